Context: an optimization exercise on an open-source flow, tuned for small area, a short achievable clock period and few clock cycles. The choices shown serve that exercise and are no tape-out recipe. The RTL was checked by simulation tests, not by an equivalence proof against the original design. Order is by start time. A run may have started before the one above it ended, and the first run may already hold edits. Not every run is shown, and edits may drop behaviour that the tests do not exercise. No activity file was given, so power comes from the tool's default toggle rates.

==> flow/design.v <==
package rid_pkg;
  localparam int unsigned SPEED_DEPTH_DEF = 10;
  localparam int unsigned ACCEL_DEPTH_DEF = 100;
  localparam int unsigned IN_DATA_W  = 80;
  localparam int unsigned OUT_DATA_W = 56;
  localparam int unsigned CMD_W      = 2;
  localparam int unsigned REG_IDX_W  = 2;
  localparam int unsigned REG_DATA_W = 32;
  localparam logic signed [15:0] SPEED_LIMIT_RST = -16'sd256;
  localparam logic [15:0] RECIP_5 = 16'd52429;
  typedef enum logic [CMD_W-1:0] {
    CMD_SPEED = 2'd0,
    CMD_ACCEL = 2'd1,
    CMD_EVAL  = 2'd2,
    CMD_NONE  = 2'd3
  } cmd_e;
  typedef enum logic [REG_IDX_W-1:0] {
    REG_PEAK_X      = 2'd0,
    REG_Z_SPREAD    = 2'd1,
    REG_HOLD        = 2'd2,
    REG_SPEED_LIMIT = 2'd3
  } reg_e;
  typedef enum logic [2:0] {
    ST_IDLE,
    ST_STORE,
    ST_SCAN,
    ST_DRAIN,
    ST_DECIDE
  } state_e;
  typedef struct packed {
    logic        neg;
    logic [16:0] t;
  } scale_pre_t;
  typedef struct packed {
    logic en;
    logic first;
    logic acc_en;
    logic acc_ok;
    logic spd_en;
  } scan_ctl_t;
  function automatic logic [17:0] scale_pre(input logic signed [15:0] g);
    logic signed [21:0] n;
    logic [20:0]        mag;
    logic [20:0]        rnd;
    n     = (22'(g) <<< 5) + (22'(g) <<< 4) + 22'(g);
    mag   = n[21] ? 21'(-n) : n[20:0];
    rnd   = mag + 21'd40;
    scale_pre = {n[21], rnd[20:4]};
  endfunction
  function automatic logic signed [15:0] scale_post(input logic [17:0] p);
    logic [32:0] prod;
    logic [14:0] q;
    logic [15:0] m;
    prod = 33'(p[16:0]) * 33'(RECIP_5);
    q    = prod[32:18];
    m    = {1'b0, q};
    scale_post = p[17] ? 16'(-m) : m;
  endfunction
endpackage
module rid_ram #(
  parameter int unsigned WIDTH = 32,
  parameter int unsigned DEPTH = 100
) (
  input  logic                                   clk_i,
  input  logic                                   we_i,
  input  logic [((DEPTH > 1) ? $clog2(DEPTH) : 1)-1:0] waddr_i,
  input  logic [WIDTH-1:0]                       wdata_i,
  input  logic [((DEPTH > 1) ? $clog2(DEPTH) : 1)-1:0] raddr_i,
  output logic [WIDTH-1:0]                       rdata_o
);
  logic [WIDTH-1:0] mem_q [DEPTH];
  logic [WIDTH-1:0] rdata_q;
  always_ff @(posedge clk_i) begin
    if (we_i) begin
      mem_q[waddr_i] <= wdata_i;
    end
    rdata_q <= mem_q[raddr_i];
  end
  assign rdata_o = rdata_q;
endmodule
module rid_scan #(
  parameter int unsigned SUM_W = 20
) (
  input  logic                    clk_i,
  input  rid_pkg::scan_ctl_t      ctl_i,
  input  logic signed [15:0]      x_i,
  input  logic signed [15:0]      z_i,
  input  logic signed [15:0]      spd_i,
  output logic signed [SUM_W-1:0] sum_o,
  output logic signed [15:0]      xmax_o,
  output logic signed [15:0]      zmax_o,
  output logic signed [15:0]      zmin_o
);
  logic signed [SUM_W-1:0] sum_q, sum_d;
  logic signed [15:0]      xmax_q, xmax_d;
  logic signed [15:0]      zmax_q, zmax_d;
  logic signed [15:0]      zmin_q, zmin_d;
  logic signed [15:0]      x_v, z_v;
  logic signed [SUM_W-1:0] spd_v;
  assign x_v   = ctl_i.acc_ok ? x_i : 16'sd0;
  assign z_v   = ctl_i.acc_ok ? z_i : 16'sd0;
  assign spd_v = ctl_i.spd_en ? SUM_W'(spd_i) : '0;
  always_comb begin
    sum_d  = sum_q;
    xmax_d = xmax_q;
    zmax_d = zmax_q;
    zmin_d = zmin_q;
    if (ctl_i.first) begin
      sum_d  = spd_v;
      xmax_d = x_v;
      zmax_d = z_v;
      zmin_d = z_v;
    end else begin
      sum_d = sum_q + spd_v;
      if (ctl_i.acc_en) begin
        if (x_v > xmax_q) xmax_d = x_v;
        if (z_v > zmax_q) zmax_d = z_v;
        if (z_v < zmin_q) zmin_d = z_v;
      end
    end
  end
  always_ff @(posedge clk_i) begin
    if (ctl_i.en) begin
      sum_q  <= sum_d;
      xmax_q <= xmax_d;
      zmax_q <= zmax_d;
      zmin_q <= zmin_d;
    end
  end
  assign sum_o  = sum_q;
  assign xmax_o = xmax_q;
  assign zmax_o = zmax_q;
  assign zmin_o = zmin_q;
endmodule
module reverse_impact_detector_unit #(
  parameter int unsigned SPEED_DEPTH = rid_pkg::SPEED_DEPTH_DEF,
  parameter int unsigned ACCEL_DEPTH = rid_pkg::ACCEL_DEPTH_DEF
) (
  input  logic                            clk_i,
  input  logic                            rst_ni,
  input  logic                            s_axis_tvalid,
  output logic                            s_axis_tready,
  input  logic [rid_pkg::IN_DATA_W-1:0]   s_axis_tdata,
  input  logic [rid_pkg::CMD_W-1:0]       s_axis_tuser,
  output logic                            m_axis_tvalid,
  input  logic                            m_axis_tready,
  output logic [rid_pkg::OUT_DATA_W-1:0]  m_axis_tdata,
  input  logic                            cfg_we_i,
  input  logic [rid_pkg::REG_IDX_W-1:0]   cfg_idx_i,
  input  logic [rid_pkg::REG_DATA_W-1:0]  cfg_data_i
);
  localparam int unsigned SCAN_N = (SPEED_DEPTH > ACCEL_DEPTH) ? SPEED_DEPTH : ACCEL_DEPTH;
  localparam int unsigned CNT_W  = $clog2(SCAN_N + 1);
  localparam int unsigned AW     = (ACCEL_DEPTH > 1) ? $clog2(ACCEL_DEPTH) : 1;
  localparam int unsigned SW     = (SPEED_DEPTH > 1) ? $clog2(SPEED_DEPTH) : 1;
  localparam int unsigned FILL_W = $clog2(ACCEL_DEPTH + 1);
  localparam int unsigned SUM_W  = 16 + $clog2(SPEED_DEPTH);
  localparam int unsigned LIM_W  = 16 + $clog2(SPEED_DEPTH + 1);
  localparam logic signed [LIM_W-1:0] SD_S = LIM_W'(SPEED_DEPTH);
  logic signed [15:0] peak_thr_q;
  logic [15:0]        zspread_thr_q;
  logic [31:0]        hold_q;
  logic signed [15:0] limit_q;
  rid_pkg::state_e    state_q, state_d;
  logic signed [15:0] speed_win_q [SPEED_DEPTH];
  logic [SW-1:0]      spd_slot_q;
  logic [AW-1:0]      acc_slot_q;
  logic [FILL_W-1:0]  fill_q;
  logic               detected_q;
  logic [31:0]        onset_q;
  logic [31:0]        now_q;
  logic [CNT_W-1:0]   cnt_q;
  rid_pkg::scale_pre_t pre_x_q, pre_z_q;
  rid_pkg::scan_ctl_t ctl_q, ctl_d;
  logic signed [15:0] spd_q, spd_d;
  logic [rid_pkg::OUT_DATA_W-1:0] out_q, out_d;
  logic               m_valid_q;
  logic               s_acc;
  rid_pkg::cmd_e      cmd;
  logic               out_free;
  logic               ram_we;
  logic               issue;
  logic               load_out;
  logic [31:0]        ram_wdata, ram_rdata;
  logic signed [SUM_W-1:0] sum;
  logic signed [15:0] xmax, zmax, zmin;
  logic signed [16:0] zdiff;
  logic [15:0]        spread;
  logic signed [LIM_W-1:0] sum_cmp, lim_prod;
  logic signed [31:0] sum_ext;
  logic               cond;
  logic [31:0]        elapsed;
  logic               det_d;
  logic [31:0]        onset_d;
  assign s_acc    = s_axis_tvalid & s_axis_tready;
  assign cmd      = rid_pkg::cmd_e'(s_axis_tuser);
  assign out_free = !m_valid_q || m_axis_tready;
  always_comb begin
    state_d = state_q;
    case (state_q)
      rid_pkg::ST_IDLE: begin
        if (s_acc) begin
          case (cmd)
            rid_pkg::CMD_ACCEL: state_d = rid_pkg::ST_STORE;
            rid_pkg::CMD_EVAL:  state_d = rid_pkg::ST_SCAN;
            default:            state_d = rid_pkg::ST_IDLE;
          endcase
        end
      end
      rid_pkg::ST_STORE: state_d = rid_pkg::ST_IDLE;
      rid_pkg::ST_SCAN: begin
        if (cnt_q == CNT_W'(SCAN_N - 1)) state_d = rid_pkg::ST_DRAIN;
      end
      rid_pkg::ST_DRAIN: state_d = rid_pkg::ST_DECIDE;
      rid_pkg::ST_DECIDE: begin
        if (out_free) state_d = rid_pkg::ST_IDLE;
      end
      default: state_d = rid_pkg::ST_IDLE;
    endcase
  end
  always_comb begin
    s_axis_tready = 1'b0;
    ram_we        = 1'b0;
    issue         = 1'b0;
    load_out      = 1'b0;
    case (state_q)
      rid_pkg::ST_IDLE:   s_axis_tready = 1'b1;
      rid_pkg::ST_STORE:  ram_we        = 1'b1;
      rid_pkg::ST_SCAN:   issue         = 1'b1;
      rid_pkg::ST_DECIDE: load_out      = out_free;
      default: ;
    endcase
  end
  always_ff @(posedge clk_i or negedge rst_ni) begin
    if (!rst_ni) begin
      state_q <= rid_pkg::ST_IDLE;
    end else begin
      state_q <= state_d;
    end
  end
  always_ff @(posedge clk_i or negedge rst_ni) begin
    if (!rst_ni) begin
      peak_thr_q    <= '0;
      zspread_thr_q <= '0;
      hold_q        <= '0;
      limit_q       <= rid_pkg::SPEED_LIMIT_RST;
    end else if (cfg_we_i) begin
      case (cfg_idx_i)
        rid_pkg::REG_PEAK_X:      peak_thr_q    <= cfg_data_i[15:0];
        rid_pkg::REG_Z_SPREAD:    zspread_thr_q <= cfg_data_i[15:0];
        rid_pkg::REG_HOLD:        hold_q        <= cfg_data_i;
        rid_pkg::REG_SPEED_LIMIT: limit_q       <= cfg_data_i[15:0];
        default: ;
      endcase
    end
  end
  always_ff @(posedge clk_i or negedge rst_ni) begin
    if (!rst_ni) begin
      for (int i = 0; i < SPEED_DEPTH; i++) speed_win_q[i] <= '0;
      spd_slot_q <= '0;
    end else if (s_acc && cmd == rid_pkg::CMD_SPEED) begin
      speed_win_q[spd_slot_q] <= s_axis_tdata[15:0];
      spd_slot_q <= (spd_slot_q == SW'(SPEED_DEPTH - 1)) ? '0 : spd_slot_q + 1'b1;
    end
  end
  always_ff @(posedge clk_i) begin
    if (s_acc) begin
      pre_x_q <= rid_pkg::scale_pre(s_axis_tdata[31:16]);
      pre_z_q <= rid_pkg::scale_pre(s_axis_tdata[47:32]);
      now_q   <= s_axis_tdata[79:48];
    end
  end
  assign ram_wdata = {rid_pkg::scale_post(pre_z_q), rid_pkg::scale_post(pre_x_q)};
  always_ff @(posedge clk_i or negedge rst_ni) begin
    if (!rst_ni) begin
      acc_slot_q <= '0;
      fill_q     <= '0;
    end else if (ram_we) begin
      acc_slot_q <= (acc_slot_q == AW'(ACCEL_DEPTH - 1)) ? '0 : acc_slot_q + 1'b1;
      if (fill_q != FILL_W'(ACCEL_DEPTH)) fill_q <= fill_q + 1'b1;
    end
  end
  rid_ram #(
    .WIDTH (32),
    .DEPTH (ACCEL_DEPTH)
  ) u_accel_ram (
    .clk_i   (clk_i),
    .we_i    (ram_we),
    .waddr_i (acc_slot_q),
    .wdata_i (ram_wdata),
    .raddr_i (cnt_q[AW-1:0]),
    .rdata_o (ram_rdata)
  );
  always_comb begin
    ctl_d.en     = issue;
    ctl_d.first  = (cnt_q == '0);
    ctl_d.acc_en = (cnt_q < CNT_W'(ACCEL_DEPTH));
    ctl_d.acc_ok = (cnt_q < CNT_W'(fill_q));
    ctl_d.spd_en = (cnt_q < CNT_W'(SPEED_DEPTH));
    spd_d        = ctl_d.spd_en ? speed_win_q[cnt_q[SW-1:0]] : 16'sd0;
  end
  always_ff @(posedge clk_i or negedge rst_ni) begin
    if (!rst_ni) begin
      cnt_q <= '0;
      ctl_q <= '0;
    end else begin
      cnt_q <= issue ? cnt_q + 1'b1 : '0;
      ctl_q <= ctl_d;
    end
  end
  always_ff @(posedge clk_i) begin
    spd_q <= spd_d;
  end
  rid_scan #(
    .SUM_W (SUM_W)
  ) u_scan (
    .clk_i  (clk_i),
    .ctl_i  (ctl_q),
    .x_i    (ram_rdata[15:0]),
    .z_i    (ram_rdata[31:16]),
    .spd_i  (spd_q),
    .sum_o  (sum),
    .xmax_o (xmax),
    .zmax_o (zmax),
    .zmin_o (zmin)
  );
  assign zdiff    = 17'(zmax) - 17'(zmin);
  assign spread   = zdiff[15:0];
  assign sum_cmp  = LIM_W'(sum);
  assign lim_prod = LIM_W'(limit_q) * SD_S;
  assign sum_ext  = 32'(sum);
  assign elapsed  = now_q - onset_q;
  assign cond     = (sum < 0) && (sum_cmp > lim_prod) &&
                    (xmax > peak_thr_q) && (spread > zspread_thr_q);
  always_comb begin
    det_d   = detected_q;
    onset_d = onset_q;
    if (cond) begin
      if (!detected_q) begin
        det_d   = 1'b1;
        onset_d = now_q;
      end
    end else if (detected_q && elapsed > hold_q) begin
      det_d = 1'b0;
    end
    out_d = {3'b000, sum_ext[19:0], spread, xmax, det_d};
  end
  always_ff @(posedge clk_i or negedge rst_ni) begin
    if (!rst_ni) begin
      detected_q <= 1'b0;
      onset_q    <= '0;
      m_valid_q  <= 1'b0;
    end else begin
      if (load_out) begin
        detected_q <= det_d;
        onset_q    <= onset_d;
        m_valid_q  <= 1'b1;
      end else if (m_axis_tready) begin
        m_valid_q  <= 1'b0;
      end
    end
  end
  always_ff @(posedge clk_i) begin
    if (load_out) out_q <= out_d;
  end
  assign m_axis_tvalid = m_valid_q;
  assign m_axis_tdata  = out_q;
endmodule
==> flow/run.sh <==
#!/bin/bash
# synth_recipe.tcl (not shown) runs the flow's synth.tcl, then flattens the netlist and writes it again
# the make line also repeats each setting of config.mk as NAME=value (left out here)
make -C /OpenROAD-flow-scripts/flow DESIGN_CONFIG=/design/flow/config.mk WORK_HOME=/design/flow/orfs CLKGATE_MAP_FILE= SYNTH_SCRIPT=/design/flow/synth_recipe.tcl finish
==> flow/config.mk <==
export PLATFORM = sky130hd
export DESIGN_NAME = reverse_impact_detector_unit
export DESIGN_NICKNAME = reverse_impact_detector_unit
export VERILOG_FILES = /design/flow/design.v
export SDC_FILE = /design/flow/constraint.sdc
export NUM_CORES = 4
export LEC_CHECK = 0
export CAP_MARGIN = 20
export CORE_MARGIN = 2
export CORE_UTILIZATION = 40
export SLEW_MARGIN = 20
==> flow/constraint.sdc <==
create_clock -name core_clock -period 10.0 [get_ports {clk_i}]
set_input_delay 2.0000 -clock core_clock [delete_from_list [all_inputs] [get_ports {clk_i}]]
set_output_delay 2.0000 -clock core_clock [all_outputs]
set_load 0.01 [all_outputs]
==> impl_metrics.csv, run 1 <==
group,metric,value,unit
route,drt_iter0_drc,9104,
global_route,grt_max_degree,129,
floorplanning,die_h,642,µm
clocking,cts-root-buf,"clkbuf_16",
global_route,grt_use_total,20.3,%
yosys,synth_ff_type,"edfxtp_1",
route,wl_per_cell,28.9,µm
clocking,clkLatencyLatePin,960,ps
timing,whs,495,ps
yosys,yosys_warnings,4,
clocking,cts_buffers,382,
global_route,antenna_found_initial,35,
route,top_layer_used,"met5",
route,wirelength,426000,µm
final_layout,area_delta_synth_final,14.0,%
worst_setup_path,critPathKind,"flip-flop to flip-flop",
min_path,hold_class,"flip-flop to flip-flop",
yosys,syn_avg_cell_area,19.0,µm²
floorplanning,rows,234,
yosys,synth_simple_gate_area_share,2.59,%
yosys,synth_top_area_cell,"edfxtp_1",
final_layout,final_util,45.7,%
global_route,grt_pass1_wl,611000,µm
worst_setup_path,end_kind,"flip-flop",
yosys,synth_fa_ha_area_share,6.79,%
final_layout,fillCellCount,34100,
timing,finClkSkew,72.9,ps
run,drv_cap,0,
clocking,cts_sinks,3744,
status,outcome,"finished clean",
final_layout,layout_common_cells,"edfxtp_1, mux4_2, ha_1, inv_1, clkbuf_16",
clocking,postCtsResizedCells,0,
route,route.met3.wl,30400,µm
floorplanning,start_util,40.1,%
clocking,path_clk_slew,60,ps
floorplanning,die_area,412000,µm²
yosys,syn_inst,8567,
clocking,clk_path_buf_depth,4,
final_layout,nets,9868,
timing,worst_slew_pin_slew,1160,ps
worst_setup_path,worstPathRequired,10690,ps
global_route,grt_overflow,0,
worst_setup_path,critPathMaxFanout,48,
yosys,synth_mux_area_share,16.4,%
floorplanning,core,406000,µm²
worst_setup_path,cp_data_arrival_time,9050,ps
yosys,postSynth.asyncResetShare,8.20,%
timing,setup_tns,0,ps
placed_design,routabilityCongestion,0.833,
placed_design,hpwl,242000,µm
route,met1_length,177000,µm
route,drc,0,
timing,final.period_utilization,83.5,%
route,vias_per_cell,5.68,
route,via_count,83700,
timing,rsz0062_at_grt,"false",
clocking,holdBufCountCts,0,
yosys,synth_comb_area_leader,"multiplexers",
timing,slew_violations,0,
timing,finalHoldViolCount,0,
yosys,synth_xor_area_share,1.31,%
final_layout,drive_gt1_share,24.3,%
global_route,first_global_vias,85500,
final_layout,final_common_cell,"edfxtp_1",
route,dr_wl_met2,208000,µm
placed_design,portBuffers,175,
clocking,htreeDepth,5,
route,firstDrtPassIters,5,
route,final_antenna_net_count,0,
timing,fin_crit,8350,ps
floorplanning,num_io_pins,179,
worst_setup_path,start_kind,"flip-flop",
yosys,ys_top_cells_by_area,"edfxtp_1, mux4_2, dfrtp_1",
timing,fmax,0.120,GHz
yosys,synth_area,163000,µm²
yosys,ys_types,97,
floorplanning,die_w,642,µm
yosys,yosysTopAreaCellShare,62.5,%
clocking,post_cts_buffers,0,
timing,finalSetupViolations,0,
yosys,ys_seq_elements,3744,
yosys,synth_compound_area_share,2.95,%
yosys,synth_seq_area_share,67.8,%
clocking,cts_tree,"done",
yosys,synth-edff-count,3389,
timing,relSlewSlack,22.7,%
worst max-delay path, stage by stage, from the launching register on:
cell	delay, ps
edfxtp_1	530
ha_1	420
ha_1	310
inv_1	50
fa_1	500
inv_1	60
fa_1	530
inv_1	50
fa_1	480
inv_1	50
fa_1	430
ha_1	300
a21o_1	160
a21o_1	170
a21oi_1	180
o21ai_0	130
a31oi_1	570
inv_1	90
a21oi_1	200
xor2_1	300
ha_1	280
o211ai_1	160
or3_1	400
o31ai_1	530
xor2_4	670
buf_4	500
registers in the layout, indices dropped and copies added (netlist names), 5 cells and up:
signal / cells
u_accel_ram.rdata_q: 32
hold_q: 32
u_accel_ram.mem_q: 3200
peak_thr_q: 16
out_q: 53
zspread_thr_q: 16
u_scan.xmax_q: 16
u_scan.sum_q: 20
now_q: 32
ctl_q: 5
cnt_q: 7
speed_win_q: 160
limit_q: 16
u_scan.zmax_q: 16
u_scan.zmin_q: 16
onset_q: 32
acc_slot_q: 7
pre_x_q: 18
fill_q: 7
spd_q: 16
pre_z_q: 18
metrics by stage:
| step | setup WS (ps) | std cells | instance area (µm²) |
|---|---|---|---|
| 3_5_place_dp | 1630 | 14000 | 173000 |
| 4_1_cts | 1540 | 14700 | 185000 |
| 6_report | 1650 | 14700 | 186000 |
| 3_3_place_gp | 1580 | 14000 | 173000 |
| 2_1_floorplan | 19.9 | 8569 | 163000 |
| 5_1_grt | 1060 | 14700 | 186000 |
worst paths after layout:
path                        startpoint                        end  slack, ps  cells past startpoint
max in group asynchronous       rst_ni         speed_win_q[6][15]       7470                      2
min reg2reg                  fill_q[6]                  fill_q[6]        490                      1
max reg2reg                pre_z_q[10]  u_accel_ram.mem_q[30][30]       1650                     25
min in group asynchronous       rst_ni              spd_slot_q[3]       1060                      1
max                        pre_z_q[10]  u_accel_ram.mem_q[30][30]       1650                     25
min                          fill_q[6]                  fill_q[6]        490                      1
cells by family (layout without fill, tap and decap cells):
| kind of cell | Yosys count | in the layout |
|---|---|---|
| other | 1 | 18 |
| adders and majority gates | 758 | 758 |
| AOI/OAI and AO/OA | 715 | 715 |
| muxes | 1356 | 1356 |
| buffers and inverters | 892 | 1619 |
| xor gates and xnor gates | 243 | 243 |
| DFF | 3744 | 3744 |
| and+or+nand+nor | 858 | 858 |
area by class of cell:
type | instances | area (µm²) | share of cell area [%]
diodes | 15 | 37.5 | 0.0202
clock buffers | 495 | 10300 | 5.56
clock inverters | 195 | 1980 | 1.07
inverters | 533 | 2000 | 1.08
multi-input cells | 3933 | 50200 | 27.1
flip-flops and latches | 3744 | 110000 | 59.5
well taps | 5428 | 6790 | 3.66
repair buffers | 396 | 3730 | 2.01
metal layers:
layer | global-route usage [%] | vias up
met2 | 33.6 | 2997
met3 | 3.37 | 535
li1 | - | 35000
met4 | 4.90 | 20
met5 | 0 | -
met1 | 28.1 | 45200
Yosys cell counts (152+ instances only):
cell type and n:
ha_1 549, edfxtp_1 3389, fa_1 208, nand2_1 241, mux2_2 293, o21ai_0 167
clkbuf_1 242, inv_1 533, dfrtp_1 299, nor2_1 220, mux4_2 1024, xnor2_1 152
Testbench counts, summed over its fixed seeds: cycles 95,684.
Power of run 1 is not shown: default switching activity piles up to over one toggle a cycle in this logic, so the estimate is an artifact.
==> run 2: changes to the inputs <==
==> flow/design.v (replaced) <==
package rid_pkg;
  localparam int unsigned SPEED_DEPTH = 10;
  localparam int unsigned ACCEL_DEPTH = 100;
  localparam int unsigned BLK         = 10;                
  localparam int unsigned NBLK        = ACCEL_DEPTH / BLK - 1;   
  localparam logic [1:0] CMD_SPEED = 2'd0;
  localparam logic [1:0] CMD_ACCEL = 2'd1;
  localparam logic [1:0] CMD_EVAL  = 2'd2;
  localparam logic signed [15:0] SPEED_LIMIT_RST = -16'sd256;
  function automatic logic [48:0] comb(input logic [48:0] a, input logic [48:0] b);
    logic signed [15:0] ax, az1, az0, bx, bz1, bz0;
    logic sx, smx, smn;
    ax  = a[47:32];
    az1 = a[31:16];
    az0 = a[15:0];
    bx  = b[47:32];
    bz1 = b[31:16];
    bz0 = b[15:0];
    sx  = a[48] & (ax > bx);
    smx = a[48] & (az1 > bz1);
    smn = a[48] & (az0 < bz0);
    comb = {b[48], sx ? a[47:32] : b[47:32], smx ? a[31:16] : b[31:16],
            smn ? a[15:0] : b[15:0]};
  endfunction
  function automatic logic [48:0] lpair(input logic va, input logic signed [15:0] xa,
                                        input logic signed [15:0] za, input logic vb,
                                        input logic signed [15:0] xb,
                                        input logic signed [15:0] zb);
    logic sx, gz;
    sx = va & (xa > xb);
    gz = za > zb;
    lpair = {vb, sx ? xa : xb, (va & gz) ? za : zb, (va & ~gz) ? za : zb};
  endfunction
  function automatic logic [17:0] conv_w(input logic [15:0] g);
    logic signed [21:0] gs, u;
    gs = {{6{g[15]}}, g};
    u  = (gs <<< 5) + (gs <<< 4) + gs + 22'sd40 - 22'(g[15]);
    conv_w = u[21:4];
  endfunction
  function automatic logic [27:0] conv_b(input logic [17:0] w);
    logic signed [27:0] ws, a;
    ws = {{10{w[17]}}, w};
    a  = ws + (ws <<< 1);
    conv_b = a + (a <<< 4) + (a <<< 8);
  endfunction
  function automatic logic [15:0] conv_q(input logic [27:0] b);
    logic signed [39:0] bs, c;
    bs = {{12{b[27]}}, b};
    c  = bs + (bs <<< 12) + 40'sd1048576;
    conv_q = c[39:24];
  endfunction
endpackage
module rid_ram #(
  parameter int unsigned DEPTH = 100,
  parameter int unsigned NOUT  = 9
) (
  input  logic                 clk_i,
  input  logic                 we_i,
  input  logic [15:0]          x_i,
  input  logic [15:0]          z_i,
  output logic [NOUT-1:0][15:0] x_o,
  output logic [NOUT-1:0][15:0] z_o
);
  logic [15:0] x_q [DEPTH];
  logic [15:0] z_q [DEPTH];
  always_ff @(posedge clk_i) begin
    if (we_i) begin
      x_q[0] <= x_i;
      z_q[0] <= z_i;
      for (int i = 1; i < DEPTH; i++) begin
        x_q[i] <= x_q[i-1];
        z_q[i] <= z_q[i-1];
      end
    end
  end
  for (genvar k = 0; k < NOUT; k++) begin : g_out
    assign x_o[k] = x_q[DEPTH-NOUT+k];
    assign z_o[k] = z_q[DEPTH-NOUT+k];
  end
endmodule
module rid_scan (
  input  logic                               clk_i,
  input  logic [3:0]                         m_i,       
  input  logic                               full_i,    
  input  logic [8:0][15:0]                   x_i,       
  input  logic [8:0][15:0]                   z_i,
  input  logic [47:0]                        p_i,       
  input  logic [rid_pkg::NBLK-1:0][47:0]     b_i,       
  output logic [47:0]                        st_o       
);
  logic [8:0]  v;
  logic [48:0] l1 [5];
  logic [48:0] l2 [3];
  logic [48:0] o3, o4;
  logic [48:0] pb [10];
  logic [48:0] q1 [5];
  logic [48:0] q2 [3];
  logic [48:0] q3 [2];
  logic [48:0] q4;
  logic [48:0] o4_q, q4_q;
  logic        full_q;
  logic [48:0] of;
  logic [48:0] st;
  for (genvar k = 0; k < 9; k++) begin : g_v
    assign v[k] = (4'(k + 1) >= m_i);
  end
  always_comb begin
    for (int k = 0; k < 4; k++)
      l1[k] = rid_pkg::lpair(v[2*k], x_i[2*k], z_i[2*k], v[2*k+1], x_i[2*k+1], z_i[2*k+1]);
    l1[4] = {v[8], x_i[8], z_i[8], z_i[8]};
    l2[0] = rid_pkg::comb(l1[0], l1[1]);
    l2[1] = rid_pkg::comb(l1[2], l1[3]);
    o3    = rid_pkg::comb(l2[0], l2[1]);
    o4    = rid_pkg::comb(o3, l1[4]);
    pb[0] = {1'b1, p_i};
    for (int j = 0; j < 9; j++) pb[j+1] = {1'b1, b_i[j]};
    for (int j = 0; j < 5; j++) q1[j] = rid_pkg::comb(pb[2*j], pb[2*j+1]);
    q2[0] = rid_pkg::comb(q1[0], q1[1]);
    q2[1] = rid_pkg::comb(q1[2], q1[3]);
    q2[2] = q1[4];
    q3[0] = rid_pkg::comb(q2[0], q2[1]);
    q3[1] = q2[2];
    q4    = rid_pkg::comb(q3[0], q3[1]);
  end
  always_ff @(posedge clk_i) begin
    o4_q   <= o4;
    q4_q   <= q4;
    full_q <= full_i;
  end
  assign of = full_q ? o4_q : {1'b1, 48'd0};
  assign st = rid_pkg::comb(of, q4_q);
  always_ff @(posedge clk_i) begin
    st_o <= st[47:0];
  end
endmodule
module reverse_impact_detector_unit #(
  parameter int unsigned SPEED_DEPTH = rid_pkg::SPEED_DEPTH,
  parameter int unsigned ACCEL_DEPTH = rid_pkg::ACCEL_DEPTH
) (
  input  logic         clk_i,
  input  logic         rst_ni,
  input  logic         s_axis_tvalid,
  output logic         s_axis_tready,
  input  logic [79:0]  s_axis_tdata,
  input  logic [1:0]   s_axis_tuser,
  output logic         m_axis_tvalid,
  input  logic         m_axis_tready,
  output logic [55:0]  m_axis_tdata,
  input  logic         cfg_we_i,
  input  logic [1:0]   cfg_idx_i,
  input  logic [31:0]  cfg_data_i
);
  logic signed [15:0] peak_thr_q;
  logic [15:0]        zspread_thr_q;
  logic [31:0]        hold_q;
  logic signed [15:0] limit_q;
  logic signed [19:0] lim10_q;
  always_ff @(posedge clk_i or negedge rst_ni) begin
    if (!rst_ni) begin
      peak_thr_q    <= '0;
      zspread_thr_q <= '0;
      hold_q        <= '0;
      limit_q       <= rid_pkg::SPEED_LIMIT_RST;
    end else if (cfg_we_i) begin
      case (cfg_idx_i)
        2'd0: peak_thr_q    <= cfg_data_i[15:0];
        2'd1: zspread_thr_q <= cfg_data_i[15:0];
        2'd2: hold_q        <= cfg_data_i;
        2'd3: limit_q       <= cfg_data_i[15:0];
        default: ;
      endcase
    end
  end
  always_ff @(posedge clk_i) begin
    lim10_q <= (20'(limit_q) <<< 3) + (20'(limit_q) <<< 1);
  end
  logic        tready_q;
  logic        acc;
  logic        s1s_q, s1a_q, s1e_q;
  logic signed [15:0] d_spd_q;
  logic [15:0] d_ax_q, d_az_q;
  logic [31:0] now1_q;
  logic [1:0]  rsv_q;           
  logic        e1_adv, e1_stuck, s1e_d, pop;
  logic [1:0]  rsv_adv;
  assign acc      = s_axis_tvalid & tready_q;
  assign e1_adv   = s1e_q & (rsv_q != 2'd2);
  assign e1_stuck = s1e_q & ~e1_adv;
  assign s1e_d    = (acc & (s_axis_tuser == rid_pkg::CMD_EVAL)) | e1_stuck;
  assign rsv_adv  = rsv_q + 2'(e1_adv);
  always_ff @(posedge clk_i or negedge rst_ni) begin
    if (!rst_ni) begin
      tready_q <= 1'b0;
      s1s_q    <= 1'b0;
      s1a_q    <= 1'b0;
      s1e_q    <= 1'b0;
      rsv_q    <= '0;
    end else begin
      tready_q <= ~(s1e_d & (rsv_adv == 2'd2));
      s1s_q    <= acc & (s_axis_tuser == rid_pkg::CMD_SPEED);
      s1a_q    <= acc & (s_axis_tuser == rid_pkg::CMD_ACCEL);
      s1e_q    <= s1e_d;
      rsv_q    <= rsv_adv - 2'(pop);
    end
  end
  always_ff @(posedge clk_i) begin
    d_spd_q <= s_axis_tdata[15:0];
    d_ax_q  <= s_axis_tdata[31:16];
    d_az_q  <= s_axis_tdata[47:32];
    if (acc) now1_q <= s_axis_tdata[79:48];
  end
  assign s_axis_tready = tready_q;
  logic signed [15:0] spd_q [SPEED_DEPTH];
  logic signed [19:0] sum_q;
  always_ff @(posedge clk_i or negedge rst_ni) begin
    if (!rst_ni) begin
      for (int i = 0; i < SPEED_DEPTH; i++) spd_q[i] <= '0;
      sum_q <= '0;
    end else if (s1s_q) begin
      spd_q[0] <= d_spd_q;
      for (int i = 1; i < SPEED_DEPTH; i++) spd_q[i] <= spd_q[i-1];
      sum_q <= sum_q + 20'(d_spd_q) - 20'(spd_q[SPEED_DEPTH-1]);
    end
  end
  logic        a2_q, a3_q, a4_q;
  logic [17:0] wx_q, wz_q;
  logic [27:0] bx_q, bz_q;
  logic [15:0] qx_q, qz_q;
  always_ff @(posedge clk_i or negedge rst_ni) begin
    if (!rst_ni) begin
      a2_q <= 1'b0;
      a3_q <= 1'b0;
      a4_q <= 1'b0;
    end else begin
      a2_q <= s1a_q;
      a3_q <= a2_q;
      a4_q <= a3_q;
    end
  end
  always_ff @(posedge clk_i) begin
    wx_q <= rid_pkg::conv_w(d_ax_q);
    wz_q <= rid_pkg::conv_w(d_az_q);
    bx_q <= rid_pkg::conv_b(wx_q);
    bz_q <= rid_pkg::conv_b(wz_q);
    qx_q <= rid_pkg::conv_q(bx_q);
    qz_q <= rid_pkg::conv_q(bz_q);
  end
  logic [8:0][15:0] old_x, old_z;
  rid_ram #(
    .DEPTH (ACCEL_DEPTH),
    .NOUT  (9)
  ) u_win (
    .clk_i (clk_i),
    .we_i  (a4_q),
    .x_i   (qx_q),
    .z_i   (qz_q),
    .x_o   (old_x),
    .z_o   (old_z)
  );
  logic [47:0]           p_q;
  logic [rid_pkg::NBLK-1:0][47:0] b_q;
  logic [3:0]            m_q;
  logic [6:0]            wcnt_q;
  logic                  full_q;
  logic [48:0]           p_upd;
  assign p_upd = rid_pkg::comb({1'b1, qx_q, qz_q, qz_q}, {1'b1, p_q});
  always_ff @(posedge clk_i or negedge rst_ni) begin
    if (!rst_ni) begin
      p_q    <= '0;
      b_q    <= '0;
      m_q    <= 4'd10;
      wcnt_q <= '0;
      full_q <= 1'b0;
    end else if (a4_q) begin
      if (m_q == 4'd10) begin
        b_q <= {b_q[rid_pkg::NBLK-2:0], p_q};
        p_q <= {qx_q, qz_q, qz_q};
        m_q <= 4'd1;
      end else begin
        p_q <= p_upd[47:0];
        m_q <= m_q + 4'd1;
      end
      if (!full_q) begin
        wcnt_q <= wcnt_q + 7'd1;
        if (wcnt_q == 7'd99) full_q <= 1'b1;
      end
    end
  end
  logic [47:0] st;    
  rid_scan u_scan (
    .clk_i  (clk_i),
    .m_i    (m_q),
    .full_i (full_q),
    .x_i    (old_x),
    .z_i    (old_z),
    .p_i    (p_q),
    .b_i    (b_q),
    .st_o   (st)
  );
  logic        e2_q, e3_q, e4_q, e5_q, e6_q;
  logic        wp_q, rp_q;
  logic [31:0] snow_q [2];
  logic [19:0] ssum_q [2];
  logic        scs_q  [2];
  logic        cs2;
  assign cs2 = sum_q[19] & (sum_q > lim10_q);
  always_ff @(posedge clk_i or negedge rst_ni) begin
    if (!rst_ni) begin
      e2_q <= 1'b0;
      e3_q <= 1'b0;
      e4_q <= 1'b0;
      e5_q <= 1'b0;
      e6_q <= 1'b0;
      wp_q <= 1'b0;
      rp_q <= 1'b0;
    end else begin
      e2_q <= e1_adv;
      e3_q <= e2_q;
      e4_q <= e3_q;
      e5_q <= e4_q;
      e6_q <= e5_q;
      if (e1_adv) wp_q <= ~wp_q;
      if (e6_q)   rp_q <= ~rp_q;
    end
  end
  always_ff @(posedge clk_i) begin
    if (e1_adv) snow_q[wp_q] <= now1_q;
    if (e2_q) begin
      ssum_q[~wp_q] <= sum_q;
      scs_q[~wp_q]  <= cs2;
    end
  end
  logic        det_q, setp_q, gta_q, gtb_q;
  logic [31:0] onset_q;
  logic [31:0] now5, now6;
  logic        gt, cond, det_d, set;
  logic signed [15:0] xmax;
  logic [15:0] zmax, zmin, spread;
  logic [55:0] pd;
  assign now6 = snow_q[rp_q];
  assign now5 = e6_q ? snow_q[~rp_q] : snow_q[rp_q];
  always_ff @(posedge clk_i) begin
    gta_q <= (now5 - now6) > hold_q;
    gtb_q <= (now5 - onset_q) > hold_q;
  end
  assign {xmax, zmax, zmin} = st;
  assign spread = zmax - zmin;
  assign gt     = setp_q ? gta_q : gtb_q;
  assign cond   = scs_q[rp_q] & (xmax > peak_thr_q) & (spread > zspread_thr_q);
  assign det_d  = cond | (det_q & ~gt);
  assign set    = cond & ~det_q;
  assign pd     = {3'b000, ssum_q[rp_q], spread, xmax, det_d};
  always_ff @(posedge clk_i or negedge rst_ni) begin
    if (!rst_ni) begin
      det_q   <= 1'b0;
      onset_q <= '0;
      setp_q  <= 1'b0;
    end else begin
      setp_q <= e6_q & set;
      if (e6_q) begin
        det_q <= det_d;
        if (set) onset_q <= now6;
      end
    end
  end
  logic        out_v_q, sk_v_q;
  logic [55:0] out_q, sk_q;
  logic        out_en;
  assign pop    = out_v_q & m_axis_tready;
  assign out_en = pop | ~out_v_q;
  always_ff @(posedge clk_i or negedge rst_ni) begin
    if (!rst_ni) begin
      out_v_q <= 1'b0;
      sk_v_q  <= 1'b0;
    end else begin
      out_v_q <= out_en ? (sk_v_q | e6_q) : 1'b1;
      sk_v_q  <= out_v_q & (pop ? (sk_v_q & e6_q) : (sk_v_q | e6_q));
    end
  end
  always_ff @(posedge clk_i) begin
    if (out_en) out_q <= sk_v_q ? sk_q : pd;
    if (e6_q & out_v_q & (~pop | sk_v_q)) sk_q <= pd;
  end
  assign m_axis_tvalid = out_v_q;
  assign m_axis_tdata  = out_q;
endmodule
==> impl_metrics.csv, run 2 <==
group,metric,value,unit
final_layout,multiInputGateArea,54800,µm²
timing,relSlewSlack,18.5,%
clocking,cts-root-buf,"clkbuf_16",
worst_setup_path,setup.worst_path.start,"u_win.z_q[93][11]",
route,met1_length,173000,µm
placed_design,dp.cells,19200,
yosys,syn_avg_cell_area,14.9,µm²
route,wirelength,354000,µm
min_path,hp-start,"e4_q",
clocking,cts_tree,"done",
global_route,grt_use_total,14.4,%
route,via_count,97800,
worst_setup_path,end_kind,"flip-flop",
final_layout,nets,15100,
clocking,path_clk_slew,60,ps
worst_setup_path,max_stage_delay,470,ps
placed_design,portBuffers,175,
clocking,clk_path_buf_depth,4,
yosys,yosysMostFrequentCell,"edfxtp_1",
route,dr_wl_met2,159000,µm
worst_setup_path,critPathMaxFanout,16,
floorplanning,core,474000,µm²
timing,finalHoldViolCount,0,
final_layout,drive_gt1_share,13.0,%
floorplanning,rows,253,
floorplanning,start_util,40.1,%
worst_setup_path,worstPathRequired,10840,ps
timing,final.period_utilization,94.2,%
yosys,yosys_warnings,12,
global_route,grt_max_degree,213,
route,vias_per_cell,4.85,
floorplanning,die_w,694,µm
yosys,synth_seq_area_share,68.5,%
timing,fin_crit,9420,ps
route,final_antenna_net_count,0,
min_path,hold_class,"flip-flop to flip-flop",
route,firstDrtPassIters,5,
final_layout,stdcell_count,20200,
final_layout,area_delta_synth_final,14.6,%
timing,worst_slew_pin_slew,1220,ps
yosys,syn_inst,12800,
route,route.met3.wl,12600,µm
placed_design,routabilityCongestion,0.861,
timing,finClkSkew,108,ps
worst_setup_path,critPathKind,"flip-flop to flip-flop",
yosys,ys_types,95,
route,top_layer_used,"met4",
global_route,antenna_found_initial,15,
route,drt_iter0_drc,6734,
worst_setup_path,start_kind,"flip-flop",
placed_design,hpwl,241000,µm
yosys,yosysTopAreaCellShare,54.4,%
clocking,clkLatencyLatePin,1060,ps
floorplanning,num_io_pins,179,
worst_setup_path,reg2reg_setup_slack,580,ps
worst_setup_path,cp_data_arrival_time,10260,ps
yosys,synth-edff-count,3444,
yosys,ys_top_cells_by_area,"edfxtp_1, dfrtp_1, ha_1",
clocking,htreeDepth,5,
floorplanning,die_area,481000,µm²
global_route,grt_pass1_wl,552000,µm
status,outcome,"finished clean",
yosys,synth_common_cells,"edfxtp_1, ha_1, inv_1",
global_route,grt_overflow,0,
worst_setup_path,crit_slowest_cell,"edfxtp_1",
floorplanning,die_h,694,µm
clocking,cts_buffers,465,
final_layout,layout_common_cells,"edfxtp_1, ha_1, inv_1, dfrtp_1, o21ai_0",
yosys,postSynth.asyncResetShare,17.5,%
yosys,synth_ff_type,"edfxtp_1",
final_layout,regArea,130000,µm²
final_layout,fillCellCount,41400,
yosys,synth_area,190000,µm²
global_route,first_global_vias,96900,
final_layout,top_regs,"u_win.x_q x1600, u_win.z_q x1600, b_q x432",
timing,fmax,0.106,GHz
worst_setup_path,crit_top_cell,"o21a_1",
final_layout,final_common_cell,"edfxtp_1",
clocking,cts_sinks,4587,
yosys,ys_seq_elements,4587,
timing,slew_violations,0,
worst_setup_path,regToRegStartpoint,"u_win.z_q[93][11]",
route,wl_per_cell,17.5,µm
timing,finalSetupViolations,0,
yosys,synth_top_area_cell,"edfxtp_1",
run,drv_cap,0,
route,drc,0,
clocking,holdBufCountCts,0,
-- run 2: cell types whose count changed in the layout (fill, tap and decap cells not counted), sizes merged, moves of 131 or more --
cell and change:
a21oi +362, buf +131, dfrtp +495, dfxtp +291, ha +813, inv +752
mux2 +301, mux2i +509, mux4 -1024, nand2 +439, nand4 +144, nor2 +156
o21ai +567
-- run 2: area by class of cell --
class / instances / area share, %
sequential: 4587 / 59.8
multi-input combinational: 6657 / 25.1
clock buffer: 600 / 5.80
tap: 6247 / 3.59
timing repair buffer: 530 / 2.23
inverter: 1280 / 2.20
clock inverter: 259 / 1.26
antenna: 5 / 0.00574
-- run 2: kinds of logic after synthesis --
group                      share of synthesized area, %
AOI/OAI and AO/OA                                  6.26
and+or+nand+nor                                    4.75
buffers and inverters                              3.08
muxes                                              6.45
adders and majority gates                          9.85
other                                           0.00197
DFF                                                68.5
xor gates and xnor gates                           1.10
-- run 2: worst paths after layout --
path	end	depth (start not counted)
hold reg to reg	e5_q	0
setup reg to reg	u_scan.o4_q[25]	50
hold / removal	e5_q	0
min in group asynchronous	hold_q[17]	1
max in group asynchronous	b_q[230]	3
setup / recovery	u_scan.o4_q[25]	50
-- run 2: timing repair --
item / in CTS / in global routing
setup endpoints to repair: 0 / 96
setup buffers: 0 / 74
hold endpoints to repair: 0 / 0
resized for setup: 0 / 141
-- run 2: metal layers --
layer,global-route usage (%),vias to the layer above
met1,21.0,47700
met5,0,-
li1,-,48200
met4,3.82,0
met3,1.97,540
met2,22.5,1251
-- run 2: through the flow --
stage	instance area, µm²	worst slack [ps]	hold slack (ps)	setup TNS, ps	util [%]
2_1_floorplan	190000	-15280	331	-	-
3_3_place_gp	201000	73.7	334	0	42.5
3_5_place_dp	201000	98.1	335	0	42.5
4_1_cts	217000	47.0	348	0	45.7
5_1_grt	218000	-82.0	365	-1840	46.0
6_report	218000	581	350	0	46.0
-- run 2: critical path, delay by kind of cell, from the launching register on --
kind / cells / cell delay [ps]
AO/OA/AOI/OAI: 26 / 4230
AND/OR/NAND/NOR: 13 / 1740
adder cells (fa/ha/maj): 4 / 1250
multiplexers: 3 / 950
buffers and inverters: 3 / 510
flip-flops: 1 / 470
XOR/XNOR: 1 / 120
Testbench counts for the RTL of run 2, summed over its fixed seeds: cycles 8,602.
Power of run 2 is not shown: the default activity estimate is doubtful for this run.
==> run 3: changes to the inputs <==
--- a/flow/design.v
+++ b/flow/design.v
@@ -8,16 +8,30 @@
   localparam logic [1:0] CMD_EVAL  = 2'd2;
   localparam logic signed [15:0] SPEED_LIMIT_RST = -16'sd256;
+  function automatic logic sgt(input logic [15:0] a, input logic [15:0] b);
+    logic [15:0] g, e;
+    logic [7:0]  g1, e1;
+    logic [3:0]  g2, e2;
+    logic [1:0]  g3, e3;
+    g = {~a[15] & b[15], a[14:0] & ~b[14:0]};
+    e = ~(a ^ b);
+    for (int i = 0; i < 8; i++) begin
+      g1[i] = g[2*i+1] | (e[2*i+1] & g[2*i]);
+      e1[i] = e[2*i+1] & e[2*i];
+    end
+    for (int i = 0; i < 4; i++) begin
+      g2[i] = g1[2*i+1] | (e1[2*i+1] & g1[2*i]);
+      e2[i] = e1[2*i+1] & e1[2*i];
+    end
+    for (int i = 0; i < 2; i++) begin
+      g3[i] = g2[2*i+1] | (e2[2*i+1] & g2[2*i]);
+      e3[i] = e2[2*i+1] & e2[2*i];
+    end
+    sgt = g3[1] | (e3[1] & g3[0]);
+  endfunction
   function automatic logic [48:0] comb(input logic [48:0] a, input logic [48:0] b);
-    logic signed [15:0] ax, az1, az0, bx, bz1, bz0;
     logic sx, smx, smn;
-    ax  = a[47:32];
-    az1 = a[31:16];
-    az0 = a[15:0];
-    bx  = b[47:32];
-    bz1 = b[31:16];
-    bz0 = b[15:0];
-    sx  = a[48] & (ax > bx);
-    smx = a[48] & (az1 > bz1);
-    smn = a[48] & (az0 < bz0);
+    sx  = a[48] & sgt(a[47:32], b[47:32]);
+    smx = a[48] & sgt(a[31:16], b[31:16]);
+    smn = a[48] & sgt(b[15:0], a[15:0]);
     comb = {b[48], sx ? a[47:32] : b[47:32], smx ? a[31:16] : b[31:16],
             smn ? a[15:0] : b[15:0]};
@@ -28,8 +42,14 @@
                                         input logic signed [15:0] zb);
     logic sx, gz;
-    sx = va & (xa > xb);
-    gz = za > zb;
+    sx = va & sgt(xa, xb);
+    gz = sgt(za, zb);
     lpair = {vb, sx ? xa : xb, (va & gz) ? za : zb, (va & ~gz) ? za : zb};
   endfunction
+  function automatic logic elapsed_gt(input logic [31:0] now, input logic [31:0] onset,
+                                      input logic [31:0] hold);
+    logic [33:0] t;
+    t = {2'b00, now} + {2'b00, ~onset} + {2'b00, ~hold} + 34'd1;
+    elapsed_gt = (t[33:32] - 2'(now >= onset)) != 2'd0;
+  endfunction
   function automatic logic [17:0] conv_w(input logic [15:0] g);
     logic signed [21:0] gs, u;
@@ -39,8 +59,7 @@
   endfunction
   function automatic logic [27:0] conv_b(input logic [17:0] w);
-    logic signed [27:0] ws, a;
+    logic signed [27:0] ws;
     ws = {{10{w[17]}}, w};
-    a  = ws + (ws <<< 1);
-    conv_b = a + (a <<< 4) + (a <<< 8);
+    conv_b = ws + (ws <<< 1) + (ws <<< 4) + (ws <<< 5) + (ws <<< 8) + (ws <<< 9);
   endfunction
   function automatic logic [15:0] conv_q(input logic [27:0] b);
@@ -87,19 +106,17 @@
   input  logic [47:0]                        p_i,       
   input  logic [rid_pkg::NBLK-1:0][47:0]     b_i,       
-  output logic [47:0]                        st_o       
+  input  logic [rid_pkg::NBLK-1:0]           bv_i,
+  output logic [15:0]                        xmax_o,
+  output logic [15:0]                        spread_o
 );
   logic [8:0]  v;
   logic [48:0] l1 [5];
-  logic [48:0] l2 [3];
-  logic [48:0] o3, o4;
   logic [48:0] pb [10];
   logic [48:0] q1 [5];
-  logic [48:0] q2 [3];
-  logic [48:0] q3 [2];
-  logic [48:0] q4;
-  logic [48:0] o4_q, q4_q;
-  logic        full_q;
-  logic [48:0] of;
-  logic [48:0] st;
+  logic [48:0] a_o [3];     
+  logic [48:0] a_p [3];     
+  logic [48:0] b_o, b_p;    
+  logic        full_a, full_b;
+  logic [48:0] of, st;
   for (genvar k = 0; k < 9; k++) begin : g_v
     assign v[k] = (4'(k + 1) >= m_i);
@@ -109,27 +126,27 @@
       l1[k] = rid_pkg::lpair(v[2*k], x_i[2*k], z_i[2*k], v[2*k+1], x_i[2*k+1], z_i[2*k+1]);
     l1[4] = {v[8], x_i[8], z_i[8], z_i[8]};
-    l2[0] = rid_pkg::comb(l1[0], l1[1]);
-    l2[1] = rid_pkg::comb(l1[2], l1[3]);
-    o3    = rid_pkg::comb(l2[0], l2[1]);
-    o4    = rid_pkg::comb(o3, l1[4]);
     pb[0] = {1'b1, p_i};
-    for (int j = 0; j < 9; j++) pb[j+1] = {1'b1, b_i[j]};
-    for (int j = 0; j < 5; j++) q1[j] = rid_pkg::comb(pb[2*j], pb[2*j+1]);
-    q2[0] = rid_pkg::comb(q1[0], q1[1]);
-    q2[1] = rid_pkg::comb(q1[2], q1[3]);
-    q2[2] = q1[4];
-    q3[0] = rid_pkg::comb(q2[0], q2[1]);
-    q3[1] = q2[2];
-    q4    = rid_pkg::comb(q3[0], q3[1]);
-  end
-  always_ff @(posedge clk_i) begin
-    o4_q   <= o4;
-    q4_q   <= q4;
-    full_q <= full_i;
+    for (int j = 0; j < 9; j++) pb[j+1] = {bv_i[j], b_i[j]};
+    for (int j = 0; j < 5; j++) q1[j] = rid_pkg::comb(pb[2*j+1], pb[2*j]);
   end
-  assign of = full_q ? o4_q : {1'b1, 48'd0};
-  assign st = rid_pkg::comb(of, q4_q);
   always_ff @(posedge clk_i) begin
-    st_o <= st[47:0];
+    a_o[0] <= rid_pkg::comb(l1[0], l1[1]);
+    a_o[1] <= rid_pkg::comb(l1[2], l1[3]);
+    a_o[2] <= l1[4];
+    a_p[0] <= rid_pkg::comb(q1[1], q1[0]);
+    a_p[1] <= rid_pkg::comb(q1[3], q1[2]);
+    a_p[2] <= q1[4];
+    full_a <= full_i;
+  end
+  always_ff @(posedge clk_i) begin
+    b_o    <= rid_pkg::comb(rid_pkg::comb(a_o[0], a_o[1]), a_o[2]);
+    b_p    <= rid_pkg::comb(a_p[2], rid_pkg::comb(a_p[1], a_p[0]));
+    full_b <= full_a;
+  end
+  assign of = full_b ? b_o : {1'b1, 48'd0};
+  assign st = rid_pkg::comb(of, b_p);
+  always_ff @(posedge clk_i) begin
+    xmax_o   <= st[47:32];
+    spread_o <= st[31:16] - st[15:0];
   end
 endmodule
@@ -260,4 +277,5 @@
   logic [47:0]           p_q;
   logic [rid_pkg::NBLK-1:0][47:0] b_q;
+  logic [rid_pkg::NBLK-1:0]       bv_q;
   logic [3:0]            m_q;
   logic [6:0]            wcnt_q;
@@ -268,5 +286,5 @@
     if (!rst_ni) begin
       p_q    <= '0;
-      b_q    <= '0;
+      bv_q   <= '0;
       m_q    <= 4'd10;
       wcnt_q <= '0;
@@ -274,6 +292,6 @@
     end else if (a4_q) begin
       if (m_q == 4'd10) begin
-        b_q <= {b_q[rid_pkg::NBLK-2:0], p_q};
-        p_q <= {qx_q, qz_q, qz_q};
+        bv_q <= {bv_q[rid_pkg::NBLK-2:0], 1'b1};
+        p_q  <= {qx_q, qz_q, qz_q};
         m_q <= 4'd1;
       end else begin
@@ -287,5 +305,9 @@
     end
   end
-  logic [47:0] st;    
+  always_ff @(posedge clk_i) begin
+    if (a4_q && m_q == 4'd10) b_q <= {b_q[rid_pkg::NBLK-2:0], p_q};
+  end
+  logic signed [15:0] xmax;      
+  logic [15:0]        spread;
   rid_scan u_scan (
     .clk_i  (clk_i),
@@ -294,9 +316,11 @@
     .x_i    (old_x),
     .z_i    (old_z),
-    .p_i    (p_q),
-    .b_i    (b_q),
-    .st_o   (st)
+    .p_i      (p_q),
+    .b_i      (b_q),
+    .bv_i     (bv_q),
+    .xmax_o   (xmax),
+    .spread_o (spread)
   );
-  logic        e2_q, e3_q, e4_q, e5_q, e6_q;
+  logic        e2_q, e3_q, e4_q, e5_q, e6_q, e7_q;
   logic        wp_q, rp_q;
   logic [31:0] snow_q [2];
@@ -312,4 +336,5 @@
       e5_q <= 1'b0;
       e6_q <= 1'b0;
+      e7_q <= 1'b0;
       wp_q <= 1'b0;
       rp_q <= 1'b0;
@@ -320,6 +345,7 @@
       e5_q <= e4_q;
       e6_q <= e5_q;
+      e7_q <= e6_q;
       if (e1_adv) wp_q <= ~wp_q;
-      if (e6_q)   rp_q <= ~rp_q;
+      if (e7_q)   rp_q <= ~rp_q;
     end
   end
@@ -333,17 +359,13 @@
   logic        det_q, setp_q, gta_q, gtb_q;
   logic [31:0] onset_q;
-  logic [31:0] now5, now6;
+  logic [31:0] now6, now7;
   logic        gt, cond, det_d, set;
-  logic signed [15:0] xmax;
-  logic [15:0] zmax, zmin, spread;
   logic [55:0] pd;
-  assign now6 = snow_q[rp_q];
-  assign now5 = e6_q ? snow_q[~rp_q] : snow_q[rp_q];
+  assign now7 = snow_q[rp_q];
+  assign now6 = e7_q ? snow_q[~rp_q] : snow_q[rp_q];
   always_ff @(posedge clk_i) begin
-    gta_q <= (now5 - now6) > hold_q;
-    gtb_q <= (now5 - onset_q) > hold_q;
+    gta_q <= rid_pkg::elapsed_gt(now6, now7, hold_q);
+    gtb_q <= rid_pkg::elapsed_gt(now6, onset_q, hold_q);
   end
-  assign {xmax, zmax, zmin} = st;
-  assign spread = zmax - zmin;
   assign gt     = setp_q ? gta_q : gtb_q;
   assign cond   = scs_q[rp_q] & (xmax > peak_thr_q) & (spread > zspread_thr_q);
@@ -357,8 +379,8 @@
       setp_q  <= 1'b0;
     end else begin
-      setp_q <= e6_q & set;
-      if (e6_q) begin
+      setp_q <= e7_q & set;
+      if (e7_q) begin
         det_q <= det_d;
-        if (set) onset_q <= now6;
+        if (set) onset_q <= now7;
       end
     end
@@ -374,11 +396,11 @@
       sk_v_q  <= 1'b0;
     end else begin
-      out_v_q <= out_en ? (sk_v_q | e6_q) : 1'b1;
-      sk_v_q  <= out_v_q & (pop ? (sk_v_q & e6_q) : (sk_v_q | e6_q));
+      out_v_q <= out_en ? (sk_v_q | e7_q) : 1'b1;
+      sk_v_q  <= out_v_q & (pop ? (sk_v_q & e7_q) : (sk_v_q | e7_q));
     end
   end
   always_ff @(posedge clk_i) begin
     if (out_en) out_q <= sk_v_q ? sk_q : pd;
-    if (e6_q & out_v_q & (~pop | sk_v_q)) sk_q <= pd;
+    if (e7_q & out_v_q & (~pop | sk_v_q)) sk_q <= pd;
   end
   assign m_axis_tvalid = out_v_q;
==> impl_metrics.csv, run 3 <==
group,metric,value,unit
yosys,yosys_warnings,11,
placed_design,portBuffers,175,
worst_setup_path,critPathMaxFanout,31,
route,via_count,91700,
min_path,hold_class,"flip-flop to flip-flop",
route,final_antenna_net_count,0,
timing,slew_violations,0,
global_route,grt_pass1_wl,523000,µm
final_layout,final_common_cell,"edfxtp_1",
route,firstDrtPassIters,8,
clocking,cts_buffers,519,
status,outcome,"finished clean",
timing,finClkSkew,62.7,ps
yosys,synth_top_area_cell,"edfxtp_1",
yosys,synth_comb_area_leader,"adder cells",
yosys,synth_fa_ha_area_share,10.9,%
worst_setup_path,worstPathRequired,10930,ps
yosys,ys_seq_elements,4859,
global_route,grt_use_total,13.4,%
yosys,ys_top_cells_by_area,"edfxtp_1, ha_1, dfxtp_1",
yosys,yosysTopAreaCellShare,60.2,%
route,wirelength,334000,µm
clocking,cts-root-buf,"clkbuf_16",
pwr,ir_drop,0.959,mV
worst_setup_path,crit_slowest_cell,"dfxtp_1",
yosys,synth_common_cells,"edfxtp_1, inv_1, ha_1",
clocking,cts_tree,"done",
global_route,met3_usage,1.89,%
worst_setup_path,cp_data_arrival_time,7100,ps
worst_setup_path,crit_top_cell,"a21oi_1",
placed_design,placed_area,203000,µm²
worst_setup_path,path_delay_family,"compound AO/OA/AOI/OAI gates",
pwr,power_density,293,nW/µm²
final_layout,top_regs,"u_win.x_q x1600, u_win.z_q x1600, b_q x432",
pwr,p_leak,81.3,nW
placed_design,dp.cells,18400,
timing,relSlewSlack,19.0,%
yosys,synth_simple_gate_area_share,2.99,%
floorplanning,rows,255,
final_layout,layout_common_cells,"edfxtp_1, inv_1, ha_1, dfxtp_1, mux2i_1",
timing,finalSetupViolations,0,
placed_design,hpwl,224000,µm
timing,finalHoldViolCount,0,
floorplanning,die_w,699,µm
yosys,postSynth.asyncResetShare,7.86,%
clocking,post_cts_buffers,0,
floorplanning,die_area,489000,µm²
clocking,cts_sinks,4859,
clocking,clkLatencyLatePin,1010,ps
route,wl_per_cell,17.3,µm
floorplanning,die_h,699,µm
timing,rsz0062_at_grt,"false",
final_layout,nets,14200,
route,drt_iter0_drc,6353,
global_route,antenna_found_initial,22,
final_layout,stdcell_count,19300,
timing,fin_crit,6170,ps
global_route,first_global_vias,92100,
yosys,synth_mux_area_share,6.03,%
yosys,syn_avg_cell_area,16.3,µm²
worst_setup_path,critPathKind,"flip-flop to flip-flop",
yosys,synth_ff_type,"edfxtp_1",
final_layout,fillCellCount,41800,
run,drv_cap,0,
yosys,yosysMostFrequentCell,"edfxtp_1",
worst_setup_path,start_kind,"flip-flop",
timing,fmax,0.162,GHz
worst_setup_path,max_stage_delay,800,ps
floorplanning,start_util,40.1,%
worst_setup_path,end_kind,"flip-flop",
route,drc,0,
clocking,postCtsResizedCells,0,
yosys,ys_types,95,
timing,setup_tns,0,ps
yosys,synth_seq_area_share,71.4,%
final_layout,drive_gt1_share,11.2,%
yosys,synth_xor_area_share,0.702,%
clocking,holdBufCountCts,0,
global_route,grt_busiest_layer,"met2",
final_layout,design_area,220000,µm²
global_route,grtUsageMet1,19.7,%
yosys,syn_inst,11900,
final_layout,final_util,45.7,%
clocking,clk_path_buf_depth,4,
timing,final.period_utilization,61.7,%
yosys,synth_area,193000,µm²
yosys,synth-edff-count,3876,
clocking,htreeDepth,6,
clocking,path_clk_slew,60,ps
final_layout,area_delta_synth_final,13.9,%
floorplanning,core,482000,µm²
timing,worst_slew_pin_slew,1210,ps
global_route,grt_max_degree,204,
route,vias_per_cell,4.74,
global_route,grt_overflow,0,
worst_setup_path,cp_num_buf_inv,3,
placed_design,routabilityCongestion,0.810,
global_route,gr-usage-met2,20.8,%
yosys,synth_compound_area_share,4.83,%
floorplanning,num_io_pins,179,
## run 3: cell types whose count changed after synthesis, moves of 65 or more
cell / delta
inv_1: +128
dfxtp_1: +262
o21ai_0: -445
nand4_1: -65
dfrtp_1: -422
clkbuf_1: -108
edfxtp_1: +432
nand2b_1: -71
fa_1: +136
nand2_1: -401
## run 3: kinds of logic (layout without fill, tap and decap cells)
| kind of cell | after synthesis | count (layout) |
|---|---|---|
| other | 1 | 6 |
| AOI/OAI and AO/OA | 1469 | 1469 |
| adders and majority gates | 1555 | 1555 |
| buffers and inverters | 1576 | 2614 |
| DFF | 4859 | 4859 |
| and+or+nand+nor | 1165 | 1165 |
| muxes | 1099 | 1099 |
| xor gates and xnor gates | 155 | 155 |
## run 3: worst paths after layout
| kind | startpoint | to | slack [ps] | cells past startpoint |
|---|---|---|---|---|
| max reg2reg | u_scan.full_b | u_scan.spread_o[14] | 3830 | 26 |
| min in group asynchronous | rst_ni | spd_q[4][3] | 980 | 1 |
| max | u_scan.full_b | u_scan.spread_o[14] | 3830 | 26 |
| min reg2reg | u_win.x_q[99][10] | u_scan.a_o[2][42] | 340 | 0 |
| min | u_win.x_q[99][10] | u_scan.a_o[2][42] | 340 | 0 |
| max in group asynchronous | rst_ni | p_q[12] | 7060 | 3 |
## run 3: layout make-up
| cell class | instances | area, µm² | share of cell area [%] |
|---|---|---|---|
| Timing Repair Buffer | 263 | 2590 | 1.18 |
| Antenna cell | 3 | 7.51 | 0.00341 |
| Clock inverter | 275 | 2480 | 1.13 |
| Multi-Input combinational cell | 5446 | 49400 | 22.5 |
| Sequential cell | 4859 | 138000 | 62.7 |
| Inverter | 1407 | 5290 | 2.40 |
| Clock buffer | 669 | 14200 | 6.45 |
| Tap cell | 6425 | 8040 | 3.65 |
## run 3: layer usage
metal  share of wire (%)  routed length (µm)
met5                   0                   0
met4                 2.6                8700
met2                  45              149000
met3                 3.4               11500
met1                  49              165000
## run 3: power by group
part           total [mW]  switching [mW]  internal, mW
Sequential           25.4            1.48          23.9
Combinational        20.6            11.3          9.28
Clock                18.6            7.78          10.8
## run 3: through the flow
step	hold WS, ps	total power [mW]	worst slack [ps]
CTS	335	65.5	3820
floorplan	310	41.6	-16550
detailed placement	320	46.5	3880
global route	338	69.3	3150
global placement	316	46.3	3760
finish	335	64.5	3830
Testbench counts for the RTL of run 3, summed over its fixed seeds: cycles 8,659.
==> run 4: changes to the inputs <==
--- a/flow/config.mk
+++ b/flow/config.mk
@@ -9,3 +9,4 @@
 export CORE_MARGIN = 2
 export CORE_UTILIZATION = 40
+export SETUP_SLACK_MARGIN = 5
 export SLEW_MARGIN = 20
==> impl_metrics.csv, run 4 <==
group,metric,value,unit
placed_design,portBuffers,175,
placed_design,routabilityCongestion,0.810,
global_route,grt_overflow,0,
clocking,cts_sinks,4859,
global_route,grt_max_degree,204,
yosys,synth_area,193000,µm²
worst_setup_path,start_kind,"flip-flop",
final_layout,final_common_cell,"edfxtp_1",
clocking,holdBufCountCts,0,
yosys,synth-edff-count,3876,
worst_setup_path,end_kind,"flip-flop",
final_layout,drive_gt1_share,11.8,%
worst_setup_path,worstPathRequired,10930,ps
worst_setup_path,path_delay_family,"compound AO/OA/AOI/OAI gates",
yosys,syn_avg_cell_area,16.3,µm²
final_layout,nets,14200,
final_layout,stdcell_count,19400,
placed_design,placed_area,203000,µm²
worst_setup_path,reg2reg_depth,24,
route,drt_iter0_drc,6305,
floorplanning,die_area,489000,µm²
yosys,ys_seq_elements,4859,
yosys,synth_ff_type,"edfxtp_1",
final_layout,regArea,138000,µm²
floorplanning,rows,255,
global_route,first_global_vias,92200,
worst_setup_path,regToRegStartpoint,"u_scan.full_b",
route,drc,0,
timing,relSlewSlack,10.4,%
worst_setup_path,crit_chain,"buf_12, nand2_1, ha_1, a31o_2, a21o_1, a2111oi_4, o2111a_1, nor4bb_2, o21ai_2, nand2_1, o21ai_1, ha_1, inv_1, fa_1, a21o_1, a21oi_2, o21bai_1, a21oi_2, o21bai_1, a211oi_2, o21ai_1, a31o_2, a21oi_1, xnor2_1",
worst_setup_path,r2r-end,"u_scan.spread_o[14]",
final_layout,multiInputGateArea,49800,µm²
worst_setup_path,crit_slowest_cell,"fa_1",
floorplanning,die_w,699,µm
clocking,cts-root-buf,"clkbuf_16",
timing,fmax,0.207,GHz
timing,worst_slew_pin_slew,1340,ps
min_path,hp-start,"u_scan.full_a",
final_layout,top_regs,"u_win.x_q x1600, u_win.z_q x1600, b_q x432",
timing,rsz0062_at_grt,"true",
pwr,ir_drop,0.925,mV
min_path,hold_class,"flip-flop to flip-flop",
route,wirelength,335000,µm
yosys,ys_types,95,
worst_setup_path,critPathMaxFanout,16,
yosys,syn_inst,11900,
clocking,cts_buffers,519,
timing,finClkSkew,64.6,ps
floorplanning,num_io_pins,179,
clocking,htreeDepth,6,
final_layout,layout_common_cells,"edfxtp_1, inv_1, ha_1, dfxtp_1, mux2i_1",
yosys,ys_top_cells_by_area,"edfxtp_1, ha_1, dfxtp_1",
route,via_count,91800,
yosys,yosysTopAreaCellShare,60.2,%
pwr,power_density,293,nW/µm²
worst_setup_path,critPathKind,"flip-flop to flip-flop",
pwr,p_leak,81.6,nW
timing,final.period_utilization,48.4,%
route,wl_per_cell,17.3,µm
floorplanning,die_h,699,µm
final_layout,design_area,221000,µm²
placed_design,dp.cells,18400,
clocking,cts_tree,"done",
worst_setup_path,max_stage_delay,450,ps
final_layout,area_delta_synth_final,14.2,%
timing,setup_tns,0,ps
yosys,postSynth.asyncResetShare,7.86,%
worst_setup_path,cp_num_buf_inv,2,
global_route,grt_pass1_wl,523000,µm
min_path,holdPathEnd,"u_scan.full_b",
clocking,clk_path_buf_depth,4,
placed_design,hpwl,224000,µm
status,outcome,"finished clean",
final_layout,fillCellCount,41800,
clocking,clkLatencyLatePin,1010,ps
timing,finalSetupViolations,0,
yosys,synth_seq_area_share,71.4,%
global_route,grt_use_total,13.4,%
yosys,synth_common_cells,"edfxtp_1, inv_1, ha_1",
route,final_antenna_net_count,0,
worst_setup_path,reg2reg_setup_slack,5160,ps
yosys,yosysMostFrequentCell,"edfxtp_1",
timing,fin_crit,4840,ps
route,vias_per_cell,4.74,
min_path,whs_path_depth,0,
floorplanning,core,482000,µm²
run,drv_cap,0,
route,firstDrtPassIters,8,
timing,slew_violations,0,
timing,finalHoldViolCount,0,
yosys,synth_top_area_cell,"edfxtp_1",
clocking,path_clk_slew,60,ps
yosys,yosys_warnings,11,
global_route,antenna_found_initial,23,
floorplanning,start_util,40.1,%
worst_setup_path,cp_data_arrival_time,5770,ps
run 4: cell counts after synthesis:
Identical to the previous run, type by type.
run 4: worst max path at each step:
stage                  start                  end  depth (start not counted)  slack, ps
6_report       u_scan.full_b  u_scan.spread_o[14]                         24       5160
5_1_grt        u_scan.full_b  u_scan.spread_o[14]                         24       4840
4_1_cts        u_scan.full_b  u_scan.spread_o[14]                         26       4880
3_5_place_dp   u_scan.full_b  u_scan.spread_o[14]                         26       3880
3_3_place_gp   u_scan.full_b  u_scan.spread_o[14]                         26       3760
2_1_floorplan           a4_q              bv_q[5]                          4     -16550
run 4: report_power, final:
| part | leakage, nW | internal, mW | switching (mW) | total (mW) |
|---|---|---|---|---|
| Clock | 8.12 | 10.8 | 7.78 | 18.6 |
| Sequential | 39.6 | 23.9 | 1.49 | 25.4 |
| Combinational | 33.8 | 9.41 | 11.4 | 20.8 |
run 4: cell families (layout without fill, tap and decap cells):
logic type	after synthesis	after routing	synth area share [%]
compound gates	1469	1470	4.83
xor+xnor	155	155	0.702
fa+ha+maj	1555	1555	10.9
buf+inv	1576	2647	3.10
flops	4859	4859	71.4
mux	1099	1099	6.03
other cells	1	6	0.00194
simple gates	1165	1166	2.99
run 4: area by class of cell:
class,count,share of cell area (%)
Clock inverter,275,1.12
Inverter,1407,2.39
Clock buffer,669,6.43
Tap cell,6425,3.64
Sequential cell,4859,62.5
Multi-Input combinational cell,5448,22.5
Timing Repair Buffer,296,1.36
Antenna cell,3,0.00340
run 4: per-layer routing:
metal	global-route usage, %	routed length [µm]	vias up
li1	-	-	44900
met1	19.7	166000	45100
met2	20.8	149000	1217
met3	1.90	11600	561
met4	3.95	8790	0
met5	0	0	-
run 4: stage by stage:
stage | power [mW] | hold WS, ps | utilization (%) | worst slack (ps)
after floorplan | 41.6 | 310 | - | -16550
after CTS | 65.6 | 335 | 45.7 | 4880
after detailed placement | 46.5 | 320 | 42.2 | 3880
final | 64.8 | 334 | 45.8 | 5160
after global placement | 46.3 | 316 | 42.2 | 3760
after global routing | 69.6 | 338 | 45.8 | 4840
run 4: what timing repair did:
action,CTS,global route
endpoints found under the setup margin,239,237
setup buffers,22,9
gates cloned,0,5
gates resized for setup,32,73
pin swaps,4,13
==> run 5: changes to the inputs <==
==> flow/design.v (replaced) <==
package rid_pkg;
  localparam int unsigned SPEED_DEPTH = 10;
  localparam int unsigned ACCEL_DEPTH = 100;
  localparam int unsigned BLK         = 10;                      
  localparam int unsigned NBLK        = ACCEL_DEPTH / BLK - 1;   
  localparam logic [1:0] CMD_SPEED = 2'd0;
  localparam logic [1:0] CMD_ACCEL = 2'd1;
  localparam logic [1:0] CMD_EVAL  = 2'd2;
  localparam logic signed [15:0] SPEED_LIMIT_RST = -16'sd256;
  function automatic logic sgt(input logic [15:0] a, input logic [15:0] b);
    logic [15:0] g, l;
    logic [7:0]  g1, l1;
    logic [3:0]  g2, l2;
    logic [1:0]  g3, l3;
    g = {~a[15] & b[15], a[14:0] & ~b[14:0]};
    l = {a[15] & ~b[15], ~a[14:0] & b[14:0]};
    for (int i = 0; i < 8; i++) begin
      g1[i] = g[2*i+1] | (~l[2*i+1] & g[2*i]);
      l1[i] = l[2*i+1] | (~g[2*i+1] & l[2*i]);
    end
    for (int i = 0; i < 4; i++) begin
      g2[i] = g1[2*i+1] | (~l1[2*i+1] & g1[2*i]);
      l2[i] = l1[2*i+1] | (~g1[2*i+1] & l1[2*i]);
    end
    for (int i = 0; i < 2; i++) begin
      g3[i] = g2[2*i+1] | (~l2[2*i+1] & g2[2*i]);
      l3[i] = l2[2*i+1] | (~g2[2*i+1] & l2[2*i]);
    end
    sgt = g3[1] | (~l3[1] & g3[0]);
  endfunction
  function automatic logic [48:0] comb(input logic [48:0] a, input logic [48:0] b);
    logic sx, smx, smn;
    sx  = a[48] & sgt(a[47:32], b[47:32]);
    smx = a[48] & sgt(a[31:16], b[31:16]);
    smn = a[48] & sgt(b[15:0], a[15:0]);
    comb = {b[48], sx ? a[47:32] : b[47:32], smx ? a[31:16] : b[31:16],
            smn ? a[15:0] : b[15:0]};
  endfunction
  function automatic logic [48:0] combc(input logic [48:0] a, input logic [48:0] b,
                                        input logic [2:0] c);
    logic sx, smx, smn;
    sx  = a[48] & c[2];
    smx = a[48] & c[1];
    smn = a[48] & c[0];
    combc = {b[48], sx ? a[47:32] : b[47:32], smx ? a[31:16] : b[31:16],
             smn ? a[15:0] : b[15:0]};
  endfunction
  function automatic logic [2:0] combcmp(input logic [47:0] a, input logic [47:0] b);
    combcmp = {sgt(a[47:32], b[47:32]), sgt(a[31:16], b[31:16]), sgt(b[15:0], a[15:0])};
  endfunction
  function automatic logic elapsed_gt(input logic [31:0] now, input logic [31:0] onset,
                                      input logic [31:0] hold);
    logic [33:0] a, b, c, s, k, t;
    a = {2'b00, now};
    b = {2'b00, ~onset};
    c = {2'b00, ~hold};
    s = a ^ b ^ c;
    k = {(a[32:0] & b[32:0]) | (a[32:0] & c[32:0]) | (b[32:0] & c[32:0]), 1'b1};
    t = s + k;
    elapsed_gt = t[33:32] != {1'b0, now >= onset};
  endfunction
  function automatic logic spread_gt(input logic [15:0] zmax, input logic [15:0] zmin,
                                     input logic [15:0] thr);
    logic [17:0] a, b, c, s, k, t;
    a = {{2{zmax[15]}}, zmax};
    b = ~{{2{zmin[15]}}, zmin};
    c = ~{2'b00, thr};
    s = a ^ b ^ c;
    k = {(a[16:0] & b[16:0]) | (a[16:0] & c[16:0]) | (b[16:0] & c[16:0]), 1'b1};
    t = s + k;
    spread_gt = ~t[17];
  endfunction
  function automatic logic [17:0] conv_w(input logic [15:0] g);
    logic [21:0] a, b, c, d, s1, k1, s2, k2, u;
    a = {{1{g[15]}}, g, 5'd0};
    b = {{2{g[15]}}, g, 4'd0};
    c = {{6{g[15]}}, g};
    d = g[15] ? 22'd39 : 22'd40;
    s1 = a ^ b ^ c;
    k1 = {(a[20:0] & b[20:0]) | (a[20:0] & c[20:0]) | (b[20:0] & c[20:0]), 1'b0};
    s2 = s1 ^ k1 ^ d;
    k2 = {(s1[20:0] & k1[20:0]) | (s1[20:0] & d[20:0]) | (k1[20:0] & d[20:0]), 1'b0};
    u  = s2 + k2;
    conv_w = u[21:4];
  endfunction
  function automatic logic [23:0] conv_t(input logic [17:0] w);
    logic [23:0] a, b, c, d, s1, k1, s2, k2;
    a = {{6{w[17]}}, w};
    b = {{5{w[17]}}, w, 1'b0};
    c = {{2{w[17]}}, w, 4'd0};
    d = {{1{w[17]}}, w, 5'd0};
    s1 = a ^ b ^ c;
    k1 = {(a[22:0] & b[22:0]) | (a[22:0] & c[22:0]) | (b[22:0] & c[22:0]), 1'b0};
    s2 = s1 ^ k1 ^ d;
    k2 = {(s1[22:0] & k1[22:0]) | (s1[22:0] & d[22:0]) | (k1[22:0] & d[22:0]), 1'b0};
    conv_t = s2 + k2;
  endfunction
  function automatic logic [15:0] conv_q(input logic [23:0] t);
    logic [39:0] a, b, c, d, s1, k1, s2, k2, r;
    a = {{16{t[23]}}, t};
    b = {{8{t[23]}}, t, 8'd0};
    c = {t, 16'd0};
    d = 40'd1048576;
    s1 = a ^ b ^ c;
    k1 = {(a[38:0] & b[38:0]) | (a[38:0] & c[38:0]) | (b[38:0] & c[38:0]), 1'b0};
    s2 = s1 ^ k1 ^ d;
    k2 = {(s1[38:0] & k1[38:0]) | (s1[38:0] & d[38:0]) | (k1[38:0] & d[38:0]), 1'b0};
    r  = s2 + k2;
    conv_q = r[39:24];
  endfunction
endpackage
module rid_ram #(
  parameter int unsigned DEPTH = 100
) (
  input  logic                 clk_i,
  input  logic                 we_i,
  input  logic [15:0]          x_i,
  input  logic [15:0]          z_i,
  output logic [8:0][15:0]     x_o,     
  output logic [8:0][15:0]     z_o,
  output logic [3:0]           cx_o,    
  output logic [3:0]           cz_o     
);
  localparam int unsigned B0 = DEPTH - 10;    
  logic [15:0] x_q [DEPTH];
  logic [15:0] z_q [DEPTH];
  logic [7:0]  cx_q, cz_q;                    
  always_ff @(posedge clk_i) begin
    if (we_i) begin
      x_q[0] <= x_i;
      z_q[0] <= z_i;
      for (int i = 1; i < DEPTH; i++) begin
        x_q[i] <= x_q[i-1];
        z_q[i] <= z_q[i-1];
      end
      cx_q <= {cx_q[6:0], rid_pkg::sgt(x_q[B0-1], x_q[B0])};
      cz_q <= {cz_q[6:0], rid_pkg::sgt(z_q[B0-1], z_q[B0])};
    end
  end
  for (genvar k = 0; k < 9; k++) begin : g_out
    assign x_o[k] = x_q[DEPTH-9+k];
    assign z_o[k] = z_q[DEPTH-9+k];
  end
  for (genvar i = 0; i < 4; i++) begin : g_cmp
    assign cx_o[i] = cx_q[1+2*i];
    assign cz_o[i] = cz_q[1+2*i];
  end
endmodule
module rid_scan (
  input  logic                               clk_i,
  input  logic [3:0]                         m_i,       
  input  logic                               full_i,    
  input  logic [8:0][15:0]                   x_i,       
  input  logic [8:0][15:0]                   z_i,
  input  logic [3:0]                         cx_i,      
  input  logic [3:0]                         cz_i,      
  input  logic [47:0]                        p_i,       
  input  logic [rid_pkg::NBLK-1:0][47:0]     b_i,       
  input  logic [rid_pkg::NBLK-1:0]           bv_i,
  input  logic [3:0][2:0]                    cb_i,      
  output logic [47:0]                        st_o
);
  logic [8:0]  v;
  logic [48:0] o1 [5];
  logic [48:0] p1 [6];
  logic [48:0] a_o [3], a_p [3];    
  logic [48:0] b_o [2], b_p [2];    
  logic [48:0] c_o, c_p;            
  logic        full_a, full_b, full_c;
  logic [48:0] of, st;
  for (genvar k = 0; k < 9; k++) begin : g_v
    assign v[k] = (4'(k + 1) >= m_i);
  end
  always_comb begin
    for (int i = 0; i < 4; i++)
      o1[i] = {v[2*i+1],
               (v[2*i] & cx_i[i])  ? x_i[2*i] : x_i[2*i+1],
               (v[2*i] & cz_i[i])  ? z_i[2*i] : z_i[2*i+1],
               (v[2*i] & ~cz_i[i]) ? z_i[2*i] : z_i[2*i+1]};
    o1[4] = {v[8], x_i[8], z_i[8], z_i[8]};
    p1[0] = {1'b1, p_i};
    for (int i = 0; i < 4; i++)
      p1[i+1] = rid_pkg::combc({bv_i[2*i+1], b_i[2*i+1]}, {bv_i[2*i], b_i[2*i]}, cb_i[i]);
    p1[5] = {bv_i[8], b_i[8]};
  end
  always_ff @(posedge clk_i) begin
    a_o[0] <= rid_pkg::comb(o1[0], o1[1]);
    a_o[1] <= rid_pkg::comb(o1[2], o1[3]);
    a_o[2] <= o1[4];
    a_p[0] <= rid_pkg::comb(p1[1], p1[0]);
    a_p[1] <= rid_pkg::comb(p1[3], p1[2]);
    a_p[2] <= rid_pkg::comb(p1[5], p1[4]);
    full_a <= full_i;
  end
  always_ff @(posedge clk_i) begin
    b_o[0] <= rid_pkg::comb(a_o[0], a_o[1]);
    b_o[1] <= a_o[2];
    b_p[0] <= rid_pkg::comb(a_p[1], a_p[0]);
    b_p[1] <= a_p[2];
    full_b <= full_a;
  end
  always_ff @(posedge clk_i) begin
    c_o    <= rid_pkg::comb(b_o[0], b_o[1]);
    c_p    <= rid_pkg::comb(b_p[1], b_p[0]);
    full_c <= full_b;
  end
  assign of = full_c ? c_o : {1'b1, 48'd0};
  assign st = rid_pkg::comb(of, c_p);
  always_ff @(posedge clk_i) begin
    st_o <= st[47:0];
  end
endmodule
module reverse_impact_detector_unit #(
  parameter int unsigned SPEED_DEPTH = rid_pkg::SPEED_DEPTH,
  parameter int unsigned ACCEL_DEPTH = rid_pkg::ACCEL_DEPTH
) (
  input  logic         clk_i,
  input  logic         rst_ni,
  input  logic         s_axis_tvalid,
  output logic         s_axis_tready,
  input  logic [79:0]  s_axis_tdata,
  input  logic [1:0]   s_axis_tuser,
  output logic         m_axis_tvalid,
  input  logic         m_axis_tready,
  output logic [55:0]  m_axis_tdata,
  input  logic         cfg_we_i,
  input  logic [1:0]   cfg_idx_i,
  input  logic [31:0]  cfg_data_i
);
  localparam int unsigned NBLK = rid_pkg::NBLK;
  logic signed [15:0] peak_thr_q;
  logic [15:0]        zspread_thr_q;
  logic [31:0]        hold_q;
  logic signed [15:0] limit_q;
  logic signed [19:0] lim10_q;
  always_ff @(posedge clk_i or negedge rst_ni) begin
    if (!rst_ni) begin
      peak_thr_q    <= '0;
      zspread_thr_q <= '0;
      hold_q        <= '0;
      limit_q       <= rid_pkg::SPEED_LIMIT_RST;
    end else if (cfg_we_i) begin
      case (cfg_idx_i)
        2'd0: peak_thr_q    <= cfg_data_i[15:0];
        2'd1: zspread_thr_q <= cfg_data_i[15:0];
        2'd2: hold_q        <= cfg_data_i;
        2'd3: limit_q       <= cfg_data_i[15:0];
        default: ;
      endcase
    end
  end
  always_ff @(posedge clk_i) begin
    lim10_q <= (20'(limit_q) <<< 3) + (20'(limit_q) <<< 1);
  end
  logic               tready_q;
  logic               acc;
  logic               s1s_q, s1a_q, s1e_q;
  logic signed [15:0] d_spd_q;
  logic [15:0]        d_ax_q, d_az_q;
  logic [31:0]        now1_q;
  logic [1:0]         rsv_q;    
  logic               e1_adv, e1_stuck, s1e_d, pop;
  logic [1:0]         rsv_adv;
  assign acc      = s_axis_tvalid & tready_q;
  assign e1_adv   = s1e_q & (rsv_q != 2'd2);
  assign e1_stuck = s1e_q & ~e1_adv;
  assign s1e_d    = (acc & (s_axis_tuser == rid_pkg::CMD_EVAL)) | e1_stuck;
  assign rsv_adv  = rsv_q + 2'(e1_adv);
  always_ff @(posedge clk_i or negedge rst_ni) begin
    if (!rst_ni) begin
      tready_q <= 1'b0;
      s1s_q    <= 1'b0;
      s1a_q    <= 1'b0;
      s1e_q    <= 1'b0;
      rsv_q    <= '0;
    end else begin
      tready_q <= ~(s1e_d & (rsv_adv == 2'd2));
      s1s_q    <= acc & (s_axis_tuser == rid_pkg::CMD_SPEED);
      s1a_q    <= acc & (s_axis_tuser == rid_pkg::CMD_ACCEL);
      s1e_q    <= s1e_d;
      rsv_q    <= rsv_adv - 2'(pop);
    end
  end
  always_ff @(posedge clk_i) begin
    d_spd_q <= s_axis_tdata[15:0];
    d_ax_q  <= s_axis_tdata[31:16];
    d_az_q  <= s_axis_tdata[47:32];
    if (acc) now1_q <= s_axis_tdata[79:48];
  end
  assign s_axis_tready = tready_q;
  logic signed [15:0] spd_q [SPEED_DEPTH];
  logic signed [19:0] sum_q;
  logic [19:0]        sa, sb, sc, ss, sk;
  assign sa = sum_q;
  assign sb = {{4{d_spd_q[15]}}, d_spd_q};
  assign sc = ~{{4{spd_q[SPEED_DEPTH-1][15]}}, spd_q[SPEED_DEPTH-1]};
  assign ss = sa ^ sb ^ sc;
  assign sk = {(sa[18:0] & sb[18:0]) | (sa[18:0] & sc[18:0]) | (sb[18:0] & sc[18:0]), 1'b1};
  always_ff @(posedge clk_i or negedge rst_ni) begin
    if (!rst_ni) begin
      for (int i = 0; i < SPEED_DEPTH; i++) spd_q[i] <= '0;
      sum_q <= '0;
    end else if (s1s_q) begin
      spd_q[0] <= d_spd_q;
      for (int i = 1; i < SPEED_DEPTH; i++) spd_q[i] <= spd_q[i-1];
      sum_q <= ss + sk;
    end
  end
  logic        a2_q, a3_q, a4_q;
  logic [17:0] wx_q, wz_q;
  logic [23:0] tx_q, tz_q;
  logic [15:0] qx_q, qz_q;
  always_ff @(posedge clk_i or negedge rst_ni) begin
    if (!rst_ni) begin
      a2_q <= 1'b0;
      a3_q <= 1'b0;
      a4_q <= 1'b0;
    end else begin
      a2_q <= s1a_q;
      a3_q <= a2_q;
      a4_q <= a3_q;
    end
  end
  always_ff @(posedge clk_i) begin
    wx_q <= rid_pkg::conv_w(d_ax_q);
    wz_q <= rid_pkg::conv_w(d_az_q);
    tx_q <= rid_pkg::conv_t(wx_q);
    tz_q <= rid_pkg::conv_t(wz_q);
    qx_q <= rid_pkg::conv_q(tx_q);
    qz_q <= rid_pkg::conv_q(tz_q);
  end
  logic [8:0][15:0] old_x, old_z;
  logic [3:0]       old_cx, old_cz;
  rid_ram #(
    .DEPTH (ACCEL_DEPTH)
  ) u_win (
    .clk_i (clk_i),
    .we_i  (a4_q),
    .x_i   (qx_q),
    .z_i   (qz_q),
    .x_o   (old_x),
    .z_o   (old_z),
    .cx_o  (old_cx),
    .cz_o  (old_cz)
  );
  logic [47:0]            p_q;
  logic [NBLK-1:0][47:0]  b_q;
  logic [NBLK-1:0]        bv_q;
  logic [NBLK-2:0][2:0]   cb_q;
  logic [3:0]             m_q;
  logic [6:0]             wcnt_q;
  logic                   full_q;
  logic [48:0]            p_upd;
  logic                   push;
  assign p_upd = rid_pkg::comb({1'b1, qx_q, qz_q, qz_q}, {1'b1, p_q});
  assign push  = a4_q && (m_q == 4'd10);
  always_ff @(posedge clk_i or negedge rst_ni) begin
    if (!rst_ni) begin
      p_q    <= '0;
      bv_q   <= '0;
      m_q    <= 4'd10;
      wcnt_q <= '0;
      full_q <= 1'b0;
    end else if (a4_q) begin
      if (push) begin
        bv_q <= {bv_q[NBLK-2:0], 1'b1};
        p_q  <= {qx_q, qz_q, qz_q};
        m_q  <= 4'd1;
      end else begin
        p_q  <= p_upd[47:0];
        m_q  <= m_q + 4'd1;
      end
      if (!full_q) begin
        wcnt_q <= wcnt_q + 7'd1;
        if (wcnt_q == 7'd99) full_q <= 1'b1;
      end
    end
  end
  always_ff @(posedge clk_i) begin
    if (push) begin
      b_q  <= {b_q[NBLK-2:0], p_q};
      cb_q <= {cb_q[NBLK-3:0], rid_pkg::combcmp(b_q[0], p_q)};
    end
  end
  logic [3:0][2:0] cb_pair;
  for (genvar i = 0; i < 4; i++) begin : g_cb
    assign cb_pair[i] = cb_q[2*i];
  end
  logic [47:0] st;    
  rid_scan u_scan (
    .clk_i  (clk_i),
    .m_i    (m_q),
    .full_i (full_q),
    .x_i    (old_x),
    .z_i    (old_z),
    .cx_i   (old_cx),
    .cz_i   (old_cz),
    .p_i    (p_q),
    .b_i    (b_q),
    .bv_i   (bv_q),
    .cb_i   (cb_pair),
    .st_o   (st)
  );
  logic        e2_q, e3_q, e4_q, e5_q, e6_q, e7_q, e8_q;
  logic        wp_q, rp_q;
  logic [31:0] snow_q [2];
  logic [19:0] ssum_q [2];
  logic        scs_q  [2];
  logic        cs2;
  assign cs2 = sum_q[19] & (sum_q > lim10_q);
  always_ff @(posedge clk_i or negedge rst_ni) begin
    if (!rst_ni) begin
      e2_q <= 1'b0;
      e3_q <= 1'b0;
      e4_q <= 1'b0;
      e5_q <= 1'b0;
      e6_q <= 1'b0;
      e7_q <= 1'b0;
      e8_q <= 1'b0;
      wp_q <= 1'b0;
      rp_q <= 1'b0;
    end else begin
      e2_q <= e1_adv;
      e3_q <= e2_q;
      e4_q <= e3_q;
      e5_q <= e4_q;
      e6_q <= e5_q;
      e7_q <= e6_q;
      e8_q <= e7_q;
      if (e1_adv) wp_q <= ~wp_q;
      if (e8_q)   rp_q <= ~rp_q;
    end
  end
  always_ff @(posedge clk_i) begin
    if (e1_adv) snow_q[wp_q] <= now1_q;
    if (e2_q) begin
      ssum_q[~wp_q] <= sum_q;
      scs_q[~wp_q]  <= cs2;
    end
  end
  logic               det_q, setp_q, gta_q, gtb_q;
  logic [31:0]        onset_q;
  logic [31:0]        now7, now8;
  logic               gt, cond, det_d, set;
  logic [15:0]        xmax, zmax, zmin, spread;
  logic [55:0]        pd;
  assign now8 = snow_q[rp_q];
  assign now7 = snow_q[rp_q ^ e8_q];
  always_ff @(posedge clk_i) begin
    gta_q <= rid_pkg::elapsed_gt(now7, now8, hold_q);
    gtb_q <= rid_pkg::elapsed_gt(now7, onset_q, hold_q);
  end
  assign {xmax, zmax, zmin} = st;
  assign spread = zmax - zmin;
  assign gt     = setp_q ? gta_q : gtb_q;
  assign cond   = scs_q[rp_q] & rid_pkg::sgt(xmax, peak_thr_q) &
                  rid_pkg::spread_gt(zmax, zmin, zspread_thr_q);
  assign det_d  = cond | (det_q & ~gt);
  assign set    = cond & ~det_q;
  assign pd     = {3'b000, ssum_q[rp_q], spread, xmax, det_d};
  always_ff @(posedge clk_i or negedge rst_ni) begin
    if (!rst_ni) begin
      det_q   <= 1'b0;
      onset_q <= '0;
      setp_q  <= 1'b0;
    end else begin
      setp_q <= e8_q & set;
      if (e8_q) begin
        det_q <= det_d;
        if (set) onset_q <= now8;
      end
    end
  end
  logic        out_v_q, sk_v_q;
  logic [55:0] out_q, sk_q;
  logic        out_en;
  assign pop    = out_v_q & m_axis_tready;
  assign out_en = pop | ~out_v_q;
  always_ff @(posedge clk_i or negedge rst_ni) begin
    if (!rst_ni) begin
      out_v_q <= 1'b0;
      sk_v_q  <= 1'b0;
    end else begin
      out_v_q <= out_en ? (sk_v_q | e8_q) : 1'b1;
      sk_v_q  <= out_v_q & (pop ? (sk_v_q & e8_q) : (sk_v_q | e8_q));
    end
  end
  always_ff @(posedge clk_i) begin
    if (out_en) out_q <= sk_v_q ? sk_q : pd;
    if (e8_q & out_v_q & (~pop | sk_v_q)) sk_q <= pd;
  end
  assign m_axis_tvalid = out_v_q;
  assign m_axis_tdata  = out_q;
endmodule
==> impl_metrics.csv, run 5 <==
group,metric,value,unit
worst_setup_path,r2r-end,"wz_q[17]",
yosys,postSynth.asyncResetShare,7.53,%
global_route,grt_max_degree,203,
timing,finalHoldViolCount,0,
final_layout,fillCellCount,39200,
global_route,grt_use_total,13.2,%
route,firstDrtPassIters,7,
timing,final.period_utilization,46.9,%
global_route,grt_pass1_wl,503000,µm
worst_setup_path,end_kind,"flip-flop",
yosys,yosys_warnings,12,
clocking,post_cts_buffers,0,
clocking,clk_path_buf_depth,4,
timing,setup_tns,0,ps
final_layout,final_common_cell,"edfxtp_1",
timing,slew_violations,0,
worst_setup_path,critPathKind,"flip-flop to flip-flop",
route,wl_per_cell,18.0,µm
global_route,first_global_vias,89600,
final_layout,drive_gt1_share,13.5,%
floorplanning,start_util,40.2,%
pwr,power.total,60.9,mW
timing,worst_slew_pin_slew,1210,ps
worst_setup_path,critPathMaxFanout,12,
worst_setup_path,start_kind,"flip-flop",
timing,finClkSkew,80.6,ps
global_route,antenna_found_initial,12,
min_path,whs_path_depth,0,
yosys,ys_top_cells_by_area,"edfxtp_1, dfxtp_1, dfrtp_1",
global_route,grt_busiest_layer,"met2",
pwr,power_density,284,nW/µm²
global_route,grt_overflow,0,
clocking,clkLatencyLatePin,1040,ps
pwr,ir_drop,0.405,mV
floorplanning,die_area,474000,µm²
clocking,htreeDepth,6,
yosys,synth_common_cells,"edfxtp_1, inv_1, dfxtp_1",
pwr,p_leak,73.3,nW
floorplanning,num_io_pins,179,
timing,timing.final.ws_setup,5310,ps
yosys,synth-edff-count,3913,
min_path,holdPathEnd,"u_scan.b_p[1][45]",
floorplanning,die_w,689,µm
route,drt_iter0_drc,6518,
floorplanning,rows,251,
final_layout,area_delta_synth_final,14.4,%
yosys,synth_ff_type,"edfxtp_1",
route,wirelength,322000,µm
worst_setup_path,cp_data_arrival_time,5590,ps
status,outcome,"finished clean",
timing,fin_crit,4690,ps
placed_design,portBuffers,175,
timing,rsz0062_at_grt,"true",
yosys,synth_seq_area_share,76.2,%
yosys,synth_top_area_cell,"edfxtp_1",
route,vias_per_cell,4.85,
worst_setup_path,reg2reg_setup_slack,5310,ps
floorplanning,die_h,689,µm
min_path,hold_class,"flip-flop to flip-flop",
run,drv_cap,0,
floorplanning,core,467000,µm²
clocking,cts_buffers,528,
yosys,syn_inst,10700,
worst_setup_path,worstPathRequired,10910,ps
route,via_count,87100,
clocking,cts_sinks,5085,
worst_setup_path,regToRegStartpoint,"d_az_q[15]",
clocking,cts_tree,"done",
final_layout,layout_common_cells,"edfxtp_1, inv_1, dfxtp_1, mux2_2, clkbuf_16",
timing,fmax,0.213,GHz
final_layout,nets,12200,
yosys,synth_area,188000,µm²
placed_design,routabilityCongestion,0.841,
timing,finalSetupViolations,0,
clocking,cts-root-buf,"clkbuf_16",
global_route,grtUsageMet1,18.7,%
final_layout,final_util,45.9,%
route,drc,0,
global_route,gr-usage-met2,21.0,%
yosys,ys_seq_elements,5085,
placed_design,pre_cts_slack,4960,ps
yosys,ys_types,101,
route,final_antenna_net_count,0,
worst_setup_path,reg2reg_depth,14,
final_layout,top_regs,"u_win.x_q x1600, u_win.z_q x1600, b_q x432",
clocking,path_clk_slew,60,ps
yosys,syn_avg_cell_area,17.5,µm²
global_route,met3_usage,2.11,%
min_path,hp-start,"u_scan.a_p[2][45]",
placed_design,hpwl,207000,µm
yosys,yosysTopAreaCellShare,62.7,%
yosys,yosysMostFrequentCell,"edfxtp_1",
timing,relSlewSlack,19.2,%
==> run 5: cell types whose count changed after synthesis, moves of 157 or more <==
| cell | delta |
|---|---|
| dfxtp_1 | +188 |
| maj3_1 | +291 |
| inv_1 | -561 |
| ha_1 | -844 |
| a21o_1 | -157 |
| a21oi_1 | -214 |
==> run 5: timing repair <==
action                                  4_1_cts  5_1_grt
gates resized for setup                       1        4
endpoints found under the setup margin       15       25
hold buffers                                  0        0
==> run 5: routing by layer <==
metal,part of all wire (%),vias up
li1,-,41100
met4,2.7,0
met5,0,-
met3,4.1,578
met1,47,43900
met2,46,1556
==> run 5: through the flow <==
step | std cells | hold slack, ps | instance area, µm²
final | 18000 | 296 | 215000
after CTS | 17900 | 299 | 214000
after global routing | 18000 | 299 | 215000
after detailed placement | 17000 | 312 | 197000
after global placement | 17000 | 313 | 197000
after floorplan | 10700 | 310 | 188000
==> run 5: worst max-delay path by stage <==
stage / endpoint / startpoint / cells past startpoint / slack (ps)
6_report: wz_q[17] / d_az_q[15] / 14 / 5310
5_1_grt: wz_q[17] / d_az_q[15] / 14 / 4930
3_5_place_dp: u_scan.a_p[1][9] / bv_q[5] / 12 / 4960
3_3_place_gp: wz_q[17] / d_az_q[15] / 14 / 5000
4_1_cts: wz_q[17] / d_az_q[15] / 14 / 5060
2_1_floorplan: p_q[28] / a4_q / 5 / -16050
==> run 5: kinds of logic after synthesis <==
family	Yosys count	share of synthesized area [%]
buffers and inverters	1002	2.08
multiplexers	1198	6.86
other	1	0.00200
flip-flops	5085	76.2
XOR/XNOR	139	0.649
AO/OA/AOI/OAI	1123	3.97
AND/OR/NAND/NOR	1114	2.90
adder cells (fa/ha/maj)	1028	7.34
==> run 5: where the power goes <==
| group | leakage [nW] | internal [mW] | switching [mW] | total [mW] |
|---|---|---|---|---|
| Clock | 8.36 | 11.2 | 8.02 | 19.2 |
| Combinational | 23.4 | 6.84 | 8.02 | 14.9 |
| Sequential | 41.5 | 24.9 | 1.91 | 26.8 |
| Total | 73.3 | 42.9 | 18.0 | 60.9 |
==> run 5: cell type report <==
cell class | instances | area, µm² | share of cell area [%]
clock buffer | 699 | 14600 | 6.81
inverter | 848 | 3190 | 1.49
clock inverter | 253 | 2630 | 1.23
timing repair buffer | 261 | 2550 | 1.19
tap | 6198 | 7750 | 3.61
antenna | 5 | 12.5 | 0.00583
sequential | 5085 | 143000 | 66.6
multi-input combinational | 4605 | 40900 | 19.1
==> run 5: worst max-delay path: stages (launching register included) <==
cell	delay (ps)
dfxtp_2	500
ha_1	290
ha_1	300
a41o_1	220
a21oi_1	240
o21bai_1	160
a221oi_1	520
o21ai_0	300
a211oi_1	470
o21ai_0	280
and4_1	260
a2111oi_0	630
inv_1	120
a21oi_1	200
xnor2_1	130
Testbench counts for the RTL of run 5, summed over its fixed seeds: cycles 8,732.
==> run 6: changes to the inputs <==
--- a/flow/design.v
+++ b/flow/design.v
@@ -49,15 +49,4 @@
     combcmp = {sgt(a[47:32], b[47:32]), sgt(a[31:16], b[31:16]), sgt(b[15:0], a[15:0])};
   endfunction
-  function automatic logic elapsed_gt(input logic [31:0] now, input logic [31:0] onset,
-                                      input logic [31:0] hold);
-    logic [33:0] a, b, c, s, k, t;
-    a = {2'b00, now};
-    b = {2'b00, ~onset};
-    c = {2'b00, ~hold};
-    s = a ^ b ^ c;
-    k = {(a[32:0] & b[32:0]) | (a[32:0] & c[32:0]) | (b[32:0] & c[32:0]), 1'b1};
-    t = s + k;
-    elapsed_gt = t[33:32] != {1'b0, now >= onset};
-  endfunction
   function automatic logic spread_gt(input logic [15:0] zmax, input logic [15:0] zmin,
                                      input logic [15:0] thr);
@@ -439,19 +428,27 @@
     end
   end
-  logic               det_q, setp_q, gta_q, gtb_q;
+  logic               det_q, lset_q, gta_q, gtb_q, ha6_q, ha7_q, sel6_q;
+  logic [31:0]        da_q, db_q;
   logic [31:0]        onset_q;
-  logic [31:0]        now7, now8;
-  logic               gt, cond, det_d, set;
+  logic [31:0]        now6, nowa, now8;
+  logic               ha, gt, cond, det_d, set;
   logic [15:0]        xmax, zmax, zmin, spread;
   logic [55:0]        pd;
+  assign ha   = e7_q | e8_q;
+  assign nowa = snow_q[rp_q];
+  assign now6 = snow_q[sel6_q];
   assign now8 = snow_q[rp_q];
-  assign now7 = snow_q[rp_q ^ e8_q];
   always_ff @(posedge clk_i) begin
-    gta_q <= rid_pkg::elapsed_gt(now7, now8, hold_q);
-    gtb_q <= rid_pkg::elapsed_gt(now7, onset_q, hold_q);
+    da_q  <= now6 - nowa;
+    db_q  <= now6 - onset_q;
+    ha6_q <= ha;
+    gta_q <= da_q > hold_q;
+    gtb_q <= db_q > hold_q;
+    ha7_q <= ha6_q;
+    sel6_q <= rp_q ^ e8_q ^ (e6_q | e7_q);
   end
   assign {xmax, zmax, zmin} = st;
   assign spread = zmax - zmin;
-  assign gt     = setp_q ? gta_q : gtb_q;
+  assign gt     = (ha7_q & lset_q) ? gta_q : gtb_q;
   assign cond   = scs_q[rp_q] & rid_pkg::sgt(xmax, peak_thr_q) &
                   rid_pkg::spread_gt(zmax, zmin, zspread_thr_q);
@@ -463,9 +460,9 @@
       det_q   <= 1'b0;
       onset_q <= '0;
-      setp_q  <= 1'b0;
+      lset_q  <= 1'b0;
     end else begin
-      setp_q <= e8_q & set;
       if (e8_q) begin
-        det_q <= det_d;
+        lset_q <= set;
+        det_q  <= det_d;
         if (set) onset_q <= now8;
       end
==> flow/flow/run.sh (new file) <==
#!/bin/bash
set -euo pipefail
sed 's/"\${@:-finish}"/SETUP_SLACK_MARGIN=6.3 "${@:-finish}"/' standard.sh > standard_margin.sh
grep -q 'SETUP_SLACK_MARGIN=6.3' standard_margin.sh
bash standard_margin.sh > make_flow.log 2>&1
test -f out/final.def
==> flow/standard.sh (new file) <==
#!/bin/bash
# synth_recipe.tcl (not shown) runs the flow's synth.tcl, then flattens the netlist and writes it again
# the make line also repeats each setting of config.mk as NAME=value (left out here)
make -C /OpenROAD-flow-scripts/flow DESIGN_CONFIG=/design/flow/config.mk WORK_HOME=/design/flow/orfs CLKGATE_MAP_FILE= SYNTH_SCRIPT=/design/flow/synth_recipe.tcl "${@:-finish}"
--- a/flow/config.mk
+++ b/flow/config.mk
@@ -9,4 +9,3 @@
 export CORE_MARGIN = 2
 export CORE_UTILIZATION = 40
-export SETUP_SLACK_MARGIN = 5
 export SLEW_MARGIN = 20
removed: flow/run.sh
==> impl_metrics.csv, run 6 <==
group,metric,value,unit
worst_setup_path,reg2reg_setup_slack,6070,ps
yosys,postSynth.asyncResetShare,7.43,%
timing,fin_crit,3930,ps
timing,rsz0062_at_grt,"true",
yosys,synth_seq_area_share,76.0,%
final_layout,fillCellCount,39500,
route,wl_per_cell,18.5,µm
pwr,power.total,64.8,mW
worst_setup_path,end_kind,"flip-flop",
placed_design,portBuffers,175,
route,wirelength,346000,µm
clocking,path_clk_slew,60,ps
final_layout,nets,12800,
clocking,cts-root-buf,"clkbuf_16",
yosys,syn_inst,11100,
yosys,yosysMostFrequentCell,"edfxtp_1",
worst_setup_path,r2r-end,"u_scan.a_o[0][23]",
global_route,grt_max_degree,223,
worst_setup_path,setup.worst_path.start,"m_q[3]",
worst_setup_path,critPathMaxFanout,5,
worst_setup_path,critPathKind,"flip-flop to flip-flop",
timing,finalSetupViolations,0,
yosys,synth-edff-count,3913,
floorplanning,die_w,693,µm
clocking,htreeDepth,6,
worst_setup_path,worstPathRequired,10840,ps
clocking,cts_tree,"done",
global_route,grt_overflow,0,
route,firstDrtPassIters,5,
worst_setup_path,max_stage_delay,480,ps
pwr,ir_drop,0.451,mV
min_path,hold_class,"flip-flop to flip-flop",
clocking,cts_buffers,540,
status,outcome,"finished clean",
clocking,clkLatencyLatePin,1040,ps
route,vias_per_cell,4.89,
route,drt_iter0_drc,6602,
global_route,first_global_vias,93800,
placed_design,pre_cts_slack,4880,ps
yosys,synth_common_cells,"edfxtp_1, inv_1, dfxtp_1",
timing,final.period_utilization,39.3,%
yosys,synth_ff_type,"edfxtp_1",
final_layout,top_regs,"u_win.x_q x1600, u_win.z_q x1600, b_q x432",
final_layout,area_delta_synth_final,17.4,%
timing,timing.final.ws_setup,6070,ps
pwr,power_density,291,nW/µm²
run,drv_cap,0,
yosys,synth_top_area_cell,"edfxtp_1",
global_route,grt_pass1_wl,534000,µm
clocking,clk_path_buf_depth,4,
worst_setup_path,crit_chain,"buf_12, buf_4, nor4b_4, buf_12, mux2i_4, nand2b_4, maj3_2, maj3_2, maj3_2, maj3_2, maj3_2, a211o_1, o21ai_4, o21ai_4, buf_12, mux2i_1",
placed_design,routabilityCongestion,0.840,
yosys,ys_types,96,
timing,setup_tns,0,ps
pwr,p_leak,76.8,nW
timing,worst_slew_pin_slew,1070,ps
worst_setup_path,cp_num_buf_inv,4,
global_route,grt_use_total,13.9,%
timing,slew_violations,0,
floorplanning,start_util,40.2,%
yosys,ys_seq_elements,5152,
worst_setup_path,path_delay_family,"adder cells",
route,via_count,91400,
final_layout,layout_common_cells,"edfxtp_1, inv_1, dfxtp_1, clkbuf_16, mux2i_1",
yosys,yosys_warnings,12,
timing,finalHoldViolCount,0,
yosys,yosysTopAreaCellShare,61.9,%
placed_design,dp.cells,17400,
worst_setup_path,cp_data_arrival_time,4770,ps
timing,finClkSkew,83.4,ps
final_layout,final_common_cell,"edfxtp_1",
min_path,hp-start,"u_scan.a_p[2][23]",
worst_setup_path,reg2reg_depth,16,
yosys,syn_avg_cell_area,17.1,µm²
placed_design,placed_area,199000,µm²
final_layout,stdcell_count,18700,
global_route,antenna_found_initial,13,
min_path,holdPathEnd,"u_scan.b_p[1][23]",
clocking,cts_sinks,5152,
worst_setup_path,crit_top_cell,"maj3_2",
yosys,synth_area,190000,µm²
final_layout,drive_gt1_share,19.3,%
floorplanning,die_area,480000,µm²
floorplanning,rows,252,
timing,relSlewSlack,27.8,%
final_layout,design_area,223000,µm²
worst_setup_path,crit_slowest_cell,"dfstp_4",
yosys,ys_top_cells_by_area,"edfxtp_1, dfxtp_1, dfrtp_1",
floorplanning,core,472000,µm²
worst_setup_path,regToRegStartpoint,"m_q[3]",
floorplanning,die_h,693,µm
floorplanning,num_io_pins,179,
worst_setup_path,start_kind,"flip-flop",
placed_design,hpwl,216000,µm
timing,fmax,0.254,GHz
route,final_antenna_net_count,0,
min_path,whs_path_depth,0,
route,drc,0,
==> run 6: per-layer routing <==
layer,track usage [%],vias to the layer above,share of wire (%)
li1,-,43000,-
met1,19.4,46000,47
met2,22.3,1712,47
met3,2.31,624,4.3
met4,4.27,0,2.7
met5,0,-,0
==> run 6: area by class of cell <==
type,instances,area [µm²],share of cell area (%)
Inverter,890,3380,1.52
Sequential cell,5152,144000,64.8
Clock buffer,727,14800,6.65
Timing Repair Buffer,560,5530,2.48
Clock inverter,250,2740,1.23
Antenna cell,3,7.51,0.00337
Tap cell,6223,7790,3.49
Multi-Input combinational cell,4872,44100,19.8
==> run 6: per-stage QoR <==
| step | util (%) | hold WS (ps) |
|---|---|---|
| 3_3_place_gp | 42.3 | 311 |
| 4_1_cts | 46.7 | 291 |
| 3_5_place_dp | 42.3 | 312 |
| 6_report | 47.2 | 284 |
| 2_1_floorplan | - | 310 |
| 5_1_grt | 47.2 | 296 |
==> run 6: cell families after synthesis <==
kind of cell	share of synthesized area, %
multiplexers	6.72
other	0.00198
buffers and inverters	2.14
XOR/XNOR	0.813
AO/OA/AOI/OAI	4.24
adder cells (fa/ha/maj)	6.98
flip-flops	76.0
AND/OR/NAND/NOR	3.07
==> run 6: repair_timing <==
action	CTS	global route
cloned	25	13
resized for setup	740	332
pin swaps	216	248
hold buffers	0	0
endpoints found under the setup margin	1924	1403
setup buffers	154	125
==> run 6: power breakdown <==
| group | total (mW) | leakage (nW) | internal [mW] | switching, mW |
|---|---|---|---|---|
| sequential | 27.0 | 42.1 | 25.3 | 1.71 |
| clock | 19.5 | 8.51 | 11.3 | 8.24 |
| combinational | 18.3 | 26.2 | 8.71 | 9.56 |
==> run 6: worst reg2reg max path: cells and delay by family (launching register included) <==
| family | cells | cell delay [ps] |
|---|---|---|
| and+or+nand+nor | 2 | 450 |
| DFF | 1 | 480 |
| adders and majority gates | 5 | 1520 |
| buffers and inverters | 4 | 600 |
| AOI/OAI and AO/OA | 3 | 510 |
| muxes | 2 | 180 |
==> run 6: worst max path at each step <==
stage | to | cells after the start
floorplan | b_q[0] | 4
global placement | da_q[31] | 16
detailed placement | da_q[31] | 16
CTS | u_scan.a_o[0][11] | 14
global route | onset_q[17] | 18
finish | u_scan.a_o[0][23] | 16
Testbench counts for the RTL of run 6, summed over its fixed seeds: cycles 8,732.
==> run 7: changes to the inputs <==
==> flow/run.sh (new file) <==
#!/bin/bash
# synth_recipe.tcl (not shown) runs the flow's synth.tcl, then flattens the netlist and writes it again
# the make line also repeats each setting of config.mk as NAME=value (left out here)
make -C /OpenROAD-flow-scripts/flow DESIGN_CONFIG=/design/flow/config.mk WORK_HOME=/design/flow/orfs CLKGATE_MAP_FILE= SYNTH_SCRIPT=/design/flow/synth_recipe.tcl finish
--- a/flow/config.mk
+++ b/flow/config.mk
@@ -8,4 +8,5 @@
 export CAP_MARGIN = 20
 export CORE_MARGIN = 2
-export CORE_UTILIZATION = 40
+export CORE_UTILIZATION = 60
+export SETUP_SLACK_MARGIN = 5
 export SLEW_MARGIN = 20
removed: flow/flow/run.sh
removed: flow/standard.sh
==> impl_metrics.csv, run 7 <==
group,metric,value,unit
yosys,yosysTopAreaCellShare,61.9,%
worst_setup_path,critPathMaxFanout,33,
clocking,postCtsResizedCells,2,
global_route,grt_max_degree,295,
placed_design,routabilityCongestion,0.855,
yosys,ys_types,96,
route,wl_per_cell,19.4,µm
yosys,ys_seq_elements,5152,
clocking,holdBufCountCts,0,
floorplanning,die_w,566,µm
timing,worst_slew_pin_slew,1210,ps
timing,finalHoldViolCount,0,
route,final_antenna_net_count,0,
floorplanning,die_h,566,µm
global_route,grt_overflow,0,
floorplanning,num_io_pins,179,
final_layout,layout_common_cells,"edfxtp_1, inv_1, dfxtp_1, mux2i_1, clkbuf_16",
yosys,synth_mux_area_share,6.72,%
final_layout,nets,12500,
global_route,grt_busiest_layer,"met1",
yosys,synth_comb_area_leader,"adder cells",
timing,fin_crit,4770,ps
clocking,path_clk_slew,60,ps
route,firstDrtPassIters,6,
yosys,yosysMostFrequentCell,"edfxtp_1",
worst_setup_path,worstPathRequired,10850,ps
clocking,cts-root-buf,"clkbuf_16",
min_path,hold_class,"flip-flop to flip-flop",
worst_setup_path,start_kind,"flip-flop",
global_route,first_global_vias,89500,
global_route,grtUsageMet1,29.5,%
yosys,synth_xor_area_share,0.813,%
global_route,met3_usage,2.83,%
timing,final.period_utilization,47.7,%
placed_design,pre_cts_slack,4820,ps
final_layout,top_regs,"u_win.x_q x1600, u_win.z_q x1600, b_q x432",
floorplanning,core,315000,µm²
clocking,clkLatencyLatePin,980,ps
status,outcome,"finished clean",
yosys,synth_common_cells,"edfxtp_1, inv_1, dfxtp_1",
route,wirelength,316000,µm
worst_setup_path,cp_data_arrival_time,5630,ps
yosys,yosys_warnings,12,
timing,setup_tns,0,ps
worst_setup_path,end_kind,"flip-flop",
global_route,grt_use_total,19.4,%
yosys,syn_inst,11100,
global_route,gr-usage-met2,29.5,%
clocking,cts_buffers,526,
yosys,synth_simple_gate_area_share,3.07,%
route,vias_per_cell,5.45,
yosys,synth-edff-count,3913,
pwr,power_density,286,nW/µm²
global_route,antenna_found_initial,13,
worst_setup_path,critPathKind,"flip-flop to flip-flop",
final_layout,area_delta_synth_final,12.8,%
floorplanning,die_area,321000,µm²
route,drt_iter0_drc,6831,
yosys,synth_area,190000,µm²
timing,finalSetupViolations,0,
yosys,synth_ff_type,"edfxtp_1",
yosys,synth_top_area_cell,"edfxtp_1",
pwr,ir_drop,0.262,mV
yosys,synth_compound_area_share,4.24,%
timing,relSlewSlack,19.2,%
yosys,postSynth.asyncResetShare,7.43,%
clocking,post_cts_buffers,0,
final_layout,final_common_cell,"edfxtp_1",
run,drv_cap,0,
yosys,synth_seq_area_share,76.0,%
floorplanning,rows,206,
global_route,grt_pass1_wl,496000,µm
clocking,htreeDepth,6,
clocking,clk_path_buf_depth,4,
pwr,p_leak,74.1,nW
clocking,cts_sinks,5152,
clocking,cts_tree,"done",
final_layout,final_util,68.0,%
placed_design,portBuffers,175,
route,via_count,88800,
pwr,power.total,61.2,mW
worst_setup_path,reg2reg_setup_slack,5230,ps
yosys,syn_avg_cell_area,17.1,µm²
floorplanning,start_util,60.3,%
placed_design,hpwl,202000,µm
timing,rsz0062_at_grt,"true",
timing,finClkSkew,29.7,ps
final_layout,drive_gt1_share,12.5,%
yosys,ys_top_cells_by_area,"edfxtp_1, dfxtp_1, dfrtp_1",
timing,slew_violations,0,
timing,fmax,0.210,GHz
route,drc,0,
yosys,synth_fa_ha_area_share,6.98,%
timing,timing.final.ws_setup,5230,ps
==> run 7: worst paths after layout <==
check / startpoint / endpoint / depth (start not counted)
worst max-delay path: rp_q / da_q[31] / 15
worst min-delay path: u_scan.a_p[2][29] / u_scan.b_p[1][29] / 0
worst max register to register: rp_q / da_q[31] / 15
worst min register to register: u_scan.a_p[2][29] / u_scan.b_p[1][29] / 0
max in group asynchronous: rst_ni / spd_q[7][7] / 3
min in group asynchronous: rst_ni / m_q[0] / 1
==> run 7: logic make-up (layout without fill, tap and decap cells) <==
| group | Yosys count | in the layout |
|---|---|---|
| compound gates | 1259 | 1259 |
| xor+xnor | 176 | 176 |
| fa+ha+maj | 1036 | 1036 |
| buf+inv | 1062 | 2118 |
| flops | 5152 | 5152 |
| mux | 1188 | 1188 |
| other cells | 1 | 9 |
| simple gates | 1197 | 1197 |
==> run 7: worst max-delay path, stage by stage (launching register included) <==
cell and delay [ps]:
dfrtp_4 770, mux2_2 430, inv_1 90, ha_1 220
nor2b_1 130, o21ai_0 220, a21boi_0 180, o21a_1 220
o211ai_1 250, a21oi_1 130, a2111oi_0 580, o311ai_0 410
nand2_1 240, o2111ai_1 200, mux2i_1 160, a2111oi_0 400
==> run 7: routing by layer <==
metal | wire length [µm] | up-vias
met2 | 141000 | 1683
li1 | - | 42300
met3 | 13800 | 544
met5 | 13 | -
met4 | 8170 | 2
met1 | 153000 | 44300
==> run 7: area by class of cell <==
cell class	count	area, µm²
Sequential cell	5152	144000
Fill cell	20800	101000
Multi-Input combinational cell	4859	41600
Clock buffer	711	14500
Tap cell	4160	5200
Inverter	890	3370
Timing Repair Buffer	263	2560
Clock inverter	254	2500
Antenna cell	6	15.0
==> run 7: through the flow <==
stage,instances,hold WS (ps),cell area (µm²)
3_5_place_dp,15300,312,197000
3_3_place_gp,15300,310,197000
4_1_cts,16300,320,214000
5_1_grt,16300,326,214000
2_1_floorplan,11100,310,190000
6_report,16300,320,214000
==> run 7: power breakdown <==
part	switching, mW	internal [mW]	total (mW)
Sequential	1.72	25.3	27.0
Clock	7.88	11.2	19.0
Combinational	8.21	6.91	15.1
==> run 8: changes to the inputs <==
--- a/flow/design.v
+++ b/flow/design.v
@@ -138,5 +138,4 @@
 module rid_scan (
   input  logic                               clk_i,
-  input  logic [3:0]                         m_i,       
   input  logic                               full_i,    
   input  logic [8:0][15:0]                   x_i,       
@@ -150,5 +149,4 @@
   output logic [47:0]                        st_o
 );
-  logic [8:0]  v;
   logic [48:0] o1 [5];
   logic [48:0] p1 [6];
@@ -158,14 +156,11 @@
   logic        full_a, full_b, full_c;
   logic [48:0] of, st;
-  for (genvar k = 0; k < 9; k++) begin : g_v
-    assign v[k] = (4'(k + 1) >= m_i);
-  end
   always_comb begin
     for (int i = 0; i < 4; i++)
-      o1[i] = {v[2*i+1],
-               (v[2*i] & cx_i[i])  ? x_i[2*i] : x_i[2*i+1],
-               (v[2*i] & cz_i[i])  ? z_i[2*i] : z_i[2*i+1],
-               (v[2*i] & ~cz_i[i]) ? z_i[2*i] : z_i[2*i+1]};
-    o1[4] = {v[8], x_i[8], z_i[8], z_i[8]};
+      o1[i] = {1'b1,
+               cx_i[i]  ? x_i[2*i] : x_i[2*i+1],
+               cz_i[i]  ? z_i[2*i] : z_i[2*i+1],
+               ~cz_i[i] ? z_i[2*i] : z_i[2*i+1]};
+    o1[4] = {1'b1, x_i[8], z_i[8], z_i[8]};
     p1[0] = {1'b1, p_i};
     for (int i = 0; i < 4; i++)
@@ -379,5 +374,4 @@
   rid_scan u_scan (
     .clk_i  (clk_i),
-    .m_i    (m_q),
     .full_i (full_q),
     .x_i    (old_x),
@@ -428,5 +422,5 @@
     end
   end
-  logic               det_q, lset_q, gta_q, gtb_q, ha6_q, ha7_q, sel6_q;
+  logic               det_q, lset_q, gta_q, gtb_q, ha6_q, ha7_q;
   logic [31:0]        da_q, db_q;
   logic [31:0]        onset_q;
@@ -437,5 +431,5 @@
   assign ha   = e7_q | e8_q;
   assign nowa = snow_q[rp_q];
-  assign now6 = snow_q[sel6_q];
+  assign now6 = snow_q[rp_q ^ ha];
   assign now8 = snow_q[rp_q];
   always_ff @(posedge clk_i) begin
@@ -446,5 +440,4 @@
     gtb_q <= db_q > hold_q;
     ha7_q <= ha6_q;
-    sel6_q <= rp_q ^ e8_q ^ (e6_q | e7_q);
   end
   assign {xmax, zmax, zmin} = st;
@@ -469,21 +462,29 @@
     end
   end
-  logic        out_v_q, sk_v_q;
-  logic [55:0] out_q, sk_q;
-  logic        out_en;
-  assign pop    = out_v_q & m_axis_tready;
-  assign out_en = pop | ~out_v_q;
+  logic [55:0] ent_q [2];
+  logic        qwp_q, qrp_q, out_v_q;
+  logic [1:0]  cnt_q;
+  logic [55:0] out_q;
+  logic        qrp_n;
+  logic [1:0]  cnt_p;
+  assign pop   = out_v_q & m_axis_tready;
+  assign qrp_n = qrp_q ^ pop;
+  assign cnt_p = cnt_q - 2'(pop);
   always_ff @(posedge clk_i or negedge rst_ni) begin
     if (!rst_ni) begin
+      qwp_q   <= 1'b0;
+      qrp_q   <= 1'b0;
+      cnt_q   <= '0;
       out_v_q <= 1'b0;
-      sk_v_q  <= 1'b0;
     end else begin
-      out_v_q <= out_en ? (sk_v_q | e8_q) : 1'b1;
-      sk_v_q  <= out_v_q & (pop ? (sk_v_q & e8_q) : (sk_v_q | e8_q));
+      if (e8_q) qwp_q <= ~qwp_q;
+      qrp_q   <= qrp_n;
+      cnt_q   <= cnt_p + 2'(e8_q);
+      out_v_q <= (cnt_p != 2'd0) | e8_q;
     end
   end
   always_ff @(posedge clk_i) begin
-    if (out_en) out_q <= sk_v_q ? sk_q : pd;
-    if (e8_q & out_v_q & (~pop | sk_v_q)) sk_q <= pd;
+    if (e8_q) ent_q[qwp_q] <= pd;
+    out_q <= (cnt_p == 2'd0) ? pd : ent_q[qrp_n];
   end
   assign m_axis_tvalid = out_v_q;
==> flow/flow/run.sh (new file) <==
#!/bin/bash
set -euo pipefail
W=$PWD
mkdir -p scripts_abc
for f in "$FLOW_HOME"/scripts/*; do
  ln -sfn "$f" "scripts_abc/$(basename "$f")"
done
rm -f scripts_abc/abc_speed.script
cp flow/abc_speed.script scripts_abc/abc_speed.script
sed 's|"\${@:-finish}"|SCRIPTS_DIR='"$W"'/scripts_abc "${@:-finish}"|' standard.sh > standard_synth_abc.sh
sed 's|"\${@:-finish}"|SETUP_SLACK_MARGIN=6.3 "${@:-finish}"|' standard.sh > standard_margin.sh
grep -q 'scripts_abc' standard_synth_abc.sh
grep -q 'SETUP_SLACK_MARGIN=6.3' standard_margin.sh
bash standard_synth_abc.sh synth > make_synth.log 2>&1
R=orfs/results/${FLOW_PLATFORM}/reverse_impact_detector_unit/base
md5sum "$R/1_2_yosys.v" > synth_netlist.md5
bash standard_margin.sh > make_flow.log 2>&1
if md5sum -c --status synth_netlist.md5; then
  echo "layout built on the delay-mapped synthesis" >> make_flow.log
else
  echo "WARNING: synthesis was run again by the layout make" >> make_flow.log
fi
test -f out/final.def
==> flow/flow/abc_speed.script (new file) <==
strash
dch
map -D 2000
strash
dch
map -D 2000
buffer -c
topo
stime -c
upsize -c
dnsize -c
==> flow/standard.sh (new file) <==
#!/bin/bash
# synth_recipe.tcl (not shown) runs the flow's synth.tcl, then flattens the netlist and writes it again
# the make line also repeats each setting of config.mk as NAME=value (left out here)
make -C /OpenROAD-flow-scripts/flow DESIGN_CONFIG=/design/flow/config.mk WORK_HOME=/design/flow/orfs CLKGATE_MAP_FILE= SYNTH_SCRIPT=/design/flow/synth_recipe.tcl "${@:-finish}"
--- a/flow/config.mk
+++ b/flow/config.mk
@@ -8,5 +8,4 @@
 export CAP_MARGIN = 20
 export CORE_MARGIN = 2
-export CORE_UTILIZATION = 60
-export SETUP_SLACK_MARGIN = 5
+export CORE_UTILIZATION = 40
 export SLEW_MARGIN = 20
removed: flow/run.sh
==> impl_metrics.csv, run 8 <==
group,metric,value,unit
worst_setup_path,end_kind,"flip-flop",
route,drt_iter0_drc,7228,
yosys,yosysMostFrequentCell,"edfxtp_1",
route,wl_per_cell,15.8,µm
final_layout,layout_common_cells,"edfxtp_1, nand2_1, inv_1, o21ai_0, dfxtp_1",
clocking,cts_tree,"done",
timing,whs,308,ps
final_layout,stdcell_count,20400,
timing,relSlewSlack,30.7,%
yosys,ys_types,82,
global_route,grt_busiest_layer,"met2",
floorplanning,die_w,691,µm
final_layout,top_regs,"u_win.x_q x1600, u_win.z_q x1600, b_q x432",
yosys,synth_top_area_cell,"edfxtp_1",
worst_setup_path,start_kind,"flip-flop",
final_layout,fillCellCount,40600,
min_path,hold_class,"flip-flop to flip-flop",
route,firstDrtPassIters,8,
worst_setup_path,setup.worst_path.start,"zspread_thr_q[1]",
worst_setup_path,max_stage_delay,490,ps
yosys,synth_seq_area_share,76.8,%
worst_setup_path,crit_chain,"inv_2, fa_1, ha_1, inv_1, o21bai_1, a21oi_1, o21bai_1, a21oi_1, o21ai_1, a21oi_1, nor2_1, o211ai_1, o311ai_2, xor2_2, o2111ai_2, or3_4, clkbuf_16, nand2_1, o21ai_0",
timing,fmax,0.251,GHz
status,outcome,"finished clean",
yosys,ys_seq_elements,5201,
final_layout,final_util,46.5,%
run,drv_cap,0,
timing,finalSetupViolations,0,
floorplanning,core,471000,µm²
floorplanning,die_area,478000,µm²
worst_setup_path,critPathMaxFanout,16,
timing,timing.final.ws_setup,6020,ps
timing,finalHoldViolCount,0,
yosys,synth_common_cells,"edfxtp_1, nand2_1, inv_1",
worst_setup_path,crit_slowest_cell,"or3_4",
timing,worst_slew_pin_slew,1040,ps
global_route,grt_overflow,0,
route,via_count,96500,
final_layout,area_delta_synth_final,15.9,%
yosys,postSynth.asyncResetShare,7.42,%
clocking,clkLatencyLatePin,1050,ps
worst_setup_path,regToRegStartpoint,"zspread_thr_q[1]",
clocking,cts_buffers,539,
route,wirelength,323000,µm
route,final_antenna_net_count,0,
global_route,grt_pass1_wl,503000,µm
route,vias_per_cell,4.72,
clocking,clk_path_buf_depth,4,
final_layout,design_area,219000,µm²
clocking,path_clk_slew,60,ps
floorplanning,num_io_pins,179,
timing,fin_crit,3980,ps
floorplanning,start_util,40.1,%
global_route,gr-usage-met2,20.4,%
timing,final.period_utilization,39.8,%
yosys,synth-edff-count,3913,
clocking,cts-root-buf,"clkbuf_16",
pwr,power.total,65.4,mW
final_layout,final_common_cell,"edfxtp_1",
worst_setup_path,reg2reg_setup_slack,6020,ps
placed_design,portBuffers,175,
placed_design,routabilityCongestion,0.820,
pwr,ir_drop,0.245,mV
yosys,synth_ff_type,"edfxtp_1",
yosys,syn_avg_cell_area,14.5,µm²
pwr,p_leak,77.5,nW
min_path,hp-start,"u_scan.a_p[2][24]",
timing,setup_tns,0,ps
worst_setup_path,crit_top_cell,"a21oi_1",
placed_design,placed_area,198000,µm²
timing,finClkSkew,66.6,ps
global_route,met3_usage,2.11,%
clocking,htreeDepth,6,
worst_setup_path,worstPathRequired,10890,ps
yosys,synth_area,189000,µm²
yosys,ys_top_cells_by_area,"edfxtp_1, dfxtp_1, dfrtp_1",
global_route,antenna_found_initial,8,
global_route,grt_max_degree,196,
timing,slew_violations,0,
yosys,yosys_warnings,12,
placed_design,pre_cts_slack,5000,ps
global_route,grtUsageMet1,18.7,%
clocking,cts_sinks,5201,
floorplanning,die_h,691,µm
placed_design,dp.cells,19300,
worst_setup_path,critPathKind,"flip-flop to flip-flop",
timing,rsz0062_at_grt,"true",
pwr,power_density,299,nW/µm²
global_route,first_global_vias,92300,
yosys,syn_inst,13100,
placed_design,hpwl,203000,µm
route,drc,0,
worst_setup_path,cp_data_arrival_time,4870,ps
final_layout,drive_gt1_share,10.6,%
final_layout,nets,14500,
yosys,yosysTopAreaCellShare,62.2,%
global_route,grt_use_total,13.0,%
floorplanning,rows,252,
==> run 8: changes by cell type after synthesis, sizes merged, moves of 148 or more <==
cell,before,now
nor2,275,729
a21oi,362,634
maj3,384,2
mux2,609,93
o21ai,287,1054
nand2,340,1777
mux2i,579,66
xor2,48,196
inv,888,1439
==> run 8: report_power, final <==
group | leakage (nW) | internal (mW) | switching, mW | total [mW]
registers | 42.4 | 25.6 | 1.62 | 27.2
logic | 26.5 | 7.68 | 10.9 | 18.6
clock network | 8.56 | 11.4 | 8.21 | 19.6
==> run 8: cell type report <==
type | instances | area [µm²] | share of cell area [%]
Antenna cell | 3 | 7.51 | 0.00343
Clock buffer | 702 | 14800 | 6.75
Clock inverter | 275 | 2790 | 1.27
Inverter | 1440 | 5440 | 2.48
Multi-Input combinational cell | 6157 | 38800 | 17.7
Sequential cell | 5201 | 145000 | 66.4
Tap cell | 6223 | 7790 | 3.56
Timing Repair Buffer | 418 | 4020 | 1.84
Timing Repair inverter | 1 | 8.76 | 0.00400
==> run 8: final timing paths <==
check | to | cells after the start
max | onset_q[0] | 19
min | u_scan.b_p[1][24] | 0
max reg2reg | onset_q[0] | 19
min reg2reg | u_scan.b_p[1][24] | 0
max in group asynchronous | bv_q[1] | 3
min in group asynchronous | hold_q[25] | 1
==> run 8: repair_timing <==
item	in CTS	in global routing
pin swaps	36	114
resized for setup	404	250
setup buffers	51	78
hold buffers	0	0
cloned	8	9
endpoints found under the setup margin	1943	1019
==> run 8: worst max-delay path: cells and delay by family, from the launching register on <==
kind	cells	cell delay, ps
buffers and inverters	3	320
adders and majority gates	2	750
and+or+nand+nor	3	630
AOI/OAI and AO/OA	10	1390
xor gates and xnor gates	1	390
DFF	1	340
==> run 8: logic make-up (layout without fill, tap and decap cells) <==
logic type | after synthesis | after routing | share of synthesized area (%)
AO/OA/AOI/OAI | 2301 | 2305 | 6.94
XOR/XNOR | 224 | 224 | 1.04
adder cells (fa/ha/maj) | 655 | 655 | 4.97
buffers and inverters | 1710 | 2836 | 3.45
flip-flops | 5201 | 5201 | 76.8
multiplexers | 159 | 159 | 0.906
other | 1 | 6 | 0.00198
AND/OR/NAND/NOR | 2809 | 2811 | 5.85
==> run 8: per-layer routing <==
layer	vias up	routed length, µm
met5	-	0
met4	0	7660
met3	517	13600
met2	1626	146000
met1	46700	155000
li1	47700	-
Testbench counts for the RTL of run 8, summed over its fixed seeds: cycles 8,732.
==> run 9: changes to the inputs <==
--- a/flow/design.v
+++ b/flow/design.v
@@ -152,7 +152,6 @@
   logic [48:0] p1 [6];
   logic [48:0] a_o [3], a_p [3];    
-  logic [48:0] b_o [2], b_p [2];    
   logic [48:0] c_o, c_p;            
-  logic        full_a, full_b, full_c;
+  logic        full_a, full_c;
   logic [48:0] of, st;
   always_comb begin
@@ -178,14 +177,7 @@
   end
   always_ff @(posedge clk_i) begin
-    b_o[0] <= rid_pkg::comb(a_o[0], a_o[1]);
-    b_o[1] <= a_o[2];
-    b_p[0] <= rid_pkg::comb(a_p[1], a_p[0]);
-    b_p[1] <= a_p[2];
-    full_b <= full_a;
-  end
-  always_ff @(posedge clk_i) begin
-    c_o    <= rid_pkg::comb(b_o[0], b_o[1]);
-    c_p    <= rid_pkg::comb(b_p[1], b_p[0]);
-    full_c <= full_b;
+    c_o    <= rid_pkg::comb(rid_pkg::comb(a_o[0], a_o[1]), a_o[2]);
+    c_p    <= rid_pkg::comb(a_p[2], rid_pkg::comb(a_p[1], a_p[0]));
+    full_c <= full_a;
   end
   assign of = full_c ? c_o : {1'b1, 48'd0};
@@ -273,20 +265,28 @@
   end
   assign s_axis_tready = tready_q;
-  logic signed [15:0] spd_q [SPEED_DEPTH];
-  logic signed [19:0] sum_q;
-  logic [19:0]        sa, sb, sc, ss, sk;
-  assign sa = sum_q;
-  assign sb = {{4{d_spd_q[15]}}, d_spd_q};
-  assign sc = ~{{4{spd_q[SPEED_DEPTH-1][15]}}, spd_q[SPEED_DEPTH-1]};
+  logic signed [15:0]     spd_q [SPEED_DEPTH];
+  logic [SPEED_DEPTH-1:0] spv_q;    
+  logic signed [19:0]     sum_q;
+  logic [15:0]            old;
+  logic [19:0]            sa, sb, sc, ss, sk;
+  assign old = spv_q[SPEED_DEPTH-1] ? spd_q[SPEED_DEPTH-1] : 16'd0;
+  assign sa  = sum_q;
+  assign sb  = {{4{d_spd_q[15]}}, d_spd_q};
+  assign sc  = ~{{4{old[15]}}, old};
   assign ss = sa ^ sb ^ sc;
   assign sk = {(sa[18:0] & sb[18:0]) | (sa[18:0] & sc[18:0]) | (sb[18:0] & sc[18:0]), 1'b1};
   always_ff @(posedge clk_i or negedge rst_ni) begin
     if (!rst_ni) begin
-      for (int i = 0; i < SPEED_DEPTH; i++) spd_q[i] <= '0;
+      spv_q <= '0;
       sum_q <= '0;
     end else if (s1s_q) begin
+      spv_q <= {spv_q[SPEED_DEPTH-2:0], 1'b1};
+      sum_q <= ss + sk;
+    end
+  end
+  always_ff @(posedge clk_i) begin
+    if (s1s_q) begin
       spd_q[0] <= d_spd_q;
       for (int i = 1; i < SPEED_DEPTH; i++) spd_q[i] <= spd_q[i-1];
-      sum_q <= ss + sk;
     end
   end
@@ -385,5 +385,5 @@
     .st_o   (st)
   );
-  logic        e2_q, e3_q, e4_q, e5_q, e6_q, e7_q, e8_q;
+  logic        e2_q, e3_q, e4_q, e5_q, e6_q, e7_q;
   logic        wp_q, rp_q;
   logic [31:0] snow_q [2];
@@ -400,5 +400,4 @@
       e6_q <= 1'b0;
       e7_q <= 1'b0;
-      e8_q <= 1'b0;
       wp_q <= 1'b0;
       rp_q <= 1'b0;
@@ -410,7 +409,6 @@
       e6_q <= e5_q;
       e7_q <= e6_q;
-      e8_q <= e7_q;
       if (e1_adv) wp_q <= ~wp_q;
-      if (e8_q)   rp_q <= ~rp_q;
+      if (e7_q)   rp_q <= ~rp_q;
     end
   end
@@ -422,26 +420,28 @@
     end
   end
-  logic               det_q, lset_q, gta_q, gtb_q, ha6_q, ha7_q;
+  logic               det_q, lset_q, gta_q, gtb_q, ha5_q, ha6_q;
   logic [31:0]        da_q, db_q;
   logic [31:0]        onset_q;
-  logic [31:0]        now6, nowa, now8;
+  logic [31:0]        d10, d01, d0o, d1o, now7;
   logic               ha, gt, cond, det_d, set;
   logic [15:0]        xmax, zmax, zmin, spread;
   logic [55:0]        pd;
-  assign ha   = e7_q | e8_q;
-  assign nowa = snow_q[rp_q];
-  assign now6 = snow_q[rp_q ^ ha];
-  assign now8 = snow_q[rp_q];
-  always_ff @(posedge clk_i) begin
-    da_q  <= now6 - nowa;
-    db_q  <= now6 - onset_q;
-    ha6_q <= ha;
+  assign ha   = e6_q | e7_q;
+  assign now7 = snow_q[rp_q];
+  assign d10  = snow_q[1] - snow_q[0];
+  assign d01  = snow_q[0] - snow_q[1];
+  assign d0o  = snow_q[0] - onset_q;
+  assign d1o  = snow_q[1] - onset_q;
+  always_ff @(posedge clk_i) begin
+    da_q  <= rp_q ? d01 : d10;
+    db_q  <= (rp_q ^ ha) ? d1o : d0o;
+    ha5_q <= ha;
     gta_q <= da_q > hold_q;
     gtb_q <= db_q > hold_q;
-    ha7_q <= ha6_q;
+    ha6_q <= ha5_q;
   end
   assign {xmax, zmax, zmin} = st;
   assign spread = zmax - zmin;
-  assign gt     = (ha7_q & lset_q) ? gta_q : gtb_q;
+  assign gt     = (ha6_q & lset_q) ? gta_q : gtb_q;
   assign cond   = scs_q[rp_q] & rid_pkg::sgt(xmax, peak_thr_q) &
                   rid_pkg::spread_gt(zmax, zmin, zspread_thr_q);
@@ -455,8 +455,8 @@
       lset_q  <= 1'b0;
     end else begin
-      if (e8_q) begin
+      if (e7_q) begin
         lset_q <= set;
         det_q  <= det_d;
-        if (set) onset_q <= now8;
+        if (set) onset_q <= now7;
       end
     end
@@ -478,12 +478,12 @@
       out_v_q <= 1'b0;
     end else begin
-      if (e8_q) qwp_q <= ~qwp_q;
+      if (e7_q) qwp_q <= ~qwp_q;
       qrp_q   <= qrp_n;
-      cnt_q   <= cnt_p + 2'(e8_q);
-      out_v_q <= (cnt_p != 2'd0) | e8_q;
+      cnt_q   <= cnt_p + 2'(e7_q);
+      out_v_q <= (cnt_p != 2'd0) | e7_q;
     end
   end
   always_ff @(posedge clk_i) begin
-    if (e8_q) ent_q[qwp_q] <= pd;
+    if (e7_q) ent_q[qwp_q] <= pd;
     out_q <= (cnt_p == 2'd0) ? pd : ent_q[qrp_n];
   end
==> impl_metrics.csv, run 9 <==
group,metric,value,unit
yosys,ys_seq_elements,5032,
final_layout,stdcell_count,19700,
clocking,path_clk_slew,60,ps
clocking,cts_buffers,520,
final_layout,drive_gt1_share,12.3,%
placed_design,dp.cells,18600,
placed_design,portBuffers,175,
route,wirelength,325000,µm
clocking,htreeDepth,6,
yosys,synth_common_cells,"edfxtp_1, nand2_1, inv_1",
timing,finalSetupViolations,0,
min_path,holdPathEnd,"u_scan.full_c",
yosys,postSynth.asyncResetShare,4.67,%
timing,worst_slew_pin_slew,1160,ps
timing,rsz0062_at_grt,"true",
final_layout,fillCellCount,39800,
worst_setup_path,regToRegStartpoint,"rp_q",
global_route,antenna_found_initial,3,
floorplanning,core,460000,µm²
yosys,synth_seq_area_share,77.1,%
yosys,yosysMostFrequentCell,"edfxtp_1",
floorplanning,rows,249,
worst_setup_path,cp_num_buf_inv,3,
status,outcome,"finished clean",
timing,finalHoldViolCount,0,
timing,slew_violations,0,
global_route,grt_pass1_wl,501000,µm
worst_setup_path,path_delay_family,"compound AO/OA/AOI/OAI gates",
timing,fmax,0.261,GHz
pwr,ir_drop,0.298,mV
clocking,cts-root-buf,"clkbuf_16",
yosys,synth_compound_area_share,6.98,%
floorplanning,num_io_pins,179,
pwr,p_leak,74.0,nW
floorplanning,die_h,684,µm
final_layout,layout_common_cells,"edfxtp_1, nand2_1, inv_1, o21ai_0, dfxtp_1",
min_path,hp-start,"u_scan.full_a",
yosys,synth_fa_ha_area_share,5.27,%
floorplanning,die_w,684,µm
yosys,synth_comb_area_leader,"compound AO/OA/AOI/OAI gates",
route,final_antenna_net_count,0,
yosys,ys_types,79,
min_path,hold_class,"flip-flop to flip-flop",
global_route,grt_max_degree,205,
route,wl_per_cell,16.5,µm
floorplanning,die_area,468000,µm²
yosys,yosysTopAreaCellShare,66.1,%
clocking,cts_tree,"done",
yosys,syn_inst,12400,
yosys,synth_ff_type,"edfxtp_1",
worst_setup_path,r2r-end,"db_q[30]",
worst_setup_path,critPathKind,"flip-flop to flip-flop",
timing,final.period_utilization,38.3,%
route,firstDrtPassIters,6,
clocking,clk_path_buf_depth,4,
worst_setup_path,max_stage_delay,460,ps
yosys,synth_xor_area_share,0.965,%
clocking,holdBufCountCts,0,
yosys,synth_top_area_cell,"edfxtp_1",
clocking,cts_sinks,5032,
worst_setup_path,reg2reg_setup_slack,6170,ps
pwr,power_density,296,nW/µm²
worst_setup_path,crit_slowest_cell,"dfrtp_2",
final_layout,top_regs,"u_win.x_q x1600, u_win.z_q x1600, b_q x432",
min_path,whs_path_depth,0,
yosys,synth_area,185000,µm²
worst_setup_path,start_kind,"flip-flop",
route,vias_per_cell,4.80,
final_layout,area_delta_synth_final,16.3,%
yosys,synth_simple_gate_area_share,5.59,%
timing,whs,332,ps
floorplanning,start_util,40.2,%
worst_setup_path,cp_data_arrival_time,4720,ps
final_layout,nets,14000,
worst_setup_path,critPathMaxFanout,11,
final_layout,final_util,46.7,%
timing,fin_crit,3830,ps
timing,setup_tns,0,ps
route,drt_iter0_drc,7839,
yosys,syn_avg_cell_area,14.9,µm²
global_route,grt_overflow,0,
yosys,yosys_warnings,10,
route,drc,0,
placed_design,routabilityCongestion,0.834,
worst_setup_path,end_kind,"flip-flop",
final_layout,final_common_cell,"edfxtp_1",
placed_design,hpwl,202000,µm
global_route,first_global_vias,90300,
yosys,synth_mux_area_share,1.08,%
yosys,ys_top_cells_by_area,"edfxtp_1, dfxtp_1, ha_1",
worst_setup_path,worstPathRequired,10890,ps
worst_setup_path,crit_cells,26,
clocking,clkLatencyLatePin,1010,ps
run,drv_cap,0,
timing,relSlewSlack,22.8,%
yosys,synth-edff-count,4073,
worst_setup_path,reg2reg_depth,26,
route,via_count,94700,
global_route,grt_use_total,13.2,%
timing,finClkSkew,53.3,ps
-- run 9: area by class of cell --
type	instances	area (µm²)	area share (%)
clock inverters	247	2500	1.16
diodes	3	7.51	0.00349
multi-input cells	5923	38700	18.0
well taps	6149	7690	3.57
repair buffers	460	4620	2.15
inverters	1216	4570	2.13
flip-flops and latches	5032	143000	66.4
clock buffers	688	14300	6.65
-- run 9: metal layers --
metal,vias up,GRT usage (%),part of all wire (%)
li1,46200,-,-
met1,46200,19.0,48
met2,1706,20.8,45
met3,574,2.05,4.1
met4,0,4.16,2.7
met5,-,0,0
-- run 9: timing repair --
action,4_1_cts,5_1_grt
gates resized for setup,514,270
setup buffers,93,84
setup endpoints to repair,1432,1515
cloned,17,9
pin swaps,99,135
-- run 9: cell families after synthesis --
logic type               Yosys count
adder cells (fa/ha/maj)          683
multiplexers                     181
buffers and inverters           1455
AND/OR/NAND/NOR                 2593
AO/OA/AOI/OAI                   2251
flip-flops                      5032
XOR/XNOR                         204
other                              1
-- run 9: power by group --
part	switching, mW	internal, mW	total (mW)
Sequential	1.60	24.8	26.4
Clock	7.84	11.0	18.9
Combinational	10.4	8.09	18.5
Total	19.9	43.9	63.8
-- run 9: worst max-delay path by stage --
| stage | endpoint | slack (ps) | from |
|---|---|---|---|
| 3_3_place_gp | db_q[30] | 4850 | rp_q |
| 6_report | db_q[30] | 6170 | rp_q |
| 2_1_floorplan | p_q[9] | -17470 | a4_q |
| 5_1_grt | db_q[30] | 5910 | rp_q |
| 3_5_place_dp | db_q[30] | 4930 | rp_q |
| 4_1_cts | db_q[30] | 6060 | rp_q |
-- run 9: through the flow --
step                power [mW]  cell area, µm²  setup WS, ps
floorplan                 37.5          185000        -17470
global placement          41.3          194000          4850
detailed placement        41.5          194000          4930
CTS                       62.8          213000          6060
global route              67.8          215000          5910
finish                    63.8          215000          6170
-- run 9: worst register-to-register path: cells and delay by family, from the launching register on --
kind | cells | cell delay, ps
AND/OR/NAND/NOR | 10 | 910
AO/OA/AOI/OAI | 11 | 1420
adder cells (fa/ha/maj) | 2 | 540
buffers and inverters | 3 | 390
flip-flops | 1 | 460
Testbench counts for the RTL of run 9, summed over its fixed seeds: cycles 8,659.
==> run 10: changes to the inputs <==
--- a/flow/design.v
+++ b/flow/design.v
@@ -421,5 +421,6 @@
   end
   logic               det_q, lset_q, gta_q, gtb_q, ha5_q, ha6_q;
-  logic [31:0]        da_q, db_q;
+  logic [31:0]        da_q, d0o_q, d1o_q;
+  logic               selb_q;
   logic [31:0]        onset_q;
   logic [31:0]        d10, d01, d0o, d1o, now7;
@@ -435,8 +436,10 @@
   always_ff @(posedge clk_i) begin
     da_q  <= rp_q ? d01 : d10;
-    db_q  <= (rp_q ^ ha) ? d1o : d0o;
+    d0o_q  <= d0o;
+    d1o_q  <= d1o;
+    selb_q <= rp_q ^ ha;
     ha5_q <= ha;
     gta_q <= da_q > hold_q;
-    gtb_q <= db_q > hold_q;
+    gtb_q <= (selb_q ? d1o_q : d0o_q) > hold_q;
     ha6_q <= ha5_q;
   end
==> impl_metrics.csv, run 10 <==
group,metric,value,unit
yosys,synth_common_cells,"edfxtp_1, nand2_1, inv_1",
worst_setup_path,setup.worst_path.start,"zspread_thr_q[1]",
yosys,yosysTopAreaCellShare,65.4,%
yosys,postSynth.asyncResetShare,4.64,%
floorplanning,die_area,473000,µm²
placed_design,routabilityCongestion,0.823,
final_layout,drive_gt1_share,12.8,%
run,drv_cap,0,
status,outcome,"finished clean",
timing,worst_slew_pin_slew,1070,ps
yosys,ys_types,93,
final_layout,fillCellCount,40000,
floorplanning,core,466000,µm²
yosys,synth-edff-count,4073,
worst_setup_path,cp_data_arrival_time,4780,ps
worst_setup_path,worstPathRequired,10890,ps
timing,finClkSkew,74.7,ps
floorplanning,num_io_pins,179,
pwr,ir_drop,0.428,mV
yosys,yosys_warnings,10,
final_layout,nets,14000,
worst_setup_path,reg2reg_setup_slack,6110,ps
floorplanning,die_h,688,µm
clocking,cts_sinks,5065,
timing,finalSetupViolations,0,
route,firstDrtPassIters,8,
global_route,first_global_vias,90700,
route,route.met3.wl,14600,µm
yosys,yosysMostFrequentCell,"edfxtp_1",
min_path,whs_path_depth,0,
route,drt_iter0_drc,7582,
timing,fin_crit,3890,ps
timing,setup_tns,0,ps
worst_setup_path,end_kind,"flip-flop",
final_layout,layout_common_cells,"edfxtp_1, nand2_1, inv_1, o21ai_0, dfxtp_1",
timing,fmax,0.257,GHz
route,final_antenna_net_count,0,
timing,rsz0062_at_grt,"true",
route,vias_per_cell,4.80,
pwr,p_leak,74.3,nW
floorplanning,die_w,688,µm
placed_design,hpwl,205000,µm
worst_setup_path,critPathMaxFanout,8,
yosys,ys_top_cells_by_area,"edfxtp_1, dfxtp_1, ha_1",
worst_setup_path,r2r-end,"onset_q[23]",
global_route,grt_overflow,0,
worst_setup_path,critPathKind,"flip-flop to flip-flop",
floorplanning,rows,251,
timing,relSlewSlack,28.4,%
yosys,synth_ff_type,"edfxtp_1",
worst_setup_path,regToRegStartpoint,"zspread_thr_q[1]",
min_path,hold_class,"flip-flop to flip-flop",
clocking,clk_path_buf_depth,4,
clocking,htreeDepth,5,
route,met1_length,156000,µm
clocking,clkLatencyLatePin,1020,ps
route,via_count,95200,
global_route,grt_use_total,13.3,%
clocking,path_clk_slew,60,ps
route,wirelength,328000,µm
final_layout,stdcell_count,19800,
route,dr_wl_met2,149000,µm
yosys,synth_area,187000,µm²
route,top_layer_used,"met5",
pwr,power_density,293,nW/µm²
clocking,cts_buffers,485,
worst_setup_path,start_kind,"flip-flop",
clocking,cts-root-buf,"clkbuf_16",
route,drc,0,
global_route,grt_pass1_wl,505000,µm
yosys,synth_top_area_cell,"edfxtp_1",
worst_setup_path,setup.worst_path.end,"onset_q[23]",
worst_setup_path,reg2reg_depth,22,
placed_design,portBuffers,175,
placed_design,dp.cells,18700,
route,wl_per_cell,16.5,µm
final_layout,final_common_cell,"edfxtp_1",
yosys,syn_inst,12500,
yosys,ys_seq_elements,5065,
yosys,synth_seq_area_share,76.6,%
global_route,grt_max_degree,204,
floorplanning,start_util,40.1,%
final_layout,top_regs,"u_win.x_q x1600, u_win.z_q x1600, b_q x432",
yosys,syn_avg_cell_area,15.0,µm²
clocking,holdBufCountCts,0,
global_route,antenna_found_initial,16,
timing,slew_violations,0,
clocking,cts_tree,"done",
final_layout,area_delta_synth_final,15.8,%
timing,final.period_utilization,38.9,%
timing,finalHoldViolCount,0,
-- run 10: cell count changes after synthesis, moves of 17 or more --
cell	previous run	this run
mux2_2	145	191
nand2_1	1561	1419
a21oi_1	596	618
o21ai_0	882	857
ha_1	519	550
o221ai_1	39	56
a31oi_1	91	111
xor2_1	171	208
o21ai_1	100	66
dfxtp_1	724	757
clkbuf_1	150	131
o21ai_2	0	18
-- run 10: worst min-delay path by stage --
| stage | startpoint | to | slack (ps) |
|---|---|---|---|
| finish | u_win.z_q[99][10] | u_scan.a_o[2][26] | 330 |
| global route | u_win.z_q[99][10] | u_scan.a_o[2][26] | 330 |
| CTS | u_win.z_q[99][10] | u_scan.a_o[2][26] | 320 |
| detailed placement | ha5_q | ha6_q | 320 |
| global placement | ha5_q | ha6_q | 310 |
| floorplan | ha5_q | ha6_q | 310 |
-- run 10: power by group --
| group | leakage [nW] | total, mW | switching, mW | internal, mW |
|---|---|---|---|---|
| sequential | 40.8 | 26.6 | 1.63 | 25.0 |
| clock | 7.87 | 18.3 | 7.81 | 10.5 |
| combinational | 25.6 | 18.5 | 10.3 | 8.16 |
-- run 10: kinds of logic after synthesis --
group | count (synthesis) | synth area share (%)
buffers and inverters | 1466 | 3.03
DFF | 5065 | 76.6
xor gates and xnor gates | 238 | 1.11
muxes | 234 | 1.38
adders and majority gates | 716 | 5.44
AOI/OAI and AO/OA | 2263 | 7.06
and+or+nand+nor | 2480 | 5.34
other | 1 | 0.00200
-- run 10: layer usage --
metal  GRT usage (%)  up-vias
li1                -    46500
met1            19.1    46400
met2            20.9     1707
met3            2.03      559
met4            3.79        2
met5               0        -
-- run 10: timing repair --
action,CTS,global route
setup buffers,102,94
cloned,12,5
pin swaps,86,151
endpoints found under the setup margin,1180,1206
resized for setup,499,321
-- run 10: layout make-up --
| cell class | count | area [µm²] | area share [%] |
|---|---|---|---|
| Clock buffer | 617 | 13100 | 6.07 |
| Inverter | 1230 | 4660 | 2.15 |
| Sequential cell | 5065 | 144000 | 66.3 |
| Clock inverter | 298 | 3000 | 1.38 |
| Tap cell | 6198 | 7750 | 3.58 |
| Timing Repair Buffer | 464 | 4530 | 2.09 |
| Antenna cell | 3 | 7.51 | 0.00347 |
| Multi-Input combinational cell | 5942 | 40000 | 18.4 |
-- run 10: metrics by stage --
stage | cell area (µm²) | total power, mW | setup slack (ps) | hold slack [ps] | util [%]
2_1_floorplan | 187000 | 37.6 | -14040 | 310 | -
4_1_cts | 214000 | 61.9 | 6090 | 317 | 46.0
3_3_place_gp | 196000 | 41.2 | 5370 | 311 | 42.1
3_5_place_dp | 196000 | 41.3 | 5380 | 317 | 42.1
6_report | 217000 | 63.4 | 6110 | 327 | 46.4
5_1_grt | 217000 | 67.3 | 5850 | 331 | 46.4
-- run 10: critical path: stages, from the launching register on --
cell	delay, ps
dfrtp_1	340
inv_2	50
fa_1	480
ha_1	300
a21oi_2	140
o21bai_1	80
a21oi_1	140
o21bai_1	70
a31oi_1	150
o21ai_1	90
o21bai_1	120
o211ai_1	90
a21o_1	170
a311oi_2	340
xnor2_2	170
nand2_2	120
nor3_4	160
buf_6	150
buf_12	110
buf_6	110
buf_16	150
o21ai_2	60
o22ai_1	140
Testbench counts for the RTL of run 10, summed over its fixed seeds: cycles 8,659.
==> run 11: changes to the inputs <==
--- a/flow/config.mk
+++ b/flow/config.mk
@@ -9,3 +9,6 @@
 export CORE_MARGIN = 2
 export CORE_UTILIZATION = 40
+export CTS_BUF_LIST = sky130_fd_sc_hd__clkbuf_8
+export CTS_CLUSTER_DIAMETER = 60
+export CTS_CLUSTER_SIZE = 12
 export SLEW_MARGIN = 20
==> impl_metrics.csv, run 11 <==
group,metric,value,unit
yosys,synth_seq_area_share,76.6,%
timing,finalSetupViolations,0,
global_route,first_global_vias,90500,
floorplanning,core,466000,µm²
min_path,whs_path_depth,0,
min_path,hp-start,"u_win.x_q[99][3]",
clocking,htreeDepth,5,
final_layout,final_common_cell,"edfxtp_1",
worst_setup_path,cp_data_arrival_time,4910,ps
global_route,grt_use_total,13.2,%
floorplanning,num_io_pins,179,
yosys,synth-edff-count,4073,
yosys,syn_inst,12500,
placed_design,placed_area,196000,µm²
timing,relSlewSlack,27.1,%
final_layout,area_delta_synth_final,11.8,%
clocking,path_clk_slew,90,ps
placed_design,portBuffers,175,
yosys,synth_ff_type,"edfxtp_1",
yosys,yosysMostFrequentCell,"edfxtp_1",
min_path,hold_class,"flip-flop to flip-flop",
worst_setup_path,critPathKind,"flip-flop to flip-flop",
yosys,synth_top_area_cell,"edfxtp_1",
pwr,ir_drop,0.436,mV
floorplanning,die_h,688,µm
pwr,power_density,272,nW/µm²
clocking,cts_tree,"done",
clocking,cts-root-buf,"clkbuf_8",
timing,slew_violations,0,
route,firstDrtPassIters,6,
global_route,grt_pass1_wl,502000,µm
timing,rsz0062_at_grt,"true",
final_layout,top_regs,"u_win.x_q x1600, u_win.z_q x1600, b_q x432",
timing,whs,322,ps
clocking,clk_path_buf_depth,4,
worst_setup_path,regToRegStartpoint,"zspread_thr_q[1]",
timing,setup_tns,0,ps
yosys,ys_seq_elements,5065,
worst_setup_path,reg2reg_depth,22,
worst_setup_path,end_kind,"flip-flop",
global_route,grt_max_degree,204,
yosys,syn_avg_cell_area,15.0,µm²
global_route,antenna_found_initial,16,
final_layout,design_area,209000,µm²
pwr,p_leak,71.6,nW
yosys,yosysTopAreaCellShare,65.4,%
route,wl_per_cell,16.6,µm
floorplanning,start_util,40.1,%
floorplanning,die_area,473000,µm²
clocking,cts_sinks,5065,
timing,finalHoldViolCount,0,
floorplanning,rows,251,
worst_setup_path,start_kind,"flip-flop",
route,vias_per_cell,4.80,
route,wirelength,326000,µm
timing,fmax,0.260,GHz
yosys,yosys_warnings,10,
yosys,synth_area,187000,µm²
yosys,ys_top_cells_by_area,"edfxtp_1, dfxtp_1, ha_1",
placed_design,hpwl,205000,µm
timing,worst_slew_pin_slew,1090,ps
status,outcome,"finished clean",
worst_setup_path,worstPathRequired,11060,ps
timing,finClkSkew,99.8,ps
route,drt_iter0_drc,7428,
route,via_count,94600,
route,drc,0,
final_layout,drive_gt1_share,11.7,%
floorplanning,die_w,688,µm
worst_setup_path,setup.worst_path.start,"zspread_thr_q[1]",
run,drv_cap,0,
global_route,grt_overflow,0,
timing,final.period_utilization,38.5,%
clocking,cts_buffers,483,
yosys,postSynth.asyncResetShare,4.64,%
yosys,ys_types,93,
placed_design,routabilityCongestion,0.823,
worst_setup_path,critPathMaxFanout,8,
timing,fin_crit,3850,ps
final_layout,nets,14000,
final_layout,layout_common_cells,"edfxtp_1, inv_1, nand2_1, o21ai_0, dfxtp_1",
yosys,synth_common_cells,"edfxtp_1, nand2_1, inv_1",
route,final_antenna_net_count,0,
clocking,clkLatencyLatePin,1180,ps
-- run 11: power breakdown --
part | switching, mW | internal [mW]
logic | 10.4 | 8.29
registers | 1.66 | 25.0
clock network | 6.74 | 4.89
-- run 11: repair_timing --
| action | in CTS | in global routing |
|---|---|---|
| pin swaps | 106 | 175 |
| gates resized for setup | 636 | 292 |
| cloned | 10 | 7 |
| hold buffers | 0 | 0 |
| endpoints found under the setup margin | 1182 | 1173 |
| setup buffers | 111 | 84 |
-- run 11: metal layers --
| layer | track usage (%) | share of wire (%) | vias to the layer above |
|---|---|---|---|
| li1 | - | - | 46200 |
| met1 | 19.1 | 48 | 46200 |
| met2 | 20.8 | 45 | 1705 |
| met3 | 1.92 | 4.5 | 556 |
| met4 | 3.60 | 2.5 | 2 |
| met5 | 0 | 0.0040 | - |
-- run 11: area by class of cell --
| type | instances | area [µm²] |
|---|---|---|
| Antenna cell | 3 | 7.51 |
| Clock buffer | 501 | 6900 |
| Clock inverter | 289 | 1620 |
| Fill cell | 40800 | 257000 |
| Inverter | 1230 | 4660 |
| Multi-Input combinational cell | 5942 | 39900 |
| Sequential cell | 5065 | 144000 |
| Tap cell | 6198 | 7750 |
| Timing Repair Buffer | 463 | 4710 |
-- run 11: cell families (layout without fill, tap and decap cells) --
kind of cell / count (synthesis) / in the layout / share of synthesized area (%)
buf+inv: 1466 / 2483 / 3.03
other cells: 1 / 6 / 0.00200
flops: 5065 / 5065 / 76.6
fa+ha+maj: 716 / 716 / 5.44
mux: 234 / 234 / 1.38
compound gates: 2263 / 2269 / 7.06
xor+xnor: 238 / 238 / 1.11
simple gates: 2480 / 2482 / 5.34
-- run 11: worst paths after layout --
kind,slack [ps],endpoint
max,6150,onset_q[20]
min,320,u_scan.a_o[2][35]
max reg2reg,6150,onset_q[20]
min reg2reg,320,u_scan.a_o[2][35]
max in group asynchronous,7660,a4_q
min in group asynchronous,860,tready_q
-- run 11: metrics by stage --
| step | setup slack [ps] | instances | total power, mW | utilization [%] |
|---|---|---|---|---|
| 4_1_cts | 5980 | 19600 | 55.4 | 44.4 |
| 3_3_place_gp | 5370 | 18700 | 41.2 | 42.1 |
| 5_1_grt | 5880 | 19700 | 60.7 | 44.8 |
| 3_5_place_dp | 5380 | 18700 | 41.3 | 42.1 |
| 2_1_floorplan | -14040 | 12500 | 37.6 | - |
| 6_report | 6150 | 19700 | 56.9 | 44.8 |
-- run 11: worst max-delay path: stages (launching register included) --
cell and delay [ps]:
dfrtp_1 350, inv_2 50, fa_1 480, ha_1 300, a21oi_2 130, o21bai_1 80
a21oi_1 140, o21bai_1 80, a31oi_1 140, o21ai_1 90, o21bai_1 120, o211ai_1 90
a21o_1 170, a311oi_2 340, xnor2_2 170, nand2_2 120, nor3_4 160, buf_6 160
buf_6 120, buf_12 100, buf_16 140, o21ai_2 60, o22ai_1 140
==> run 12: changes to the inputs <==
--- a/flow/design.v
+++ b/flow/design.v
@@ -151,7 +151,7 @@
   logic [48:0] o1 [5];
   logic [48:0] p1 [6];
-  logic [48:0] a_o [3], a_p [3];    
-  logic [48:0] c_o, c_p;            
-  logic        full_a, full_c;
+  logic [48:0] a_o [2], a_p [2];    
+  logic [48:0] c_o, c_p;
+  logic        full_a;
   logic [48:0] of, st;
   always_comb begin
@@ -168,18 +168,13 @@
   end
   always_ff @(posedge clk_i) begin
-    a_o[0] <= rid_pkg::comb(o1[0], o1[1]);
-    a_o[1] <= rid_pkg::comb(o1[2], o1[3]);
-    a_o[2] <= o1[4];
-    a_p[0] <= rid_pkg::comb(p1[1], p1[0]);
-    a_p[1] <= rid_pkg::comb(p1[3], p1[2]);
-    a_p[2] <= rid_pkg::comb(p1[5], p1[4]);
+    a_o[0] <= rid_pkg::comb(rid_pkg::comb(o1[0], o1[1]), rid_pkg::comb(o1[2], o1[3]));
+    a_o[1] <= o1[4];
+    a_p[0] <= rid_pkg::comb(rid_pkg::comb(p1[3], p1[2]), rid_pkg::comb(p1[1], p1[0]));
+    a_p[1] <= rid_pkg::comb(p1[5], p1[4]);
     full_a <= full_i;
   end
-  always_ff @(posedge clk_i) begin
-    c_o    <= rid_pkg::comb(rid_pkg::comb(a_o[0], a_o[1]), a_o[2]);
-    c_p    <= rid_pkg::comb(a_p[2], rid_pkg::comb(a_p[1], a_p[0]));
-    full_c <= full_a;
-  end
-  assign of = full_c ? c_o : {1'b1, 48'd0};
+  assign c_o = rid_pkg::comb(a_o[0], a_o[1]);
+  assign c_p = rid_pkg::comb(a_p[1], a_p[0]);
+  assign of = full_a ? c_o : {1'b1, 48'd0};
   assign st = rid_pkg::comb(of, c_p);
   always_ff @(posedge clk_i) begin
@@ -385,5 +380,5 @@
     .st_o   (st)
   );
-  logic        e2_q, e3_q, e4_q, e5_q, e6_q, e7_q;
+  logic        e2_q, e3_q, e4_q, e5_q, e6_q;
   logic        wp_q, rp_q;
   logic [31:0] snow_q [2];
@@ -399,5 +394,4 @@
       e5_q <= 1'b0;
       e6_q <= 1'b0;
-      e7_q <= 1'b0;
       wp_q <= 1'b0;
       rp_q <= 1'b0;
@@ -408,7 +402,6 @@
       e5_q <= e4_q;
       e6_q <= e5_q;
-      e7_q <= e6_q;
       if (e1_adv) wp_q <= ~wp_q;
-      if (e7_q)   rp_q <= ~rp_q;
+      if (e6_q)   rp_q <= ~rp_q;
     end
   end
@@ -424,10 +417,10 @@
   logic               selb_q;
   logic [31:0]        onset_q;
-  logic [31:0]        d10, d01, d0o, d1o, now7;
+  logic [31:0]        d10, d01, d0o, d1o, now6;
   logic               ha, gt, cond, det_d, set;
   logic [15:0]        xmax, zmax, zmin, spread;
   logic [55:0]        pd;
-  assign ha   = e6_q | e7_q;
-  assign now7 = snow_q[rp_q];
+  assign ha   = e5_q | e6_q;
+  assign now6 = snow_q[rp_q];
   assign d10  = snow_q[1] - snow_q[0];
   assign d01  = snow_q[0] - snow_q[1];
@@ -458,8 +451,8 @@
       lset_q  <= 1'b0;
     end else begin
-      if (e7_q) begin
+      if (e6_q) begin
         lset_q <= set;
         det_q  <= det_d;
-        if (set) onset_q <= now7;
+        if (set) onset_q <= now6;
       end
     end
@@ -481,12 +474,12 @@
       out_v_q <= 1'b0;
     end else begin
-      if (e7_q) qwp_q <= ~qwp_q;
+      if (e6_q) qwp_q <= ~qwp_q;
       qrp_q   <= qrp_n;
-      cnt_q   <= cnt_p + 2'(e7_q);
-      out_v_q <= (cnt_p != 2'd0) | e7_q;
+      cnt_q   <= cnt_p + 2'(e6_q);
+      out_v_q <= (cnt_p != 2'd0) | e6_q;
     end
   end
   always_ff @(posedge clk_i) begin
-    if (e7_q) ent_q[qwp_q] <= pd;
+    if (e6_q) ent_q[qwp_q] <= pd;
     out_q <= (cnt_p == 2'd0) ? pd : ent_q[qrp_n];
   end
==> impl_metrics.csv, run 12 <==
group,metric,value,unit
global_route,grt_max_degree,203,
route,wl_per_cell,17.4,µm
floorplanning,num_io_pins,179,
yosys,yosys_warnings,10,
yosys,synth_seq_area_share,75.3,%
worst_setup_path,critPathMaxFanout,8,
timing,final.period_utilization,40.9,%
clocking,clk_path_buf_depth,4,
global_route,grt_use_total,14.0,%
clocking,path_clk_slew,90,ps
clocking,holdBufCountCts,0,
final_layout,nets,14500,
timing,worst_slew_pin_slew,1310,ps
floorplanning,rows,249,
status,outcome,"finished clean",
clocking,clkLatencyLatePin,1230,ps
yosys,synth_ff_type,"edfxtp_1",
yosys,ys_top_cells_by_area,"edfxtp_1, dfxtp_1, ha_1",
worst_setup_path,start_kind,"flip-flop",
route,vias_per_cell,4.91,
final_layout,multiInputGateArea,45000,µm²
worst_setup_path,max_stage_delay,470,ps
global_route,antenna_found_initial,10,
yosys,synth_common_cells,"edfxtp_1, nand2_1, inv_1",
pwr,p_leak,73.3,nW
yosys,synth_area,185000,µm²
worst_setup_path,crit_chain,"inv_2, fa_1, ha_1, nand2_1, nor2_1, a22oi_1, o21ai_1, nor2_1, o22ai_2, a211oi_2, o221ai_1, a21oi_1, nor3_1, nor3_1, xnor2_1, nand3_2, buf_6, or3_4, buf_12, buf_16, nand2_4, o21ai_2",
yosys,syn_inst,12800,
worst_setup_path,path_delay_family,"simple AND/OR/NAND/NOR gates",
final_layout,top_regs,"u_win.x_q x1600, u_win.z_q x1600, b_q x432",
pwr,power_density,264,nW/µm²
worst_setup_path,critPathKind,"flip-flop to flip-flop",
route,drt_iter0_drc,8123,
worst_setup_path,crit_slowest_cell,"fa_1",
floorplanning,start_util,40.2,%
final_layout,final_common_cell,"edfxtp_1",
final_layout,layout_common_cells,"edfxtp_1, nand2_1, inv_1, o21ai_0, nor2_1",
placed_design,hpwl,214000,µm
final_layout,area_delta_synth_final,14.9,%
global_route,grt_pass1_wl,526000,µm
clocking,cts_tree,"done",
yosys,ys_types,93,
clocking,cts_buffers,482,
floorplanning,die_w,685,µm
clocking,htreeDepth,5,
worst_setup_path,worstPathRequired,11100,ps
floorplanning,die_h,685,µm
worst_setup_path,cp_data_arrival_time,5190,ps
worst_setup_path,crit_cells,22,
timing,fmax,0.244,GHz
timing,slew_violations,0,
placed_design,portBuffers,175,
floorplanning,die_area,469000,µm²
final_layout,regArea,140000,µm²
yosys,postSynth.asyncResetShare,4.80,%
yosys,synth-edff-count,4073,
run,drv_cap,0,
route,via_count,99000,
final_layout,drive_gt1_share,16.1,%
route,wirelength,350000,µm
timing,finClkSkew,151,ps
route,firstDrtPassIters,6,
yosys,synth_top_area_cell,"edfxtp_1",
global_route,grt_overflow,0,
global_route,first_global_vias,93300,
clocking,cts-root-buf,"clkbuf_8",
route,drc,0,
pwr,power.total,56.3,mW
timing,rsz0062_at_grt,"true",
timing,relSlewSlack,12.3,%
pwr,ir_drop,0.275,mV
worst_setup_path,end_kind,"flip-flop",
yosys,yosysTopAreaCellShare,66.0,%
timing,finalSetupViolations,0,
yosys,syn_avg_cell_area,14.5,µm²
min_path,hold_class,"flip-flop to flip-flop",
route,final_antenna_net_count,0,
worst_setup_path,reg2reg_depth,22,
worst_setup_path,cp_num_buf_inv,4,
floorplanning,core,460000,µm²
timing,fin_crit,4090,ps
yosys,yosysMostFrequentCell,"edfxtp_1",
min_path,whs_path_depth,0,
clocking,cts_sinks,4870,
placed_design,routabilityCongestion,0.861,
final_layout,fillCellCount,40100,
timing,finalHoldViolCount,0,
yosys,ys_seq_elements,4870,
timing,setup_tns,0,ps
==> run 12: repair_timing <==
item,CTS,global route
setup buffers,148,214
hold endpoints to repair,0,0
cloned,33,43
endpoints found under the setup margin,2165,1024
gates resized for setup,911,988
pin swaps,86,287
==> run 12: final cells by class <==
| class | count | share of cell area [%] |
|---|---|---|
| antenna | 8 | 0.00940 |
| multi-input combinational | 6457 | 21.1 |
| timing repair buffer | 663 | 3.31 |
| sequential | 4870 | 65.6 |
| tap | 6149 | 3.61 |
| clock buffer | 494 | 3.19 |
| clock inverter | 283 | 0.964 |
| inverter | 1227 | 2.17 |
==> run 12: metal layers <==
layer  up-vias  global-route usage, %  part of all wire, %
met5         -                      0                0.035
met4        18                   4.12                  2.8
met3       677                   2.07                  5.3
met2      2242                   21.5                   45
met1     48200                   20.6                   47
li1      47800                      -                    -
==> run 12: cell families after synthesis <==
| family | count (synthesis) | synth area share (%) |
|---|---|---|
| flip-flops | 4870 | 75.3 |
| XOR/XNOR | 235 | 1.11 |
| multiplexers | 172 | 1.01 |
| AO/OA/AOI/OAI | 2411 | 7.57 |
| adder cells (fa/ha/maj) | 711 | 5.46 |
| buffers and inverters | 1484 | 3.20 |
| other | 1 | 0.00202 |
| AND/OR/NAND/NOR | 2882 | 6.39 |
==> run 12: final timing paths <==
kind / endpoint / slack, ps / startpoint
max: onset_q[14] / 5910 / zspread_thr_q[4]
min: u_scan.a_o[1][36] / 330 / u_win.x_q[99][4]
max reg2reg: onset_q[14] / 5910 / zspread_thr_q[4]
min reg2reg: u_scan.a_o[1][36] / 330 / u_win.x_q[99][4]
max in group asynchronous: p_q[5] / 7710 / rst_ni
min in group asynchronous: onset_q[0] / 760 / rst_ni
==> run 12: power breakdown <==
part | total, mW | switching, mW | leakage (nW) | internal, mW
registers | 25.5 | 1.55 | 39.2 | 24.0
logic | 18.9 | 10.7 | 28.9 | 8.26
clock network | 11.8 | 6.71 | 5.13 | 5.13
==> run 12: stage by stage <==
stage	hold slack, ps	cells	instance area, µm²	worst slack (ps)	util (%)
2_1_floorplan	310	12800	185000	-17300	-
3_3_place_gp	310	18900	194000	5060	42.2
3_5_place_dp	316	18900	194000	5020	42.2
4_1_cts	320	19900	207000	5990	44.9
5_1_grt	332	20100	213000	5670	46.2
6_report	327	20200	213000	5910	46.2
==> run 12: worst reg2reg max path, delay by kind of cell, from the launching register on <==
| family | cells | cell delay (ps) |
|---|---|---|
| AND/OR/NAND/NOR | 8 | 1240 |
| flip-flops | 1 | 340 |
| buffers and inverters | 4 | 550 |
| AO/OA/AOI/OAI | 7 | 820 |
| adder cells (fa/ha/maj) | 2 | 800 |
| XOR/XNOR | 1 | 250 |
Testbench counts for the RTL of run 12, summed over its fixed seeds: cycles 8,602.
==> run 13: changes to the inputs <==
--- a/flow/flow/run.sh
+++ b/flow/flow/run.sh
@@ -9,7 +9,7 @@
 cp flow/abc_speed.script scripts_abc/abc_speed.script
 sed 's|"\${@:-finish}"|SCRIPTS_DIR='"$W"'/scripts_abc "${@:-finish}"|' standard.sh > standard_synth_abc.sh
-sed 's|"\${@:-finish}"|SETUP_SLACK_MARGIN=6.3 "${@:-finish}"|' standard.sh > standard_margin.sh
+sed 's|"\${@:-finish}"|SETUP_SLACK_MARGIN=6.6 "${@:-finish}"|' standard.sh > standard_margin.sh
 grep -q 'scripts_abc' standard_synth_abc.sh
-grep -q 'SETUP_SLACK_MARGIN=6.3' standard_margin.sh
+grep -q 'SETUP_SLACK_MARGIN=6.6' standard_margin.sh
 bash standard_synth_abc.sh synth > make_synth.log 2>&1
 R=orfs/results/${FLOW_PLATFORM}/reverse_impact_detector_unit/base
--- a/flow/config.mk
+++ b/flow/config.mk
@@ -11,4 +11,4 @@
 export CTS_BUF_LIST = sky130_fd_sc_hd__clkbuf_8
 export CTS_CLUSTER_DIAMETER = 60
-export CTS_CLUSTER_SIZE = 12
+export CTS_CLUSTER_SIZE = 16
 export SLEW_MARGIN = 20
==> impl_metrics.csv, run 13 <==
group,metric,value,unit
status,outcome,"finished clean",
floorplanning,start_util,40.2,%
worst_setup_path,setup.worst_path.end,"onset_q[31]",
yosys,synth_simple_gate_area_share,6.39,%
yosys,ys_seq_elements,4870,
final_layout,top_regs,"u_win.x_q x1600, u_win.z_q x1600, b_q x432",
yosys,synth_comb_area_leader,"compound AO/OA/AOI/OAI gates",
yosys,synth_ff_type,"edfxtp_1",
yosys,yosysTopAreaCellShare,66.0,%
yosys,synth_mux_area_share,1.01,%
route,via_count,101000,
min_path,hold_class,"flip-flop to flip-flop",
final_layout,nets,14700,
timing,setup_tns,0,ps
pwr,p_leak,74.2,nW
yosys,syn_inst,12800,
worst_setup_path,cp_data_arrival_time,5200,ps
floorplanning,num_io_pins,179,
clocking,cts_tree,"done",
timing,slew_violations,0,
timing,finalSetupViolations,0,
route,wirelength,359000,µm
worst_setup_path,crit_slowest_cell,"or3_4",
clocking,cts-root-buf,"clkbuf_8",
worst_setup_path,regToRegStartpoint,"zspread_thr_q[4]",
global_route,grt_overflow,0,
timing,finalHoldViolCount,0,
worst_setup_path,start_kind,"flip-flop",
global_route,antenna_found_initial,9,
global_route,grt_pass1_wl,540000,µm
floorplanning,die_h,685,µm
yosys,synth_common_cells,"edfxtp_1, nand2_1, inv_1",
final_layout,fillCellCount,39500,
yosys,synth_xor_area_share,1.11,%
clocking,cts_buffers,396,
timing,relSlewSlack,13.8,%
final_layout,area_delta_synth_final,17.1,%
worst_setup_path,end_kind,"flip-flop",
yosys,synth_fa_ha_area_share,5.46,%
floorplanning,core,460000,µm²
floorplanning,rows,249,
worst_setup_path,cp_num_buf_inv,4,
final_layout,layout_common_cells,"edfxtp_1, nand2_1, inv_1, nor2_1, o21ai_0",
global_route,grt_max_degree,203,
timing,fin_crit,4070,ps
route,drc,0,
pwr,power_density,266,nW/µm²
yosys,synth_area,185000,µm²
global_route,first_global_vias,95400,
worst_setup_path,max_stage_delay,480,ps
yosys,ys_top_cells_by_area,"edfxtp_1, dfxtp_1, ha_1",
pwr,ir_drop,0.305,mV
worst_setup_path,reg2reg_depth,21,
yosys,ys_types,93,
yosys,synth_seq_area_share,75.3,%
yosys,synth-edff-count,4073,
worst_setup_path,path_delay_family,"simple AND/OR/NAND/NOR gates",
timing,finClkSkew,103,ps
floorplanning,die_area,469000,µm²
route,vias_per_cell,4.96,
timing,fmax,0.246,GHz
worst_setup_path,r2r-end,"onset_q[31]",
placed_design,hpwl,214000,µm
final_layout,stdcell_count,20300,
clocking,htreeDepth,5,
timing,worst_slew_pin_slew,1290,ps
worst_setup_path,critPathKind,"flip-flop to flip-flop",
clocking,holdBufCountCts,0,
run,drv_cap,0,
yosys,synth_top_area_cell,"edfxtp_1",
worst_setup_path,crit_chain,"inv_2, fa_1, ha_1, nand2_1, nor2_1, a22oi_1, o21ai_1, nor2_1, o22ai_2, a211oi_2, o221ai_1, a21oi_1, nor3_1, nor3_1, xnor2_1, nand3_1, or3_4, buf_12, buf_16, buf_12, o21ai_2",
worst_setup_path,setup.worst_path.start,"zspread_thr_q[4]",
worst_setup_path,worstPathRequired,11120,ps
route,firstDrtPassIters,6,
timing,rsz0062_at_grt,"true",
route,wl_per_cell,17.7,µm
timing,final.period_utilization,40.7,%
clocking,path_clk_slew,100,ps
yosys,postSynth.asyncResetShare,4.80,%
yosys,yosys_warnings,10,
placed_design,routabilityCongestion,0.861,
final_layout,final_common_cell,"edfxtp_1",
placed_design,dp.cells,18900,
route,final_antenna_net_count,0,
worst_setup_path,reg2reg_setup_slack,5930,ps
worst_setup_path,crit_cells,21,
floorplanning,die_w,685,µm
clocking,clkLatencyLatePin,1190,ps
global_route,grt_use_total,14.4,%
placed_design,portBuffers,175,
yosys,yosysMostFrequentCell,"edfxtp_1",
final_layout,drive_gt1_share,20.3,%
yosys,synth_compound_area_share,7.57,%
clocking,clk_path_buf_depth,4,
worst_setup_path,critPathMaxFanout,8,
yosys,syn_avg_cell_area,14.5,µm²
clocking,cts_sinks,4870,
route,drt_iter0_drc,8597,
run 13: changes by cell type in the layout (fill, tap and decap cells not counted), sizes merged, moves of 3 or more:
cell and change:
inv -73, clkinvlp +3, diode -7, and2 +3
bufinv -3, buf +252, clkinv +25, clkbuf -93
run 13: worst min-delay path by stage:
stage / start / end / slack, ps / depth (start not counted)
2_1_floorplan: ha5_q / ha6_q / 310 / 0
3_3_place_gp: ha5_q / ha6_q / 310 / 0
3_5_place_dp: ha5_q / ha6_q / 320 / 0
4_1_cts: u_win.z_q[99][11] / u_scan.a_o[1][27] / 330 / 0
5_1_grt: s1a_q / a2_q / 330 / 0
6_report: u_win.z_q[99][11] / u_scan.a_o[1][27] / 330 / 0
run 13: routing by layer:
metal  up-vias  routed length (µm)  track usage [%]
li1      48100                   -                -
met1     49300              168000             21.1
met2      2446              161000             22.2
met3       693               19900             2.11
met4         8               10900             4.35
met5         -                  49                0
run 13: cell type report:
cell class	instances	area (µm²)	area share (%)
clock inverters	234	2080	0.957
multi-input cells	6465	47400	21.9
diodes	1	2.50	0.00115
well taps	6149	7690	3.54
inverters	1227	4620	2.13
flip-flops and latches	4870	140000	64.4
clock buffers	404	5560	2.56
repair inverters	1	5.00	0.00231
repair buffers	914	9890	4.55
run 13: worst register-to-register path: cells and delay by family, from the launching register on:
| family | cells | cell delay (ps) |
|---|---|---|
| fa+ha+maj | 2 | 800 |
| flops | 1 | 350 |
| buf+inv | 4 | 530 |
| simple gates | 7 | 1210 |
| xor+xnor | 1 | 240 |
| compound gates | 7 | 880 |
run 13: cell families (layout without fill, tap and decap cells):
| kind of cell | after synthesis | after routing |
|---|---|---|
| flip-flops | 4870 | 4870 |
| AND/OR/NAND/NOR | 2882 | 2919 |
| AO/OA/AOI/OAI | 2411 | 2425 |
| buffers and inverters | 1484 | 2780 |
| adder cells (fa/ha/maj) | 711 | 711 |
| XOR/XNOR | 235 | 235 |
| multiplexers | 172 | 172 |
| other | 1 | 4 |
run 13: what timing repair did:
item | 4_1_cts | 5_1_grt
gates cloned | 71 | 29
setup buffers | 387 | 211
resized for setup | 1659 | 1020
endpoints found under the hold margin | 0 | 0
setup endpoints to repair | 2241 | 1371
pin swaps | 271 | 449
run 13: metrics by stage:
stage / hold WS, ps / area (µm²) / worst slack (ps) / utilization (%) / power [mW]
finish: 330 / 217000 / 5930 / 47.1 / 57.8
floorplan: 310 / 185000 / -17300 / - / 36.8
CTS: 330 / 211000 / 5990 / 45.8 / 55.6
global route: 333 / 217000 / 5690 / 47.1 / 61.6
detailed placement: 316 / 194000 / 5020 / 42.2 / 40.4
global placement: 310 / 194000 / 5060 / 42.2 / 40.3
run 13: where the power goes:
group	total, mW	switching (mW)	internal [mW]
clock	11.0	6.63	4.34
combinational	21.3	11.5	9.79
sequential	25.5	1.53	24.0
total	57.8	19.7	38.1
==> run 14: changes to the inputs <==
--- a/flow/design.v
+++ b/flow/design.v
@@ -151,7 +151,7 @@
   logic [48:0] o1 [5];
   logic [48:0] p1 [6];
-  logic [48:0] a_o [2], a_p [2];    
-  logic [48:0] c_o, c_p;
-  logic        full_a;
+  logic [48:0] a_o [3], a_p [3];    
+  logic [48:0] c_o, c_p;            
+  logic        full_a, full_c;
   logic [48:0] of, st;
   always_comb begin
@@ -168,13 +168,18 @@
   end
   always_ff @(posedge clk_i) begin
-    a_o[0] <= rid_pkg::comb(rid_pkg::comb(o1[0], o1[1]), rid_pkg::comb(o1[2], o1[3]));
-    a_o[1] <= o1[4];
-    a_p[0] <= rid_pkg::comb(rid_pkg::comb(p1[3], p1[2]), rid_pkg::comb(p1[1], p1[0]));
-    a_p[1] <= rid_pkg::comb(p1[5], p1[4]);
+    a_o[0] <= rid_pkg::comb(o1[0], o1[1]);
+    a_o[1] <= rid_pkg::comb(o1[2], o1[3]);
+    a_o[2] <= o1[4];
+    a_p[0] <= rid_pkg::comb(p1[1], p1[0]);
+    a_p[1] <= rid_pkg::comb(p1[3], p1[2]);
+    a_p[2] <= rid_pkg::comb(p1[5], p1[4]);
     full_a <= full_i;
   end
-  assign c_o = rid_pkg::comb(a_o[0], a_o[1]);
-  assign c_p = rid_pkg::comb(a_p[1], a_p[0]);
-  assign of = full_a ? c_o : {1'b1, 48'd0};
+  always_ff @(posedge clk_i) begin
+    c_o    <= rid_pkg::comb(rid_pkg::comb(a_o[0], a_o[1]), a_o[2]);
+    c_p    <= rid_pkg::comb(a_p[2], rid_pkg::comb(a_p[1], a_p[0]));
+    full_c <= full_a;
+  end
+  assign of = full_c ? c_o : {1'b1, 48'd0};
   assign st = rid_pkg::comb(of, c_p);
   always_ff @(posedge clk_i) begin
@@ -380,5 +385,5 @@
     .st_o   (st)
   );
-  logic        e2_q, e3_q, e4_q, e5_q, e6_q;
+  logic        e2_q, e3_q, e4_q, e5_q, e6_q, e7_q;
   logic        wp_q, rp_q;
   logic [31:0] snow_q [2];
@@ -394,4 +399,5 @@
       e5_q <= 1'b0;
       e6_q <= 1'b0;
+      e7_q <= 1'b0;
       wp_q <= 1'b0;
       rp_q <= 1'b0;
@@ -402,6 +408,7 @@
       e5_q <= e4_q;
       e6_q <= e5_q;
+      e7_q <= e6_q;
       if (e1_adv) wp_q <= ~wp_q;
-      if (e6_q)   rp_q <= ~rp_q;
+      if (e7_q)   rp_q <= ~rp_q;
     end
   end
@@ -413,14 +420,13 @@
     end
   end
-  logic               det_q, lset_q, gta_q, gtb_q, ha5_q, ha6_q;
+  logic               det_q, lset_q, gta_q, gtb_q, ha5_q, ha6_q, dl_q, set1_q;
   logic [31:0]        da_q, d0o_q, d1o_q;
   logic               selb_q;
   logic [31:0]        onset_q;
-  logic [31:0]        d10, d01, d0o, d1o, now6;
+  logic [31:0]        d10, d01, d0o, d1o;
   logic               ha, gt, cond, det_d, set;
   logic [15:0]        xmax, zmax, zmin, spread;
   logic [55:0]        pd;
-  assign ha   = e5_q | e6_q;
-  assign now6 = snow_q[rp_q];
+  assign ha   = e6_q | e7_q | dl_q;
   assign d10  = snow_q[1] - snow_q[0];
   assign d01  = snow_q[0] - snow_q[1];
@@ -428,8 +434,8 @@
   assign d1o  = snow_q[1] - onset_q;
   always_ff @(posedge clk_i) begin
-    da_q  <= rp_q ? d01 : d10;
+    da_q   <= (rp_q ^ dl_q) ? d01 : d10;
     d0o_q  <= d0o;
     d1o_q  <= d1o;
-    selb_q <= rp_q ^ ha;
+    selb_q <= rp_q ^ (e6_q | e7_q);
     ha5_q <= ha;
     gta_q <= da_q > hold_q;
@@ -450,10 +456,14 @@
       onset_q <= '0;
       lset_q  <= 1'b0;
+      dl_q    <= 1'b0;
+      set1_q  <= 1'b0;
     end else begin
-      if (e6_q) begin
+      dl_q   <= e7_q;
+      set1_q <= e7_q & set;
+      if (e7_q) begin
         lset_q <= set;
         det_q  <= det_d;
-        if (set) onset_q <= now6;
       end
+      if (set1_q) onset_q <= snow_q[~rp_q];
     end
   end
@@ -474,12 +484,12 @@
       out_v_q <= 1'b0;
     end else begin
-      if (e6_q) qwp_q <= ~qwp_q;
+      if (e7_q) qwp_q <= ~qwp_q;
       qrp_q   <= qrp_n;
-      cnt_q   <= cnt_p + 2'(e6_q);
-      out_v_q <= (cnt_p != 2'd0) | e6_q;
+      cnt_q   <= cnt_p + 2'(e7_q);
+      out_v_q <= (cnt_p != 2'd0) | e7_q;
     end
   end
   always_ff @(posedge clk_i) begin
-    if (e6_q) ent_q[qwp_q] <= pd;
+    if (e7_q) ent_q[qwp_q] <= pd;
     out_q <= (cnt_p == 2'd0) ? pd : ent_q[qrp_n];
   end
--- a/flow/flow/run.sh
+++ b/flow/flow/run.sh
@@ -9,7 +9,7 @@
 cp flow/abc_speed.script scripts_abc/abc_speed.script
 sed 's|"\${@:-finish}"|SCRIPTS_DIR='"$W"'/scripts_abc "${@:-finish}"|' standard.sh > standard_synth_abc.sh
-sed 's|"\${@:-finish}"|SETUP_SLACK_MARGIN=6.6 "${@:-finish}"|' standard.sh > standard_margin.sh
+sed 's|"\${@:-finish}"|SETUP_SLACK_MARGIN=6.3 "${@:-finish}"|' standard.sh > standard_margin.sh
 grep -q 'scripts_abc' standard_synth_abc.sh
-grep -q 'SETUP_SLACK_MARGIN=6.6' standard_margin.sh
+grep -q 'SETUP_SLACK_MARGIN=6.3' standard_margin.sh
 bash standard_synth_abc.sh synth > make_synth.log 2>&1
 R=orfs/results/${FLOW_PLATFORM}/reverse_impact_detector_unit/base
--- a/flow/config.mk
+++ b/flow/config.mk
@@ -11,4 +11,4 @@
 export CTS_BUF_LIST = sky130_fd_sc_hd__clkbuf_8
 export CTS_CLUSTER_DIAMETER = 60
-export CTS_CLUSTER_SIZE = 16
+export CTS_CLUSTER_SIZE = 12
 export SLEW_MARGIN = 20
==> impl_metrics.csv, run 14 <==
group,metric,value,unit
placed_design,portBuffers,175,
timing,setup_tns,0,ps
run,drv_cap,0,
global_route,grt_use_total,13.1,%
yosys,synth_top_area_cell,"edfxtp_1",
yosys,synth-edff-count,4073,
yosys,postSynth.asyncResetShare,4.68,%
min_path,hold_class,"flip-flop to flip-flop",
worst_setup_path,path_delay_family,"flip-flops",
timing,finalHoldViolCount,0,
route,firstDrtPassIters,6,
pwr,switchingPower,18.4,mW
pwr,pwr-share-seq,47.6,%
worst_setup_path,cp_num_buf_inv,1,
timing,finalSetupViolations,0,
worst_setup_path,max_stage_delay,460,ps
final_layout,final_common_cell,"edfxtp_1",
floorplanning,start_util,40.1,%
clocking,cts-root-buf,"clkbuf_8",
worst_setup_path,end_kind,"output port",
yosys,syn_inst,12500,
floorplanning,die_h,688,µm
clocking,path_clk_slew,90,ps
placed_design,hpwl,206000,µm
floorplanning,rows,251,
yosys,synth_ff_type,"edfxtp_1",
floorplanning,core,466000,µm²
timing,whs,318,ps
route,via_count,94200,
final_layout,top_regs,"u_win.x_q x1600, u_win.z_q x1600, b_q x432",
route,final_antenna_net_count,0,
timing,rsz0062_at_grt,"true",
floorplanning,die_area,473000,µm²
route,vias_per_cell,4.79,
pwr,combinationalPowerShare,31.3,%
placed_design,routabilityCongestion,0.826,
route,wl_per_cell,16.4,µm
yosys,yosysMostFrequentCell,"edfxtp_1",
worst_setup_path,start_kind,"flip-flop",
route,drt_iter0_drc,7487,
clocking,htreeDepth,5,
pwr,p_leak,71.3,nW
final_layout,drive_gt1_share,10.8,%
clocking,clk_path_buf_depth,4,
floorplanning,num_io_pins,179,
yosys,ys_top_cells_by_area,"edfxtp_1, dfxtp_1, ha_1",
worst_setup_path,worstPathRequired,8000,ps
final_layout,area_delta_synth_final,11.4,%
yosys,yosysTopAreaCellShare,65.4,%
route,wirelength,324000,µm
timing,relSlewSlack,31.6,%
pwr,p_clk_share,21.0,%
yosys,ys_seq_elements,5067,
global_route,grt_pass1_wl,497000,µm
yosys,yosys_warnings,10,
yosys,synth_area,187000,µm²
yosys,ys_types,87,
route,drc,0,
yosys,synth_common_cells,"edfxtp_1, nand2_1, inv_1",
worst_setup_path,critPathKind,"flip-flop to output port",
yosys,synth_seq_area_share,76.7,%
worst_setup_path,cp_data_arrival_time,1800,ps
final_layout,nets,14000,
clocking,cts_tree,"done",
timing,final.period_utilization,38.0,%
timing,worst_slew_pin_slew,1030,ps
timing,finClkSkew,143,ps
clocking,cts_buffers,483,
global_route,first_global_vias,89400,
pwr,ir_drop,0.330,mV
clocking,clkLatencyLatePin,1210,ps
worst_setup_path,critPathMaxFanout,2,
global_route,grt_max_degree,185,
yosys,syn_avg_cell_area,15.0,µm²
status,outcome,"finished clean",
pwr,p_int,37.3,mW
timing,fmax,0.263,GHz
worst_setup_path,crit_chain,"buf_6",
pwr,swShare,33.0,%
floorplanning,die_w,688,µm
pwr,power_density,267,nW/µm²
clocking,cts_sinks,5067,
global_route,grt_overflow,0,
global_route,antenna_found_initial,6,
clocking,holdBufCountCts,0,
timing,slew_violations,0,
timing,fin_crit,3800,ps
worst_setup_path,crit_slowest_cell,"dfrtp_2",
final_layout,layout_common_cells,"edfxtp_1, nand2_1, inv_1, o21ai_0, dfxtp_1",
## run 14: logic make-up (layout without fill, tap and decap cells)
family          after synthesis  in the layout  synth area share [%]
buf+inv                    1449           2410                  2.98
compound gates             2330           2337                  7.17
flops                      5067           5067                  76.7
mux                         216            216                  1.27
simple gates               2491           2495                  5.36
xor+xnor                    233            233                  1.09
other cells                   1              6               0.00201
fa+ha+maj                   714            714                  5.43
## run 14: final timing paths
| kind | start | endpoint | slack, ps | cells after the start |
|---|---|---|---|---|
| worst max-delay path | out_v_q | m_axis_tvalid | 6200 | 1 |
| worst min-delay path | u_win.z_q[99][10] | u_scan.a_o[2][26] | 320 | 0 |
| worst max register to register | onset_q[0] | d1o_q[30] | 6300 | 20 |
| worst min register to register | u_win.z_q[99][10] | u_scan.a_o[2][26] | 320 | 0 |
| max in group asynchronous | rst_ni | p_q[8] | 7870 | 2 |
| min in group asynchronous | rst_ni | sum_q[1] | 730 | 1 |
## run 14: cell type report
cell class              instances  area [µm²]
fillers                     40900      258000
flip-flops and latches       5067      144000
multi-input cells            5998       39600
well taps                    6198        7750
clock buffers                 495        6810
inverters                    1214        4610
repair buffers                404        4010
clock inverters               296        1800
diodes                          3        7.51
repair inverters                1        5.00
## run 14: repair_timing
action / in CTS / in global routing
cloned: 3 / 12
pin swaps: 53 / 135
setup buffers: 60 / 78
resized for setup: 552 / 252
setup endpoints to repair: 1044 / 1107
## run 14: routing by layer
metal / GRT usage (%) / vias to the layer above / share of wire (%)
li1: - / 46200 / -
met1: 19.1 / 45900 / 48
met2: 20.4 / 1573 / 45
met3: 1.96 / 521 / 4.3
met4: 3.74 / 6 / 2.4
met5: 0 / - / 0.013
## run 14: stage by stage
stage / util (%) / power (mW) / cell area (µm²) / setup slack (ps) / cells
global route: 44.7 / 59.5 / 208000 / 6070 / 19700
finish: 44.7 / 55.6 / 208000 / 6200 / 19700
CTS: 44.3 / 54.7 / 206000 / 5990 / 19600
floorplan: - / 37.3 / 187000 / -13990 / 12500
detailed placement: 42.1 / 41.3 / 196000 / 5310 / 18700
global placement: 42.1 / 41.1 / 196000 / 5300 / 18700
## run 14: power groups by stage
stage	clock network, mW	logic (mW)	registers (mW)
finish	11.7	17.4	26.5
detailed placement	0	14.3	26.9
floorplan	0	10.4	26.9
global route	13.1	19.7	26.7
CTS	12.3	15.8	26.5
global placement	0	14.2	26.9
Testbench counts for the RTL of run 14, summed over its fixed seeds: cycles 8,659.
==> run 15: changes to the inputs <==
--- a/flow/config.mk
+++ b/flow/config.mk
@@ -11,4 +11,4 @@
 export CTS_BUF_LIST = sky130_fd_sc_hd__clkbuf_8
 export CTS_CLUSTER_DIAMETER = 60
-export CTS_CLUSTER_SIZE = 12
+export CTS_CLUSTER_SIZE = 16
 export SLEW_MARGIN = 20
==> impl_metrics.csv, run 15 <==
group,metric,value,unit
timing,finClkSkew,147,ps
floorplanning,die_area,473000,µm²
placed_design,dp.cells,18700,
timing,setup_tns,0,ps
final_layout,nets,13900,
worst_setup_path,start_kind,"flip-flop",
yosys,yosysMostFrequentCell,"edfxtp_1",
route,wirelength,322000,µm
global_route,first_global_vias,88700,
floorplanning,rows,251,
route,drt_iter0_drc,7223,
global_route,grt_overflow,0,
global_route,antenna_found_initial,5,
yosys,synth-edff-count,4073,
pwr,p_leak,70.5,nW
placed_design,hpwl,206000,µm
clocking,clkLatencyLatePin,1210,ps
timing,fin_crit,3800,ps
clocking,cts_sinks,5067,
final_layout,stdcell_count,19500,
timing,worst_slew_pin_slew,1180,ps
yosys,yosysTopAreaCellShare,65.4,%
route,vias_per_cell,4.81,
timing,finalHoldViolCount,0,
yosys,ys_seq_elements,5067,
clocking,htreeDepth,5,
global_route,met3_usage,1.84,%
clocking,cts-root-buf,"clkbuf_8",
final_layout,layout_common_cells,"edfxtp_1, nand2_1, inv_1, o21ai_0, dfxtp_1",
global_route,grt_pass1_wl,495000,µm
pwr,ir_drop,0.326,mV
clocking,clk_path_buf_depth,4,
worst_setup_path,crit_slowest_cell,"dfrtp_2",
yosys,synth_top_area_cell,"edfxtp_1",
timing,slew_violations,0,
floorplanning,core,466000,µm²
clocking,path_clk_slew,90,ps
worst_setup_path,max_stage_delay,460,ps
status,outcome,"finished clean",
timing,relSlewSlack,21.4,%
yosys,syn_inst,12500,
final_layout,final_common_cell,"edfxtp_1",
worst_setup_path,cp_num_buf_inv,1,
final_layout,area_delta_synth_final,11.0,%
final_layout,fillCellCount,40900,
yosys,syn_avg_cell_area,15.0,µm²
yosys,synth_seq_area_share,76.7,%
clocking,cts_buffers,403,
route,final_antenna_net_count,0,
final_layout,multiInputGateArea,39800,µm²
min_path,hold_class,"flip-flop to flip-flop",
floorplanning,die_h,688,µm
global_route,gr-usage-met2,20.4,%
global_route,grt_use_total,13.0,%
timing,finalSetupViolations,0,
yosys,synth_common_cells,"edfxtp_1, nand2_1, inv_1",
placed_design,portBuffers,175,
floorplanning,num_io_pins,179,
route,wl_per_cell,16.5,µm
yosys,ys_types,87,
timing,rsz0062_at_grt,"true",
worst_setup_path,end_kind,"output port",
final_layout,regArea,144000,µm²
worst_setup_path,worstPathRequired,8000,ps
yosys,synth_ff_type,"edfxtp_1",
clocking,holdBufCountCts,0,
yosys,synth_area,187000,µm²
yosys,ys_top_cells_by_area,"edfxtp_1, dfxtp_1, ha_1",
placed_design,routabilityCongestion,0.826,
final_layout,drive_gt1_share,10.8,%
route,via_count,94000,
route,drc,0,
worst_setup_path,critPathKind,"flip-flop to output port",
worst_setup_path,crit_chain,"buf_6",
yosys,postSynth.asyncResetShare,4.68,%
global_route,grt_max_degree,185,
run,drv_cap,0,
timing,final.period_utilization,38.0,%
worst_setup_path,path_delay_family,"flip-flops",
global_route,grtUsageMet1,19.1,%
final_layout,top_regs,"u_win.x_q x1600, u_win.z_q x1600, b_q x432",
global_route,grt_busiest_layer,"met2",
worst_setup_path,cp_data_arrival_time,1800,ps
worst_setup_path,critPathMaxFanout,2,
floorplanning,die_w,688,µm
pwr,power_density,266,nW/µm²
clocking,cts_tree,"done",
timing,fmax,0.263,GHz
route,firstDrtPassIters,7,
floorplanning,start_util,40.1,%
yosys,yosys_warnings,10,
==> run 15: cell count changes in the layout (fill, tap and decap cells not counted), moves of 5 or more <==
| cell | delta |
|---|---|
| bufinv_16 | +11 |
| clkbuf_8 | -80 |
| clkinv_2 | +5 |
| clkinv_4 | +12 |
| clkinv_8 | +5 |
| clkinvlp_4 | +9 |
| inv_1 | -113 |
| inv_16 | -5 |
| inv_6 | +13 |
| inv_8 | +13 |
==> run 15: layout make-up <==
type | instances | share of cell area (%)
multi-input combinational | 5998 | 19.1
inverter | 1214 | 2.21
antenna | 3 | 0.00362
timing repair inverter | 1 | 0.00241
clock inverter | 254 | 1.06
sequential | 5067 | 69.2
timing repair buffer | 397 | 1.88
tap | 6198 | 3.74
clock buffer | 416 | 2.76
==> run 15: metal layers <==
layer	vias up	wire (µm)
met5	-	42
met4	8	7620
met1	45900	155000
met3	481	14000
met2	1574	145000
li1	46000	-
==> run 15: final timing paths <==
check                                  start                 to  slack (ps)  cells after the start
max reg2reg                       onset_q[0]          d0o_q[30]        6270                     20
max                                  out_v_q      m_axis_tvalid        6200                      1
min                        u_win.x_q[99][10]  u_scan.a_o[2][42]         330                      0
min in group asynchronous             rst_ni           sum_q[7]         700                      1
min reg2reg                u_win.x_q[99][10]  u_scan.a_o[2][42]         330                      0
max in group asynchronous             rst_ni             p_q[0]        7870                      2
==> run 15: logic make-up (layout without fill, tap and decap cells) <==
family	after synthesis	after routing	share of synthesized area [%]
mux	216	216	1.27
fa+ha+maj	714	714	5.43
flops	5067	5067	76.7
buf+inv	1449	2282	2.98
compound gates	2330	2338	7.17
xor+xnor	233	233	1.09
simple gates	2491	2494	5.36
other cells	1	6	0.00201
==> run 15: timing repair <==
action,4_1_cts,5_1_grt
setup endpoints to repair,998,1063
resized for setup,563,252
pin swaps,57,125
setup buffers,58,75
cloned,3,11
==> run 15: stage by stage <==
step                      hold WS [ps]  instance area [µm²]  power (mW)  utilization, %  setup WS [ps]
after floorplan                    310               187000        37.3               -         -13990
after global placement             318               196000        41.1            42.1           5300
after detailed placement           318               196000        41.3            42.1           5310
after CTS                          327               206000        54.4            44.1           6000
after global routing               331               208000        59.0            44.5           6070
final                              334               208000        55.3            44.5           6200
==> run 15: power by group <==
part,switching [mW],internal [mW]
Clock,6.79,4.59
Combinational,9.98,7.43
Sequential,1.59,24.9
Total,18.4,36.9
==> run 16: changes to the inputs <==
--- a/flow/design.v
+++ b/flow/design.v
@@ -474,5 +474,5 @@
   logic        qrp_n;
   logic [1:0]  cnt_p;
-  assign pop   = out_v_q & m_axis_tready;
+  assign pop   = (cnt_q != 2'd0) & m_axis_tready;
   assign qrp_n = qrp_q ^ pop;
   assign cnt_p = cnt_q - 2'(pop);
==> impl_metrics.csv, run 16 <==
group,metric,value,unit
clocking,cts_tree,"done",
run,drv_cap,0,
route,via_count,94200,
worst_setup_path,reg2reg_setup_slack,6160,ps
final_layout,final_common_cell,"edfxtp_1",
global_route,grt_overflow,0,
min_path,whs_path_depth,0,
yosys,ys_top_cells_by_area,"edfxtp_1, dfxtp_1, ha_1",
timing,fin_crit,3840,ps
yosys,synth-edff-count,4073,
worst_setup_path,crit_slowest_cell,"fa_2",
worst_setup_path,end_kind,"flip-flop",
pwr,ir_drop,0.379,mV
timing,worst_slew_pin_slew,1050,ps
yosys,synth_area,187000,µm²
placed_design,placed_area,197000,µm²
final_layout,stdcell_count,19600,
yosys,postSynth.asyncResetShare,4.68,%
worst_setup_path,reg2reg_depth,23,
placed_design,hpwl,208000,µm
route,vias_per_cell,4.81,
yosys,synth_top_area_cell,"edfxtp_1",
final_layout,nets,14000,
final_layout,top_regs,"u_win.x_q x1600, u_win.z_q x1600, b_q x432",
yosys,syn_avg_cell_area,15.0,µm²
clocking,cts_sinks,5067,
yosys,ys_types,95,
placed_design,portBuffers,175,
pwr,p_leak,70.8,nW
route,wl_per_cell,16.7,µm
worst_setup_path,max_stage_delay,470,ps
worst_setup_path,cp_data_arrival_time,4970,ps
yosys,syn_inst,12500,
yosys,synth_common_cells,"edfxtp_1, nand2_1, inv_1",
worst_setup_path,start_kind,"flip-flop",
timing,slew_violations,0,
yosys,synth_ff_type,"edfxtp_1",
worst_setup_path,cp_num_buf_inv,3,
worst_setup_path,critPathKind,"flip-flop to flip-flop",
yosys,yosys_warnings,10,
status,outcome,"finished clean",
yosys,ys_seq_elements,5067,
clocking,htreeDepth,5,
route,final_antenna_net_count,0,
floorplanning,die_h,688,µm
timing,rsz0062_at_grt,"true",
route,drc,0,
floorplanning,rows,251,
worst_setup_path,r2r-end,"sum_q[19]",
final_layout,layout_common_cells,"edfxtp_1, nand2_1, inv_1, o21ai_0, dfxtp_1",
worst_setup_path,critPathMaxFanout,4,
yosys,yosysTopAreaCellShare,65.3,%
placed_design,routabilityCongestion,0.824,
timing,finalHoldViolCount,0,
pwr,power_density,266,nW/µm²
min_path,hold_class,"flip-flop to flip-flop",
global_route,first_global_vias,90000,
floorplanning,die_w,688,µm
floorplanning,core,467000,µm²
clocking,holdBufCountCts,0,
global_route,grt_max_degree,219,
global_route,grt_pass1_wl,502000,µm
floorplanning,die_area,473000,µm²
min_path,holdPathEnd,"u_win.x_q[65][8]",
worst_setup_path,worstPathRequired,11120,ps
yosys,synth_simple_gate_area_share,5.39,%
timing,relSlewSlack,29.7,%
timing,finClkSkew,134,ps
route,firstDrtPassIters,6,
clocking,clk_path_buf_depth,4,
floorplanning,start_util,40.1,%
timing,fmax,0.260,GHz
global_route,antenna_found_initial,8,
global_route,grt_use_total,13.2,%
timing,finalSetupViolations,0,
route,wirelength,327000,µm
worst_setup_path,path_delay_family,"compound AO/OA/AOI/OAI gates",
worst_setup_path,crit_top_cell,"nor2_1",
worst_setup_path,regToRegStartpoint,"spv_q[9]",
yosys,yosysMostFrequentCell,"edfxtp_1",
clocking,cts_buffers,410,
placed_design,dp.cells,18700,
final_layout,drive_gt1_share,11.6,%
yosys,synth_comb_area_leader,"compound AO/OA/AOI/OAI gates",
min_path,hp-start,"u_win.x_q[64][8]",
yosys,synth_xor_area_share,1.07,%
final_layout,design_area,209000,µm²
floorplanning,num_io_pins,179,
clocking,cts-root-buf,"clkbuf_8",
clocking,path_clk_slew,90,ps
yosys,synth_mux_area_share,1.43,%
timing,final.period_utilization,38.4,%
final_layout,area_delta_synth_final,11.4,%
yosys,synth_compound_area_share,7.04,%
clocking,clkLatencyLatePin,1210,ps
yosys,synth_fa_ha_area_share,5.44,%
yosys,synth_seq_area_share,76.6,%
route,drt_iter0_drc,7847,
worst_setup_path,crit_chain,"clkinvlp_4, nor2_2, fa_2, buf_6, inv_4, ha_4, a21o_1, a21oi_2, nor2_2, o21ai_1, nand2_2, a31oi_4, o21ai_4, nand2_2, o311ai_4, a221oi_2, o31ai_2, a21oi_1, nor2_1, nor2_1, nor2_1, nand3b_1, nand2_1",
timing,setup_tns,0,ps
## run 16: cell families after synthesis
group                      Yosys count
other                                1
adders and majority gates          716
AOI/OAI and AO/OA                 2277
DFF                               5067
and+or+nand+nor                   2507
muxes                              242
buffers and inverters             1455
xor gates and xnor gates           229
## run 16: final cells by class
cell class | count | area [µm²]
Clock buffer | 424 | 5840
Inverter | 1222 | 4600
Clock inverter | 255 | 2180
Timing Repair Buffer | 433 | 4350
Antenna cell | 5 | 12.5
Sequential cell | 5067 | 144000
Timing Repair inverter | 1 | 5.00
Multi-Input combinational cell | 5990 | 40200
Tap cell | 6198 | 7750
Fill cell | 41200 | 258000
## run 16: metal layers
layer / GRT usage [%] / up-vias / share of wire [%] / routed length (µm)
li1: - / 46100 / - / -
met1: 19.6 / 46000 / 49 / 159000
met2: 20.4 / 1553 / 45 / 146000
met3: 1.71 / 550 / 3.9 / 12900
met4: 3.94 / 4 / 2.6 / 8640
met5: 0 / - / 0.0064 / 21
## run 16: worst register-to-register path: stages (launching register included)
cell and delay, ps:
dfrtp_2 400, clkinvlp_4 150, nor2_2 130, fa_2 470, buf_6 140, inv_4 50, ha_4 190, a21o_1 180
a21oi_2 160, nor2_2 60, o21ai_1 150, nand2_2 90, a31oi_4 240, o21ai_4 100, nand2_2 90, o311ai_4 100
a221oi_2 330, o31ai_2 120, a21oi_1 150, nor2_1 50, nor2_1 130, nor2_1 60, nand3b_1 150, nand2_1 110
## run 16: what timing repair did
| item | CTS | global route |
|---|---|---|
| cloned | 6 | 16 |
| resized for setup | 515 | 325 |
| setup buffers | 71 | 90 |
| setup endpoints to repair | 1935 | 1718 |
| pin swaps | 60 | 146 |
## run 16: worst max-delay path by stage
stage,start,to,slack (ps),cells past startpoint
2_1_floorplan,a4_q,b_q[0],-17050,4
3_3_place_gp,a4_q,u_win.x_q[16][8],5160,4
3_5_place_dp,a4_q,u_win.x_q[14][1],5110,4
4_1_cts,a4_q,u_win.z_q[25][15],6010,3
5_1_grt,wx_q[4],tx_q[22],5960,21
6_report,spv_q[9],sum_q[19],6160,23
## run 16: per-stage QoR
stage	setup slack (ps)	util, %	total power [mW]	hold slack, ps
2_1_floorplan	-17050	-	37.4	310
3_3_place_gp	5160	42.1	41.0	311
3_5_place_dp	5110	42.1	41.1	313
4_1_cts	6010	44.2	54.4	282
5_1_grt	5960	44.7	59.2	304
6_report	6160	44.7	55.4	296
## run 16: power by group
group,switching (mW),internal (mW)
Clock,6.84,4.60
Combinational,9.98,7.56
Sequential,1.55,24.9
Total,18.4,37.1
Testbench counts for the RTL of run 16, summed over its fixed seeds: cycles 8,659.

port drivers added, routing unchanged:
How much do the figures lean on ideal ports? The routed layouts below were timed once more, with nothing changed but the port constraints. Step 1, drivers: a clkbuf_16 drives clk_i and a buf_2 each remaining input, both assumed. Step 2 adds t to the input delays and takes it off the output delays; t is the mean of the earliest and latest rising clock arrival at the registers after step 1. Input paths then give back, and output paths get back, about the clock's delay inside the block. Slacks: no drivers / after step 1 / after step 2; pairs: no drivers / after step 1.
run | t, ns | slack for setup (ns) | worst setup path after step 2 | worst register clock-pin slew, ns | cell pins on the clock port's net
run 1 | 1.031 | 1.646 / 1.646 / 1.646 | register to register | 0.07 / 0.07 | 1
run 2 | 1.113 | 0.581 / 0.581 / 0.581 | register to register | 0.07 / 0.07 | 1
run 3 | 1.093 | 3.827 / 3.827 / 3.827 | register to register | 0.07 / 0.07 | 1
run 4 | 1.095 | 5.160 / 5.160 / 5.160 | register to register | 0.07 / 0.07 | 1
run 5 | 1.109 | 5.311 / 5.311 / 5.311 | register to register | 0.07 / 0.07 | 1
run 6 | 1.111 | 6.065 / 6.065 / 5.736 | input to register | 0.06 / 0.06 | 1
run 7 | 1.075 | 5.227 / 5.227 / 5.227 | register to register | 0.07 / 0.07 | 1
run 8 | 1.124 | 6.023 / 6.023 / 5.593 | input to register | 0.08 / 0.08 | 1
run 9 | 1.095 | 6.167 / 6.167 / 5.590 | input to register | 0.06 / 0.06 | 1
run 10 | 1.089 | 6.113 / 6.113 / 5.426 | input to register | 0.07 / 0.07 | 1
run 11 | 1.236 | 6.149 / 6.134 / 5.415 | input to register | 0.09 / 0.09 | 1
run 12 | 1.266 | 5.909 / 5.909 / 5.355 | input to register | 0.09 / 0.09 | 1
run 13 | 1.255 | 5.928 / 5.928 / 5.568 | input to register | 0.11 / 0.11 | 1
run 14 | 1.239 | 6.198 / 6.099 / 5.372 | input to register | 0.09 / 0.09 | 1
run 15 | 1.232 | 6.203 / 6.100 / 5.376 | input to register | 0.11 / 0.11 | 1
run 16 | 1.245 | 6.157 / 6.116 / 5.396 | input to register | 0.11 / 0.11 | 1
After both steps setup and hold are still met in every run listed. The setup slack of run 15, which loses most, moves by -0.103 ns with the drivers and by -0.827 ns with both steps.
